What follows belongs to an exercise in optimizing a design on an open flow for small area and a short achievable clock period; a production flow would make more cautious choices.
At most, simulation tests tie the RTL to the original design; equivalence was not proved.
Runs are listed by start time; runs that overlapped did not see each other's results, and the first one shown may already differ from the original design.
Not every run is shown, and edits may drop behaviour that the tests do not exercise.
The RTL of runs 4, 5, 8 to 14 and 16 was laid out without a check of its function.
No activity file was given, so power comes from the tool's default toggle rates.

--- design.v ---
`timescale 1ns/1ps
package dsb_pkg;
    localparam int NUM_PORTS = 5;
    localparam int COORD_W = 3;
    localparam int PAYLOAD_W = 10;
    localparam int FLIT_W = 2 * COORD_W + PAYLOAD_W;
    typedef enum logic [2:0] {
        PORT_S = 3'd0,
        PORT_W = 3'd1,
        PORT_N = 3'd2,
        PORT_E = 3'd3,
        PORT_P = 3'd4
    } port_e;
    typedef struct packed {
        logic [COORD_W-1:0]   dest_x;
        logic [COORD_W-1:0]   dest_y;
        logic [PAYLOAD_W-1:0] payload;
    } flit_t;
endpackage
`timescale 1ns/1ps
module flit_fifo #(
    parameter int DEPTH = 4
) (
    input  logic           clk,
    input  logic           rst,
    input  logic           push_i,
    input  logic           pop_i,
    input  logic [dsb_pkg::FLIT_W-1:0] data_i,
    output logic [dsb_pkg::FLIT_W-1:0] data_o,
    output logic           empty_o,
    output logic           full_o
);
    localparam int PTR_W = (DEPTH > 1) ? $clog2(DEPTH) : 1;
    localparam int CNT_W = $clog2(DEPTH + 1);
    logic [dsb_pkg::FLIT_W-1:0] mem [DEPTH];
    logic [PTR_W-1:0]           wr_ptr;
    logic [PTR_W-1:0]           rd_ptr;
    logic [CNT_W-1:0]           count;
    assign empty_o = (count == '0);
    assign full_o  = (count == CNT_W'(DEPTH));
    assign data_o  = mem[rd_ptr];
    always_ff @(posedge clk) begin
        if (push_i) begin
            mem[wr_ptr] <= data_i;
        end
    end
    always_ff @(posedge clk or posedge rst) begin
        if (rst) begin
            wr_ptr <= '0;
            rd_ptr <= '0;
            count  <= '0;
        end else begin
            if (push_i) begin
                wr_ptr <= (wr_ptr == PTR_W'(DEPTH - 1)) ? '0 : wr_ptr + 1'b1;
            end
            if (pop_i) begin
                rd_ptr <= (rd_ptr == PTR_W'(DEPTH - 1)) ? '0 : rd_ptr + 1'b1;
            end
            count <= count + CNT_W'(push_i) - CNT_W'(pop_i);
        end
    end
endmodule
`timescale 1ns/1ps
module rr_arbiter (
    input  logic                          clk,
    input  logic                          rst,
    input  logic [dsb_pkg::NUM_PORTS-1:0] req_i,
    input  logic                          advance_i,
    output logic [dsb_pkg::NUM_PORTS-1:0] gnt_o
);
    localparam int N     = dsb_pkg::NUM_PORTS;
    localparam int PTR_W = $clog2(N);
    logic [PTR_W-1:0] ptr;
    logic [PTR_W-1:0] win;
    always_comb begin
        int   idx;
        logic found;
        gnt_o = '0;
        win   = ptr;
        found = 1'b0;
        for (int off = 0; off < N; off++) begin
            idx = (int'(ptr) + off) % N;
            if (!found && req_i[idx]) begin
                gnt_o[idx] = 1'b1;
                win        = PTR_W'(idx);
                found      = 1'b1;
            end
        end
    end
    always_ff @(posedge clk or posedge rst) begin
        if (rst) begin
            ptr <= '0;
        end else if (|gnt_o) begin
            if (advance_i) begin
                ptr <= (win == PTR_W'(N - 1)) ? '0 : win + 1'b1;
            end else begin
                ptr <= win;
            end
        end
    end
endmodule
`timescale 1ns/1ps
module input_port #(
    parameter int FIFO_DEPTH = 4
) (
    input  logic                        clk,
    input  logic                        rst,
    input  logic                        req_i,
    input  logic [dsb_pkg::FLIT_W-1:0]  data_i,
    input  logic [dsb_pkg::COORD_W-1:0] lx_i,
    input  logic [dsb_pkg::COORD_W-1:0] ly_i,
    output logic                        ack_o,
    output logic                        valid_o,
    output logic [dsb_pkg::FLIT_W-1:0]  flit_o,
    output logic [2:0]                  dest_o,
    input  logic                        take_i
);
    logic           empty;
    logic           full;
    dsb_pkg::flit_t head;
    assign ack_o = req_i && !full;
    flit_fifo #(.DEPTH(FIFO_DEPTH)) u_fifo (
        .clk     (clk),
        .rst     (rst),
        .push_i  (ack_o),
        .pop_i   (take_i),
        .data_i  (data_i),
        .data_o  (head),
        .empty_o (empty),
        .full_o  (full)
    );
    assign valid_o = !empty;
    assign flit_o  = head;
    always_comb begin
        if (head.dest_x > lx_i) begin
            dest_o = dsb_pkg::PORT_E;
        end else if (head.dest_x < lx_i) begin
            dest_o = dsb_pkg::PORT_W;
        end else if (head.dest_y > ly_i) begin
            dest_o = dsb_pkg::PORT_N;
        end else if (head.dest_y < ly_i) begin
            dest_o = dsb_pkg::PORT_S;
        end else begin
            dest_o = dsb_pkg::PORT_P;
        end
    end
endmodule
`timescale 1ns/1ps
module mm_alloc #(
    parameter int FIFO_DEPTH = 4
) (
    input  logic                                          clk,
    input  logic                                          rst,
    input  logic [dsb_pkg::NUM_PORTS-1:0]                 in_valid_i,
    input  logic [dsb_pkg::NUM_PORTS*dsb_pkg::FLIT_W-1:0] in_flit_i,
    input  logic [dsb_pkg::NUM_PORTS*3-1:0]               in_dest_i,
    output logic [dsb_pkg::NUM_PORTS-1:0]                 in_take_o,
    output logic [dsb_pkg::NUM_PORTS-1:0]                 mm_valid_o,
    output logic [dsb_pkg::NUM_PORTS*dsb_pkg::FLIT_W-1:0] mm_flit_o,
    output logic [dsb_pkg::NUM_PORTS*3-1:0]               mm_dest_o,
    input  logic [dsb_pkg::NUM_PORTS-1:0]                 mm_take_i
);
    localparam int N = dsb_pkg::NUM_PORTS;
    localparam int W = dsb_pkg::FLIT_W;
    logic [N-1:0][N-1:0] compat;
    logic [N-1:0][N-1:0] arb_gnt;
    logic [N-1:0][N-1:0] final_gnt;
    logic [N-1:0][N-1:0] col_gnt;
    logic [N-1:0]        mm_push;
    logic [N-1:0]        mm_empty;
    logic [N-1:0]        mm_full;
    logic [N-1:0][W-1:0] mm_wdata;
    logic [N-1:0][2:0]   mm_wtype;
    logic [N-1:0][2:0]   mm_type;
    for (genvar i = 0; i < N; i++) begin : g_in
        assign in_take_o[i] = |final_gnt[i];
        for (genvar j = 0; j < N; j++) begin : g_compat
            assign compat[i][j] = in_valid_i[i] && !mm_full[j] &&
                                  (mm_empty[j] || (mm_type[j] == in_dest_i[i*3 +: 3]));
        end
        rr_arbiter u_arb (
            .clk       (clk),
            .rst       (rst),
            .req_i     (compat[i]),
            .advance_i (|final_gnt[i]),
            .gnt_o     (arb_gnt[i])
        );
    end
    always_comb begin
        logic [N-1:0] used;
        used = '0;
        for (int i = 0; i < N; i++) begin
            final_gnt[i] = arb_gnt[i] & ~used;
            used         = used | final_gnt[i];
        end
        for (int j = 0; j < N; j++) begin
            for (int i = 0; i < N; i++) begin
                col_gnt[j][i] = final_gnt[i][j];
            end
        end
    end
    always_comb begin
        for (int j = 0; j < N; j++) begin
            mm_wdata[j] = '0;
            mm_wtype[j] = 3'(dsb_pkg::PORT_S);
            for (int i = 0; i < N; i++) begin
                if (col_gnt[j][i]) begin
                    mm_wdata[j] = in_flit_i[i*W +: W];
                    mm_wtype[j] = in_dest_i[i*3 +: 3];
                end
            end
        end
    end
    for (genvar j = 0; j < N; j++) begin : g_mm
        assign mm_push[j] = |col_gnt[j];
        always_ff @(posedge clk or posedge rst) begin
            if (rst) begin
                mm_type[j] <= 3'(dsb_pkg::PORT_S);
            end else if (mm_push[j] && mm_empty[j]) begin
                mm_type[j] <= mm_wtype[j];
            end
        end
        flit_fifo #(.DEPTH(FIFO_DEPTH)) u_mem (
            .clk     (clk),
            .rst     (rst),
            .push_i  (mm_push[j]),
            .pop_i   (mm_take_i[j]),
            .data_i  (mm_wdata[j]),
            .data_o  (mm_flit_o[j*W +: W]),
            .empty_o (mm_empty[j]),
            .full_o  (mm_full[j])
        );
        assign mm_valid_o[j]       = !mm_empty[j];
        assign mm_dest_o[j*3 +: 3] = mm_type[j];
    end
endmodule
`timescale 1ns/1ps
module output_alloc (
    input  logic [dsb_pkg::NUM_PORTS-1:0]                 mm_valid_i,
    input  logic [dsb_pkg::NUM_PORTS*dsb_pkg::FLIT_W-1:0] mm_flit_i,
    input  logic [dsb_pkg::NUM_PORTS*3-1:0]               mm_dest_i,
    output logic [dsb_pkg::NUM_PORTS-1:0]                 mm_take_o,
    input  logic                                          clk,
    input  logic                                          rst,
    input  logic [dsb_pkg::NUM_PORTS-1:0]                 ack_i,
    output logic [dsb_pkg::NUM_PORTS-1:0]                 req_o,
    output logic [dsb_pkg::NUM_PORTS*dsb_pkg::FLIT_W-1:0] data_o
);
    localparam int N = dsb_pkg::NUM_PORTS;
    localparam int W = dsb_pkg::FLIT_W;
    logic [N-1:0][N-1:0] out_req;
    logic [N-1:0][N-1:0] out_gnt;
    always_comb begin
        mm_take_o = '0;
        for (int k = 0; k < N; k++) begin
            if (ack_i[k]) begin
                mm_take_o = mm_take_o | out_gnt[k];
            end
        end
    end
    for (genvar k = 0; k < N; k++) begin : g_out
        for (genvar j = 0; j < N; j++) begin : g_req
            assign out_req[k][j] = mm_valid_i[j] && (mm_dest_i[j*3 +: 3] == 3'(k));
        end
        rr_arbiter u_arb (
            .clk       (clk),
            .rst       (rst),
            .req_i     (out_req[k]),
            .advance_i (req_o[k] && ack_i[k]),
            .gnt_o     (out_gnt[k])
        );
        assign req_o[k] = |out_gnt[k];
        always_comb begin
            data_o[k*W +: W] = '0;
            for (int j = 0; j < N; j++) begin
                if (out_gnt[k][j]) begin
                    data_o[k*W +: W] = mm_flit_i[j*W +: W];
                end
            end
        end
    end
endmodule
`timescale 1ns/1ps
module dsb_router #(
    parameter int FIFO_DEPTH = 4
) (
    input  logic                                          clk,
    input  logic                                          rst,
    input  logic [dsb_pkg::COORD_W-1:0]                   lx_i,
    input  logic [dsb_pkg::COORD_W-1:0]                   ly_i,
    input  logic [dsb_pkg::NUM_PORTS-1:0]                 in_req_i,
    input  logic [dsb_pkg::NUM_PORTS*dsb_pkg::FLIT_W-1:0] in_data_i,
    output logic [dsb_pkg::NUM_PORTS-1:0]                 in_ack_o,
    output logic [dsb_pkg::NUM_PORTS-1:0]                 out_req_o,
    output logic [dsb_pkg::NUM_PORTS*dsb_pkg::FLIT_W-1:0] out_data_o,
    input  logic [dsb_pkg::NUM_PORTS-1:0]                 out_ack_i
);
    localparam int N = dsb_pkg::NUM_PORTS;
    localparam int W = dsb_pkg::FLIT_W;
    logic [N-1:0]   in_valid;
    logic [N*W-1:0] in_flit;
    logic [N*3-1:0] in_dest;
    logic [N-1:0]   in_take;
    logic [N-1:0]   mm_valid;
    logic [N*W-1:0] mm_flit;
    logic [N*3-1:0] mm_dest;
    logic [N-1:0]   mm_take;
    for (genvar i = 0; i < N; i++) begin : g_port
        input_port #(.FIFO_DEPTH(FIFO_DEPTH)) u_in (
            .clk     (clk),
            .rst     (rst),
            .req_i   (in_req_i[i]),
            .data_i  (in_data_i[i*W +: W]),
            .lx_i    (lx_i),
            .ly_i    (ly_i),
            .ack_o   (in_ack_o[i]),
            .valid_o (in_valid[i]),
            .flit_o  (in_flit[i*W +: W]),
            .dest_o  (in_dest[i*3 +: 3]),
            .take_i  (in_take[i])
        );
    end
    mm_alloc #(.FIFO_DEPTH(FIFO_DEPTH)) u_mm (
        .clk        (clk),
        .rst        (rst),
        .in_valid_i (in_valid),
        .in_flit_i  (in_flit),
        .in_dest_i  (in_dest),
        .in_take_o  (in_take),
        .mm_valid_o (mm_valid),
        .mm_flit_o  (mm_flit),
        .mm_dest_o  (mm_dest),
        .mm_take_i  (mm_take)
    );
    output_alloc u_out (
        .mm_valid_i (mm_valid),
        .mm_flit_i  (mm_flit),
        .mm_dest_i  (mm_dest),
        .mm_take_o  (mm_take),
        .clk        (clk),
        .rst        (rst),
        .ack_i      (out_ack_i),
        .req_o      (out_req_o),
        .data_o     (out_data_o)
    );
endmodule
--- run.sh ---
#!/bin/bash
# synth_recipe.tcl (not shown) runs the flow's synth.tcl, then flattens the netlist and writes it again
# the make line also repeats each setting of config.mk as NAME=value (left out here)
make -C /OpenROAD-flow-scripts/flow DESIGN_CONFIG=/design/flow/config.mk WORK_HOME=/design/flow/orfs CLKGATE_MAP_FILE= SYNTH_SCRIPT=/design/flow/synth_recipe.tcl finish
--- config.mk ---
export PLATFORM = sky130hd
export DESIGN_NAME = dsb_router
export DESIGN_NICKNAME = dsb_router
export VERILOG_FILES = /design/flow/design.v
export SDC_FILE = /design/flow/constraint.sdc
export NUM_CORES = 4
export LEC_CHECK = 0
export ABC_AREA = 1
export CAP_MARGIN = 20
export CELL_PAD_IN_SITES_DETAIL_PLACEMENT = 1
export CELL_PAD_IN_SITES_GLOBAL_PLACEMENT = 1
export CORE_MARGIN = 2
export CORE_UTILIZATION = 30
export PLACE_DENSITY = 0.5
export SLEW_MARGIN = 20
--- constraint.sdc ---
create_clock -name core_clock -period 8.0 [get_ports {clk}]
set_input_delay 1.6000 -clock core_clock [delete_from_list [all_inputs] [get_ports {clk}]]
set_output_delay 1.6000 -clock core_clock [all_outputs]
set_load 0.01 [all_outputs]
==> results.toml, run 1 <==
[logic_synthesis]
synth_cells = 9841
synth_area_leaders = "edfxtp_1 28%, nand2_1 15%, ha_1 7.6%"
syn_area_um2 = 68600
synth-compound-area-share_pct = 13.1
synth_top_cell_by_area = "edfxtp_1"
synth-seq-cells = 755
yosysWarnings = 5
synth_edf_count = 640
synth-seq-area-share_pct = 32.2
synth_comb_area_leader = "simple AND/OR/NAND/NOR gates"
synth_flop_cell = "edfxtp_1"
synthDistinctLibCells = 88
synthSimpleGateAreaFrac_pct = 34.7
yosys.area_share.xor_xnor_pct = 3.13
async_flop_share_pct = 15.2
yosys-mux-area-fraction_pct = 0.0146
synth_fa_ha_area_share_pct = 7.92
synth_top_area_share_pct = 28.0
avgSynthCellArea_um2 = 6.97

[floorplan]
dieArea_um2 = 233000
rows = 175
core_area_um2 = 227000
ioPinCount = 188
floorplan.initialDensity_pct = 30.2
fp.dieW_um = 482
die_y_um = 482

[worst_hold_path]
hold_class = "reg -> reg"

[worst_setup_path]
start_kind = "flip-flop"
slowest_stage = "clkdlybuf4s50_1"
worstSetupEndpointType = "output port"
slowest_delay_ns = 0.56
crit_fanout = 10
critical_path_class = "reg -> out"
worst_ep_required_time_ns = 6.40
cp_data_arrival_time_ns = 6.02

[timing]
period_minus_slack_ns = 7.62
min_period_over_period_pct = 95.2
slew_viol_final = 0
fmax_mhz = 131
skew_ns = 0.0819
hold_viol = 0
setup_violations = 0
tightest_slew_ns = 1.22
relSlewSlack_pct = 18.7

[clock_tree]
clk_pin_slew_ns = 0.06
cts_sinks = 755
cts_tree = "built"
cts_made_buffers = 93
cts_htree_levels = 3
clk_latency_ns = 0.77
clk_path_buf_depth = 3
cts_root_buf = "clkbuf_16"

[global_route]
grt_antenna_before_repair = 16
grt_pass1_vias = 69350
grt_pass1_wl_um = 445000
grt_max_degree = 63
overflow = 0
track_usage_pct = 25.1

[detailed_routing]
wire_per_inst_um = 22.5
firstDrtPassIters = 5
dr_wl_met2_um = 136000
drc = 0
drt-met1-wl_um = 143000
first_iter_violations = 4365
top_layer = "met5"
dr_wl_met3_um = 11800
vias = 68739
routed_wl_um = 299000
viasPerCell = 5.17
final_antenna_net_count = 0

[final_layout]
final_layout_size_suffix_gt1_share_pct = 11.0
nets = 10731
fin_util_pct = 35.0
area_growth_pct = 16.1

[place]
hpwlAfterDp_um = 237000
io_buffers = 187
gp_congestion = 0.934

[run_status]
outcome = "complete, no violations"

[flow_run]
maxCapViolCount = 0
## final timing paths
check                                                  to                       startpoint  depth (start not counted)  slack (ns)
setup / recovery                           out_data_o[31]      u_out.g_out[1].u_arb.ptr[1]                         30        0.38
hold / removal             g_port[2].u_in.u_fifo.count[2]   g_port[2].u_in.u_fifo.count[1]                          1        0.48
setup reg to reg             u_mm.g_mm[2].u_mem.mem[1][6]  g_port[2].u_in.u_fifo.rd_ptr[0]                         26        0.53
hold reg to reg            g_port[2].u_in.u_fifo.count[2]   g_port[2].u_in.u_fifo.count[1]                          1        0.48
max in group asynchronous     u_out.g_out[1].u_arb.ptr[1]                              rst                          3        5.20
min in group asynchronous     u_out.g_out[2].u_arb.ptr[2]                              rst                          2        1.37
## layer usage
layer  vias to the layer above  global-route usage (%)
li1                      33483                       -
met1                     33595                    35.0
met2                      1294                    41.4
met3                       363                    2.35
met4                         4                    6.81
met5                         -                       0
## logic make-up (layout without fill, tap and decap cells)
kind of cell    count (synthesis)  in the layout
simple gates                 5362           5363
buf+inv                      1562           1989
compound gates               1504           1504
flops                         755            755
fa+ha+maj                     428            428
xor+xnor                      228            228
other cells                     1             19
mux                             1              1
## cells in the mapped netlist (115+ instances only)
| library cell | number |
|---|---|
| nand3_1 | 760 |
| nand4_1 | 219 |
| nand2_1 | 2732 |
| xor2_1 | 159 |
| clkbuf_1 | 135 |
| o21ai_0 | 541 |
| ha_1 | 417 |
| o22ai_1 | 136 |
| a21oi_1 | 356 |
| inv_1 | 1201 |
| dfrtp_1 | 115 |
| edfxtp_1 | 640 |
| nor2_1 | 1054 |
## critical path, delay by kind of cell (launching register included)
| kind | cells | cell delay (ns) |
|---|---|---|
| AOI/OAI and AO/OA | 1 | 0.10 |
| adders and majority gates | 4 | 0.91 |
| and+or+nand+nor | 16 | 2.12 |
| DFF | 1 | 0.45 |
| buffers and inverters | 7 | 1.29 |
| xor gates and xnor gates | 2 | 0.37 |
## layout make-up
class	count	area [um^2]
inverter	1328	5010
multi-input combinational	7537	41200
fill	28191	148000
antenna	6	15.0
sequential	755	22100
timing repair buffer	490	4590
clock buffer	123	2470
clock inverter	48	522
tap	3009	3760
## registers in the layout, summed over array words and instances, names as in the netlist
name                       flops
u_mm.mm_type                  15
u_mm.g_mm.u_mem.rd_ptr        10
u_mm.g_in.u_arb.ptr           15
g_port.u_in.u_fifo.count      15
u_out.g_out.u_arb.ptr         15
u_mm.g_mm.u_mem.count         15
g_port.u_in.u_fifo.rd_ptr     10
g_port.u_in.u_fifo.mem       320
u_mm.g_mm.u_mem.mem          320
u_mm.g_mm.u_mem.wr_ptr        10
g_port.u_in.u_fifo.wr_ptr     10
## what timing repair did
action	4_1_cts	5_1_grt
gates resized for setup	50	244
hold buffers	0	0
setup buffers	9	50
gates cloned	1	2
pin swaps	5	29
setup endpoints to repair	85	85
## cell usage in the layout (no fill, tap or decap), types with 93 or more instances in the layout
cell             Yosys  final
nand2_1           2732   2718
inv_1             1201   1190
nor2_1            1054   1026
nand3_1            760    752
edfxtp_1           640    640
o21ai_0            541    522
ha_1               417    403
a21oi_1            356    347
buf_4               30    272
nand4_1            219    219
xor2_1             159    145
o22ai_1            136    136
inv_2              113    119
clkdlybuf4s50_1      0    117
dfrtp_1            115    110
nand2_2             85     98
nor3_1             102     98
clkbuf_16            0     94
o21ai_1             87     93
## through the flow
| stage | area, um^2 | instances | hold slack (ns) | worst slack [ns] | TNS (ns) |
|---|---|---|---|---|---|
| floorplan | 68700 | 9853 | 0.442 | 1.35 | 0 |
| CTS | 78400 | 13237 | 0.483 | 0.00217 | 0 |
| finish | 79700 | 13296 | 0.480 | 0.381 | 0 |
| global route | 79700 | 13291 | 0.506 | -0.0424 | -0.225 |
| detailed placement | 75100 | 13056 | 0.483 | 0.280 | 0 |
| global placement | 75100 | 13056 | 0.451 | 0.341 | 0 |
Power of run 1 is left out: the tool's default activity adds up to more than one toggle a clock period on the data nets, which glitch-free logic cannot reach.
==> run 2: changes to the inputs <==
==> design.v (replaced) <==
`timescale 1ns/1ps
package dsb_pkg;
    localparam int NUM_PORTS = 5;
    localparam int COORD_W = 3;
    localparam int PAYLOAD_W = 10;
    localparam int FLIT_W = 2 * COORD_W + PAYLOAD_W;
    typedef enum logic [2:0] {
        PORT_S = 3'd0,
        PORT_W = 3'd1,
        PORT_N = 3'd2,
        PORT_E = 3'd3,
        PORT_P = 3'd4
    } port_e;
    typedef struct packed {
        logic [COORD_W-1:0]   dest_x;
        logic [COORD_W-1:0]   dest_y;
        logic [PAYLOAD_W-1:0] payload;
    } flit_t;
endpackage
`timescale 1ns/1ps
module flit_fifo (
    input  logic                       clk,
    input  logic                       rst,
    input  logic                       push_i,
    input  logic                       pop_i,
    input  logic [dsb_pkg::FLIT_W-1:0] data_i,
    output logic [dsb_pkg::FLIT_W-1:0] data_o,
    output logic [dsb_pkg::FLIT_W-1:0] next_o,    
    output logic [3:0]                 occ_o      
);
    localparam int W = dsb_pkg::FLIT_W;
    logic [W-1:0] mem [4];
    logic [3:0]   wr_ptr;
    logic [3:0]   rd_ptr;
    logic [3:0]   occ;
    assign occ_o = occ;
    always_comb begin
        data_o = '0;
        next_o = '0;
        for (int e = 0; e < 4; e++) begin
            data_o = data_o | ({W{rd_ptr[e]}} & mem[e]);
            next_o = next_o | ({W{rd_ptr[(e + 3) % 4]}} & mem[e]);
        end
    end
    for (genvar e = 0; e < 4; e++) begin : g_mem
        always_ff @(posedge clk) begin
            if (push_i && wr_ptr[e]) begin
                mem[e] <= data_i;
            end
        end
    end
    always_ff @(posedge clk or posedge rst) begin
        if (rst) begin
            wr_ptr <= 4'b0001;
            rd_ptr <= 4'b0001;
            occ    <= 4'b0000;
        end else begin
            if (push_i) begin
                wr_ptr <= {wr_ptr[2:0], wr_ptr[3]};
            end
            if (pop_i) begin
                rd_ptr <= {rd_ptr[2:0], rd_ptr[3]};
            end
            if (push_i && !pop_i) begin
                occ <= {occ[2:0], 1'b1};
            end else if (pop_i && !push_i) begin
                occ <= {1'b0, occ[3:1]};
            end
        end
    end
endmodule
`timescale 1ns/1ps
module rr_arbiter (
    input  logic                          clk,
    input  logic                          rst,
    input  logic [dsb_pkg::NUM_PORTS-1:0] req_i,
    input  logic                          advance_i,
    output logic [dsb_pkg::NUM_PORTS-1:0] gnt_o
);
    localparam int N = dsb_pkg::NUM_PORTS;
    logic [N-1:0] ptr;
    always_comb begin
        for (int p = 0; p < N; p++) begin
            logic hit;
            hit = 1'b0;
            for (int s = 0; s < N; s++) begin
                logic clear;
                clear = ptr[s];
                for (int q = 0; q < N; q++) begin
                    if (((q - s + N) % N) < ((p - s + N) % N)) begin
                        clear = clear & ~req_i[q];
                    end
                end
                hit = hit | clear;
            end
            gnt_o[p] = req_i[p] & hit;
        end
    end
    always_ff @(posedge clk or posedge rst) begin
        if (rst) begin
            ptr <= N'(1);
        end else if (|req_i) begin
            ptr <= advance_i ? {gnt_o[N-2:0], gnt_o[N-1]} : gnt_o;
        end
    end
endmodule
`timescale 1ns/1ps
module input_port (
    input  logic                        clk,
    input  logic                        rst,
    input  logic                        req_i,
    input  logic [dsb_pkg::FLIT_W-1:0]  data_i,
    input  logic [dsb_pkg::COORD_W-1:0] lx_i,
    input  logic [dsb_pkg::COORD_W-1:0] ly_i,
    output logic                        ack_o,
    output logic                        valid_o,
    output logic [dsb_pkg::FLIT_W-1:0]  flit_o,
    output logic [4:0]                  dest_o,
    input  logic                        take_i
);
    localparam int W = dsb_pkg::FLIT_W;
    logic [W-1:0] next_flit;
    logic [3:0]   occ;
    logic         push;
    logic [4:0]   dest_q;
    function automatic logic [4:0] route(input logic [W-1:0] f,
                                         input logic [2:0] lx, input logic [2:0] ly);
        logic [2:0] dx;
        logic [2:0] dy;
        dx = f[15:13];
        dy = f[12:10];
        if (dx > lx)      route = 5'b01000;
        else if (dx < lx) route = 5'b00010;
        else if (dy > ly) route = 5'b00100;
        else if (dy < ly) route = 5'b00001;
        else              route = 5'b10000;
    endfunction
    assign ack_o = !occ[3];
    assign push  = req_i && !occ[3];
    flit_fifo u_fifo (
        .clk    (clk),
        .rst    (rst),
        .push_i (push),
        .pop_i  (take_i),
        .data_i (data_i),
        .data_o (flit_o),
        .next_o (next_flit),
        .occ_o  (occ)
    );
    assign valid_o = occ[0];
    assign dest_o  = dest_q;
    always_ff @(posedge clk) begin
        if (!occ[0] || (take_i && !occ[1])) begin
            dest_q <= route(data_i, lx_i, ly_i);
        end else if (take_i) begin
            dest_q <= route(next_flit, lx_i, ly_i);
        end
    end
endmodule
`timescale 1ns/1ps
module mm_alloc (
    input  logic                                          clk,
    input  logic                                          rst,
    input  logic [dsb_pkg::NUM_PORTS-1:0]                 in_valid_i,
    input  logic [dsb_pkg::NUM_PORTS*dsb_pkg::FLIT_W-1:0] in_flit_i,
    input  logic [dsb_pkg::NUM_PORTS*5-1:0]               in_dest_i,
    output logic [dsb_pkg::NUM_PORTS-1:0]                 in_take_o,
    output logic [dsb_pkg::NUM_PORTS*dsb_pkg::FLIT_W-1:0] mm_flit_o,
    output logic [dsb_pkg::NUM_PORTS*5-1:0]               mm_tv_o,
    input  logic [dsb_pkg::NUM_PORTS-1:0]                 mm_take_i
);
    localparam int N = dsb_pkg::NUM_PORTS;
    localparam int W = dsb_pkg::FLIT_W;
    logic [N-1:0][N-1:0] compat;
    logic [N-1:0][N-1:0] arb_gnt;
    logic [N-1:0][N-1:0] final_gnt;
    logic [N-1:0]        mm_push;
    logic [N-1:0][3:0]   mm_occ;
    logic [N-1:0][W-1:0] mm_wdata;
    logic [N-1:0][4:0]   mm_wtype;
    logic [N-1:0][4:0]   mm_tv;
    for (genvar i = 0; i < N; i++) begin : g_in
        assign in_take_o[i] = |final_gnt[i];
        for (genvar j = 0; j < N; j++) begin : g_compat
            assign compat[i][j] = in_valid_i[i] && !mm_occ[j][3] &&
                                  (!mm_occ[j][0] || |(mm_tv[j] & in_dest_i[i*5 +: 5]));
        end
        rr_arbiter u_arb (
            .clk       (clk),
            .rst       (rst),
            .req_i     (compat[i]),
            .advance_i (|final_gnt[i]),
            .gnt_o     (arb_gnt[i])
        );
    end
    always_comb begin
        for (int i = 0; i < N; i++) begin
            for (int j = 0; j < N; j++) begin
                logic lower;
                lower = 1'b0;
                for (int l = 0; l < i; l++) lower = lower | arb_gnt[l][j];
                final_gnt[i][j] = arb_gnt[i][j] & ~lower;
            end
        end
    end
    always_comb begin
        for (int j = 0; j < N; j++) begin
            mm_push[j]  = 1'b0;
            mm_wdata[j] = '0;
            mm_wtype[j] = '0;
            for (int i = 0; i < N; i++) begin
                mm_push[j]  = mm_push[j] | arb_gnt[i][j];
                mm_wdata[j] = mm_wdata[j] | ({W{final_gnt[i][j]}} & in_flit_i[i*W +: W]);
                mm_wtype[j] = mm_wtype[j] | ({5{final_gnt[i][j]}} & in_dest_i[i*5 +: 5]);
            end
        end
    end
    for (genvar j = 0; j < N; j++) begin : g_mm
        always_ff @(posedge clk or posedge rst) begin
            if (rst) begin
                mm_tv[j] <= '0;
            end else if (!mm_occ[j][0]) begin
                mm_tv[j] <= mm_push[j] ? mm_wtype[j] : '0;
            end else if (mm_take_i[j] && !mm_occ[j][1] && !mm_push[j]) begin
                mm_tv[j] <= '0;
            end
        end
        flit_fifo u_mem (
            .clk    (clk),
            .rst    (rst),
            .push_i (mm_push[j]),
            .pop_i  (mm_take_i[j]),
            .data_i (mm_wdata[j]),
            .data_o (mm_flit_o[j*W +: W]),
            .next_o (),
            .occ_o  (mm_occ[j])
        );
        assign mm_tv_o[j*5 +: 5] = mm_tv[j];
    end
endmodule
`timescale 1ns/1ps
module output_alloc (
    input  logic [dsb_pkg::NUM_PORTS*dsb_pkg::FLIT_W-1:0] mm_flit_i,
    input  logic [dsb_pkg::NUM_PORTS*5-1:0]               mm_tv_i,
    output logic [dsb_pkg::NUM_PORTS-1:0]                 mm_take_o,
    input  logic                                          clk,
    input  logic                                          rst,
    input  logic [dsb_pkg::NUM_PORTS-1:0]                 ack_i,
    output logic [dsb_pkg::NUM_PORTS-1:0]                 req_o,
    output logic [dsb_pkg::NUM_PORTS*dsb_pkg::FLIT_W-1:0] data_o
);
    localparam int N = dsb_pkg::NUM_PORTS;
    localparam int W = dsb_pkg::FLIT_W;
    logic [N-1:0][N-1:0] out_req;
    logic [N-1:0][N-1:0] out_gnt;
    always_comb begin
        mm_take_o = '0;
        for (int k = 0; k < N; k++) begin
            mm_take_o = mm_take_o | ({N{ack_i[k]}} & out_gnt[k]);
        end
    end
    for (genvar k = 0; k < N; k++) begin : g_out
        for (genvar j = 0; j < N; j++) begin : g_req
            assign out_req[k][j] = mm_tv_i[j*5 + k];
        end
        rr_arbiter u_arb (
            .clk       (clk),
            .rst       (rst),
            .req_i     (out_req[k]),
            .advance_i (ack_i[k]),
            .gnt_o     (out_gnt[k])
        );
        assign req_o[k] = |out_req[k];
        always_comb begin
            data_o[k*W +: W] = '0;
            for (int j = 0; j < N; j++) begin
                data_o[k*W +: W] = data_o[k*W +: W] | ({W{out_gnt[k][j]}} & mm_flit_i[j*W +: W]);
            end
        end
    end
endmodule
`timescale 1ns/1ps
module dsb_router (
    input  logic                                          clk,
    input  logic                                          rst,
    input  logic [dsb_pkg::COORD_W-1:0]                   lx_i,
    input  logic [dsb_pkg::COORD_W-1:0]                   ly_i,
    input  logic [dsb_pkg::NUM_PORTS-1:0]                 in_req_i,
    input  logic [dsb_pkg::NUM_PORTS*dsb_pkg::FLIT_W-1:0] in_data_i,
    output logic [dsb_pkg::NUM_PORTS-1:0]                 in_ack_o,
    output logic [dsb_pkg::NUM_PORTS-1:0]                 out_req_o,
    output logic [dsb_pkg::NUM_PORTS*dsb_pkg::FLIT_W-1:0] out_data_o,
    input  logic [dsb_pkg::NUM_PORTS-1:0]                 out_ack_i
);
    localparam int N = dsb_pkg::NUM_PORTS;
    localparam int W = dsb_pkg::FLIT_W;
    logic [N-1:0]   in_valid;
    logic [N*W-1:0] in_flit;
    logic [N*5-1:0] in_dest;
    logic [N-1:0]   in_take;
    logic [N*W-1:0] mm_flit;
    logic [N*5-1:0] mm_tv;
    logic [N-1:0]   mm_take;
    for (genvar i = 0; i < N; i++) begin : g_port
        input_port u_in (
            .clk     (clk),
            .rst     (rst),
            .req_i   (in_req_i[i]),
            .data_i  (in_data_i[i*W +: W]),
            .lx_i    (lx_i),
            .ly_i    (ly_i),
            .ack_o   (in_ack_o[i]),
            .valid_o (in_valid[i]),
            .flit_o  (in_flit[i*W +: W]),
            .dest_o  (in_dest[i*5 +: 5]),
            .take_i  (in_take[i])
        );
    end
    mm_alloc u_mm (
        .clk        (clk),
        .rst        (rst),
        .in_valid_i (in_valid),
        .in_flit_i  (in_flit),
        .in_dest_i  (in_dest),
        .in_take_o  (in_take),
        .mm_flit_o  (mm_flit),
        .mm_tv_o    (mm_tv),
        .mm_take_i  (mm_take)
    );
    output_alloc u_out (
        .mm_flit_i  (mm_flit),
        .mm_tv_i    (mm_tv),
        .mm_take_o  (mm_take),
        .clk        (clk),
        .rst        (rst),
        .ack_i      (out_ack_i),
        .req_o      (out_req_o),
        .data_o     (out_data_o)
    );
endmodule
==> run 2 against run 1 <==
Effect of this change: largest cell class is now sequential cells; area after synthesis down 37%; still clean; clock skew down 0.048 ns; critical path depth down 20; utilization about the same; sequential share of layout area up 22 points; final area down 37%; via count down 49%; wire length down 41%; cell count down 50%; critical path type unchanged.
==> results.toml, run 2 <==
[run_status]
outcome = "complete, no violations"

[logic_synthesis]
synthTopCellsByCount = "1573 x nand2_1, 665 x edfxtp_1, 360 x inv_1"
synth_edf_count = 665
yosysWarnings = 6
synth-seq-area-share_pct = 57.8
async_flop_share_pct = 22.7
avgSynthCellArea_um2 = 9.48
synth_most_common_cell = "nand2_1"
synth_top_cell_by_area = "edfxtp_1"
synth_flop_cell = "edfxtp_1"
synth_cells = 4543
syn_area_um2 = 43100
synth-seq-cells = 860
synthDistinctLibCells = 59
synth_area_leaders = "edfxtp_1 46%, nand2_1 14%, dfrtp_1 9.6%"
synth_top_area_share_pct = 46.4

[worst_setup_path]
crit_family = "buffers and inverters"
cp_cell_sequence = "nor2_1 -> nand2_1 -> nor2_1 -> a211oi_1 -> o21ai_0 -> nand2_1 -> clkinv_1 -> a21oi_1 -> nand3_1 -> clkdlybuf4s50_1"
worst_ep_required_time_ns = 6.40
slowest_delay_ns = 0.66
cp_data_arrival_time_ns = 3.91
critPathBufInv = 2
worstSetupEndpointType = "output port"
slowest_stage = "clkinv_1"
critical_path_class = "reg -> out"
start_kind = "flip-flop"
crit_fanout = 17

[timing]
fmax_mhz = 181
setup_tns_ns = 0
slew_viol_final = 0
hold_viol = 0
period_minus_slack_ns = 5.51
setup_violations = 0
rsz0062_at_grt = "false"
skew_ns = 0.0337
fin_ws_ns = 2.49
relSlewSlack_pct = 24.8
min_period_over_period_pct = 68.9
tightest_slew_ns = 1.13

[clock_tree]
cts_tree = "built"
clk_latency_ns = 0.72
hold_buffers = 0
cts_resized = 0
post_cts_buffers = 0
cts_made_buffers = 100
cts_sinks = 860
cts_root_buf = "clkbuf_16"
clk_path_buf_depth = 3
clk_pin_slew_ns = 0.06
cts_htree_levels = 3

[worst_hold_path]
hold_class = "reg -> reg"

[global_route]
grt_antenna_before_repair = 5
overflow = 0
track_usage_pct = 23.7
grt_pass1_wl_um = 253000
grt_pass1_vias = 35026
grt_max_degree = 89

[floorplan]
floorplan.initialDensity_pct = 30.1
core_area_um2 = 143000
rows = 139
fp.dieW_um = 383
ioPinCount = 188
die_y_um = 383
dieArea_um2 = 147000

[final_layout]
area_growth_pct = 16.4
fin_area_um2 = 50100
final_layout_size_suffix_gt1_share_pct = 7.45
final_cell_mix = "1573 x nand2_1, 665 x edfxtp_1, 359 x inv_1, 210 x nand3_1, 207 x nand4_1"
nets = 4870
final_common_cell = "nand2_1"
seq_area_um2 = 24900
fill_cells = 16245
finalNonFillerCells = 6696
multi_input_area_um2 = 15700
top_regs = "g_port.u_in.u_fifo.mem: 320 flops, u_mm.g_mm.u_mem.mem: 320 flops"

[pwr]
power_density_nw_per_um2 = 224
total_power_uw = 11200
power.leakage_uw = 0.0191
irDropWorstVdd_uv = 161

[detailed_routing]
firstDrtPassIters = 5
viasPerCell = 5.23
wire_per_inst_um = 26.2
vias = 35012
drc = 0
routed_wl_um = 175000
final_antenna_net_count = 0
first_iter_violations = 2476

[place]
gp_congestion = 0.846
place_area_um2 = 46900
place_ws_ns = 3.30
dp.cells = 6503
io_buffers = 187
hpwlAfterDp_um = 131000

[flow_run]
maxCapViolCount = 0
==> run 2: cell types whose count changed in the layout (fill, tap and decap cells not counted), sizes merged, moves of 86 or more <==
cell / change
xor2: -166
buf: -238
or2: -93
nand2: -1237
a21oi: -199
nor2: -946
inv: -929
o21ai: -524
nand3: -594
ha: -347
nor3: -86
==> run 2: per-stage QoR <==
stage                     utilization [%]  hold WS (ns)
after CTS                            35.1         0.489
final                                35.1         0.488
after floorplan                         -         0.465
after detailed placement             32.8         0.480
after global routing                 35.1         0.507
after global placement               32.8         0.476
==> run 2: layer usage <==
layer,vias up,track usage (%),share of wire [%]
met1,17770,32.9,47
met4,0,5.76,2.3
met2,860,39.0,47
li1,16173,-,-
met3,209,3.14,4.2
met5,-,0,0
==> run 2: power by group <==
group	leakage (uW)	total (uW)	switching, uW	internal [uW]
clock	0.00158	4560	1890	2670
combinational	0.00964	1200	889	313
sequential	0.00787	5470	398	5070
total	0.0191	11200	3180	8050
==> run 2: final cells by class <==
class,instances,share of cell area (%)
multi-input cells,3088,31.4
flip-flops and latches,860,49.6
diodes,4,0.0200
inverters,400,3.01
repair buffers,252,4.71
clock buffers,138,5.50
clock inverters,51,0.961
well taps,1903,4.75
==> run 2: final timing paths <==
path | slack, ns | cells after the start | startpoint | end
worst max-delay path | 2.49 | 10 | u_mm.mm_tv[13] | out_data_o[55]
worst min-delay path | 0.49 | 2 | u_mm.g_mm[1].u_mem.wr_ptr[0] | u_mm.g_mm[1].u_mem.wr_ptr[0]
worst max register to register | 3.67 | 19 | u_mm.mm_tv[3] | g_port[1].u_in.u_fifo.occ[0]
worst min register to register | 0.49 | 2 | u_mm.g_mm[1].u_mem.wr_ptr[0] | u_mm.g_mm[1].u_mem.wr_ptr[0]
max in group asynchronous | 5.12 | 3 | rst | g_port[0].u_in.u_fifo.occ[3]
min in group asynchronous | 1.41 | 2 | rst | u_mm.g_mm[1].u_mem.wr_ptr[3]
==> run 2: cell families (layout without fill, tap and decap cells) <==
group | after synthesis | in the layout | share of synthesized area (%)
AND/OR/NAND/NOR | 2263 | 2263 | 22.6
buffers and inverters | 595 | 841 | 5.65
adder cells (fa/ha/maj) | 70 | 70 | 2.03
flip-flops | 860 | 860 | 57.8
AO/OA/AOI/OAI | 755 | 755 | 12.0
other | 0 | 4 | 0
==> run 2: worst reg2reg max path, delay by kind of cell, from the launching register on <==
family / cells / cell delay [ns]
simple gates: 12 / 2.32
buf+inv: 4 / 0.74
flops: 1 / 0.61
fa+ha+maj: 1 / 0.34
compound gates: 2 / 0.19
==> run 3: changes to the inputs <==
--- a/config.mk
+++ b/config.mk
@@ -12,4 +12,5 @@
 export CORE_MARGIN = 2
 export CORE_UTILIZATION = 30
 export PLACE_DENSITY = 0.5
+export SETUP_SLACK_MARGIN = 3.5
 export SLEW_MARGIN = 20
==> run 3 against run 2 <==
Effect of this change: wire length increased by 5.6%; clock-buffer cell count shrank 11; highest routed layer is now met5; first-iteration DRC count grew 16%; die area unchanged; flip-flop and latch count is the same; maximum frequency is 21% higher; still clean on timing, DRC and antenna; critical path type unchanged; synthesized cell count unchanged; final area rose by 3.4%.
==> results.toml, run 3 <==
[run_status]
outcome = "complete, no violations"

[global_route]
grt_pass1_wl_um = 263000
track_usage_pct = 24.8
overflow = 0
grt_antenna_before_repair = 11
grt_pass1_vias = 35952
grt_max_degree = 93

[worst_setup_path]
crit_start = "u_out.g_out[4].u_arb.ptr[4]"
worst_ep_required_time_ns = 6.40
crit_fanout = 8
cp_data_arrival_time_ns = 2.97
worstSetupEndpointType = "output port"
critical_path_class = "reg -> out"
r2r_start = "g_port[1].u_in.dest_q[4]"
start_kind = "flip-flop"

[clock_tree]
cts_root_buf = "clkbuf_16"
cts_htree_levels = 3
cts_sinks = 860
cts_tree = "built"
clk_latency_ns = 0.75
clk_pin_slew_ns = 0.06
clk_path_buf_depth = 3
cts_made_buffers = 101

[logic_synthesis]
yosysWarnings = 6
synth_most_common_cell = "nand2_1"
synthTopCellsByCount = "1573 x nand2_1, 665 x edfxtp_1, 360 x inv_1"
syn_area_um2 = 43100
synth_top_area_share_pct = 46.4
synth-seq-area-share_pct = 57.8
avgSynthCellArea_um2 = 9.48
synth-seq-cells = 860
synth_flop_cell = "edfxtp_1"
synth_cells = 4543
synth_edf_count = 665
synth_top_cell_by_area = "edfxtp_1"
synthDistinctLibCells = 59
synth_area_leaders = "edfxtp_1 46%, nand2_1 14%, dfrtp_1 9.6%"
async_flop_share_pct = 22.7

[timing]
period_minus_slack_ns = 4.57
timing.hold.ws_ns = 0.489
tightest_slew_ns = 1.11
slew_viol_final = 0
rsz0062_at_grt = "true"
skew_ns = 0.0467
setup_violations = 0
setup_tns_ns = 0
relSlewSlack_pct = 25.6
fmax_mhz = 219
hold_viol = 0
min_period_over_period_pct = 57.1

[final_layout]
final_cell_mix = "1560 x nand2_1, 665 x edfxtp_1, 354 x inv_1, 208 x nand3_1, 207 x nand4_1"
top_regs = "g_port.u_in.u_fifo.mem: 320 flops, u_mm.g_mm.u_mem.mem: 320 flops"
final_layout_size_suffix_gt1_share_pct = 12.4
fin_util_pct = 36.3
fin_area_um2 = 51900
multi_input_area_um2 = 15900
nets = 5001
seq_area_um2 = 24900
area_growth_pct = 20.5
final_common_cell = "nand2_1"
fill_cells = 16264

[detailed_routing]
viasPerCell = 5.28
drc = 0
vias = 36025
routed_wl_um = 185000
firstDrtPassIters = 8
wire_per_inst_um = 27.1
final_antenna_net_count = 0
first_iter_violations = 2862

[floorplan]
core_area_um2 = 143000
die_y_um = 383
ioPinCount = 188
fp.dieW_um = 383
floorplan.initialDensity_pct = 30.1
dieArea_um2 = 147000
rows = 139

[flow_run]
maxCapViolCount = 0

[place]
hpwlAfterDp_um = 131000
place_area_um2 = 46900
gp_congestion = 0.861
io_buffers = 187

[pwr]
power.leakage_uw = 0.0205
power_density_nw_per_um2 = 222
irDropWorstVdd_uv = 168

[worst_hold_path]
hp-start = "u_mm.g_mm[0].u_mem.wr_ptr[0]"
hold_class = "reg -> reg"
run 3: final timing paths:
path | to | slack [ns] | depth (start not counted)
max | out_data_o[76] | 3.43 | 8
min | u_mm.g_mm[0].u_mem.wr_ptr[0] | 0.49 | 2
max reg2reg | g_port[2].u_in.u_fifo.occ[0] | 3.75 | 19
min reg2reg | u_mm.g_mm[0].u_mem.wr_ptr[0] | 0.49 | 2
max in group asynchronous | g_port[3].u_in.u_fifo.rd_ptr[3] | 5.39 | 3
min in group asynchronous | u_out.g_out[1].u_arb.ptr[2] | 1.37 | 2
run 3: repair_timing:
action | in CTS | in global routing
setup buffers | 92 | 26
hold buffers | 0 | 0
cloned | 12 | 4
pin swaps | 36 | 12
resized for setup | 195 | 51
endpoints found under the setup margin | 81 | 46
run 3: critical path: stages, from the launching register on:
cell	delay (ns)
dfrtp_1	0.41
o21bai_1	0.23
a211oi_2	0.23
o21ai_0	0.15
nand2_2	0.25
clkinv_2	0.38
nand2_1	0.15
nand3_1	0.12
dlygate4sd2_1	0.31
run 3: power by group:
group,switching (uW),leakage [uW],internal [uW]
clock,1960,0.00166,2810
sequential,388,0.00782,5070
combinational,914,0.0110,339
run 3: kinds of logic after synthesis:
family,after synthesis,share of synthesized area [%]
and+or+nand+nor,2263,22.6
DFF,860,57.8
AOI/OAI and AO/OA,755,12.0
buffers and inverters,595,5.65
adders and majority gates,70,2.03
run 3: cell type report:
cell class,instances,share of cell area (%)
diodes,1,0.00483
clock buffers,127,5.28
clock inverters,62,1.29
inverters,400,3.15
multi-input cells,3088,30.7
flip-flops and latches,860,48.1
well taps,1903,4.59
repair buffers,367,6.65
repair inverters,15,0.261
run 3: layer usage:
layer	vias to the layer above	track usage, %	share of wire [%]
met2	1078	40.1	46
met5	-	0	0.028
met4	8	7.15	3.0
met3	281	3.52	4.8
li1	16423	-	-
met1	18235	34.3	46
run 3: per-stage QoR:
step | cells | setup slack (ns) | total power, uW
6_report | 6823 | 3.43 | 11500
5_1_grt | 6822 | 3.24 | 11900
4_1_cts | 6792 | 3.35 | 11600
3_5_place_dp | 6499 | 3.30 | 6770
3_3_place_gp | 6499 | 3.34 | 6760
2_1_floorplan | 4543 | 3.91 | 6110
==> run 4: changes to the inputs <==
--- a/design.v
+++ b/design.v
@@ -30,11 +30,19 @@
 );
     localparam int W = dsb_pkg::FLIT_W;
     logic [W-1:0] mem [4];
-    logic [3:0]   wr_ptr;
+    logic [3:0]   wr_ptr;    
     logic [3:0]   rd_ptr;
     logic [3:0]   occ;
     assign occ_o = occ;
     always_comb begin
+        for (int e = 0; e < 4; e++) begin
+            wr_ptr[e] = (rd_ptr[e]           && !occ[0]) ||
+                        (rd_ptr[(e + 3) % 4] &&  occ[0] && !occ[1]) ||
+                        (rd_ptr[(e + 2) % 4] &&  occ[1] && !occ[2]) ||
+                        (rd_ptr[(e + 1) % 4] &&  occ[2]);
+        end
+    end
+    always_comb begin
         data_o = '0;
         next_o = '0;
         for (int e = 0; e < 4; e++) begin
@@ -51,13 +59,9 @@
     end
     always_ff @(posedge clk or posedge rst) begin
         if (rst) begin
-            wr_ptr <= 4'b0001;
             rd_ptr <= 4'b0001;
             occ    <= 4'b0000;
         end else begin
-            if (push_i) begin
-                wr_ptr <= {wr_ptr[2:0], wr_ptr[3]};
-            end
             if (pop_i) begin
                 rd_ptr <= {rd_ptr[2:0], rd_ptr[3]};
             end
@@ -167,6 +171,8 @@
     output logic [dsb_pkg::NUM_PORTS-1:0]                 in_take_o,
     output logic [dsb_pkg::NUM_PORTS*dsb_pkg::FLIT_W-1:0] mm_flit_o,
     output logic [dsb_pkg::NUM_PORTS*5-1:0]               mm_tv_o,
+    output logic [dsb_pkg::NUM_PORTS*5-1:0]               mm_new_o,
+    output logic [dsb_pkg::NUM_PORTS-1:0]                 mm_keep_o,
     input  logic [dsb_pkg::NUM_PORTS-1:0]                 mm_take_i
 );
     localparam int N = dsb_pkg::NUM_PORTS;
@@ -179,6 +185,7 @@
     logic [N-1:0][W-1:0] mm_wdata;
     logic [N-1:0][4:0]   mm_wtype;
     logic [N-1:0][4:0]   mm_tv;
+    logic [N-1:0][3:0][W-1:0] mm_mem;
     for (genvar i = 0; i < N; i++) begin : g_in
         assign in_take_o[i] = |final_gnt[i];
         for (genvar j = 0; j < N; j++) begin : g_compat
@@ -216,32 +223,65 @@
         end
     end
     for (genvar j = 0; j < N; j++) begin : g_mm
+        logic push;
+        logic pop;
+        assign push = mm_push[j];
+        assign pop  = mm_take_i[j];
         always_ff @(posedge clk or posedge rst) begin
             if (rst) begin
                 mm_tv[j] <= '0;
             end else if (!mm_occ[j][0]) begin
-                mm_tv[j] <= mm_push[j] ? mm_wtype[j] : '0;
-            end else if (mm_take_i[j] && !mm_occ[j][1] && !mm_push[j]) begin
+                mm_tv[j] <= push ? mm_wtype[j] : '0;
+            end else if (pop && !mm_occ[j][1] && !push) begin
                 mm_tv[j] <= '0;
             end
         end
-        flit_fifo u_mem (
-            .clk    (clk),
-            .rst    (rst),
-            .push_i (mm_push[j]),
-            .pop_i  (mm_take_i[j]),
-            .data_i (mm_wdata[j]),
-            .data_o (mm_flit_o[j*W +: W]),
-            .next_o (),
-            .occ_o  (mm_occ[j])
-        );
-        assign mm_tv_o[j*5 +: 5] = mm_tv[j];
+        assign mm_new_o[j*5 +: 5] = {5{!mm_occ[j][0] && push}} & mm_wtype[j];
+        assign mm_keep_o[j]       = mm_occ[j][1] || (mm_occ[j][0] && (!pop || push));
+        always_ff @(posedge clk or posedge rst) begin
+            if (rst) begin
+                mm_occ[j] <= 4'b0000;
+            end else if (push && !pop) begin
+                mm_occ[j] <= {mm_occ[j][2:0], 1'b1};
+            end else if (pop && !push) begin
+                mm_occ[j] <= {1'b0, mm_occ[j][3:1]};
+            end
+        end
+        for (genvar e = 0; e < 4; e++) begin : g_ent
+            logic at_tail;    
+            logic last;       
+            if (e == 0) begin : g_first
+                assign at_tail = !mm_occ[j][0];
+            end else begin : g_rest
+                assign at_tail = mm_occ[j][e-1] && !mm_occ[j][e];
+            end
+            if (e == 3) begin : g_top
+                assign last = mm_occ[j][3];
+            end else begin : g_low
+                assign last = mm_occ[j][e] && !mm_occ[j][e+1];
+            end
+            always_ff @(posedge clk) begin
+                if (pop) begin
+                    if (e == 3 || last) begin
+                        mm_mem[j][e] <= mm_wdata[j];
+                    end else begin
+                        mm_mem[j][e] <= mm_mem[j][(e+1) % 4];
+                    end
+                end else if (push && at_tail) begin
+                    mm_mem[j][e] <= mm_wdata[j];
+                end
+            end
+        end
+        assign mm_flit_o[j*W +: W] = mm_mem[j][0];
+        assign mm_tv_o[j*5 +: 5]   = mm_tv[j];
     end
 endmodule
 `timescale 1ns/1ps
 module output_alloc (
     input  logic [dsb_pkg::NUM_PORTS*dsb_pkg::FLIT_W-1:0] mm_flit_i,
     input  logic [dsb_pkg::NUM_PORTS*5-1:0]               mm_tv_i,
+    input  logic [dsb_pkg::NUM_PORTS*5-1:0]               mm_new_i,
+    input  logic [dsb_pkg::NUM_PORTS-1:0]                 mm_keep_i,
     output logic [dsb_pkg::NUM_PORTS-1:0]                 mm_take_o,
     input  logic                                          clk,
     input  logic                                          rst,
@@ -251,30 +291,60 @@
 );
     localparam int N = dsb_pkg::NUM_PORTS;
     localparam int W = dsb_pkg::FLIT_W;
-    logic [N-1:0][N-1:0] out_req;
-    logic [N-1:0][N-1:0] out_gnt;
+    logic [N-1:0][N-1:0] gnt_q;
+    logic [N-1:0]        adv_q;
+    logic [N-1:0]        req_q;
     always_comb begin
         mm_take_o = '0;
         for (int k = 0; k < N; k++) begin
-            mm_take_o = mm_take_o | ({N{ack_i[k]}} & out_gnt[k]);
+            mm_take_o = mm_take_o | ({N{ack_i[k] & req_q[k]}} & gnt_q[k]);
         end
     end
     for (genvar k = 0; k < N; k++) begin : g_out
+        logic [N-1:0] ptr_n;
+        logic [N-1:0] req_n;
+        logic [N-1:0] gnt_n;
+        logic         adv;
+        assign adv   = req_q[k] ? ack_i[k] : adv_q[k];
+        assign ptr_n = adv ? {gnt_q[k][N-2:0], gnt_q[k][N-1]} : gnt_q[k];
         for (genvar j = 0; j < N; j++) begin : g_req
-            assign out_req[k][j] = mm_tv_i[j*5 + k];
+            assign req_n[j] = (mm_tv_i[j*5 + k] && mm_keep_i[j]) || mm_new_i[j*5 + k];
         end
-        rr_arbiter u_arb (
-            .clk       (clk),
-            .rst       (rst),
-            .req_i     (out_req[k]),
-            .advance_i (ack_i[k]),
-            .gnt_o     (out_gnt[k])
-        );
-        assign req_o[k] = |out_req[k];
+        always_comb begin
+            for (int p = 0; p < N; p++) begin
+                logic hit;
+                hit = 1'b0;
+                for (int s = 0; s < N; s++) begin
+                    logic clear;
+                    clear = ptr_n[s];
+                    for (int q = 0; q < N; q++) begin
+                        if (((q - s + N) % N) < ((p - s + N) % N)) begin
+                            clear = clear & ~req_n[q];
+                        end
+                    end
+                    hit = hit | clear;
+                end
+                gnt_n[p] = req_n[p] & hit;
+            end
+        end
+        always_ff @(posedge clk or posedge rst) begin
+            if (rst) begin
+                gnt_q[k] <= N'(1);
+                adv_q[k] <= 1'b0;
+                req_q[k] <= 1'b0;
+            end else begin
+                if (|req_n) begin
+                    gnt_q[k] <= gnt_n;
+                end
+                adv_q[k] <= adv;
+                req_q[k] <= |req_n;
+            end
+        end
+        assign req_o[k] = req_q[k];
         always_comb begin
             data_o[k*W +: W] = '0;
             for (int j = 0; j < N; j++) begin
-                data_o[k*W +: W] = data_o[k*W +: W] | ({W{out_gnt[k][j]}} & mm_flit_i[j*W +: W]);
+                data_o[k*W +: W] = data_o[k*W +: W] | ({W{gnt_q[k][j]}} & mm_flit_i[j*W +: W]);
             end
         end
     end
@@ -300,6 +370,8 @@
     logic [N-1:0]   in_take;
     logic [N*W-1:0] mm_flit;
     logic [N*5-1:0] mm_tv;
+    logic [N*5-1:0] mm_new;
+    logic [N-1:0]   mm_keep;
     logic [N-1:0]   mm_take;
     for (genvar i = 0; i < N; i++) begin : g_port
         input_port u_in (
@@ -325,11 +397,15 @@
         .in_take_o  (in_take),
         .mm_flit_o  (mm_flit),
         .mm_tv_o    (mm_tv),
+        .mm_new_o   (mm_new),
+        .mm_keep_o  (mm_keep),
         .mm_take_i  (mm_take)
     );
     output_alloc u_out (
         .mm_flit_i  (mm_flit),
         .mm_tv_i    (mm_tv),
+        .mm_new_i   (mm_new),
+        .mm_keep_i  (mm_keep),
         .mm_take_o  (mm_take),
         .clk        (clk),
         .rst        (rst),
--- a/config.mk
+++ b/config.mk
@@ -12,5 +12,5 @@
 export CORE_MARGIN = 2
 export CORE_UTILIZATION = 30
 export PLACE_DENSITY = 0.5
-export SETUP_SLACK_MARGIN = 3.5
+export SETUP_SLACK_MARGIN = 4.5
 export SLEW_MARGIN = 20
==> run 4 against run 3 <==
Effect of this change: via count is 3.0% higher; flip-flop and latch count decreased by 50; global-route usage shrank 0.39 points; highest routed layer unchanged.
==> results.toml, run 4 <==
[clock_tree]
clk_path_buf_depth = 3
cts_sinks = 810
clk_pin_slew_ns = 0.06
clk_latency_ns = 0.73
cts_htree_levels = 3
cts_tree = "built"
cts_root_buf = "clkbuf_16"
cts_made_buffers = 97

[final_layout]
fill_cells = 16119
final_common_cell = "nand2_1"
final_layout_size_suffix_gt1_share_pct = 29.0
diodes = 0
final_cell_mix = "1332 x nand2_1, 665 x edfxtp_1, 350 x inv_1, 285 x buf_4, 234 x mux2_2"
top_regs = "g_port.u_in.u_fifo.mem: 320 flops, u_mm.mm_mem: 320 flops"
area_growth_pct = 28.6
nets = 5207

[worst_setup_path]
r2r_cells = 16
start_kind = "flip-flop"
worstSetupEndpointType = "output port"
crit_fanout = 5
r2r_start = "g_port[3].u_in.dest_q[3]"
slowest_delay_ns = 0.52
critical_path_class = "reg -> out"
worst_ep_required_time_ns = 6.40
cp_cell_sequence = "buf_12 -> buf_6 -> nand2_4 -> nand2_2 -> a221oi_2 -> nand2_1 -> buf_2"
critPathBufInv = 3
worstReg2RegEnd = "g_port[3].u_in.dest_q[0]"
crit_family = "flip-flops"
cp_data_arrival_time_ns = 2.06
r2r_setup_slack_ns = 4.49
slowest_stage = "dfrtp_4"

[global_route]
use_met1_pct = 33.3
overflow = 0
track_usage_pct = 24.4
grt_pass1_vias = 37023
grt_max_degree = 116
grt_busiest_layer = "met2"
grt_antenna_before_repair = 16
grt_pass1_wl_um = 265000
met3_usage_pct = 3.52
met2_usage_pct = 38.9

[floorplan]
fp.dieW_um = 385
floorplan.initialDensity_pct = 30.3
ioPinCount = 188
dieArea_um2 = 148000
rows = 139
die_y_um = 385
core_area_um2 = 144000

[detailed_routing]
vias = 37114
first_iter_violations = 2852
wire_per_inst_um = 26.4
drc = 0
firstDrtPassIters = 6
routed_wl_um = 186000
final_antenna_net_count = 0
viasPerCell = 5.29

[pwr]
power_density_nw_per_um2 = 232
irDropWorstVdd_uv = 160
power.leakage_uw = 0.0225

[worst_hold_path]
hold_class = "reg -> reg"
whs_path_depth = 2
hp-start = "u_mm.g_in[1].u_arb.ptr[4]"
min_to = "u_mm.g_in[1].u_arb.ptr[4]"

[place]
hpwlAfterDp_um = 129000
gp_congestion = 0.855
io_buffers = 187
place_ws_ns = 3.07

[logic_synthesis]
synth_flop_cell = "edfxtp_1"
avgSynthCellArea_um2 = 9.54
syn_area_um2 = 43600
synth_edf_count = 665
yosysWarnings = 6
synthTopCellsByCount = "1541 x nand2_1, 665 x edfxtp_1, 369 x inv_1"
async_flop_share_pct = 17.9
synth_top_area_share_pct = 45.8
synth_most_common_cell = "nand2_1"
synth_cells = 4574
synth-seq-area-share_pct = 54.1
synth_top_cell_by_area = "edfxtp_1"
synth_area_leaders = "edfxtp_1 46%, nand2_1 13%, dfrtp_1 7.5%"
synthDistinctLibCells = 56
synth-seq-cells = 810

[timing]
min_period_over_period_pct = 45.7
setup_violations = 0
period_minus_slack_ns = 3.66
fin_ws_ns = 4.34
relSlewSlack_pct = 23.7
timing.hold.ws_ns = 0.519
fmax_mhz = 273
hold_viol = 0
rsz0062_at_grt = "true"
setup_tns_ns = 0
slew_viol_final = 0
skew_ns = 0.0564
tightest_slew_ns = 1.14

[run_status]
outcome = "complete, no violations"

[flow_run]
maxCapViolCount = 0
-- run 4: cell types whose count changed in the layout (fill, tap and decap cells not counted), moves of 53 or more --
cell / before / now
a21oi_1: 153 / 77
nand2_1: 1560 / 1332
a221oi_2: 0 / 72
dlygate4sd2_1: 56 / 0
nor2_1: 168 / 115
nand2_2: 29 / 173
nand4_1: 207 / 146
buf_4: 153 / 285
a22o_1: 97 / 16
buf_2: 0 / 56
mux2_2: 0 / 234
nand2_4: 13 / 78
-- run 4: metal layers --
layer / wire length (um) / vias to the layer above / share of wire, %
li1: - / 16957 / -
met1: 83300 / 18679 / 45
met2: 84200 / 1112 / 45
met3: 9750 / 352 / 5.3
met4: 8150 / 14 / 4.4
met5: 102 / - / 0.055
-- run 4: tightest hold or removal path, cell delays in order, from the launching register on --
cell and delay (ns):
dfrtp_1 0.34, nand2_1 0.07, o211ai_1 0.07
-- run 4: what timing repair did --
item,in CTS,in global routing
cloned,5,5
setup buffers,204,83
pin swaps,140,176
endpoints found under the setup margin,832,390
hold buffers,0,0
resized for setup,644,423
-- run 4: report_power, final --
group	internal (uW)	switching [uW]	total (uW)
sequential	4730	188	4910
combinational	1390	2230	3630
clock	2630	1850	4480
-- run 4: how the worst max path moves through the flow --
stage | startpoint | endpoint | slack (ns) | depth (start not counted)
CTS | u_out.gnt_q[1] | out_data_o[2] | 4.26 | 6
floorplan | rst | g_port[0].u_in.u_fifo.occ[0] | 4.59 | 1
detailed placement | g_port[0].u_in.dest_q[2] | u_out.gnt_q[17] | 3.07 | 25
global route | u_out.gnt_q[1] | out_data_o[11] | 4.26 | 7
finish | u_out.gnt_q[21] | out_data_o[76] | 4.34 | 7
global placement | g_port[0].u_in.dest_q[2] | u_out.gnt_q[17] | 3.16 | 25
-- run 4: cell type report --
cell class	instances	area (um^2)	share of cell area (%)
Clock buffer	136	2660	4.75
Clock inverter	43	577	1.03
Inverter	410	1670	2.97
Multi-Input combinational cell	3155	20000	35.6
Sequential cell	810	23700	42.2
Tap cell	1903	2380	4.24
Timing Repair Buffer	558	5120	9.12
Timing Repair inverter	2	20.0	0.0357
-- run 4: kinds of logic (layout without fill, tap and decap cells) --
logic type,count (synthesis),after routing,synth area share (%)
AO/OA/AOI/OAI,697,699,11.0
adder cells (fa/ha/maj),75,75,2.15
buffers and inverters,613,1149,5.72
flip-flops,810,810,54.1
multiplexers,240,240,6.20
AND/OR/NAND/NOR,2139,2141,20.8
-- run 4: through the flow --
stage,area [um^2],cells,power (uW),utilization (%)
2_1_floorplan,43600,4574,6370,-
3_3_place_gp,47700,6541,7500,33.1
3_5_place_dp,47700,6541,7500,33.1
4_1_cts,53900,6929,12700,37.4
5_1_grt,56100,7017,13600,39.0
6_report,56100,7017,13000,39.0
==> run 5: changes to the inputs <==
--- a/config.mk
+++ b/config.mk
@@ -10,7 +10,9 @@
 export CELL_PAD_IN_SITES_DETAIL_PLACEMENT = 1
 export CELL_PAD_IN_SITES_GLOBAL_PLACEMENT = 1
 export CORE_MARGIN = 2
-export CORE_UTILIZATION = 30
-export PLACE_DENSITY = 0.5
+export CORE_UTILIZATION = 45
+export CTS_CLUSTER_DIAMETER = 100
+export CTS_CLUSTER_SIZE = 30
+export PLACE_DENSITY = 0.6
 export SETUP_SLACK_MARGIN = 4.5
 export SLEW_MARGIN = 20
==> run 5 against run 4 <==
Effect of this change: combinational power down 11%; flip-flop and latch count stayed put; via count increased by 0.37%; clock skew decreased by 0.012 ns; sequential power increased by 1%; setup slack improved by 0.061 ns; non-clock buffer count fell by 52; cell count is 11% lower; critical endpoint is now out_data_o[47]; largest power group unchanged; highest routed layer unchanged.
==> results.toml, run 5 <==
[final_layout]
fill_cells = 10647
multi_input_area_um2 = 19500
nets = 5096
finalNonFillerCells = 6223
seq_area_um2 = 23700
final_layout_size_suffix_gt1_share_pct = 25.8
top_regs = "g_port.u_in.u_fifo.mem: 320 flops, u_mm.mm_mem: 320 flops"
diodes = 0
area_growth_pct = 20.0
final_common_cell = "nand2_1"
final_cell_mix = "1395 x nand2_1, 665 x edfxtp_1, 347 x inv_1, 251 x buf_4, 233 x mux2_2"

[logic_synthesis]
avgSynthCellArea_um2 = 9.54
synthDistinctLibCells = 56
synth-seq-cells = 810
synth_area_leaders = "edfxtp_1 46%, nand2_1 13%, dfrtp_1 7.5%"
synth_top_area_share_pct = 45.8
synth-seq-area-share_pct = 54.1
async_flop_share_pct = 17.9
synth_most_common_cell = "nand2_1"
synth_cells = 4574
synthTopCellsByCount = "1541 x nand2_1, 665 x edfxtp_1, 369 x inv_1"
yosysWarnings = 6
syn_area_um2 = 43600
synth_edf_count = 665
synth_flop_cell = "edfxtp_1"
synth_top_cell_by_area = "edfxtp_1"

[global_route]
track_usage_pct = 33.3
overflow = 0
grt_pass1_vias = 36856
grt_antenna_before_repair = 9
grt_max_degree = 146
grt_pass1_wl_um = 245000

[timing]
tightest_slew_ns = 1.06
rsz0062_at_grt = "true"
min_period_over_period_pct = 45.0
relSlewSlack_pct = 29.0
setup_tns_ns = 0
fmax_mhz = 278
period_minus_slack_ns = 3.60
setup_violations = 0
hold_viol = 0
slew_viol_final = 0
fin_ws_ns = 4.40
skew_ns = 0.0446

[place]
io_buffers = 187
place_ws_ns = 3.08
hpwlAfterDp_um = 119000
gp_congestion = 0.926
dp.cells = 5895

[flow_run]
maxCapViolCount = 0

[clock_tree]
cts_made_buffers = 39
clk_latency_ns = 0.65
cts_htree_levels = 2
cts_tree = "built"
cts_sinks = 810
clk_path_buf_depth = 3
clk_pin_slew_ns = 0.11
cts_root_buf = "clkbuf_16"

[floorplan]
ioPinCount = 188
core_area_um2 = 96400
die_y_um = 315
fp.dieW_um = 315
floorplan.initialDensity_pct = 45.2
dieArea_um2 = 99400
rows = 114

[worst_setup_path]
cp_cell_sequence = "buf_12 -> nand2_4 -> nand2_2 -> a221oi_2 -> nand2_1 -> buf_2"
slowest_stage = "dfrtp_4"
crit_family = "flip-flops"
r2r_start = "g_port[0].u_in.dest_q[1]"
r2r_cells = 23
critical_path_class = "reg -> out"
worstSetupEndpointType = "output port"
r2r_setup_slack_ns = 4.45
cp_data_arrival_time_ns = 2.00
slowest_delay_ns = 0.60
critPathBufInv = 2
crit_fanout = 7
worst_ep_required_time_ns = 6.40
start_kind = "flip-flop"
worstReg2RegEnd = "g_port[4].u_in.dest_q[0]"

[pwr]
power.leakage_uw = 0.0210
irDropWorstVdd_uv = 178
power_density_nw_per_um2 = 204

[worst_hold_path]
whs_path_depth = 2
hold_class = "reg -> reg"
min_to = "u_mm.g_in[2].u_arb.ptr[0]"
hp-start = "u_mm.g_in[2].u_arb.ptr[0]"

[detailed_routing]
vias = 37252
drc = 0
viasPerCell = 5.99
firstDrtPassIters = 9
first_iter_violations = 3733
wire_per_inst_um = 27.6
final_antenna_net_count = 0
routed_wl_um = 171000

[run_status]
outcome = "complete, no violations"
run 5: cell counts after synthesis:
Identical to the previous run, type by type.
run 5: worst max-delay path by stage:
stage / startpoint / to / slack, ns / cells past startpoint
4_1_cts: u_out.gnt_q[10] / out_data_o[42] / 4.37 / 7
3_5_place_dp: out_ack_i[3] / u_out.gnt_q[4] / 3.08 / 16
2_1_floorplan: rst / g_port[0].u_in.u_fifo.occ[0] / 4.59 / 1
3_3_place_gp: out_ack_i[3] / u_out.gnt_q[4] / 3.11 / 16
6_report: u_out.gnt_q[11] / out_data_o[47] / 4.40 / 6
5_1_grt: u_out.gnt_q[11] / out_data_o[47] / 4.33 / 6
run 5: layout make-up:
cell class,instances,share of cell area (%)
sequential,810,45.3
multi-input combinational,3156,37.3
timing repair buffer,506,8.72
inverter,410,3.11
tap,1276,3.05
clock buffer,49,2.02
clock inverter,16,0.459
run 5: logic make-up after synthesis:
group                    count (synthesis)  share of synthesized area [%]
AO/OA/AOI/OAI                          697                           11.0
multiplexers                           240                           6.20
adder cells (fa/ha/maj)                 75                           2.15
AND/OR/NAND/NOR                       2139                           20.8
buffers and inverters                  613                           5.72
flip-flops                             810                           54.1
run 5: through the flow:
step | hold slack, ns | utilization [%] | area [um^2] | total power (uW)
3_3_place_gp | 0.491 | 48.5 | 46700 | 7370
3_5_place_dp | 0.502 | 48.5 | 46700 | 7390
2_1_floorplan | 0.470 | - | 43600 | 6370
5_1_grt | 0.551 | 54.3 | 52300 | 11100
6_report | 0.525 | 54.3 | 52300 | 10700
4_1_cts | 0.529 | 52.1 | 50200 | 10400
run 5: layer usage:
metal	vias up	share of wire (%)	track usage, %
met5	-	0.069	0
met4	18	5.4	14.2
met3	439	6.7	5.68
met2	1472	46	53.8
met1	18645	42	44.3
li1	16678	-	-
run 5: worst min-delay path, stage by stage, from the launching register on:
cell and delay [ns]:
dfstp_2 0.40, inv_1 0.05, o22ai_1 0.08
run 5: timing repair:
action,in CTS,in global routing
pin swaps,81,174
gates resized for setup,591,331
setup endpoints to repair,631,377
hold buffers,0,0
cloned,5,5
setup buffers,141,112
run 5: power breakdown:
group,internal [uW],switching (uW),leakage [uW]
combinational,1200,2040,0.0128
clock,1000,1470,0.000616
sequential,4720,242,0.00764
==> run 6: changes to the inputs <==
--- a/design.v
+++ b/design.v
@@ -237,7 +237,7 @@
             end
         end
         assign mm_new_o[j*5 +: 5] = {5{!mm_occ[j][0] && push}} & mm_wtype[j];
-        assign mm_keep_o[j]       = mm_occ[j][1] || (mm_occ[j][0] && (!pop || push));
+        assign mm_keep_o[j]       = mm_occ[j][1] || push;
         always_ff @(posedge clk or posedge rst) begin
             if (rst) begin
                 mm_occ[j] <= 4'b0000;
@@ -301,14 +301,14 @@
         end
     end
     for (genvar k = 0; k < N; k++) begin : g_out
-        logic [N-1:0] ptr_n;
-        logic [N-1:0] req_n;
-        logic [N-1:0] gnt_n;
-        logic         adv;
-        assign adv   = req_q[k] ? ack_i[k] : adv_q[k];
-        assign ptr_n = adv ? {gnt_q[k][N-2:0], gnt_q[k][N-1]} : gnt_q[k];
+        logic [N-1:0] ptr_a;
+        logic [N-1:0] req_a;
+        logic [N-1:0] gnt_a;
+        assign ptr_a = (req_q[k] || adv_q[k]) ? {gnt_q[k][N-2:0], gnt_q[k][N-1]} : gnt_q[k];
         for (genvar j = 0; j < N; j++) begin : g_req
-            assign req_n[j] = (mm_tv_i[j*5 + k] && mm_keep_i[j]) || mm_new_i[j*5 + k];
+            logic taken;
+            assign taken    = req_q[k] && gnt_q[k][j];
+            assign req_a[j] = (mm_tv_i[j*5 + k] && (!taken || mm_keep_i[j])) || mm_new_i[j*5 + k];
         end
         always_comb begin
             for (int p = 0; p < N; p++) begin
@@ -316,15 +316,15 @@
                 hit = 1'b0;
                 for (int s = 0; s < N; s++) begin
                     logic clear;
-                    clear = ptr_n[s];
+                    clear = ptr_a[s];
                     for (int q = 0; q < N; q++) begin
                         if (((q - s + N) % N) < ((p - s + N) % N)) begin
-                            clear = clear & ~req_n[q];
+                            clear = clear & ~req_a[q];
                         end
                     end
                     hit = hit | clear;
                 end
-                gnt_n[p] = req_n[p] & hit;
+                gnt_a[p] = req_a[p] & hit;
             end
         end
         always_ff @(posedge clk or posedge rst) begin
@@ -332,12 +332,12 @@
                 gnt_q[k] <= N'(1);
                 adv_q[k] <= 1'b0;
                 req_q[k] <= 1'b0;
-            end else begin
-                if (|req_n) begin
-                    gnt_q[k] <= gnt_n;
+            end else if (!(req_q[k] && !ack_i[k])) begin
+                if (|req_a) begin
+                    gnt_q[k] <= gnt_a;
                 end
-                adv_q[k] <= adv;
-                req_q[k] <= |req_n;
+                adv_q[k] <= req_q[k] || adv_q[k];
+                req_q[k] <= |req_a;
             end
         end
         assign req_o[k] = req_q[k];
==> run 6 against run 5 <==
Effect of this change: still clean on timing, DRC and antenna; setup slack got worse by 0.18 ns; die area increased by 0.72%; clock-buffer cell count increased by 7; flip-flop and latch count unchanged; hold slack got worse by 0.039 ns; sequential share of layout area decreased by 0.76 points; maximum frequency decreased by 4.7%; sequential power increased by 4%; synthesized cell count increased by 2.1%; cell count increased by 1.7%; largest power group unchanged.
==> results.toml, run 6 <==
[worst_setup_path]
start_kind = "flip-flop"
r2r_setup_slack_ns = 4.42
critical_path_class = "reg -> out"
worstReg2RegEnd = "g_port[4].u_in.dest_q[0]"
r2r_cells = 20
crit_fanout = 11
worst_ep_required_time_ns = 6.40
r2r_start = "g_port[2].u_in.dest_q[1]"
worstSetupEndpointType = "output port"
cp_data_arrival_time_ns = 2.18

[timing]
timing.hold.ws_ns = 0.486
fmax_mhz = 265
slew_viol_final = 0
period_minus_slack_ns = 3.78
rsz0062_at_grt = "true"
hold_viol = 0
skew_ns = 0.0466
tightest_slew_ns = 1.24
setup_violations = 0
relSlewSlack_pct = 16.5
setup_tns_ns = 0
min_period_over_period_pct = 47.2

[place]
gp_congestion = 0.918
io_buffers = 187
hpwlAfterDp_um = 122000

[clock_tree]
cts_root_buf = "clkbuf_16"
cts_tree = "built"
cts_htree_levels = 2
cts_sinks = 810
clk_pin_slew_ns = 0.11
hold_buffers = 0
clk_path_buf_depth = 3
clk_latency_ns = 0.67
cts_made_buffers = 40

[detailed_routing]
firstDrtPassIters = 6
drc = 0
routed_wl_um = 181000
wire_per_inst_um = 28.5
vias = 38422
first_iter_violations = 4110
viasPerCell = 6.07
final_antenna_net_count = 0

[floorplan]
ioPinCount = 188
dieArea_um2 = 100000
fp.dieW_um = 316
core_area_um2 = 96700
die_y_um = 316
rows = 114
floorplan.initialDensity_pct = 45.4

[final_layout]
nets = 5192
area_growth_pct = 21.2
final_layout_size_suffix_gt1_share_pct = 25.9
final_cell_mix = "1386 x nand2_1, 665 x edfxtp_1, 382 x inv_1, 237 x mux2_2, 216 x buf_4"
top_regs = "g_port.u_in.u_fifo.mem: 320 flops, u_mm.mm_mem: 320 flops"
final_common_cell = "nand2_1"

[worst_hold_path]
min_to = "u_out.adv_q[4]"
hold_class = "reg -> reg"
hp-start = "u_out.adv_q[4]"
whs_path_depth = 1

[global_route]
grt_max_degree = 122
track_usage_pct = 34.1
met3_usage_pct = 5.47
use_met1_pct = 45.1
met2_usage_pct = 53.8
grt_pass1_wl_um = 251000
grt_busiest_layer = "met2"
grt_pass1_vias = 37033
grt_antenna_before_repair = 8
overflow = 0

[pwr]
power.leakage_uw = 0.0222
irDropWorstVdd_uv = 279
power_density_nw_per_um2 = 204

[logic_synthesis]
synthTopCellsByCount = "1574 x nand2_1, 665 x edfxtp_1, 400 x inv_1"
synth_top_cell_by_area = "edfxtp_1"
yosysWarnings = 6
syn_area_um2 = 43900
synth_cells = 4668
async_flop_share_pct = 17.9
synth_flop_cell = "edfxtp_1"
avgSynthCellArea_um2 = 9.41
synth_edf_count = 665
synthDistinctLibCells = 58
synth_most_common_cell = "nand2_1"
synth_top_area_share_pct = 45.4
synth-seq-cells = 810
synth_area_leaders = "edfxtp_1 45%, nand2_1 13%, dfrtp_1 7.4%"
synth-seq-area-share_pct = 53.7

[run_status]
outcome = "complete, no violations"

[flow_run]
maxCapViolCount = 0
-- run 6: cell count changes after synthesis, sizes merged, moves of 5 or more --
cell    before   now
nor2       184   203
a31oi       19    28
nand2     1585  1619
ha          75    70
nand3b       3     8
buf         77    83
o221ai      11    16
nand4      146   133
clkbuf     126   115
nand3      204   250
o21ai      210   192
inv        405   436
-- run 6: power by group --
part           switching, uW  total [uW]  internal (uW)
registers                407        5150           4740
logic                   2050        3140           1090
clock network           1530        2600           1070
total                   3980       10900           6910
-- run 6: cell families (layout without fill, tap and decap cells) --
kind of cell             Yosys count  in the layout  share of synthesized area, %
other                              0              1                             0
adder cells (fa/ha/maj)           70             70                          1.99
AO/OA/AOI/OAI                    682            682                          10.6
AND/OR/NAND/NOR                 2228           2231                          21.6
multiplexers                     240            240                          6.15
buffers and inverters            638           1021                          5.92
flip-flops                       810            810                          53.7
-- run 6: area by class of cell --
class	count	area, um^2
fillers	10683	43500
flip-flops and latches	810	23700
multi-input cells	3223	20000
repair buffers	503	4720
inverters	440	1800
well taps	1276	1600
clock buffers	56	1080
clock inverters	16	319
repair inverters	6	45.0
diodes	1	2.50
-- run 6: through the flow --
step	power, uW	cell area (um^2)	worst slack [ns]	utilization (%)	instances
after floorplan	6420	43900	4.59	-	4668
after global placement	7630	46900	3.59	48.5	5980
after detailed placement	7660	46900	3.53	48.5	5980
after CTS	10500	50800	4.26	52.6	6225
after global routing	11300	53300	4.19	55.1	6330
final	10900	53300	4.22	55.1	6331
-- run 6: critical path: stages (launching register included) --
cell and delay [ns]:
dfstp_4 0.50, buf_12 0.15, buf_4 0.15, nand2_1 0.05
nand2_1 0.07, a221oi_2 0.28, nand2_1 0.12, buf_2 0.15
-- run 6: what timing repair did --
item,CTS,global route
setup buffers,167,96
endpoints found under the setup margin,666,474
cloned,6,9
pin swaps,120,166
gates resized for setup,603,402
-- run 6: how the worst max path moves through the flow --
stage	startpoint	cells after the start	end	slack (ns)
floorplan	rst	1	g_port[0].u_in.u_fifo.occ[0]	4.59
global placement	out_ack_i[1]	8	u_mm.mm_mem[44]	3.59
detailed placement	out_ack_i[1]	8	u_mm.mm_mem[22]	3.53
CTS	u_out.gnt_q[6]	7	out_data_o[25]	4.26
global route	u_out.gnt_q[15]	7	out_data_o[61]	4.19
finish	u_out.gnt_q[15]	7	out_data_o[61]	4.22
-- run 6: metal layers --
layer  share of wire (%)  vias up
li1                    -    16970
met1                  40    19218
met2                  45     1697
met3                 7.3      527
met4                 7.2       10
met5               0.042        -
==> run 7: changes to the inputs <==
==> flow/run.sh (new file) <==
#!/bin/bash
# Standard ORFS layout, with plain buffers (buf_2) on the ports instead of the default delay cells.
set -euo pipefail
bash standard.sh finish BUFFER_PORTS_ARGS="-buffer_cell sky130_fd_sc_hd__buf_2" > flow_make.log 2>&1
==> standard.sh (new file) <==
#!/bin/bash
# synth_recipe.tcl (not shown) runs the flow's synth.tcl, then flattens the netlist and writes it again
# the make line also repeats each setting of config.mk as NAME=value (left out here)
make -C /OpenROAD-flow-scripts/flow DESIGN_CONFIG=/design/flow/config.mk WORK_HOME=/design/flow/orfs CLKGATE_MAP_FILE= SYNTH_SCRIPT=/design/flow/synth_recipe.tcl "${@:-finish}"
removed: run.sh
==> run 7 against run 6 <==
Effect of this change: critical endpoint is now g_port[2].u_in.dest_q[0]; largest cell class unchanged; global-route usage shrank 0.58 points; non-clock buffer count fell by 56; wire length is 3.9% lower; still clean on timing, DRC and antenna.
==> results.toml, run 7 <==
[run_status]
outcome = "complete, no violations"

[final_layout]
top_regs = "g_port.u_in.u_fifo.mem: 320 flops, u_mm.mm_mem: 320 flops"
area_growth_pct = 17.4
final_cell_mix = "1467 x nand2_1, 665 x edfxtp_1, 384 x inv_1, 231 x mux2_2, 210 x nand3_1"
fin_util_pct = 53.3
nets = 5139
final_layout_size_suffix_gt1_share_pct = 25.0
final_common_cell = "nand2_1"

[worst_setup_path]
critical_path_class = "reg -> reg"
cp_cell_sequence = "buf_6 -> nand2_1 -> nand3_2 -> o21ai_4 -> buf_4 -> nand3_1 -> nand3_1 -> nand2_1 -> a21oi_4 -> buf_4 -> nand3_4 -> nand4_1 -> nor2_4 -> buf_12 -> o21ai_4 -> nand2_4 -> o32ai_4"
r2r_setup_slack_ns = 4.40
crit_fanout = 11
worst_ep_required_time_ns = 8.36
start_kind = "flip-flop"
cp_data_arrival_time_ns = 3.96
slowest_delay_ns = 0.57
worstSetupEndpointType = "flip-flop"
slowest_stage = "edfxtp_1"

[logic_synthesis]
synth_flop_cell = "edfxtp_1"
synthTopCellsByCount = "1574 x nand2_1, 665 x edfxtp_1, 400 x inv_1"
synth_area_leaders = "edfxtp_1 45%, nand2_1 13%, dfrtp_1 7.4%"
synth_edf_count = 665
synth_top_cell_by_area = "edfxtp_1"
synth_top_area_share_pct = 45.4
synth-seq-cells = 810
syn_area_um2 = 43900
synthDistinctLibCells = 58
synth_cells = 4668
yosysWarnings = 6
avgSynthCellArea_um2 = 9.41
async_flop_share_pct = 17.9
synth-seq-area-share_pct = 53.7
synth_most_common_cell = "nand2_1"

[timing]
hold_viol = 0
relSlewSlack_pct = 23.3
rsz0062_at_grt = "true"
setup_tns_ns = 0
period_minus_slack_ns = 3.60
tightest_slew_ns = 1.14
min_period_over_period_pct = 45.1
setup_violations = 0
fmax_mhz = 277
timing.hold.ws_ns = 0.480
skew_ns = 0.0503
slew_viol_final = 0

[clock_tree]
clk_latency_ns = 0.67
cts_made_buffers = 41
cts_sinks = 810
cts_root_buf = "clkbuf_16"
cts_tree = "built"
clk_path_buf_depth = 3
clk_pin_slew_ns = 0.12
cts_htree_levels = 2
hold_buffers = 0

[pwr]
p_comb_share_pct = 27.7
switching_power_uw = 3920
p_clk_share_pct = 24.6
seqPwrFrac_pct = 47.8
irDropWorstVdd_uv = 187
total_power_uw = 10700
intPower_uw = 6790
power_density_nw_per_um2 = 208
power.leakage_uw = 0.0217
netSwitchingFraction_pct = 36.6

[floorplan]
ioPinCount = 188
dieArea_um2 = 100000
rows = 114
die_y_um = 316
fp.dieW_um = 316
core_area_um2 = 96700
floorplan.initialDensity_pct = 45.4

[detailed_routing]
routed_wl_um = 174000
vias = 37578
firstDrtPassIters = 5
drc = 0
first_iter_violations = 3752
final_antenna_net_count = 0
wire_per_inst_um = 27.7
viasPerCell = 5.98

[global_route]
track_usage_pct = 33.5
grt_pass1_wl_um = 247000
grt_max_degree = 64
overflow = 0
grt_antenna_before_repair = 13
grt_pass1_vias = 36901

[place]
hpwlAfterDp_um = 121000
io_buffers = 187
gp_congestion = 0.940

[flow_run]
maxCapViolCount = 0

[worst_hold_path]
hold_class = "reg -> reg"
==> run 7: cell counts after synthesis <==
No cell type changed its count.
==> run 7: final cells by class <==
cell class	count	area, um^2
fill	10799	45100
sequential	810	23700
multi-input combinational	3227	19400
timing repair buffer	447	3590
inverter	440	1790
tap	1276	1600
clock buffer	58	1110
clock inverter	17	319
timing repair inverter	4	26.3
antenna	2	5.00
==> run 7: per-stage QoR <==
stage / cell area [um^2] / cells / worst slack, ns
floorplan: 43900 / 4668 / 4.59
finish: 51600 / 6281 / 4.40
CTS: 49700 / 6192 / 4.39
global placement: 46000 / 5983 / 2.90
detailed placement: 46100 / 5985 / 3.46
global route: 51600 / 6279 / 4.35
==> run 7: layer usage <==
metal  track usage (%)  vias up  routed length [um]
li1                  -    16852                   -
met1              45.3    18802               72800
met2              53.3     1464               79300
met3              5.10      442               11800
met4              15.3       18                9790
met5                 0        -                  87
==> run 7: path summary, 6_finish.rpt <==
| path | startpoint | endpoint | cells after the start |
|---|---|---|---|
| min in group asynchronous | rst | u_out.gnt_q[16] | 2 |
| hold reg to reg | u_out.adv_q[3] | u_out.adv_q[3] | 1 |
| hold / removal | u_out.adv_q[3] | u_out.adv_q[3] | 1 |
| setup reg to reg | g_port[2].u_in.dest_q[3] | g_port[2].u_in.dest_q[0] | 17 |
| setup / recovery | g_port[2].u_in.dest_q[3] | g_port[2].u_in.dest_q[0] | 17 |
| max in group asynchronous | rst | u_out.gnt_q[21] | 3 |
==> run 7: worst max-delay path: cells and delay by family (launching register included) <==
family | cells | cell delay (ns)
flops | 1 | 0.57
compound gates | 4 | 1.12
buf+inv | 4 | 0.65
simple gates | 9 | 0.96
==> run 7: cell families after synthesis <==
family,Yosys count,synth area share [%]
adders and majority gates,70,1.99
muxes,240,6.15
DFF,810,53.7
AOI/OAI and AO/OA,682,10.6
and+or+nand+nor,2228,21.6
buffers and inverters,638,5.92
==> run 7: what timing repair did <==
item / in CTS / in global routing
resized for setup: 200 / 296
setup buffers: 124 / 81
gates cloned: 8 / 6
pin swaps: 51 / 132
setup endpoints to repair: 508 / 472
==> run 7: power groups by stage <==
stage / registers (uW) / logic [uW] / clock network [uW]
2_1_floorplan: 4950 / 1470 / 0
3_3_place_gp: 5440 / 1970 / 0
3_5_place_dp: 5440 / 1990 / 0
4_1_cts: 5140 / 2620 / 2670
5_1_grt: 5130 / 3170 / 2800
6_report: 5120 / 2960 / 2630
==> run 8: changes to the inputs <==
--- a/design.v
+++ b/design.v
@@ -294,6 +294,7 @@
     logic [N-1:0][N-1:0] gnt_q;
     logic [N-1:0]        adv_q;
     logic [N-1:0]        req_q;
+    logic [N-1:0][N-1:0] gnt_qn;
     always_comb begin
         mm_take_o = '0;
         for (int k = 0; k < N; k++) begin
@@ -330,11 +331,13 @@
         always_ff @(posedge clk or posedge rst) begin
             if (rst) begin
                 gnt_q[k] <= N'(1);
+                gnt_qn[k] <= ~N'(1);
                 adv_q[k] <= 1'b0;
                 req_q[k] <= 1'b0;
             end else if (!(req_q[k] && !ack_i[k])) begin
                 if (|req_a) begin
                     gnt_q[k] <= gnt_a;
+                    gnt_qn[k] <= ~gnt_a;
                 end
                 adv_q[k] <= req_q[k] || adv_q[k];
                 req_q[k] <= |req_a;
@@ -344,7 +347,10 @@
         always_comb begin
             data_o[k*W +: W] = '0;
             for (int j = 0; j < N; j++) begin
-                data_o[k*W +: W] = data_o[k*W +: W] | ({W{gnt_q[k][j]}} & mm_flit_i[j*W +: W]);
+                data_o[k*W +: W/2] = data_o[k*W +: W/2] |
+                                     ({(W/2){gnt_q[k][j]}} & mm_flit_i[j*W +: W/2]);
+                data_o[k*W+W/2 +: W/2] = data_o[k*W+W/2 +: W/2] |
+                                     ({(W/2){!gnt_qn[k][j]}} & mm_flit_i[j*W+W/2 +: W/2]);
             end
         end
     end
==> run 8 against run 7 <==
Effect of this change: clock-buffer cell count down 6; critical endpoint is now out_data_o[10]; power up 17%; combinational power up 45%; cell count up 1.6%; setup slack worse by 0.19 ns; critical path depth down 11; highest routed layer unchanged; clock skew down 0.0076 ns; global-route usage up 0.22 points; flip-flop and latch count up 25; still clean; die area up 2.1%.
==> results.toml, run 8 <==
[run_status]
outcome = "complete, no violations"

[timing]
setup_tns_ns = 0
period_minus_slack_ns = 3.79
skew_ns = 0.0427
relSlewSlack_pct = 29.4
setup_violations = 0
min_period_over_period_pct = 47.4
slew_viol_final = 0
rsz0062_at_grt = "true"
timing.hold.ws_ns = 0.483
fmax_mhz = 264
tightest_slew_ns = 1.06
hold_viol = 0

[logic_synthesis]
synth_most_common_cell = "nand2_1"
synth_flop_cell = "edfxtp_1"
yosysWarnings = 6
async_flop_share_pct = 20.4
avgSynthCellArea_um2 = 9.53
synth_top_cell_by_area = "edfxtp_1"
synth_top_area_share_pct = 44.5
synth_area_leaders = "edfxtp_1 45%, nand2_1 13%, dfrtp_1 8.4%"
synthTopCellsByCount = "1560 x nand2_1, 665 x edfxtp_1, 380 x inv_1"
synth-seq-area-share_pct = 54.0
synthDistinctLibCells = 55
synth_cells = 4706
syn_area_um2 = 44900
synth_edf_count = 665
synth-seq-cells = 835

[clock_tree]
clk_pin_slew_ns = 0.11
cts_root_buf = "clkbuf_16"
hold_buffers = 0
cts_tree = "built"
clk_latency_ns = 0.68
clk_path_buf_depth = 3
cts_htree_levels = 2
cts_made_buffers = 41
cts_sinks = 835

[final_layout]
finalNonFillerCells = 6380
nets = 5233
top_regs = "g_port.u_in.u_fifo.mem: 320 flops, u_mm.mm_mem: 320 flops"
fin_util_pct = 54.0
final_cell_mix = "1385 x nand2_1, 665 x edfxtp_1, 358 x inv_1, 242 x buf_4, 232 x mux2_2"
final_layout_size_suffix_gt1_share_pct = 28.7
area_growth_pct = 18.7
final_common_cell = "nand2_1"

[worst_hold_path]
hold_class = "reg -> reg"
hp-start = "u_out.adv_q[2]"

[floorplan]
fp.dieW_um = 320
dieArea_um2 = 102000
die_y_um = 320
core_area_um2 = 98600
rows = 115
ioPinCount = 188
floorplan.initialDensity_pct = 45.5

[detailed_routing]
final_antenna_net_count = 0
top_layer = "met5"
dr_wl_met2_um = 81400
first_iter_violations = 3600
drc = 0
dr_wl_met3_um = 11500
viasPerCell = 6.00
wire_per_inst_um = 27.9
routed_wl_um = 178000
firstDrtPassIters = 6
drt-met1-wl_um = 74100
vias = 38263

[flow_run]
maxCapViolCount = 0

[pwr]
total_power_uw = 12500
intPower_uw = 7600
netSwitchingFraction_pct = 39.2
power_density_nw_per_um2 = 235
seqPwrFrac_pct = 44.2
irDropWorstVdd_uv = 158
p_comb_share_pct = 34.3
p_clk_share_pct = 21.5
power.leakage_uw = 0.0220
switching_power_uw = 4900

[worst_setup_path]
worstSetupEndpointType = "output port"
critical_path_class = "reg -> out"
cp-endpoint = "out_data_o[10]"
cp_data_arrival_time_ns = 2.19
worst_ep_required_time_ns = 6.40
r2r_setup_slack_ns = 4.48
crit_start = "u_out.gnt_qn[0]"
crit_fanout = 8
worstReg2RegEnd = "u_mm.mm_mem[135]"
r2r_cells = 14
r2r_start = "g_port[3].u_in.dest_q[1]"
start_kind = "flip-flop"

[place]
gp_congestion = 0.970
dp.cells = 6061
io_buffers = 187
hpwlAfterDp_um = 129000

[global_route]
overflow = 0
grt_pass1_wl_um = 255000
grt_antenna_before_repair = 10
grt_pass1_vias = 37400
grt_max_degree = 84
track_usage_pct = 33.7
## run 8: power groups by stage
stage	Combinational (uW)	Sequential, uW	Clock (uW)
floorplan	2170	5180	0
global placement	2900	5780	0
detailed placement	2950	5780	0
CTS	3650	5540	2730
global route	4620	5540	2850
finish	4290	5530	2680
## run 8: worst min path at each step
stage | cells past startpoint | to | slack [ns]
6_report | 1 | u_out.adv_q[2] | 0.48
5_1_grt | 1 | u_out.adv_q[4] | 0.51
4_1_cts | 1 | u_out.adv_q[4] | 0.49
3_5_place_dp | 1 | u_out.adv_q[2] | 0.46
3_3_place_gp | 1 | u_out.adv_q[2] | 0.45
2_1_floorplan | 2 | u_out.adv_q[1] | 0.44
## run 8: cells by family (layout without fill, tap and decap cells)
group / count (synthesis) / count (layout) / synth area share, %
flops: 835 / 835 / 54.0
simple gates: 2253 / 2258 / 21.6
other cells: 0 / 2 / 0
mux: 240 / 240 / 6.02
buf+inv: 608 / 988 / 5.54
fa+ha+maj: 70 / 70 / 1.95
compound gates: 700 / 700 / 10.8
## run 8: stage by stage
| stage | area [um^2] | setup WS (ns) |
|---|---|---|
| after global placement | 47100 | 3.40 |
| after detailed placement | 47100 | 3.44 |
| after floorplan | 44900 | 4.25 |
| after CTS | 50500 | 4.19 |
| final | 53200 | 4.21 |
| after global routing | 53200 | 4.14 |
## run 8: what timing repair did
action                     in CTS  in global routing
resized for setup             232                440
setup endpoints to repair     528                410
pin swaps                      53                205
gates cloned                    7                  2
setup buffers                 108                131
hold endpoints to repair        0                  0
## run 8: critical path, cell delays in order (launching register included)
cell and delay, ns:
dfstp_2 0.65, inv_1 0.19, nand2_1 0.10, nand2_1 0.05, a221oi_1 0.21, nand2_1 0.14
buf_2 0.17
## run 8: cell type report
type	count	area (um^2)
timing repair inverter	3	20.0
fill	11011	45300
clock buffer	52	1110
inverter	434	1810
timing repair buffer	482	3640
tap	1287	1610
antenna	2	5.00
clock inverter	17	304
multi-input combinational	3268	20400
sequential	835	24300
## run 8: layer usage
layer | GRT usage (%) | vias up
met1 | 44.7 | 19257
met4 | 17.1 | 16
met2 | 53.9 | 1458
li1 | - | 17157
met3 | 5.00 | 375
met5 | 0 | -
==> run 9: changes to the inputs <==
--- a/design.v
+++ b/design.v
@@ -154,10 +154,8 @@
     assign valid_o = occ[0];
     assign dest_o  = dest_q;
     always_ff @(posedge clk) begin
-        if (!occ[0] || (take_i && !occ[1])) begin
-            dest_q <= route(data_i, lx_i, ly_i);
-        end else if (take_i) begin
-            dest_q <= route(next_flit, lx_i, ly_i);
+        if (!occ[0] || take_i) begin
+            dest_q <= (take_i && occ[1]) ? route(next_flit, lx_i, ly_i) : route(data_i, lx_i, ly_i);
         end
     end
 endmodule
@@ -185,12 +183,12 @@
     logic [N-1:0][W-1:0] mm_wdata;
     logic [N-1:0][4:0]   mm_wtype;
     logic [N-1:0][4:0]   mm_tv;
+    logic [N-1:0][4:0]   mm_acc;
     logic [N-1:0][3:0][W-1:0] mm_mem;
     for (genvar i = 0; i < N; i++) begin : g_in
         assign in_take_o[i] = |final_gnt[i];
         for (genvar j = 0; j < N; j++) begin : g_compat
-            assign compat[i][j] = in_valid_i[i] && !mm_occ[j][3] &&
-                                  (!mm_occ[j][0] || |(mm_tv[j] & in_dest_i[i*5 +: 5]));
+            assign compat[i][j] = in_valid_i[i] && |(mm_acc[j] & in_dest_i[i*5 +: 5]);
         end
         rr_arbiter u_arb (
             .clk       (clk),
@@ -236,6 +234,17 @@
                 mm_tv[j] <= '0;
             end
         end
+        always_ff @(posedge clk or posedge rst) begin
+            if (rst) begin
+                mm_acc[j] <= '1;
+            end else begin
+                logic full_n;
+                logic some_n;
+                full_n = (mm_occ[j][3] && !pop) || (mm_occ[j][2] && push && !pop);
+                some_n = mm_occ[j][1] || (mm_occ[j][0] && !pop) || push;
+                mm_acc[j] <= {5{!full_n}} & ({5{!some_n}} | (mm_occ[j][0] ? mm_tv[j] : mm_wtype[j]));
+            end
+        end
         assign mm_new_o[j*5 +: 5] = {5{!mm_occ[j][0] && push}} & mm_wtype[j];
         assign mm_keep_o[j]       = mm_occ[j][1] || push;
         always_ff @(posedge clk or posedge rst) begin
@@ -294,7 +303,6 @@
     logic [N-1:0][N-1:0] gnt_q;
     logic [N-1:0]        adv_q;
     logic [N-1:0]        req_q;
-    logic [N-1:0][N-1:0] gnt_qn;
     always_comb begin
         mm_take_o = '0;
         for (int k = 0; k < N; k++) begin
@@ -331,13 +339,11 @@
         always_ff @(posedge clk or posedge rst) begin
             if (rst) begin
                 gnt_q[k] <= N'(1);
-                gnt_qn[k] <= ~N'(1);
                 adv_q[k] <= 1'b0;
                 req_q[k] <= 1'b0;
             end else if (!(req_q[k] && !ack_i[k])) begin
                 if (|req_a) begin
                     gnt_q[k] <= gnt_a;
-                    gnt_qn[k] <= ~gnt_a;
                 end
                 adv_q[k] <= req_q[k] || adv_q[k];
                 req_q[k] <= |req_a;
@@ -347,10 +353,7 @@
         always_comb begin
             data_o[k*W +: W] = '0;
             for (int j = 0; j < N; j++) begin
-                data_o[k*W +: W/2] = data_o[k*W +: W/2] |
-                                     ({(W/2){gnt_q[k][j]}} & mm_flit_i[j*W +: W/2]);
-                data_o[k*W+W/2 +: W/2] = data_o[k*W+W/2 +: W/2] |
-                                     ({(W/2){!gnt_qn[k][j]}} & mm_flit_i[j*W+W/2 +: W/2]);
+                data_o[k*W +: W] = data_o[k*W +: W] | ({W{gnt_q[k][j]}} & mm_flit_i[j*W +: W]);
             end
         end
     end
==> run 9 against run 8 <==
Effect of this change: still clean; non-clock buffer count is 67 lower; register-to-register slack better by 0.05 ns; maximum frequency is 5.1% higher; first-iteration DRC count is 13% lower; clock power is 4% lower; global-route usage is 0.057 points higher; clock-buffer cell count is 4 higher; die area is 0.46% higher; critical path depth stayed put; setup slack better by 0.18 ns; critical endpoint is now out_data_o[7].
==> results.toml, run 9 <==
[clock_tree]
cts_tree = "built"
clk_latency_ns = 0.67
clk_pin_slew_ns = 0.11
clk_path_buf_depth = 3
cts_root_buf = "clkbuf_16"
cts_sinks = 835
hold_buffers = 0
cts_made_buffers = 39
cts_htree_levels = 2

[floorplan]
fp.dieW_um = 321
dieArea_um2 = 103000
ioPinCount = 188
core_area_um2 = 99700
rows = 116
floorplan.initialDensity_pct = 45.2
die_y_um = 321

[worst_setup_path]
start_kind = "flip-flop"
critPathBufInv = 2
worstReg2RegEnd = "u_mm.mm_mem[132]"
crit_top_cell = "nand2_2"
r2r_start = "g_port[0].u_in.dest_q[2]"
crit_fanout = 7
worst_ep_required_time_ns = 6.40
worstSetupEndpointType = "output port"
cp_cell_sequence = "buf_6 -> nand2_2 -> nand2_2 -> a221oi_2 -> nand2_1 -> buf_2"
r2r_setup_slack_ns = 4.53
slowest_delay_ns = 0.76
critical_path_class = "reg -> out"
r2r_cells = 15
crit_family = "flip-flops"
slowest_stage = "dfstp_4"
cp_data_arrival_time_ns = 2.01

[final_layout]
nets = 5104
top_regs = "g_port.u_in.u_fifo.mem: 320 flops, u_mm.mm_mem: 320 flops"
area_growth_pct = 16.3
final_layout_size_suffix_gt1_share_pct = 26.1
final_common_cell = "nand2_1"
fill_cells = 11045
final_cell_mix = "1399 x nand2_1, 665 x edfxtp_1, 369 x inv_1, 240 x mux2_2, 236 x nand3_1"

[logic_synthesis]
yosys-mux-area-fraction_pct = 6.00
avgSynthCellArea_um2 = 9.66
synth_area_leaders = "edfxtp_1 44%, nand2_1 13%, dfrtp_1 7.2%"
async_flop_share_pct = 20.4
synth_fa_ha_area_share_pct = 1.94
yosys.area_share.xor_xnor_pct = 0
syn_area_um2 = 45100
synth_comb_area_leader = "simple AND/OR/NAND/NOR gates"
synth_edf_count = 665
synthSimpleGateAreaFrac_pct = 21.3
synth-seq-cells = 835
synth_top_area_share_pct = 44.3
synth_cells = 4669
synth_flop_cell = "edfxtp_1"
synth-compound-area-share_pct = 11.2
synthDistinctLibCells = 63
synth-seq-area-share_pct = 53.8
synth_most_common_cell = "nand2_1"
synthTopCellsByCount = "1541 x nand2_1, 665 x edfxtp_1, 384 x inv_1"
yosysWarnings = 6
synth_top_cell_by_area = "edfxtp_1"

[timing]
relSlewSlack_pct = 25.8
period_minus_slack_ns = 3.61
rsz0062_at_grt = "true"
slew_viol_final = 0
setup_violations = 0
timing.hold.ws_ns = 0.486
min_period_over_period_pct = 45.1
hold_viol = 0
fmax_mhz = 277
skew_ns = 0.0395
fin_ws_ns = 4.39
tightest_slew_ns = 1.11
setup_tns_ns = 0

[detailed_routing]
final_antenna_net_count = 0
wire_per_inst_um = 28.3
routed_wl_um = 178000
first_iter_violations = 3140
firstDrtPassIters = 5
vias = 37650
viasPerCell = 6.01
drc = 0

[place]
hpwlAfterDp_um = 127000
io_buffers = 187
place_ws_ns = 3.59
gp_congestion = 0.917

[global_route]
track_usage_pct = 33.8
grt_pass1_vias = 37299
overflow = 0
grt_antenna_before_repair = 2
grt_max_degree = 64
grt_pass1_wl_um = 256000

[worst_hold_path]
min_to = "u_out.adv_q[3]"
whs_path_depth = 1
hp-start = "u_out.adv_q[3]"
hold_class = "reg -> reg"

[pwr]
power.leakage_uw = 0.0220
irDropWorstVdd_uv = 238
power_density_nw_per_um2 = 203

[flow_run]
maxCapViolCount = 0

[run_status]
outcome = "complete, no violations"
run 9: cell count changes in the layout (fill, tap and decap cells not counted), sizes merged, moves of 24 or more:
cell | previous run | this run
nand2 | 1615 | 1591
a21oi | 107 | 57
buf | 482 | 414
o2111ai | 0 | 32
nand4 | 143 | 93
run 9: layout make-up:
class                           instances  area (um^2)  share of cell area (%)
Sequential cell                       835        24300                    46.4
Multi-Input combinational cell       3226        20300                    38.6
Timing Repair Buffer                  415         3220                    6.15
Inverter                              417         1660                    3.17
Tap cell                             1298         1620                    3.10
Clock buffer                           56         1090                    2.08
Clock inverter                         16          230                   0.439
Timing Repair inverter                  2         16.3                  0.0310
Antenna cell                            3         7.51                  0.0143
run 9: worst max path at each step:
| stage | cells past startpoint | start | endpoint | slack, ns |
|---|---|---|---|---|
| 2_1_floorplan | 1 | rst | g_port[0].u_in.u_fifo.occ[0] | 4.26 |
| 3_3_place_gp | 16 | g_port[3].u_in.dest_q[4] | g_port[3].u_in.u_fifo.occ[2] | 3.64 |
| 3_5_place_dp | 16 | g_port[3].u_in.dest_q[4] | g_port[3].u_in.u_fifo.occ[0] | 3.59 |
| 4_1_cts | 6 | u_out.gnt_q[1] | out_data_o[8] | 4.36 |
| 5_1_grt | 6 | u_out.gnt_q[0] | out_data_o[1] | 4.35 |
| 6_report | 6 | u_out.gnt_q[0] | out_data_o[7] | 4.39 |
run 9: routing by layer:
layer | global-route usage [%] | wire [um]
met5 | 0 | 0
met4 | 15.3 | 10600
met3 | 4.60 | 11300
met2 | 55.2 | 81900
met1 | 44.8 | 73900
run 9: logic make-up (layout without fill, tap and decap cells):
kind of cell	Yosys count	in the layout
compound gates	692	692
flops	835	835
buf+inv	618	906
other cells	0	3
fa+ha+maj	70	70
mux	240	240
simple gates	2214	2224
run 9: report_power, final:
part	switching (uW)	total [uW]	internal, uW
Combinational	1800	2730	923
Sequential	450	5380	4920
Clock	1520	2560	1030
Total	3780	10700	6880
run 9: repair_timing:
action | CTS | global route
endpoints found under the setup margin | 469 | 336
pin swaps | 73 | 171
resized for setup | 212 | 301
setup buffers | 86 | 76
cloned | 7 | 5
run 9: per-stage QoR:
step,utilization [%],instance area [um^2],power [uW],cells
finish,52.6,52400,10700,6268
floorplan,-,45100,6640,4669
CTS,50.7,50600,10400,6183
detailed placement,47.5,47300,7570,6018
global route,52.6,52400,11000,6265
global placement,47.4,47300,7550,6018
==> run 10: changes to the inputs <==
--- a/design.v
+++ b/design.v
@@ -183,12 +183,12 @@
     logic [N-1:0][W-1:0] mm_wdata;
     logic [N-1:0][4:0]   mm_wtype;
     logic [N-1:0][4:0]   mm_tv;
-    logic [N-1:0][4:0]   mm_acc;
+    logic [N-1:0][4:0]   mm_nacc;
     logic [N-1:0][3:0][W-1:0] mm_mem;
     for (genvar i = 0; i < N; i++) begin : g_in
         assign in_take_o[i] = |final_gnt[i];
         for (genvar j = 0; j < N; j++) begin : g_compat
-            assign compat[i][j] = in_valid_i[i] && |(mm_acc[j] & in_dest_i[i*5 +: 5]);
+            assign compat[i][j] = in_valid_i[i] && |(~mm_nacc[j] & in_dest_i[i*5 +: 5]);
         end
         rr_arbiter u_arb (
             .clk       (clk),
@@ -236,13 +236,13 @@
         end
         always_ff @(posedge clk or posedge rst) begin
             if (rst) begin
-                mm_acc[j] <= '1;
+                mm_nacc[j] <= '0;
             end else begin
                 logic full_n;
                 logic some_n;
                 full_n = (mm_occ[j][3] && !pop) || (mm_occ[j][2] && push && !pop);
                 some_n = mm_occ[j][1] || (mm_occ[j][0] && !pop) || push;
-                mm_acc[j] <= {5{!full_n}} & ({5{!some_n}} | (mm_occ[j][0] ? mm_tv[j] : mm_wtype[j]));
+                mm_nacc[j] <= ~({5{!full_n}} & ({5{!some_n}} | (mm_occ[j][0] ? mm_tv[j] : mm_wtype[j])));
             end
         end
         assign mm_new_o[j*5 +: 5] = {5{!mm_occ[j][0] && push}} & mm_wtype[j];
@@ -303,6 +303,7 @@
     logic [N-1:0][N-1:0] gnt_q;
     logic [N-1:0]        adv_q;
     logic [N-1:0]        req_q;
+    logic [N-1:0]        ini_q;
     always_comb begin
         mm_take_o = '0;
         for (int k = 0; k < N; k++) begin
@@ -313,7 +314,8 @@
         logic [N-1:0] ptr_a;
         logic [N-1:0] req_a;
         logic [N-1:0] gnt_a;
-        assign ptr_a = (req_q[k] || adv_q[k]) ? {gnt_q[k][N-2:0], gnt_q[k][N-1]} : gnt_q[k];
+        assign ptr_a = ini_q[k]              ? N'(1) :
+                       (req_q[k] || adv_q[k]) ? {gnt_q[k][N-2:0], gnt_q[k][N-1]} : gnt_q[k];
         for (genvar j = 0; j < N; j++) begin : g_req
             logic taken;
             assign taken    = req_q[k] && gnt_q[k][j];
@@ -336,17 +338,22 @@
                 gnt_a[p] = req_a[p] & hit;
             end
         end
+        always_ff @(posedge clk) begin
+            if (!(req_q[k] && !ack_i[k]) && |req_a) begin
+                gnt_q[k] <= gnt_a;
+            end
+        end
         always_ff @(posedge clk or posedge rst) begin
             if (rst) begin
-                gnt_q[k] <= N'(1);
                 adv_q[k] <= 1'b0;
                 req_q[k] <= 1'b0;
+                ini_q[k] <= 1'b1;
             end else if (!(req_q[k] && !ack_i[k])) begin
-                if (|req_a) begin
-                    gnt_q[k] <= gnt_a;
-                end
                 adv_q[k] <= req_q[k] || adv_q[k];
                 req_q[k] <= |req_a;
+                if (|req_a) begin
+                    ini_q[k] <= 1'b0;
+                end
             end
         end
         assign req_o[k] = req_q[k];
--- a/config.mk
+++ b/config.mk
@@ -12,7 +12,7 @@
 export CORE_MARGIN = 2
 export CORE_UTILIZATION = 45
 export CTS_CLUSTER_DIAMETER = 100
-export CTS_CLUSTER_SIZE = 30
+export CTS_CLUSTER_SIZE = 25
 export PLACE_DENSITY = 0.6
 export SETUP_SLACK_MARGIN = 4.5
 export SLEW_MARGIN = 20
==> run 10 against run 9 <==
Effect of this change: global-route usage is 1.0 points lower; clock-buffer cell count up 13; cell count rose by 0.11%; maximum frequency shrank 0.98%; final area up 1.0%; first-iteration DRC count rose by 11%; utilization increased by 1.1 points; clock power rose by 8.2%; hold slack better by 0.0034 ns; die area shrank 0.21%; flip-flop and latch count is 5 higher; critical path type unchanged; wire length down 2.6%.
==> results.toml, run 10 <==
[run_status]
outcome = "complete, no violations"

[worst_setup_path]
r2r_start = "g_port[0].u_in.dest_q[2]"
slowest_delay_ns = 0.48
crit_fanout = 16
crit_top_cell = "nand2_1"
r2r_setup_slack_ns = 4.46
critical_path_class = "reg -> out"
worstReg2RegEnd = "u_mm.mm_mem[142]"
start_kind = "flip-flop"
cp_cell_sequence = "buf_6 -> nand2_1 -> nand2_1 -> a221oi_2 -> nand2_1 -> buf_2"
r2r_cells = 15
crit_start = "u_out.gnt_q[0]"
cp_data_arrival_time_ns = 2.05
slowest_stage = "edfxtp_1"
worstSetupEndpointType = "output port"
cp-endpoint = "out_data_o[10]"
worst_ep_required_time_ns = 6.40

[floorplan]
ioPinCount = 188
floorplan.initialDensity_pct = 45.6
dieArea_um2 = 103000
fp.dieW_um = 320
rows = 115
die_y_um = 320
core_area_um2 = 98700

[global_route]
overflow = 0
track_usage_pct = 32.7
grt_pass1_wl_um = 250000
grt_pass1_vias = 37088
grt_antenna_before_repair = 9
grt_max_degree = 141

[worst_hold_path]
whs_path_depth = 1
hold_class = "reg -> reg"

[final_layout]
seq_area_um2 = 24500
multi_input_area_um2 = 20100
fin_util_pct = 53.7
area_growth_pct = 17.8
final_cell_mix = "1304 x nand2_1, 690 x edfxtp_1, 372 x inv_1, 240 x mux2_2, 229 x nand3_1"
nets = 5112
final_layout_size_suffix_gt1_share_pct = 26.5
top_regs = "g_port.u_in.u_fifo.mem: 320 flops, u_mm.mm_mem: 320 flops"
final_common_cell = "nand2_1"
fill_cells = 10938

[logic_synthesis]
synth_area_leaders = "edfxtp_1 46%, nand2_1 12%, dfrtp_1 7.5%"
synthSimpleGateAreaFrac_pct = 20.7
async_flop_share_pct = 17.9
synth_comb_area_leader = "simple AND/OR/NAND/NOR gates"
synth_cells = 4626
synth_edf_count = 690
synth_most_common_cell = "nand2_1"
avgSynthCellArea_um2 = 9.72
yosys-mux-area-fraction_pct = 6.01
syn_area_um2 = 45000
synth_top_cell_by_area = "edfxtp_1"
yosys.area_share.xor_xnor_pct = 0
yosysWarnings = 6
synthDistinctLibCells = 59
synthTopCellsByCount = "1431 x nand2_1, 690 x edfxtp_1, 390 x inv_1"
synth_flop_cell = "edfxtp_1"
synth-seq-cells = 840
synth-compound-area-share_pct = 11.3
synth-seq-area-share_pct = 54.4
synth_top_area_share_pct = 46.1
synth_fa_ha_area_share_pct = 1.95

[detailed_routing]
routed_wl_um = 173000
firstDrtPassIters = 6
wire_per_inst_um = 27.6
viasPerCell = 5.99
final_antenna_net_count = 0
drc = 0
first_iter_violations = 3501
vias = 37584

[timing]
fin_ws_ns = 4.35
fmax_mhz = 274
period_minus_slack_ns = 3.65
skew_ns = 0.0462
setup_tns_ns = 0
tightest_slew_ns = 1.17
hold_viol = 0
setup_violations = 0
rsz0062_at_grt = "true"
slew_viol_final = 0
min_period_over_period_pct = 45.6
relSlewSlack_pct = 21.8

[pwr]
p_comb_share_pct = 18.6
switching_power_uw = 3190
intPower_uw = 6590
seqPwrFrac_pct = 53.1
power_density_nw_per_um2 = 185
netSwitchingFraction_pct = 32.6
p_clk_share_pct = 28.3
power.leakage_uw = 0.0216
irDropWorstVdd_uv = 196

[clock_tree]
clk_path_buf_depth = 3
cts_htree_levels = 2
cts_tree = "built"
cts_made_buffers = 46
clk_pin_slew_ns = 0.11
hold_buffers = 0
clk_latency_ns = 0.68
cts_sinks = 840
cts_root_buf = "clkbuf_16"

[place]
hpwlAfterDp_um = 122000
place_ws_ns = 3.69
io_buffers = 187
gp_congestion = 0.926

[flow_run]
maxCapViolCount = 0
run 10: changes by cell type after synthesis, sizes merged, moves of 6 or more:
cell / change
a31oi: -29
nand2: -110
nor3: +19
o22ai: +6
dfstp: -25
buf: -11
edfxtp: +25
nand3: -22
inv: +23
o21ai: +27
nor2: +34
run 10: logic make-up (layout without fill, tap and decap cells):
logic type	Yosys count	count (layout)
mux	240	240
flops	840	840
other cells	0	6
buf+inv	634	983
compound gates	710	710
simple gates	2132	2139
fa+ha+maj	70	70
run 10: area by class of cell:
cell class	count	area share [%]
sequential	840	46.2
multi-input combinational	3159	37.8
timing repair buffer	456	6.69
inverter	439	3.27
tap	1287	3.04
clock buffer	69	2.38
clock inverter	17	0.470
timing repair inverter	2	0.0331
antenna	6	0.0283
run 10: layer usage:
metal	GRT usage, %	vias up	share of wire, %
met5	0	-	0.031
met4	13.1	10	5.5
met3	5.13	368	6.8
met2	52.3	1392	46
met1	44.7	18894	42
li1	-	16920	-
run 10: worst max-delay path, delay by kind of cell (launching register included):
kind	cells	cell delay [ns]
simple gates	3	0.25
compound gates	1	0.25
flops	1	0.48
buf+inv	2	0.37
run 10: per-stage QoR:
step | total power (uW) | std cells | hold slack [ns] | instance area (um^2)
2_1_floorplan | 6100 | 4626 | 0.435 | 45000
3_3_place_gp | 6690 | 5961 | 0.449 | 47200
3_5_place_dp | 6700 | 5962 | 0.458 | 47300
4_1_cts | 9590 | 6170 | 0.491 | 50800
5_1_grt | 10100 | 6270 | 0.511 | 53000
6_report | 9780 | 6275 | 0.489 | 53000
run 10: power by group through the flow:
stage	combinational, uW	sequential (uW)	clock [uW]
final	1820	5190	2770
after global routing	1950	5200	2960
after CTS	1590	5180	2820
after detailed placement	1340	5360	0
after global placement	1330	5360	0
after floorplan	1020	5070	0
run 10: worst min path at each step:
stage	end	start
6_report	u_out.adv_q[2]	u_out.adv_q[2]
5_1_grt	u_out.ini_q[1]	u_out.ini_q[1]
4_1_cts	u_out.adv_q[3]	u_out.adv_q[3]
3_5_place_dp	u_out.adv_q[3]	u_out.adv_q[3]
3_3_place_gp	u_out.adv_q[1]	u_out.adv_q[1]
2_1_floorplan	u_out.adv_q[1]	u_out.adv_q[1]
run 10: repair_timing:
action / CTS / global route
gates cloned: 8 / 7
setup buffers: 114 / 92
resized for setup: 173 / 305
pin swaps: 48 / 150
endpoints found under the setup margin: 662 / 434
==> run 11: changes to the inputs <==
==> design.v: back to that of run 9 <==
--- a/config.mk
+++ b/config.mk
@@ -13,6 +13,7 @@
 export CORE_UTILIZATION = 45
 export CTS_CLUSTER_DIAMETER = 100
 export CTS_CLUSTER_SIZE = 25
+export GPL_TIMING_DRIVEN = 1
 export PLACE_DENSITY = 0.6
 export SETUP_SLACK_MARGIN = 4.5
 export SLEW_MARGIN = 20
==> run 11 against run 10 <==
Effect of this change: global-route usage grew 1.3 points; setup slack better by 0.0081 ns; combinational power rose by 49%; largest cell class unchanged; clock power decreased by 4%; non-clock buffer count down 49; die area increased by 0.21%; utilization down 0.95 points; first-iteration DRC count shrank 9.3%; cell count down 0.13%; clock skew decreased by 0.018 ns; highest routed layer is now met4; final area fell by 0.78%.
==> results.toml, run 11 <==
[timing]
setup_tns_ns = 0
setup_violations = 0
relSlewSlack_pct = 24.5
slew_viol_final = 0
skew_ns = 0.0283
fmax_mhz = 275
min_period_over_period_pct = 45.5
tightest_slew_ns = 1.13
period_minus_slack_ns = 3.64
hold_viol = 0
rsz0062_at_grt = "true"

[flow_run]
maxCapViolCount = 0

[clock_tree]
cts_made_buffers = 44
clk_path_buf_depth = 3
hold_buffers = 0
cts_root_buf = "clkbuf_16"
cts_tree = "built"
clk_latency_ns = 0.67
clk_pin_slew_ns = 0.10
cts_sinks = 835
cts_htree_levels = 2

[logic_synthesis]
synth_top_area_share_pct = 44.3
synth-seq-area-share_pct = 53.8
avgSynthCellArea_um2 = 9.66
synthTopCellsByCount = "1541 x nand2_1, 665 x edfxtp_1, 384 x inv_1"
async_flop_share_pct = 20.4
synthDistinctLibCells = 63
synth_flop_cell = "edfxtp_1"
yosysWarnings = 6
synth_cells = 4669
synth_edf_count = 665
synth_most_common_cell = "nand2_1"
synth-seq-cells = 835
synth_top_cell_by_area = "edfxtp_1"
syn_area_um2 = 45100
synth_area_leaders = "edfxtp_1 44%, nand2_1 13%, dfrtp_1 7.2%"

[worst_setup_path]
cp_cell_sequence = "buf_12 -> buf_6 -> nand2_4 -> nand2_2 -> a221oi_2 -> nand2_1 -> buf_6"
slowest_delay_ns = 0.51
crit_top_cell = "buf_6"
crit_family = "flip-flops"
critical_path_class = "reg -> out"
critPathBufInv = 3
slowest_stage = "dfstp_4"
crit_fanout = 4
worstSetupEndpointType = "output port"
worst_ep_required_time_ns = 6.40
cp_data_arrival_time_ns = 2.04
start_kind = "flip-flop"

[floorplan]
ioPinCount = 188
floorplan.initialDensity_pct = 45.2
core_area_um2 = 99700
rows = 116
dieArea_um2 = 103000
die_y_um = 321
fp.dieW_um = 321

[final_layout]
final_common_cell = "nand2_1"
fin_util_pct = 52.7
fill_cells = 11010
nets = 5100
final_cell_mix = "1379 x nand2_1, 665 x edfxtp_1, 372 x inv_1, 246 x nand3_1, 240 x mux2_2"
final_layout_size_suffix_gt1_share_pct = 26.1
area_growth_pct = 16.6
top_regs = "g_port.u_in.u_fifo.mem: 320 flops, u_mm.mm_mem: 320 flops"
fin_area_um2 = 52600

[global_route]
track_usage_pct = 34.1
grt_pass1_wl_um = 258000
overflow = 0
grt_pass1_vias = 37539
grt_antenna_before_repair = 1
grt_max_degree = 64

[place]
place_area_um2 = 47300
hpwlAfterDp_um = 127000
io_buffers = 187
gp_congestion = 0.917

[detailed_routing]
final_antenna_net_count = 0
drc = 0
wire_per_inst_um = 28.5
routed_wl_um = 179000
firstDrtPassIters = 5
vias = 37787
first_iter_violations = 3176
viasPerCell = 6.03

[pwr]
total_power_uw = 10700
power.leakage_uw = 0.0221
irDropWorstVdd_uv = 190
power_density_nw_per_um2 = 204

[run_status]
outcome = "complete, no violations"

[worst_hold_path]
hold_class = "reg -> reg"
-- run 11: per-layer routing --
layer	up-vias	wire length, um	part of all wire [%]	global-route usage (%)
met4	0	9700	5.4	16.4
met5	-	0	0	0
met3	370	11500	6.4	4.97
li1	16904	-	-	-
met1	19052	74100	42	44.9
met2	1461	83200	47	55.3
-- run 11: cell type report --
type,count,area [um^2],share of cell area (%)
sequential,835,24300,46.3
multi-input combinational,3225,20300,38.6
timing repair buffer,407,3210,6.11
inverter,417,1660,3.16
tap,1298,1620,3.09
clock buffer,69,1260,2.39
clock inverter,12,161,0.307
timing repair inverter,2,16.3,0.0309
antenna,2,5.00,0.00952
-- run 11: final timing paths --
check / startpoint / depth (start not counted) / slack, ns / end
max: u_out.gnt_q[5] / 7 / 4.36 / out_data_o[27]
min: u_out.adv_q[3] / 1 / 0.48 / u_out.adv_q[3]
max reg2reg: g_port[0].u_in.dest_q[2] / 16 / 4.56 / u_mm.mm_mem[211]
min reg2reg: u_out.adv_q[3] / 1 / 0.48 / u_out.adv_q[3]
max in group asynchronous: rst / 3 / 5.87 / g_port[4].u_in.u_fifo.occ[0]
min in group asynchronous: rst / 2 / 0.85 / u_out.gnt_q[18]
-- run 11: kinds of logic after synthesis --
kind of cell	count (synthesis)	synth area share, %
AO/OA/AOI/OAI	692	11.2
AND/OR/NAND/NOR	2214	21.3
multiplexers	240	6.00
buffers and inverters	618	5.69
flip-flops	835	53.8
adder cells (fa/ha/maj)	70	1.94
-- run 11: timing repair --
action	in CTS	in global routing
resized for setup	269	266
cloned	8	3
setup buffers	90	64
endpoints found under the hold margin	0	0
endpoints found under the setup margin	471	327
pin swaps	106	176
-- run 11: metrics by stage --
stage / instances / hold slack, ns / setup WS [ns]
finish: 6267 / 0.483 / 4.36
global route: 6265 / 0.513 / 4.28
CTS: 6197 / 0.482 / 4.33
detailed placement: 6018 / 0.458 / 3.59
global placement: 6018 / 0.455 / 3.64
floorplan: 4669 / 0.435 / 4.26
-- run 11: power breakdown --
group	leakage (uW)	switching (uW)	internal, uW
Clock	0.000682	1520	1140
Sequential	0.00817	451	4920
Combinational	0.0132	1810	903
==> run 12: changes to the inputs <==
--- a/config.mk
+++ b/config.mk
@@ -13,7 +13,7 @@
 export CORE_UTILIZATION = 45
 export CTS_CLUSTER_DIAMETER = 100
 export CTS_CLUSTER_SIZE = 25
-export GPL_TIMING_DRIVEN = 1
 export PLACE_DENSITY = 0.6
-export SETUP_SLACK_MARGIN = 4.5
+export SETUP_SLACK_MARGIN = 4.4
 export SLEW_MARGIN = 20
+export TNS_END_PERCENT = 50
==> run 12 against run 11 <==
Effect of this change: via count is 1.8% lower; critical path depth is 1 lower; combinational power is 12% lower; hold slack better by 0.0014 ns; first-iteration DRC count is 0.54% higher; power is 2.8% lower; clock power hardly changed; flip-flop and latch count stayed put; non-clock buffer count is 49 lower; sequential share of layout area is 1.7 points higher; register-to-register slack worse by 0.25 ns; area after synthesis stayed put; critical endpoint is now out_data_o[8].
==> results.toml, run 12 <==
[timing]
fmax_mhz = 271
setup_tns_ns = 0
skew_ns = 0.0323
min_period_over_period_pct = 46.1
period_minus_slack_ns = 3.69
hold_viol = 0
relSlewSlack_pct = 22.1
setup_violations = 0
timing.hold.ws_ns = 0.485
slew_viol_final = 0
tightest_slew_ns = 1.17
rsz0062_at_grt = "true"

[pwr]
power_density_nw_per_um2 = 206
power.leakage_uw = 0.0210
seqPwrFrac_pct = 51.9
intPower_uw = 6810
switching_power_uw = 3640
p_comb_share_pct = 22.7
p_clk_share_pct = 25.4
netSwitchingFraction_pct = 34.8
irDropWorstVdd_uv = 192

[worst_setup_path]
slowest_stage = "dfrtp_4"
cp_cell_sequence = "buf_4 -> nand2_1 -> nand2_1 -> a221oi_1 -> nand2_1 -> buf_2"
slowest_delay_ns = 0.58
critPathBufInv = 2
cp-endpoint = "out_data_o[8]"
crit_start = "u_out.gnt_q[1]"
worst_ep_required_time_ns = 6.40
worstReg2RegEnd = "u_mm.mm_mem[144]"
r2r_setup_slack_ns = 4.31
worstSetupEndpointType = "output port"
start_kind = "flip-flop"
critical_path_class = "reg -> out"
r2r_start = "g_port[0].u_in.dest_q[4]"
r2r_cells = 14
cp.depth = 6
crit_fanout = 7
crit_top_cell = "nand2_1"
cp_data_arrival_time_ns = 2.09
crit_family = "flip-flops"

[logic_synthesis]
synthSimpleGateAreaFrac_pct = 21.3
yosysWarnings = 6
avgSynthCellArea_um2 = 9.66
synth_top_cell_by_area = "edfxtp_1"
synth_fa_ha_area_share_pct = 1.94
yosys-mux-area-fraction_pct = 6.00
synth-seq-area-share_pct = 53.8
synth-compound-area-share_pct = 11.2
synth_flop_cell = "edfxtp_1"
synthTopCellsByCount = "1541 x nand2_1, 665 x edfxtp_1, 384 x inv_1"
synth-seq-cells = 835
yosys.area_share.xor_xnor_pct = 0
synth_most_common_cell = "nand2_1"
synth_comb_area_leader = "simple AND/OR/NAND/NOR gates"
syn_area_um2 = 45100
async_flop_share_pct = 20.4
synthDistinctLibCells = 63
synth_area_leaders = "edfxtp_1 44%, nand2_1 13%, dfrtp_1 7.2%"
synth_edf_count = 665
synth_cells = 4669
synth_top_area_share_pct = 44.3

[floorplan]
floorplan.initialDensity_pct = 45.2
fp.dieW_um = 321
ioPinCount = 188
dieArea_um2 = 103000
core_area_um2 = 99700
rows = 116
die_y_um = 321

[final_layout]
fill_cells = 11144
fin_util_pct = 50.9
finalNonFillerCells = 6217
fin_area_um2 = 50700
final_cell_mix = "1517 x nand2_1, 665 x edfxtp_1, 371 x inv_1, 241 x nand3_1, 240 x mux2_2"
area_growth_pct = 12.5
top_regs = "g_port.u_in.u_fifo.mem: 320 flops, u_mm.mm_mem: 320 flops"
nets = 5049
final_common_cell = "nand2_1"
final_layout_size_suffix_gt1_share_pct = 21.1

[place]
dp.cells = 6018
gp_congestion = 0.917
io_buffers = 187
hpwlAfterDp_um = 127000
place_area_um2 = 47300

[clock_tree]
clk_pin_slew_ns = 0.10
clk_path_buf_depth = 3
cts_htree_levels = 2
cts_sinks = 835
clk_latency_ns = 0.66
hold_buffers = 0
cts_made_buffers = 44
cts_tree = "built"
cts_root_buf = "clkbuf_16"

[global_route]
grt_antenna_before_repair = 1
track_usage_pct = 33.1
grt_pass1_vias = 36841
overflow = 0
grt_pass1_wl_um = 252000
grt_max_degree = 64

[run_status]
outcome = "complete, no violations"

[detailed_routing]
final_antenna_net_count = 0
drc = 0
first_iter_violations = 3193
routed_wl_um = 175000
wire_per_inst_um = 28.1
firstDrtPassIters = 5
vias = 37125
viasPerCell = 5.97

[flow_run]
maxCapViolCount = 0

[worst_hold_path]
hold_class = "reg -> reg"
-- run 12: area by class of cell --
cell class / instances / area [um^2] / area share, %
Timing Repair inverter: 2 / 13.8 / 0.0271
Sequential cell: 835 / 24300 / 47.9
Inverter: 417 / 1670 / 3.28
Timing Repair Buffer: 358 / 2540 / 5.00
Tap cell: 1298 / 1620 / 3.20
Antenna cell: 3 / 7.51 / 0.0148
Clock buffer: 69 / 1260 / 2.48
Clock inverter: 12 / 161 / 0.318
Multi-Input combinational cell: 3223 / 19100 / 37.7
-- run 12: worst min-delay path by stage --
stage / startpoint / endpoint / slack (ns) / cells past startpoint
final: u_out.adv_q[3] / u_out.adv_q[3] / 0.48 / 1
after global routing: u_out.adv_q[4] / u_out.adv_q[4] / 0.51 / 1
after CTS: u_out.adv_q[4] / u_out.adv_q[4] / 0.48 / 1
after detailed placement: u_out.adv_q[3] / u_out.adv_q[3] / 0.46 / 1
after global placement: u_out.adv_q[2] / u_out.adv_q[2] / 0.46 / 1
after floorplan: u_out.adv_q[0] / u_out.adv_q[0] / 0.44 / 2
-- run 12: per-stage QoR --
step	total power, uW	setup WS [ns]
after floorplan	6640	4.26
after global placement	7550	3.64
after detailed placement	7570	3.59
after CTS	10300	4.27
after global routing	10900	4.23
final	10400	4.31
-- run 12: worst reg2reg max path, cell delays in order, from the launching register on --
cell        delay (ns)
edfxtp_1          0.52
buf_4             0.19
nand2_1           0.05
nand3_1           0.14
o21ai_2           0.09
nand2_1           0.12
nor2_1            0.06
nor2_1            0.11
nand3_1           0.13
nand2_4           0.18
buf_4             0.21
clkinvlp_2        0.55
nand2_1           0.20
nand4_1           0.42
mux2_2            0.46
-- run 12: power by group through the flow --
stage	logic (uW)	registers [uW]	clock network (uW)
detailed placement	1980	5590	0
global placement	1960	5590	0
floorplan	1480	5160	0
finish	2380	5420	2650
global route	2570	5440	2840
CTS	2210	5430	2700
-- run 12: per-layer routing --
layer  share of wire, %  global-route usage, %
met1                 42                   44.7
met2                 47                   54.4
met3                6.2                   4.51
met4                4.7                   12.6
met5                  0                      0
-- run 12: cell families (layout without fill, tap and decap cells) --
| kind of cell | Yosys count | in the layout |
|---|---|---|
| and+or+nand+nor | 2214 | 2221 |
| DFF | 835 | 835 |
| AOI/OAI and AO/OA | 692 | 692 |
| buffers and inverters | 618 | 858 |
| muxes | 240 | 240 |
| adders and majority gates | 70 | 70 |
| other | 0 | 3 |
-- run 12: what timing repair did --
item                       in CTS  in global routing
setup endpoints to repair     353                315
pin swaps                      13                 33
gates resized for setup        56                147
gates cloned                    6                  4
setup buffers                  47                 56
==> run 13: changes to the inputs <==
--- a/design.v
+++ b/design.v
@@ -183,12 +183,12 @@
     logic [N-1:0][W-1:0] mm_wdata;
     logic [N-1:0][4:0]   mm_wtype;
     logic [N-1:0][4:0]   mm_tv;
-    logic [N-1:0][4:0]   mm_acc;
+    logic [N-1:0][4:0]   mm_nacc;
     logic [N-1:0][3:0][W-1:0] mm_mem;
     for (genvar i = 0; i < N; i++) begin : g_in
         assign in_take_o[i] = |final_gnt[i];
         for (genvar j = 0; j < N; j++) begin : g_compat
-            assign compat[i][j] = in_valid_i[i] && |(mm_acc[j] & in_dest_i[i*5 +: 5]);
+            assign compat[i][j] = in_valid_i[i] && |(~mm_nacc[j] & in_dest_i[i*5 +: 5]);
         end
         rr_arbiter u_arb (
             .clk       (clk),
@@ -236,13 +236,13 @@
         end
         always_ff @(posedge clk or posedge rst) begin
             if (rst) begin
-                mm_acc[j] <= '1;
+                mm_nacc[j] <= '0;
             end else begin
                 logic full_n;
                 logic some_n;
                 full_n = (mm_occ[j][3] && !pop) || (mm_occ[j][2] && push && !pop);
                 some_n = mm_occ[j][1] || (mm_occ[j][0] && !pop) || push;
-                mm_acc[j] <= {5{!full_n}} & ({5{!some_n}} | (mm_occ[j][0] ? mm_tv[j] : mm_wtype[j]));
+                mm_nacc[j] <= ~({5{!full_n}} & ({5{!some_n}} | (mm_occ[j][0] ? mm_tv[j] : mm_wtype[j])));
             end
         end
         assign mm_new_o[j*5 +: 5] = {5{!mm_occ[j][0] && push}} & mm_wtype[j];
@@ -303,6 +303,7 @@
     logic [N-1:0][N-1:0] gnt_q;
     logic [N-1:0]        adv_q;
     logic [N-1:0]        req_q;
+    logic [N-1:0]        ini_q;
     always_comb begin
         mm_take_o = '0;
         for (int k = 0; k < N; k++) begin
@@ -313,7 +314,8 @@
         logic [N-1:0] ptr_a;
         logic [N-1:0] req_a;
         logic [N-1:0] gnt_a;
-        assign ptr_a = (req_q[k] || adv_q[k]) ? {gnt_q[k][N-2:0], gnt_q[k][N-1]} : gnt_q[k];
+        assign ptr_a = ini_q[k]              ? N'(1) :
+                       (req_q[k] || adv_q[k]) ? {gnt_q[k][N-2:0], gnt_q[k][N-1]} : gnt_q[k];
         for (genvar j = 0; j < N; j++) begin : g_req
             logic taken;
             assign taken    = req_q[k] && gnt_q[k][j];
@@ -338,15 +340,22 @@
         end
         always_ff @(posedge clk or posedge rst) begin
             if (rst) begin
-                gnt_q[k] <= N'(1);
+                gnt_q[k] <= '0;
+            end else if (!(req_q[k] && !ack_i[k]) && |req_a) begin
+                gnt_q[k] <= gnt_a;
+            end
+        end
+        always_ff @(posedge clk or posedge rst) begin
+            if (rst) begin
                 adv_q[k] <= 1'b0;
                 req_q[k] <= 1'b0;
+                ini_q[k] <= 1'b1;
             end else if (!(req_q[k] && !ack_i[k])) begin
-                if (|req_a) begin
-                    gnt_q[k] <= gnt_a;
-                end
                 adv_q[k] <= req_q[k] || adv_q[k];
                 req_q[k] <= |req_a;
+                if (|req_a) begin
+                    ini_q[k] <= 1'b0;
+                end
             end
         end
         assign req_o[k] = req_q[k];
--- a/config.mk
+++ b/config.mk
@@ -14,6 +14,5 @@
 export CTS_CLUSTER_DIAMETER = 100
 export CTS_CLUSTER_SIZE = 25
 export PLACE_DENSITY = 0.6
-export SETUP_SLACK_MARGIN = 4.4
+export SETUP_SLACK_MARGIN = 4.5
 export SLEW_MARGIN = 20
-export TNS_END_PERCENT = 50
==> run 13 against run 12 <==
Effect of this change: power rose by 16%; non-clock buffer count rose by 84; combinational power increased by 68%; highest routed layer is now met5; maximum frequency increased by 2.4%; sequential power about the same; sequential share of layout area shrank 1.8 points; still clean; final area is 4.4% higher; hold slack improved by 0.0066 ns; utilization rose by 2.3 points; clock power barely moved; flip-flop and latch count grew 5.
==> results.toml, run 13 <==
[final_layout]
nets = 5173
fill_cells = 11077
top_regs = "g_port.u_in.u_fifo.mem: 320 flops, u_mm.mm_mem: 320 flops"
diodes = 0
seq_area_um2 = 24400
final_layout_size_suffix_gt1_share_pct = 26.2
final_common_cell = "nand2_1"
area_growth_pct = 17.6
final_cell_mix = "1341 x nand2_1, 665 x edfxtp_1, 364 x inv_1, 256 x nand3_1, 240 x mux2_2"
multi_input_area_um2 = 20500

[clock_tree]
clk_path_buf_depth = 3
cts_htree_levels = 2
cts_root_buf = "clkbuf_16"
cts_made_buffers = 45
cts_tree = "built"
clk_pin_slew_ns = 0.09
clk_latency_ns = 0.68
cts_sinks = 840
hold_buffers = 0

[pwr]
power_density_nw_per_um2 = 229
total_power_uw = 12100
irDropWorstVdd_uv = 197
power.leakage_uw = 0.0223

[logic_synthesis]
synthDistinctLibCells = 57
synth_area_leaders = "edfxtp_1 44%, nand2_1 12%, dfrtp_1 8.9%"
synth_top_cell_by_area = "edfxtp_1"
synth_cells = 4701
avgSynthCellArea_um2 = 9.58
synth_most_common_cell = "nand2_1"
synth-seq-area-share_pct = 54.1
async_flop_share_pct = 20.8
synthTopCellsByCount = "1470 x nand2_1, 665 x edfxtp_1, 389 x inv_1"
synth_flop_cell = "edfxtp_1"
synth_edf_count = 665
syn_area_um2 = 45000
synth_top_area_share_pct = 44.4
synth-seq-cells = 840
yosysWarnings = 6

[global_route]
grt_pass1_wl_um = 254000
grt_max_degree = 126
track_usage_pct = 33.3
overflow = 0
grt_antenna_before_repair = 6
grt_pass1_vias = 37319

[worst_setup_path]
crit_fanout = 10
start_kind = "flip-flop"
slowest_delay_ns = 0.52
cp_cell_sequence = "buf_12 -> nand2_1 -> nand2_1 -> a221oi_2 -> nand2_1 -> buf_2"
worstReg2RegEnd = "u_out.gnt_q[14]"
crit_top_cell = "nand2_1"
worst_ep_required_time_ns = 6.40
r2r_cells = 21
r2r_setup_slack_ns = 4.53
critPathBufInv = 2
r2r_start = "g_port[3].u_in.dest_q[2]"
critical_path_class = "reg -> out"
worstSetupEndpointType = "output port"
slowest_stage = "dfrtp_4"
crit_family = "flip-flops"
cp_data_arrival_time_ns = 2.00

[floorplan]
core_area_um2 = 99600
ioPinCount = 188
rows = 116
floorplan.initialDensity_pct = 45.2
fp.dieW_um = 320
die_y_um = 320
dieArea_um2 = 103000

[timing]
min_period_over_period_pct = 45.0
period_minus_slack_ns = 3.60
slew_viol_final = 0
fmax_mhz = 278
setup_tns_ns = 0
rsz0062_at_grt = "true"
timing.hold.ws_ns = 0.491
setup_violations = 0
tightest_slew_ns = 1.22
hold_viol = 0
relSlewSlack_pct = 18.0
fin_ws_ns = 4.40
skew_ns = 0.0399

[place]
hpwlAfterDp_um = 125000
io_buffers = 187
gp_congestion = 0.958
place_ws_ns = 3.43

[detailed_routing]
first_iter_violations = 3410
dr_wl_met3_um = 12100
drt-met1-wl_um = 74500
routed_wl_um = 176000
viasPerCell = 6.03
drc = 0
dr_wl_met2_um = 80400
vias = 38206
top_layer = "met5"
wire_per_inst_um = 27.9
firstDrtPassIters = 6
final_antenna_net_count = 0

[worst_hold_path]
hp-start = "u_out.adv_q[3]"
hold_class = "reg -> reg"
min_to = "u_out.adv_q[3]"
whs_path_depth = 1

[flow_run]
maxCapViolCount = 0

[run_status]
outcome = "complete, no violations"
## run 13: area by class of cell
cell class                 instances  area share (%)
timing repair buffer             442            6.32
clock buffer                      58            2.22
sequential                       840            46.1
clock inverter                    17           0.437
timing repair inverter             3          0.0425
multi-input combinational       3250            38.7
tap                             1298            3.07
inverter                         423            3.11
## run 13: worst register-to-register path, cell delays in order, from the launching register on
cell,delay (ns)
edfxtp_1,0.55
nand2_1,0.13
nand3_1,0.17
o21ai_4,0.30
nand2_1,0.15
o21ai_1,0.18
nand2_1,0.09
nand2_1,0.10
nand2_4,0.14
nor3_4,0.25
buf_6,0.25
nand2_1,0.08
nand3_1,0.23
nand2_2,0.18
nand3_1,0.14
nand2_1,0.06
inv_1,0.08
nand2_1,0.07
nand2_1,0.06
nand2_1,0.06
nand2_1,0.05
nand2_1,0.05
## run 13: worst max path at each step
| stage | from | endpoint | slack (ns) | cells past startpoint |
|---|---|---|---|---|
| final | u_out.gnt_q[6] | out_data_o[27] | 4.40 | 6 |
| after global routing | u_out.gnt_q[1] | out_data_o[2] | 4.35 | 6 |
| after CTS | u_out.gnt_q[6] | out_data_o[25] | 4.34 | 6 |
| after detailed placement | u_mm.mm_nacc[4] | g_port[4].u_in.u_fifo.occ[1] | 3.43 | 20 |
| after global placement | g_port[2].u_in.dest_q[2] | g_port[4].u_in.u_fifo.occ[2] | 3.62 | 19 |
| after floorplan | rst | g_port[0].u_in.u_fifo.occ[0] | 4.17 | 1 |
## run 13: power by group
group / internal [uW] / switching (uW)
Combinational: 1370 / 2640
Sequential: 4950 / 471
Clock: 1130 / 1550
Total: 7450 / 4660
## run 13: kinds of logic (layout without fill, tap and decap cells)
family / after synthesis / count (layout) / share of synthesized area [%]
compound gates: 704 / 704 / 11.2
fa+ha+maj: 70 / 70 / 1.95
buf+inv: 620 / 943 / 5.49
flops: 840 / 840 / 54.1
mux: 240 / 240 / 6.00
simple gates: 2227 / 2236 / 21.3
## run 13: per-layer routing
metal,vias to the layer above,track usage (%)
met3,386,4.75
met1,19196,45.3
met5,-,0
met2,1477,53.8
met4,8,13.0
li1,17139,-
## run 13: stage by stage
| step | instances | instance area, um^2 | utilization [%] |
|---|---|---|---|
| 2_1_floorplan | 4701 | 45000 | - |
| 3_3_place_gp | 6062 | 47400 | 47.6 |
| 3_5_place_dp | 6062 | 47400 | 47.6 |
| 4_1_cts | 6227 | 50900 | 51.2 |
| 5_1_grt | 6331 | 52900 | 53.2 |
| 6_report | 6331 | 52900 | 53.2 |
## run 13: timing repair
item,CTS,global route
gates resized for setup,305,273
setup buffers,85,95
cloned,5,7
pin swaps,107,106
hold endpoints to repair,0,0
endpoints found under the setup margin,439,405
==> run 14: changes to the inputs <==
==> flow/run.sh (replaced) <==
#!/bin/bash
# Standard ORFS layout, with plain buffers (buf_1) on the ports instead of the default delay cells.
set -euo pipefail
bash standard.sh finish BUFFER_PORTS_ARGS="-buffer_cell sky130_fd_sc_hd__buf_1" > flow_make.log 2>&1
--- a/config.mk
+++ b/config.mk
@@ -10,9 +10,9 @@
 export CELL_PAD_IN_SITES_DETAIL_PLACEMENT = 1
 export CELL_PAD_IN_SITES_GLOBAL_PLACEMENT = 1
 export CORE_MARGIN = 2
-export CORE_UTILIZATION = 45
+export CORE_UTILIZATION = 40
 export CTS_CLUSTER_DIAMETER = 100
 export CTS_CLUSTER_SIZE = 25
-export PLACE_DENSITY = 0.6
+export PLACE_DENSITY = 0.55
 export SETUP_SLACK_MARGIN = 4.5
 export SLEW_MARGIN = 20
==> run 14 against run 13 <==
Effect of this change: still clean on timing, DRC and antenna; flip-flop and latch count stayed put; clock skew rose by 0.0012 ns; utilization is 5.5 points lower; final area grew 0.90%; clock power up 1%; hold slack lost 0.0079 ns; area after synthesis stayed put; clock-buffer cell count grew 2; via count decreased by 0.91%; critical path type unchanged; critical endpoint is now out_data_o[21]; highest routed layer unchanged.
==> results.toml, run 14 <==
[detailed_routing]
first_iter_violations = 3128
wire_per_inst_um = 27.5
final_antenna_net_count = 0
drc = 0
vias = 37859
routed_wl_um = 180000
firstDrtPassIters = 5
viasPerCell = 5.79

[global_route]
grt_pass1_wl_um = 260000
overflow = 0
track_usage_pct = 30.4
grt_antenna_before_repair = 3
grt_max_degree = 85
grt_pass1_vias = 37283

[logic_synthesis]
synth-seq-area-share_pct = 54.1
synth_top_area_share_pct = 44.4
avgSynthCellArea_um2 = 9.58
syn_area_um2 = 45000
synth_edf_count = 665
synthTopCellsByCount = "1470 x nand2_1, 665 x edfxtp_1, 389 x inv_1"
async_flop_share_pct = 20.8
synthDistinctLibCells = 57
synth_most_common_cell = "nand2_1"
synth_cells = 4701
synth_flop_cell = "edfxtp_1"
yosysWarnings = 6
synth-seq-cells = 840
synth_area_leaders = "edfxtp_1 44%, nand2_1 12%, dfrtp_1 8.9%"
synth_top_cell_by_area = "edfxtp_1"

[timing]
skew_ns = 0.0411
rsz0062_at_grt = "true"
slew_viol_final = 0
setup_tns_ns = 0
hold_viol = 0
setup_violations = 0
relSlewSlack_pct = 16.1
tightest_slew_ns = 1.24
period_minus_slack_ns = 3.61
fmax_mhz = 277
min_period_over_period_pct = 45.1

[floorplan]
ioPinCount = 188
dieArea_um2 = 115000
rows = 123
die_y_um = 339
fp.dieW_um = 339
core_area_um2 = 112000
floorplan.initialDensity_pct = 40.2

[final_layout]
final_common_cell = "nand2_1"
area_growth_pct = 18.7
nets = 5180
final_layout_size_suffix_gt1_share_pct = 23.9
fin_area_um2 = 53400
fin_util_pct = 47.7
final_cell_mix = "1351 x nand2_1, 665 x edfxtp_1, 356 x inv_1, 257 x nand3_1, 239 x mux2_2"
top_regs = "g_port.u_in.u_fifo.mem: 320 flops, u_mm.mm_mem: 320 flops"
finalNonFillerCells = 6543

[worst_hold_path]
hp-start = "u_out.adv_q[2]"
hold_class = "reg -> reg"

[pwr]
seqPwrFrac_pct = 44.7
power_density_nw_per_um2 = 226
netSwitchingFraction_pct = 38.5
power.leakage_uw = 0.0219
p_comb_share_pct = 32.8
p_clk_share_pct = 22.5
irDropWorstVdd_uv = 176
switching_power_uw = 4650
total_power_uw = 12100
intPower_uw = 7440

[worst_setup_path]
critical_path_class = "reg -> out"
start_kind = "flip-flop"
worstSetupEndpointType = "output port"
r2r_start = "g_port[0].u_in.dest_q[4]"
worst_ep_required_time_ns = 6.40
crit_fanout = 12
crit_start = "u_out.gnt_q[8]"
cp_data_arrival_time_ns = 2.01

[clock_tree]
cts_htree_levels = 2
cts_made_buffers = 46
cts_sinks = 840
cts_root_buf = "clkbuf_16"
clk_pin_slew_ns = 0.10
clk_latency_ns = 0.67
clk_path_buf_depth = 3
cts_tree = "built"

[place]
gp_congestion = 0.948
io_buffers = 187
dp.cells = 6271
place_area_um2 = 47500
hpwlAfterDp_um = 129000

[run_status]
outcome = "complete, no violations"

[flow_run]
maxCapViolCount = 0
## run 14: cell counts after synthesis
No cell type changed its count.
## run 14: what timing repair did
action	in CTS	in global routing
cloned	5	4
pin swaps	69	134
endpoints found under the setup margin	437	372
hold buffers	0	0
resized for setup	346	321
setup buffers	80	102
## run 14: final timing paths
check	end	slack, ns	depth (start not counted)
setup / recovery	out_data_o[21]	4.39	4
min in group asynchronous	u_out.gnt_q[20]	1.09	2
setup reg to reg	u_mm.mm_mem[302]	4.55	16
hold / removal	u_out.adv_q[2]	0.48	1
max in group asynchronous	u_mm.mm_nacc[21]	5.59	3
hold reg to reg	u_out.adv_q[2]	0.48	1
## run 14: critical path, cell delays in order (launching register included)
cell      delay (ns)
dfrtp_4         0.64
buf_8           0.24
a221oi_2        0.24
nand2_1         0.08
buf_1           0.14
## run 14: layout make-up
class	count	area (um^2)
Antenna cell	2	5.00
Multi-Input combinational cell	3246	20700
Clock inverter	17	243
Fill cell	12525	58600
Timing Repair inverter	2	15.0
Inverter	423	1650
Timing Repair Buffer	453	3340
Clock buffer	60	1220
Sequential cell	840	24400
Tap cell	1500	1880
## run 14: logic make-up (layout without fill, tap and decap cells)
logic type	after synthesis	in the layout	share of synthesized area [%]
fa+ha+maj	70	70	1.95
other cells	0	2	0
compound gates	704	704	11.2
mux	240	240	6.00
simple gates	2227	2232	21.3
buf+inv	620	955	5.49
flops	840	840	54.1
## run 14: power by group through the flow
| stage | registers, uW | logic [uW] | clock network [uW] |
|---|---|---|---|
| after CTS | 5390 | 3540 | 2790 |
| after global placement | 5590 | 2870 | 0 |
| after floorplan | 5180 | 2060 | 0 |
| after detailed placement | 5590 | 2880 | 0 |
| final | 5410 | 3970 | 2720 |
| after global routing | 5440 | 4280 | 2930 |
## run 14: layer usage
metal	wire length (um)	GRT usage, %	up-vias
met4	8270	11.3	2
met3	10600	4.30	319
met1	79100	42.3	19126
met5	13	0	-
met2	81800	48.3	1246
li1	-	-	17166
## run 14: per-stage QoR
step	hold WS [ns]	setup slack, ns
floorplan	0.440	4.17
global placement	0.457	3.55
detailed placement	0.458	3.45
CTS	0.483	4.38
global route	0.499	4.32
finish	0.483	4.39
==> run 15: changes to the inputs <==
--- a/design.v
+++ b/design.v
@@ -183,12 +183,12 @@
     logic [N-1:0][W-1:0] mm_wdata;
     logic [N-1:0][4:0]   mm_wtype;
     logic [N-1:0][4:0]   mm_tv;
-    logic [N-1:0][4:0]   mm_nacc;
     logic [N-1:0][3:0][W-1:0] mm_mem;
     for (genvar i = 0; i < N; i++) begin : g_in
         assign in_take_o[i] = |final_gnt[i];
         for (genvar j = 0; j < N; j++) begin : g_compat
-            assign compat[i][j] = in_valid_i[i] && |(~mm_nacc[j] & in_dest_i[i*5 +: 5]);
+            assign compat[i][j] = in_valid_i[i] && !mm_occ[j][3] &&
+                                  (!mm_occ[j][0] || |(mm_tv[j] & in_dest_i[i*5 +: 5]));
         end
         rr_arbiter u_arb (
             .clk       (clk),
@@ -234,17 +234,6 @@
                 mm_tv[j] <= '0;
             end
         end
-        always_ff @(posedge clk or posedge rst) begin
-            if (rst) begin
-                mm_nacc[j] <= '0;
-            end else begin
-                logic full_n;
-                logic some_n;
-                full_n = (mm_occ[j][3] && !pop) || (mm_occ[j][2] && push && !pop);
-                some_n = mm_occ[j][1] || (mm_occ[j][0] && !pop) || push;
-                mm_nacc[j] <= ~({5{!full_n}} & ({5{!some_n}} | (mm_occ[j][0] ? mm_tv[j] : mm_wtype[j])));
-            end
-        end
         assign mm_new_o[j*5 +: 5] = {5{!mm_occ[j][0] && push}} & mm_wtype[j];
         assign mm_keep_o[j]       = mm_occ[j][1] || push;
         always_ff @(posedge clk or posedge rst) begin
==> flow/run.sh (replaced) <==
#!/bin/bash
# Standard ORFS layout, with plain buffers (buf_2) on the ports instead of the default delay cells.
set -euo pipefail
bash standard.sh finish BUFFER_PORTS_ARGS="-buffer_cell sky130_fd_sc_hd__buf_2" > flow_make.log 2>&1
--- a/config.mk
+++ b/config.mk
@@ -10,9 +10,9 @@
 export CELL_PAD_IN_SITES_DETAIL_PLACEMENT = 1
 export CELL_PAD_IN_SITES_GLOBAL_PLACEMENT = 1
 export CORE_MARGIN = 2
-export CORE_UTILIZATION = 40
+export CORE_UTILIZATION = 45
 export CTS_CLUSTER_DIAMETER = 100
 export CTS_CLUSTER_SIZE = 25
-export PLACE_DENSITY = 0.55
+export PLACE_DENSITY = 0.6
 export SETUP_SLACK_MARGIN = 4.5
 export SLEW_MARGIN = 20
==> run 15 against run 14 <==
Effect of this change: still clean on timing, DRC and antenna; cell count decreased by 3.7%; hold slack got worse by 0.0036 ns; clock skew down 0.011 ns; register-to-register slack worse by 0.03 ns; clock-buffer cell count is 4 higher; utilization is 5.9 points higher; area after synthesis is 2.1% lower; first-iteration DRC count increased by 9.8%; critical path type unchanged; largest cell class unchanged; highest routed layer unchanged.
==> results.toml, run 15 <==
[run_status]
outcome = "complete, no violations"

[detailed_routing]
routed_wl_um = 173000
drt-met1-wl_um = 73600
drc = 0
viasPerCell = 6.00
dr_wl_met3_um = 12100
firstDrtPassIters = 5
final_antenna_net_count = 0
vias = 37815
dr_wl_met2_um = 79100
first_iter_violations = 3434
wire_per_inst_um = 27.5
top_layer = "met5"

[clock_tree]
cts_sinks = 815
cts_tree = "built"
cts_made_buffers = 45
clk_pin_slew_ns = 0.10
cts_root_buf = "clkbuf_16"
clk_path_buf_depth = 3
cts_htree_levels = 2
clk_latency_ns = 0.67

[final_layout]
nets = 5155
area_growth_pct = 17.8
diodes = 0
final_common_cell = "nand2_1"
final_cell_mix = "1492 x nand2_1, 665 x edfxtp_1, 340 x inv_1, 239 x mux2_2, 234 x buf_4"
top_regs = "g_port.u_in.u_fifo.mem: 320 flops, u_mm.mm_mem: 320 flops"
final_layout_size_suffix_gt1_share_pct = 25.2
fin_util_pct = 53.6

[pwr]
power.leakage_uw = 0.0216
power_density_nw_per_um2 = 227
irDropWorstVdd_uv = 199

[logic_synthesis]
synth_top_cell_by_area = "edfxtp_1"
synth_flop_cell = "edfxtp_1"
synth-seq-area-share_pct = 53.9
synthTopCellsByCount = "1604 x nand2_1, 665 x edfxtp_1, 357 x inv_1"
synth_top_area_share_pct = 45.3
synth_edf_count = 665
synthDistinctLibCells = 53
synth_cells = 4655
synth_most_common_cell = "nand2_1"
yosysWarnings = 6
synth-seq-cells = 815
synth_area_leaders = "edfxtp_1 45%, nand2_1 14%, dfrtp_1 7.7%"
avgSynthCellArea_um2 = 9.47
async_flop_share_pct = 18.4
syn_area_um2 = 44100

[worst_setup_path]
critical_path_class = "reg -> out"
r2r_cells = 27
crit_fanout = 11
cp_data_arrival_time_ns = 2.01
start_kind = "flip-flop"
worst_ep_required_time_ns = 6.40
worstSetupEndpointType = "output port"

[timing]
fmax_mhz = 277
slew_viol_final = 0
relSlewSlack_pct = 27.4
period_minus_slack_ns = 3.61
tightest_slew_ns = 1.09
setup_violations = 0
skew_ns = 0.0300
rsz0062_at_grt = "true"
setup_tns_ns = 0
min_period_over_period_pct = 45.1
hold_viol = 0

[place]
io_buffers = 187
gp_congestion = 0.951
hpwlAfterDp_um = 123000

[floorplan]
fp.dieW_um = 317
rows = 114
floorplan.initialDensity_pct = 45.5
core_area_um2 = 96900
dieArea_um2 = 100000
ioPinCount = 188
die_y_um = 317

[worst_hold_path]
hold_class = "reg -> reg"
whs_path_depth = 1

[flow_run]
maxCapViolCount = 0

[global_route]
grt_max_degree = 62
grt_pass1_vias = 37001
grt_pass1_wl_um = 248000
grt_antenna_before_repair = 3
track_usage_pct = 33.5
overflow = 0
run 15: changes by cell type in the layout (fill, tap and decap cells not counted), sizes merged, moves of 51 or more:
cell / previous run / this run
a22oi: 36 / 91
nand4: 99 / 179
o21ai: 226 / 162
nand2: 1507 / 1644
a221oi: 147 / 90
nand3: 319 / 226
buf: 424 / 475
run 15: final cells by class:
cell class | instances | area [um^2]
Inverter | 397 | 1620
Fill cell | 10813 | 44900
Clock buffer | 64 | 1200
Tap cell | 1276 | 1600
Sequential cell | 815 | 23800
Multi-Input combinational cell | 3251 | 19700
Timing Repair inverter | 2 | 13.8
Clock inverter | 18 | 295
Timing Repair Buffer | 475 | 3660
run 15: critical path: stages (launching register included):
cell	delay [ns]
dfrtp_4	0.52
buf_12	0.17
nand2_1	0.07
nand2_1	0.08
a221oi_2	0.21
nand2_1	0.12
buf_2	0.16
run 15: per-layer routing:
| layer | track usage [%] | up-vias |
|---|---|---|
| met5 | 0 | - |
| met4 | 14.5 | 4 |
| met3 | 5.18 | 398 |
| met2 | 53.1 | 1479 |
| met1 | 45.8 | 18994 |
| li1 | - | 16940 |
run 15: what timing repair did:
action                     CTS  global route
gates cloned                 3             2
setup endpoints to repair  654           379
setup buffers              111           122
hold buffers                 0             0
pin swaps                   49           129
gates resized for setup    197           284
run 15: kinds of logic (layout without fill, tap and decap cells):
| group | after synthesis | after routing | share of synthesized area (%) |
|---|---|---|---|
| simple gates | 2307 | 2310 | 22.6 |
| fa+ha+maj | 70 | 70 | 1.99 |
| flops | 815 | 815 | 53.9 |
| compound gates | 631 | 631 | 9.95 |
| buf+inv | 592 | 956 | 5.46 |
| mux | 240 | 240 | 6.13 |
run 15: worst paths after layout:
| check | from | slack, ns | endpoint |
|---|---|---|---|
| worst min-delay path | u_out.adv_q[1] | 0.48 | u_out.adv_q[1] |
| max in group asynchronous | rst | 5.37 | g_port[4].u_in.u_fifo.occ[0] |
| min in group asynchronous | rst | 1.08 | u_out.req_q[2] |
| worst min register to register | u_out.adv_q[1] | 0.48 | u_out.adv_q[1] |
| worst max-delay path | u_out.gnt_q[0] | 4.39 | out_data_o[14] |
| worst max register to register | g_port[0].u_in.dest_q[3] | 4.52 | u_out.gnt_q[5] |
run 15: report_power, final:
part / internal [uW] / switching (uW) / leakage [uW]
sequential: 4770 / 404 / 0.00796
clock: 1150 / 1560 / 0.000711
combinational: 1370 / 2500 / 0.0129
run 15: per-stage QoR:
step | hold slack, ns | power, uW | area [um^2] | instances | worst slack [ns]
after global routing | 0.499 | 12200 | 51900 | 6298 | 4.27
after CTS | 0.483 | 11400 | 49800 | 6174 | 4.37
after global placement | 0.453 | 8100 | 46300 | 5978 | 3.28
after detailed placement | 0.456 | 8130 | 46300 | 5978 | 3.10
after floorplan | 0.440 | 6920 | 44100 | 4655 | 4.52
final | 0.480 | 11800 | 51900 | 6298 | 4.39
==> run 16: changes to the inputs <==
--- a/design.v
+++ b/design.v
@@ -293,6 +293,7 @@
     logic [N-1:0]        adv_q;
     logic [N-1:0]        req_q;
     logic [N-1:0]        ini_q;
+    logic [N-1:0][N-1:0] gnt_d;
     always_comb begin
         mm_take_o = '0;
         for (int k = 0; k < N; k++) begin
@@ -336,6 +337,13 @@
         end
         always_ff @(posedge clk or posedge rst) begin
             if (rst) begin
+                gnt_d[k] <= '0;
+            end else if (!(req_q[k] && !ack_i[k])) begin
+                gnt_d[k] <= gnt_a;
+            end
+        end
+        always_ff @(posedge clk or posedge rst) begin
+            if (rst) begin
                 adv_q[k] <= 1'b0;
                 req_q[k] <= 1'b0;
                 ini_q[k] <= 1'b1;
@@ -351,7 +359,10 @@
         always_comb begin
             data_o[k*W +: W] = '0;
             for (int j = 0; j < N; j++) begin
-                data_o[k*W +: W] = data_o[k*W +: W] | ({W{gnt_q[k][j]}} & mm_flit_i[j*W +: W]);
+                data_o[k*W +: W/2] = data_o[k*W +: W/2] |
+                                     ({(W/2){gnt_q[k][j]}} & mm_flit_i[j*W +: W/2]);
+                data_o[k*W+W/2 +: W/2] = data_o[k*W+W/2 +: W/2] |
+                                     ({(W/2){gnt_d[k][j]}} & mm_flit_i[j*W+W/2 +: W/2]);
             end
         end
     end
==> run 16 against run 15 <==
Effect of this change: highest routed layer unchanged; maximum frequency decreased by 1.2%; register-to-register slack gained 0.02 ns; sequential share of layout area barely moved.
==> results.toml, run 16 <==
[worst_setup_path]
r2r_start = "g_port[3].u_in.dest_q[2]"
crit_top_cell = "nand2_2"
crit_fanout = 7
cp_data_arrival_time_ns = 2.05
worstSetupEndpointType = "output port"
crit_family = "flip-flops"
worst_ep_required_time_ns = 6.40
critical_path_class = "reg -> out"
r2r_setup_slack_ns = 4.54
r2r_cells = 16
worstReg2RegEnd = "u_mm.mm_mem[199]"
slowest_stage = "dfrtp_4"
slowest_delay_ns = 0.59
cp_cell_sequence = "buf_4 -> nand2_2 -> nand2_2 -> a221oi_2 -> nand2_2 -> buf_6"
critPathBufInv = 2
start_kind = "flip-flop"

[timing]
setup_tns_ns = 0
relSlewSlack_pct = 19.5
min_period_over_period_pct = 45.7
setup_violations = 0
skew_ns = 0.0399
fmax_mhz = 274
slew_viol_final = 0
tightest_slew_ns = 1.20
rsz0062_at_grt = "true"
fin_ws_ns = 4.35
hold_viol = 0
timing.hold.ws_ns = 0.486
period_minus_slack_ns = 3.65

[pwr]
switching_power_uw = 3960
netSwitchingFraction_pct = 35.9
p_comb_share_pct = 27.6
irDropWorstVdd_uv = 156
p_clk_share_pct = 24.2
power_density_nw_per_um2 = 207
seqPwrFrac_pct = 48.1
power.leakage_uw = 0.0222
intPower_uw = 7070

[clock_tree]
clk_latency_ns = 0.68
hold_buffers = 0
cts_sinks = 840
cts_htree_levels = 2
clk_path_buf_depth = 3
cts_root_buf = "clkbuf_16"
cts_tree = "built"
clk_pin_slew_ns = 0.11
cts_made_buffers = 45

[logic_synthesis]
syn_area_um2 = 45000
synth-seq-area-share_pct = 54.1
yosysWarnings = 6
avgSynthCellArea_um2 = 9.49
synth_flop_cell = "edfxtp_1"
synth_cells = 4744
synth_area_leaders = "edfxtp_1 44%, nand2_1 13%, dfrtp_1 8.9%"
synthTopCellsByCount = "1608 x nand2_1, 665 x edfxtp_1, 352 x inv_1"
synth_top_cell_by_area = "edfxtp_1"
synth-seq-cells = 840
synthDistinctLibCells = 58
synth_top_area_share_pct = 44.3
synth_edf_count = 665
async_flop_share_pct = 20.8
synth_most_common_cell = "nand2_1"

[global_route]
grt_pass1_vias = 37863
grt_pass1_wl_um = 262000
grt_antenna_before_repair = 6
track_usage_pct = 34.6
grt_max_degree = 53
overflow = 0

[detailed_routing]
final_antenna_net_count = 0
dr_wl_met2_um = 84100
dr_wl_met3_um = 10700
first_iter_violations = 3609
drt-met1-wl_um = 77000
routed_wl_um = 183000
vias = 38643
wire_per_inst_um = 28.5
viasPerCell = 6.03
firstDrtPassIters = 6
drc = 0
top_layer = "met5"

[floorplan]
floorplan.initialDensity_pct = 45.2
die_y_um = 320
dieArea_um2 = 103000
ioPinCount = 188
core_area_um2 = 99700
rows = 116
fp.dieW_um = 320

[final_layout]
nets = 5251
final_cell_mix = "1449 x nand2_1, 665 x edfxtp_1, 335 x inv_1, 236 x mux2_2, 234 x buf_4"
final_layout_size_suffix_gt1_share_pct = 27.9
fin_util_pct = 53.5
final_common_cell = "nand2_1"
top_regs = "g_port.u_in.u_fifo.mem: 320 flops, u_mm.mm_mem: 320 flops"
area_growth_pct = 18.4

[place]
gp_congestion = 0.938
io_buffers = 187
hpwlAfterDp_um = 131000
place_ws_ns = 3.44

[flow_run]
maxCapViolCount = 0

[worst_hold_path]
hp-start = "u_out.adv_q[3]"
min_to = "u_out.adv_q[3]"
whs_path_depth = 1
hold_class = "reg -> reg"

[run_status]
outcome = "complete, no violations"
-- run 16: cell count changes in the layout (fill, tap and decap cells not counted), moves of 11 or more --
cell,previous run,this run
o21ai_0,122,109
a22oi_1,91,72
dfrtp_2,29,58
nand2_2,92,159
nand2_1,1492,1449
nand3_4,9,20
nor2_2,10,30
buf_6,19,41
a22o_1,1,17
nand3_1,197,217
nor2_1,180,166
nor3_1,10,22
nand4_1,179,153
nand3_2,20,40
-- run 16: how the worst max path moves through the flow --
stage / start / depth (start not counted) / slack, ns / end
detailed placement: g_port[4].u_in.dest_q[4] / 16 / 3.44 / g_port[4].u_in.u_fifo.occ[2]
CTS: u_out.gnt_q[5] / 6 / 4.34 / out_data_o[22]
floorplan: rst / 1 / 4.17 / g_port[0].u_in.u_fifo.occ[0]
finish: u_out.gnt_q[6] / 6 / 4.35 / out_data_o[22]
global placement: g_port[4].u_in.dest_q[4] / 16 / 3.44 / g_port[4].u_in.u_fifo.occ[0]
global route: u_out.gnt_q[5] / 6 / 4.30 / out_data_o[20]
-- run 16: worst register-to-register path: stages (launching register included) --
cell,delay (ns)
edfxtp_1,0.55
buf_6,0.19
a21oi_1,0.14
nand4_1,0.13
nand2_2,0.12
nand2_1,0.07
inv_2,0.10
nand3_1,0.10
nand2_1,0.08
nand2_1,0.10
a21oi_4,0.23
nor2_4,0.09
nand2_2,0.21
inv_4,0.16
nand2_1,0.11
nand4_1,0.35
mux2_2,0.45
-- run 16: final cells by class --
class	count	area [um^2]
Timing Repair inverter	5	38.8
Inverter	398	1620
Sequential cell	840	24500
Antenna cell	2	5.00
Timing Repair Buffer	485	3750
Clock buffer	59	1190
Tap cell	1298	1620
Clock inverter	17	238
Fill cell	11130	46400
Multi-Input combinational cell	3308	20400
-- run 16: what timing repair did --
item                                    4_1_cts  5_1_grt
endpoints found under the setup margin      582      373
gates cloned                                  5        7
resized for setup                           254      419
setup buffers                               133      102
pin swaps                                    59      152
-- run 16: kinds of logic (layout without fill, tap and decap cells) --
kind of cell,after synthesis,after routing,share of synthesized area (%)
simple gates,2376,2379,22.9
flops,840,840,54.1
mux,240,240,6.00
fa+ha+maj,70,70,1.94
compound gates,619,619,9.54
buf+inv,599,964,5.48
other cells,0,2,0
-- run 16: per-layer routing --
| layer | track usage (%) | vias to the layer above |
|---|---|---|
| li1 | - | 17184 |
| met2 | 55.5 | 1481 |
| met1 | 46.7 | 19590 |
| met5 | 0 | - |
| met4 | 16.8 | 4 |
| met3 | 3.99 | 384 |
-- run 16: per-stage QoR --
| step | power [uW] | instance area, um^2 | std cells |
|---|---|---|---|
| after CTS | 10700 | 50700 | 6301 |
| after detailed placement | 7590 | 47200 | 6087 |
| final | 11000 | 53300 | 6412 |
| after global placement | 7570 | 47100 | 6087 |
| after global routing | 11400 | 53300 | 6412 |
| after floorplan | 6680 | 45000 | 4744 |
-- run 16: power groups by stage --
stage          registers [uW]  logic [uW]  clock network, uW
6_report                 5310        3050               2670
3_5_place_dp             5580        2010                  0
5_1_grt                  5320        3260               2840
4_1_cts                  5280        2670               2720
3_3_place_gp             5580        1990                  0
2_1_floorplan            5110        1570                  0
==> run 17: changes to the inputs <==
--- a/design.v
+++ b/design.v
@@ -293,7 +293,6 @@
     logic [N-1:0]        adv_q;
     logic [N-1:0]        req_q;
     logic [N-1:0]        ini_q;
-    logic [N-1:0][N-1:0] gnt_d;
     always_comb begin
         mm_take_o = '0;
         for (int k = 0; k < N; k++) begin
@@ -337,13 +336,6 @@
         end
         always_ff @(posedge clk or posedge rst) begin
             if (rst) begin
-                gnt_d[k] <= '0;
-            end else if (!(req_q[k] && !ack_i[k])) begin
-                gnt_d[k] <= gnt_a;
-            end
-        end
-        always_ff @(posedge clk or posedge rst) begin
-            if (rst) begin
                 adv_q[k] <= 1'b0;
                 req_q[k] <= 1'b0;
                 ini_q[k] <= 1'b1;
@@ -359,10 +351,7 @@
         always_comb begin
             data_o[k*W +: W] = '0;
             for (int j = 0; j < N; j++) begin
-                data_o[k*W +: W/2] = data_o[k*W +: W/2] |
-                                     ({(W/2){gnt_q[k][j]}} & mm_flit_i[j*W +: W/2]);
-                data_o[k*W+W/2 +: W/2] = data_o[k*W+W/2 +: W/2] |
-                                     ({(W/2){gnt_d[k][j]}} & mm_flit_i[j*W+W/2 +: W/2]);
+                data_o[k*W +: W] = data_o[k*W +: W] | ({W{gnt_q[k][j]}} & mm_flit_i[j*W +: W]);
             end
         end
     end
--- a/config.mk
+++ b/config.mk
@@ -11,8 +11,8 @@
 export CELL_PAD_IN_SITES_GLOBAL_PLACEMENT = 1
 export CORE_MARGIN = 2
 export CORE_UTILIZATION = 45
-export CTS_CLUSTER_DIAMETER = 100
-export CTS_CLUSTER_SIZE = 25
+export CTS_CLUSTER_DIAMETER = 50
+export CTS_CLUSTER_SIZE = 16
 export PLACE_DENSITY = 0.6
 export SETUP_SLACK_MARGIN = 4.5
 export SLEW_MARGIN = 20
==> run 17 against run 16 <==
Effect of this change: still clean on timing, DRC and antenna; cell count is essentially flat; sequential share of layout area shrank 1.9 points; area after synthesis shrank 2.1%; maximum frequency grew 1.2%; synthesized cell count shrank 1.9%; utilization grew 2.5 points; final area grew 1.6%; first-iteration DRC count shrank 6.3%; register-to-register slack lost 0.12 ns; via count shrank 0.45%; largest power group unchanged.
==> results.toml, run 17 <==
[timing]
period_minus_slack_ns = 3.61
rsz0062_at_grt = "true"
slew_viol_final = 0
hold_viol = 0
min_period_over_period_pct = 45.1
fmax_mhz = 277
fin_ws_ns = 4.39
skew_ns = 0.0392
relSlewSlack_pct = 26.8
setup_violations = 0
tightest_slew_ns = 1.10
setup_tns_ns = 0

[floorplan]
dieArea_um2 = 100000
ioPinCount = 188
core_area_um2 = 96900
fp.dieW_um = 317
rows = 114
floorplan.initialDensity_pct = 45.5
die_y_um = 317

[final_layout]
final_cell_mix = "1469 x nand2_1, 665 x edfxtp_1, 338 x inv_1, 239 x mux2_2, 227 x buf_4"
fin_util_pct = 55.9
nets = 5206
final_common_cell = "nand2_1"
final_layout_size_suffix_gt1_share_pct = 27.5
top_regs = "g_port.u_in.u_fifo.mem: 320 flops, u_mm.mm_mem: 320 flops"
area_growth_pct = 22.9
finalNonFillerCells = 6406
diodes = 0

[pwr]
intPower_uw = 8960
power_density_nw_per_um2 = 258
p_clk_share_pct = 35.0
seqPwrFrac_pct = 37.3
irDropWorstVdd_uv = 211
power.leakage_uw = 0.0227
p_comb_share_pct = 27.7
switching_power_uw = 5000
netSwitchingFraction_pct = 35.8

[logic_synthesis]
synth_most_common_cell = "nand2_1"
synth_cells = 4655
yosysWarnings = 6
syn_area_um2 = 44100
synth_area_leaders = "edfxtp_1 45%, nand2_1 14%, dfrtp_1 7.7%"
synthDistinctLibCells = 53
async_flop_share_pct = 18.4
synth-seq-area-share_pct = 53.9
synth_top_area_share_pct = 45.3
synth_flop_cell = "edfxtp_1"
avgSynthCellArea_um2 = 9.47
synth_top_cell_by_area = "edfxtp_1"
synth-seq-cells = 815
synth_edf_count = 665
synthTopCellsByCount = "1604 x nand2_1, 665 x edfxtp_1, 357 x inv_1"

[detailed_routing]
viasPerCell = 6.01
vias = 38470
first_iter_violations = 3380
wire_per_inst_um = 27.4
firstDrtPassIters = 6
drc = 0
final_antenna_net_count = 0
routed_wl_um = 176000

[global_route]
grt_max_degree = 62
grt_pass1_wl_um = 252000
track_usage_pct = 34.0
overflow = 0
grt_pass1_vias = 37733
grt_antenna_before_repair = 4

[worst_setup_path]
worstSetupEndpointType = "output port"
cp_data_arrival_time_ns = 2.01
worst_ep_required_time_ns = 6.40
critPathBufInv = 1
crit_fanout = 21
critical_path_class = "reg -> out"
start_kind = "flip-flop"
r2r_setup_slack_ns = 4.42
slowest_stage = "dfrtp_4"
crit_family = "flip-flops"
slowest_delay_ns = 0.65
cp_cell_sequence = "a221oi_2 -> nand2_1 -> buf_2"

[clock_tree]
clk_latency_ns = 0.72
cts_root_buf = "clkbuf_16"
cts_sinks = 815
clk_pin_slew_ns = 0.06
cts_made_buffers = 104
cts_tree = "built"
hold_buffers = 0
cts_htree_levels = 3
clk_path_buf_depth = 3

[place]
place_ws_ns = 3.10
io_buffers = 187
hpwlAfterDp_um = 123000
gp_congestion = 0.951
dp.cells = 5978

[flow_run]
maxCapViolCount = 0

[worst_hold_path]
hold_class = "reg -> reg"

[run_status]
outcome = "complete, no violations"
==> run 17: cell count changes in the layout (fill, tap and decap cells not counted), sizes merged, moves of 20 or more <==
cell,previous run,this run
clkbuf,61,113
nand3,277,226
dfrtp,160,135
clkinv,17,50
inv,388,408
nand4,153,179
nand2,1675,1645
==> run 17: power by group through the flow <==
stage	Combinational (uW)	Sequential, uW	Clock, uW
after floorplan	1950	4970	0
after global placement	2600	5500	0
after detailed placement	2630	5510	0
after CTS	3460	5160	4950
after global routing	4140	5220	5110
final	3870	5210	4890
==> run 17: kinds of logic after synthesis <==
logic type,Yosys count,synth area share (%)
AO/OA/AOI/OAI,631,9.95
AND/OR/NAND/NOR,2307,22.6
flip-flops,815,53.9
adder cells (fa/ha/maj),70,1.99
buffers and inverters,592,5.46
multiplexers,240,6.13
==> run 17: repair_timing <==
| action | in CTS | in global routing |
|---|---|---|
| pin swaps | 57 | 177 |
| gates resized for setup | 196 | 319 |
| setup endpoints to repair | 656 | 414 |
| gates cloned | 3 | 3 |
| setup buffers | 117 | 107 |
==> run 17: path summary, 6_finish.rpt <==
kind / from / to / depth (start not counted)
setup reg to reg: g_port[0].u_in.dest_q[1] / u_out.gnt_q[5] / 29
hold / removal: u_out.adv_q[1] / u_out.adv_q[1] / 1
min in group asynchronous: rst / u_out.req_q[2] / 2
max in group asynchronous: rst / g_port[4].u_in.u_fifo.occ[0] / 3
setup / recovery: u_out.gnt_q[8] / out_data_o[25] / 3
hold reg to reg: u_out.adv_q[1] / u_out.adv_q[1] / 1
==> run 17: cell type report <==
cell class,count,area (um^2)
inverter,397,1610
sequential,815,23800
timing repair buffer,467,3620
fill,10694,42700
clock buffer,112,2640
timing repair inverter,1,5.00
tap,1276,1600
multi-input combinational,3252,19800
clock inverter,86,1050
==> run 17: metal layers <==
layer / track usage (%) / part of all wire, % / vias to the layer above
met4: 16.1 / 5.3 / 6
met1: 45.6 / 42 / 19225
met3: 5.88 / 7.5 / 459
li1: - / - / 17124
met2: 53.6 / 46 / 1656
met5: 0 / 0.024 / -
==> run 17: per-stage QoR <==
step           hold WS [ns]  total power (uW)  instance area (um^2)
6_report              0.470             14000                 54200
4_1_cts               0.471             13600                 52100
5_1_grt               0.487             14500                 54200
3_5_place_dp          0.456              8130                 46300
3_3_place_gp          0.453              8100                 46300
2_1_floorplan         0.440              6920                 44100
==> run 18: changes to the inputs <==
--- a/config.mk
+++ b/config.mk
@@ -11,8 +11,8 @@
 export CELL_PAD_IN_SITES_GLOBAL_PLACEMENT = 1
 export CORE_MARGIN = 2
 export CORE_UTILIZATION = 45
-export CTS_CLUSTER_DIAMETER = 50
-export CTS_CLUSTER_SIZE = 16
+export CTS_CLUSTER_DIAMETER = 100
+export CTS_CLUSTER_SIZE = 25
 export PLACE_DENSITY = 0.6
-export SETUP_SLACK_MARGIN = 4.5
+export SETUP_SLACK_MARGIN = 4.6
 export SLEW_MARGIN = 20
==> run 18 against run 17 <==
Effect of this change: utilization shrank 1.0 points; final area is 1.8% lower; critical endpoint is now out_data_o[12]; first-iteration DRC count is 6.3% higher; area after synthesis did not move; clock-buffer cell count shrank 48; maximum frequency shrank 0.26%; sequential power decreased by 1%; power down 14%; flip-flop and latch count stayed put; largest power group unchanged; hold slack gained 0.011 ns; still clean; clock power down 44%; critical path depth increased by 3.
==> results.toml, run 18 <==
[logic_synthesis]
synthTopCellsByCount = "1604 x nand2_1, 665 x edfxtp_1, 357 x inv_1"
synth_edf_count = 665
synth-seq-cells = 815
synthDistinctLibCells = 53
synth_most_common_cell = "nand2_1"
synth_cells = 4655
synth_top_cell_by_area = "edfxtp_1"
avgSynthCellArea_um2 = 9.47
syn_area_um2 = 44100
async_flop_share_pct = 18.4
synth-seq-area-share_pct = 53.9
synth_flop_cell = "edfxtp_1"
synth_area_leaders = "edfxtp_1 45%, nand2_1 14%, dfrtp_1 7.7%"
yosysWarnings = 6
synth_top_area_share_pct = 45.3

[floorplan]
dieArea_um2 = 100000
die_y_um = 317
floorplan.initialDensity_pct = 45.5
ioPinCount = 188
core_area_um2 = 96900
fp.dieW_um = 317
rows = 114

[worst_setup_path]
start_kind = "flip-flop"
r2r_start = "u_mm.mm_occ[3]"
worst_ep_required_time_ns = 6.40
worstSetupEndpointType = "output port"
crit_fanout = 11
crit_start = "u_out.gnt_q[0]"
critical_path_class = "reg -> out"
cp_data_arrival_time_ns = 2.02

[timing]
period_minus_slack_ns = 3.62
setup_violations = 0
relSlewSlack_pct = 23.7
min_period_over_period_pct = 45.2
fin_ws_ns = 4.38
rsz0062_at_grt = "true"
setup_tns_ns = 0
fmax_mhz = 276
slew_viol_final = 0
hold_viol = 0
tightest_slew_ns = 1.13
skew_ns = 0.0286

[clock_tree]
clk_pin_slew_ns = 0.10
cts_sinks = 815
clk_latency_ns = 0.67
cts_made_buffers = 45
cts_tree = "built"
cts_root_buf = "clkbuf_16"
clk_path_buf_depth = 3
cts_htree_levels = 2

[detailed_routing]
wire_per_inst_um = 27.9
vias = 38624
final_antenna_net_count = 0
first_iter_violations = 3593
drc = 0
viasPerCell = 6.07
firstDrtPassIters = 6
routed_wl_um = 177000

[final_layout]
final_common_cell = "nand2_1"
area_growth_pct = 20.7
fin_area_um2 = 53200
top_regs = "g_port.u_in.u_fifo.mem: 320 flops, u_mm.mm_mem: 320 flops"
finalNonFillerCells = 6359
nets = 5215
final_cell_mix = "1431 x nand2_1, 665 x edfxtp_1, 329 x inv_1, 274 x buf_4, 232 x mux2_2"
final_layout_size_suffix_gt1_share_pct = 28.6

[worst_hold_path]
hp-start = "u_out.adv_q[1]"
hold_class = "reg -> reg"

[place]
hpwlAfterDp_um = 123000
io_buffers = 187
place_area_um2 = 46300
place_ws_ns = 3.10
gp_congestion = 0.951
dp.cells = 5978

[pwr]
power.leakage_uw = 0.0221
total_power_uw = 12000
irDropWorstVdd_uv = 202
power_density_nw_per_um2 = 225

[global_route]
grt_pass1_vias = 37530
grt_pass1_wl_um = 251000
grt_max_degree = 62
track_usage_pct = 33.8
overflow = 0
grt_antenna_before_repair = 7

[flow_run]
maxCapViolCount = 0

[run_status]
outcome = "complete, no violations"
run 18: cell counts after synthesis:
No cell type changed its count.
run 18: cell type report:
cell class / instances / area (um^2)
timing repair buffer: 534 / 4250
clock inverter: 18 / 295
tap: 1276 / 1600
fill: 10738 / 43700
sequential: 815 / 23800
clock buffer: 64 / 1200
antenna: 1 / 2.50
inverter: 397 / 1650
multi-input combinational: 3251 / 20300
timing repair inverter: 3 / 22.5
run 18: final timing paths:
path,endpoint,slack [ns],cells after the start
max,out_data_o[12],4.38,6
min,u_out.adv_q[1],0.48,1
max reg2reg,g_port[4].u_in.u_fifo.occ[0],4.52,19
min reg2reg,u_out.adv_q[1],0.48,1
max in group asynchronous,g_port[4].u_in.u_fifo.occ[0],5.35,3
min in group asynchronous,u_out.req_q[2],1.08,2
run 18: layer usage:
layer | vias up | GRT usage [%] | share of wire (%) | wire length (um)
met3 | 477 | 5.46 | 7.3 | 13000
li1 | 17071 | - | - | -
met1 | 19384 | 45.7 | 42 | 74000
met5 | - | 0 | 0.021 | 38
met4 | 6 | 15.2 | 5.5 | 9720
met2 | 1686 | 53.7 | 45 | 80700
run 18: power by group:
part	leakage [uW]	internal [uW]	switching, uW
combinational	0.0134	1460	2650
clock	0.000711	1150	1560
sequential	0.00796	4770	385
total	0.0221	7390	4590
run 18: critical path, stage by stage (launching register included):
cell	delay, ns
dfrtp_4	0.52
buf_12	0.16
nand2_1	0.06
nand2_1	0.06
a221oi_2	0.22
nand2_2	0.15
buf_6	0.15
run 18: cell families after synthesis:
kind of cell    count (synthesis)  share of synthesized area [%]
compound gates                631                           9.95
fa+ha+maj                      70                           1.99
buf+inv                       592                           5.46
flops                         815                           53.9
mux                           240                           6.13
simple gates                 2307                           22.6
run 18: stage by stage:
stage | utilization (%) | hold WS, ns
finish | 54.9 | 0.481
floorplan | - | 0.440
detailed placement | 47.8 | 0.456
global placement | 47.8 | 0.453
global route | 54.9 | 0.499
CTS | 52.2 | 0.483
run 18: timing repair:
item                                    4_1_cts  5_1_grt
setup buffers                               162      129
endpoints found under the setup margin      677      498
resized for setup                           285      395
gates cloned                                  3        4
hold buffers                                  0        0
pin swaps                                   126      176
==> run 19: changes to the inputs <==
--- a/design.v
+++ b/design.v
@@ -293,6 +293,7 @@
     logic [N-1:0]        adv_q;
     logic [N-1:0]        req_q;
     logic [N-1:0]        ini_q;
+    logic [N-1:0][N-1:0] gnt_s;
     always_comb begin
         mm_take_o = '0;
         for (int k = 0; k < N; k++) begin
@@ -334,6 +335,9 @@
                 gnt_q[k] <= gnt_a;
             end
         end
+        always_ff @(posedge clk) begin
+            gnt_s[k] <= (req_q[k] && !ack_i[k]) ? gnt_q[k] : gnt_a;
+        end
         always_ff @(posedge clk or posedge rst) begin
             if (rst) begin
                 adv_q[k] <= 1'b0;
@@ -351,7 +355,7 @@
         always_comb begin
             data_o[k*W +: W] = '0;
             for (int j = 0; j < N; j++) begin
-                data_o[k*W +: W] = data_o[k*W +: W] | ({W{gnt_q[k][j]}} & mm_flit_i[j*W +: W]);
+                data_o[k*W +: W] = data_o[k*W +: W] | ({W{gnt_s[k][j]}} & mm_flit_i[j*W +: W]);
             end
         end
     end
--- a/config.mk
+++ b/config.mk
@@ -14,5 +14,5 @@
 export CTS_CLUSTER_DIAMETER = 100
 export CTS_CLUSTER_SIZE = 25
 export PLACE_DENSITY = 0.6
-export SETUP_SLACK_MARGIN = 4.6
+export SETUP_SLACK_MARGIN = 4.5
 export SLEW_MARGIN = 20
==> run 19 against run 18 <==
Effect of this change: clock-buffer cell count fell by 6; largest power group unchanged; hold slack better by 0.00074 ns; largest cell class unchanged; clock skew grew 0.013 ns; cell count fell by 0.69%; clock power hardly changed; non-clock buffer count decreased by 120; sequential share of layout area increased by 2.6 points; sequential power up 1%.
==> results.toml, run 19 <==
[timing]
slew_viol_final = 0
tightest_slew_ns = 1.20
setup_tns_ns = 0
skew_ns = 0.0420
setup_violations = 0
rsz0062_at_grt = "true"
relSlewSlack_pct = 19.3
fmax_mhz = 287
hold_viol = 0
period_minus_slack_ns = 3.49
min_period_over_period_pct = 43.6
fin_ws_ns = 4.51

[logic_synthesis]
synth_flop_cell = "edfxtp_1"
synth-seq-area-share_pct = 54.1
async_flop_share_pct = 17.9
synth_most_common_cell = "nand2_1"
synth_top_cell_by_area = "edfxtp_1"
avgSynthCellArea_um2 = 9.48
synthDistinctLibCells = 59
syn_area_um2 = 44800
synth-seq-cells = 840
synth_edf_count = 665
synth_top_area_share_pct = 44.5
synth_area_leaders = "edfxtp_1 45%, nand2_1 13%, dfrtp_1 7.5%"
synthTopCellsByCount = "1576 x nand2_1, 665 x edfxtp_1, 373 x inv_1"
synth_cells = 4730
yosysWarnings = 6

[worst_hold_path]
hp-start = "u_out.adv_q[3]"
hold_class = "reg -> reg"
whs_path_depth = 1
min_to = "u_out.adv_q[3]"

[detailed_routing]
drc = 0
vias = 37537
wire_per_inst_um = 26.6
firstDrtPassIters = 6
routed_wl_um = 168000
dr_wl_met2_um = 76800
drt-met1-wl_um = 73500
first_iter_violations = 3530
top_layer = "met5"
final_antenna_net_count = 0
viasPerCell = 5.94
dr_wl_met3_um = 10800

[floorplan]
ioPinCount = 188
core_area_um2 = 98600
dieArea_um2 = 102000
floorplan.initialDensity_pct = 45.5
die_y_um = 320
rows = 115
fp.dieW_um = 320

[final_layout]
seq_area_um2 = 24300
fin_area_um2 = 51400
final_common_cell = "nand2_1"
fill_cells = 11069
multi_input_area_um2 = 19300
top_regs = "g_port.u_in.u_fifo.mem: 320 flops, u_mm.mm_mem: 320 flops"
nets = 5165
final_layout_size_suffix_gt1_share_pct = 22.9
area_growth_pct = 14.5
final_cell_mix = "1530 x nand2_1, 665 x edfxtp_1, 355 x inv_1, 229 x mux2_2, 221 x nand3_1"
finalNonFillerCells = 6315

[worst_setup_path]
start_kind = "flip-flop"
r2r_setup_slack_ns = 4.51
crit_fanout = 10
worstSetupEndpointType = "flip-flop"
worst_ep_required_time_ns = 8.42
r2r_cells = 17
critical_path_class = "reg -> reg"
worstReg2RegEnd = "u_mm.mm_mem[3]"
cp_data_arrival_time_ns = 3.91
r2r_start = "g_port[3].u_in.dest_q[3]"

[pwr]
seqPwrFrac_pct = 52.1
intPower_uw = 6650
switching_power_uw = 3380
p_comb_share_pct = 20.9
power.leakage_uw = 0.0214
power_density_nw_per_um2 = 195
irDropWorstVdd_uv = 215
p_clk_share_pct = 27.0
netSwitchingFraction_pct = 33.7

[global_route]
overflow = 0
grt_antenna_before_repair = 11
grt_pass1_vias = 36978
grt_pass1_wl_um = 246000
grt_max_degree = 122
track_usage_pct = 32.1

[flow_run]
maxCapViolCount = 0

[clock_tree]
cts_root_buf = "clkbuf_16"
cts_htree_levels = 2
clk_path_buf_depth = 3
clk_pin_slew_ns = 0.10
hold_buffers = 0
clk_latency_ns = 0.69
cts_tree = "built"
cts_made_buffers = 46
cts_sinks = 840

[place]
io_buffers = 187
gp_congestion = 0.984
place_ws_ns = 3.80
dp.cells = 6061
hpwlAfterDp_um = 125000
place_area_um2 = 47000

[run_status]
outcome = "complete, no violations"
-- run 19: through the flow --
| step | total power, uW | utilization [%] | hold WS, ns |
|---|---|---|---|
| after floorplan | 6410 | - | 0.435 |
| final | 10000 | 52.1 | 0.482 |
| after global routing | 10400 | 52.1 | 0.507 |
| after global placement | 7050 | 47.7 | 0.454 |
| after CTS | 9910 | 50.5 | 0.484 |
| after detailed placement | 7070 | 47.7 | 0.459 |
-- run 19: routing by layer --
metal	vias to the layer above	global-route usage [%]
met2	1331	51.3
met5	-	0
met4	16	11.3
met3	323	5.17
li1	17031	-
met1	18836	44.4
-- run 19: critical path: stages (launching register included) --
cell and delay (ns):
edfxtp_1 0.55, inv_1 0.18, o21ai_1 0.10, inv_1 0.07, nand4_1 0.20, nand2_2 0.22, nand2_1 0.12, nor2_2 0.17
nand2_1 0.08, nand2_1 0.10, nand2_4 0.11, inv_2 0.10, nor3_4 0.04, buf_4 0.17, buf_2 0.23, nand2_1 0.10
nand4_1 0.29, mux2_4 0.38
-- run 19: final cells by class --
class	count	area share (%)
Sequential cell	840	47.4
Multi-Input combinational cell	3284	37.6
Timing Repair Buffer	414	5.75
Inverter	411	3.20
Tap cell	1287	3.14
Clock buffer	58	2.37
Clock inverter	19	0.519
Antenna cell	2	0.00974
-- run 19: worst max-delay path by stage --
stage,start,to,slack (ns),cells past startpoint
2_1_floorplan,rst,g_port[0].u_in.u_fifo.occ[0],4.52,1
3_3_place_gp,g_port[3].u_in.dest_q[3],g_port[3].u_in.u_fifo.occ[0],3.84,18
3_5_place_dp,g_port[3].u_in.dest_q[3],g_port[3].u_in.u_fifo.occ[1],3.80,18
4_1_cts,g_port[2].u_in.dest_q[0],u_mm.mm_mem[202],4.47,19
5_1_grt,g_port[0].u_in.dest_q[2],u_out.gnt_s[23],4.31,26
6_report,g_port[3].u_in.dest_q[3],u_mm.mm_mem[3],4.51,17
-- run 19: logic make-up after synthesis --
group | Yosys count | synth area share, %
AOI/OAI and AO/OA | 643 | 9.88
adders and majority gates | 70 | 1.95
buffers and inverters | 607 | 5.50
DFF | 840 | 54.1
muxes | 240 | 6.03
and+or+nand+nor | 2330 | 22.6
-- run 19: power groups by stage --
| stage | Sequential (uW) | Clock [uW] | Combinational [uW] |
|---|---|---|---|
| after global routing | 5250 | 2890 | 2290 |
| after floorplan | 5150 | 0 | 1260 |
| after global placement | 5460 | 0 | 1580 |
| after detailed placement | 5460 | 0 | 1610 |
| after CTS | 5220 | 2760 | 1920 |
| final | 5220 | 2710 | 2100 |
-- run 19: repair_timing --
item / CTS / global route
resized for setup: 123 / 223
setup buffers: 86 / 85
gates cloned: 2 / 2
endpoints found under the setup margin: 512 / 415
pin swaps: 39 / 78
==> run 20: changes to the inputs <==
--- a/config.mk
+++ b/config.mk
@@ -10,9 +10,9 @@
 export CELL_PAD_IN_SITES_DETAIL_PLACEMENT = 1
 export CELL_PAD_IN_SITES_GLOBAL_PLACEMENT = 1
 export CORE_MARGIN = 2
-export CORE_UTILIZATION = 45
+export CORE_UTILIZATION = 50
 export CTS_CLUSTER_DIAMETER = 100
 export CTS_CLUSTER_SIZE = 25
-export PLACE_DENSITY = 0.6
+export PLACE_DENSITY = 0.65
 export SETUP_SLACK_MARGIN = 4.5
 export SLEW_MARGIN = 20
==> run 20 against run 19 <==
Effect of this change: register-to-register slack lost 0.08 ns; critical path depth grew 2; wire length grew 0.93%; clock-buffer cell count grew 2; via count grew 2.1%; flip-flop and latch count is the same; final area grew 0.30%; cell count shrank 1.7%; die area shrank 9.9%; global-route usage grew 3.6 points.
==> results.toml, run 20 <==
[timing]
setup_violations = 0
period_minus_slack_ns = 3.57
skew_ns = 0.0418
tightest_slew_ns = 1.17
relSlewSlack_pct = 20.9
slew_viol_final = 0
setup_tns_ns = 0
fmax_mhz = 280
min_period_over_period_pct = 44.6
hold_viol = 0
rsz0062_at_grt = "true"

[worst_setup_path]
r2r_setup_slack_ns = 4.43
worstReg2RegEnd = "g_port[0].u_in.dest_q[0]"
r2r_start = "g_port[0].u_in.dest_q[3]"
r2r_cells = 19
crit_top_cell = "nand2_1"
cp_data_arrival_time_ns = 4.07
start_kind = "flip-flop"
critical_path_class = "reg -> reg"
cp_cell_sequence = "nand2_1 -> nand2_1 -> nor2_1 -> nand2_1 -> nand2_4 -> a21oi_2 -> nand2_1 -> nor2_1 -> nand2_2 -> nand2_4 -> buf_4 -> nand3_1 -> nor3_1 -> buf_4 -> nor2_2 -> inv_1 -> nand2_1 -> o31ai_1 -> buf_4"
worstSetupEndpointType = "flip-flop"
slowest_stage = "edfxtp_1"
worst_ep_required_time_ns = 8.50
slowest_delay_ns = 0.55
crit_fanout = 11

[final_layout]
top_regs = "g_port.u_in.u_fifo.mem: 320 flops, u_mm.mm_mem: 320 flops"
final_layout_size_suffix_gt1_share_pct = 23.7
fill_cells = 9883
fin_area_um2 = 51500
finalNonFillerCells = 6209
area_growth_pct = 14.9
final_cell_mix = "1492 x nand2_1, 665 x edfxtp_1, 354 x inv_1, 237 x mux2_2, 210 x nand3_1"
nets = 5184
final_common_cell = "nand2_1"

[pwr]
p_clk_share_pct = 26.7
switching_power_uw = 3430
power.leakage_uw = 0.0215
intPower_uw = 6730
seqPwrFrac_pct = 51.8
netSwitchingFraction_pct = 33.7
p_comb_share_pct = 21.5
power_density_nw_per_um2 = 197
irDropWorstVdd_uv = 225

[logic_synthesis]
synthTopCellsByCount = "1576 x nand2_1, 665 x edfxtp_1, 373 x inv_1"
synth_cells = 4730
synth_edf_count = 665
synth_flop_cell = "edfxtp_1"
yosysWarnings = 6
syn_area_um2 = 44800
synth-seq-cells = 840
synth_area_leaders = "edfxtp_1 45%, nand2_1 13%, dfrtp_1 7.5%"
synth_top_cell_by_area = "edfxtp_1"
synth-seq-area-share_pct = 54.1
avgSynthCellArea_um2 = 9.48
async_flop_share_pct = 17.9
synth_top_area_share_pct = 44.5
synthDistinctLibCells = 59
synth_most_common_cell = "nand2_1"

[floorplan]
rows = 109
core_area_um2 = 88600
fp.dieW_um = 303
floorplan.initialDensity_pct = 50.6
dieArea_um2 = 92100
die_y_um = 303
ioPinCount = 188

[place]
place_area_um2 = 46800
gp_congestion = 1.01
hpwlAfterDp_um = 123000
io_buffers = 187
dp.cells = 5935

[global_route]
grt_pass1_wl_um = 245000
track_usage_pct = 35.7
grt_antenna_before_repair = 6
overflow = 0
grt_max_degree = 126
grt_pass1_vias = 37851

[clock_tree]
hold_buffers = 0
cts_tree = "built"
cts_made_buffers = 45
clk_pin_slew_ns = 0.10
clk_latency_ns = 0.66
cts_root_buf = "clkbuf_16"
clk_path_buf_depth = 3
cts_sinks = 840
cts_htree_levels = 2

[worst_hold_path]
hold_class = "reg -> reg"
min_to = "u_out.adv_q[2]"
hp-start = "u_out.adv_q[2]"
whs_path_depth = 1

[detailed_routing]
firstDrtPassIters = 6
drc = 0
final_antenna_net_count = 0
wire_per_inst_um = 27.3
viasPerCell = 6.17
vias = 38339
first_iter_violations = 4124
routed_wl_um = 170000

[flow_run]
maxCapViolCount = 0

[run_status]
outcome = "complete, no violations"
## run 20: cell count changes in the layout (fill, tap and decap cells not counted), moves of 7 or more
cell and change:
nor2_2 -9, nor2_4 +7, buf_4 +16, mux2_2 +8, nand2_1 -38, mux2_4 -8, nand3_2 +10, nand2_2 +24
a221oi_1 +24, nand3_1 -11, nand2_4 +15, a41oi_2 -7, a221oi_2 -24
## run 20: timing repair
| item | in CTS | in global routing |
|---|---|---|
| gates cloned | 1 | 7 |
| endpoints found under the setup margin | 528 | 384 |
| pin swaps | 22 | 109 |
| hold endpoints to repair | 0 | 0 |
| setup buffers | 78 | 112 |
| gates resized for setup | 121 | 280 |
## run 20: per-stage QoR
stage / hold slack, ns / utilization [%] / worst slack [ns] / power, uW
after detailed placement: 0.459 / 52.8 / 3.52 / 7070
after floorplan: 0.435 / - / 4.52 / 6410
after global routing: 0.509 / 58.1 / 4.37 / 10500
after CTS: 0.486 / 55.7 / 4.48 / 9910
after global placement: 0.453 / 52.8 / 3.41 / 7030
final: 0.481 / 58.1 / 4.43 / 10200
## run 20: how the worst max path moves through the flow
stage	end	startpoint	slack [ns]
global placement	g_port[3].u_in.dest_q[4]	g_port[0].u_in.dest_q[2]	3.41
finish	g_port[0].u_in.dest_q[0]	g_port[0].u_in.dest_q[3]	4.43
detailed placement	g_port[3].u_in.dest_q[4]	g_port[0].u_in.dest_q[4]	3.52
global route	g_port[0].u_in.dest_q[2]	g_port[0].u_in.dest_q[1]	4.37
floorplan	g_port[0].u_in.u_fifo.occ[0]	rst	4.52
CTS	g_port[1].u_in.dest_q[4]	u_mm.mm_occ[0]	4.48
## run 20: power by group through the flow
| stage | Sequential [uW] | Combinational [uW] | Clock (uW) |
|---|---|---|---|
| floorplan | 5150 | 1260 | 0 |
| global placement | 5430 | 1600 | 0 |
| detailed placement | 5430 | 1640 | 0 |
| CTS | 5240 | 1920 | 2750 |
| global route | 5290 | 2370 | 2870 |
| finish | 5270 | 2180 | 2710 |
## run 20: final cells by class
class                      count  area [um^2]  area share, %
timing repair buffer         432         3070           5.96
multi-input combinational   3286        19600           38.0
tap                         1165         1460           2.83
antenna                        1         2.50        0.00486
clock buffer                  60         1200           2.34
clock inverter                14          264          0.512
inverter                     411         1630           3.17
sequential                   840        24300           47.2
## run 20: logic make-up after synthesis
kind of cell / after synthesis / share of synthesized area (%)
AO/OA/AOI/OAI: 643 / 9.88
adder cells (fa/ha/maj): 70 / 1.95
buffers and inverters: 607 / 5.50
flip-flops: 840 / 54.1
multiplexers: 240 / 6.03
AND/OR/NAND/NOR: 2330 / 22.6
## run 20: critical path: cells and delay by family, from the launching register on
kind	cells	cell delay, ns
and+or+nand+nor	13	1.73
AOI/OAI and AO/OA	2	0.43
buffers and inverters	4	0.71
DFF	1	0.55
## run 20: layer usage
layer  part of all wire (%)  global-route usage, %
met1                     41                   47.9
met2                     46                   57.3
met3                    8.1                   6.67
met4                    4.8                   14.4
met5                  0.044                      0
==> run 21: changes to the inputs <==
--- a/config.mk
+++ b/config.mk
@@ -10,9 +10,9 @@
 export CELL_PAD_IN_SITES_DETAIL_PLACEMENT = 1
 export CELL_PAD_IN_SITES_GLOBAL_PLACEMENT = 1
 export CORE_MARGIN = 2
-export CORE_UTILIZATION = 50
+export CORE_UTILIZATION = 45
 export CTS_CLUSTER_DIAMETER = 100
 export CTS_CLUSTER_SIZE = 25
-export PLACE_DENSITY = 0.65
-export SETUP_SLACK_MARGIN = 4.5
+export PLACE_DENSITY = 0.6
+export SETUP_SLACK_MARGIN = 4.6
 export SLEW_MARGIN = 20
==> run 21 against run 20 <==
Effect of this change: wire length increased by 1.4%; sequential share of layout area is 1.3 points lower; final area rose by 3.0%; setup slack improved by 0.049 ns; sequential power down 0.9%; die area up 11%; via count is 0.21% lower; power grew 0.70%; combinational power grew 6%; hold slack worse by 0.0021 ns; clock power hardly changed; global-route usage shrank 3.4 points; critical path type is now reg -> out; critical endpoint is now out_data_o[7]; largest cell class unchanged.
==> results.toml, run 21 <==
[logic_synthesis]
async_flop_share_pct = 17.9
syn_area_um2 = 44800
synthDistinctLibCells = 59
synth-seq-area-share_pct = 54.1
synth-seq-cells = 840
synth_edf_count = 665
synthTopCellsByCount = "1576 x nand2_1, 665 x edfxtp_1, 373 x inv_1"
synth_most_common_cell = "nand2_1"
synth_area_leaders = "edfxtp_1 45%, nand2_1 13%, dfrtp_1 7.5%"
synth_flop_cell = "edfxtp_1"
synth_top_area_share_pct = 44.5
avgSynthCellArea_um2 = 9.48
synth_top_cell_by_area = "edfxtp_1"
yosysWarnings = 6
synth_cells = 4730

[run_status]
outcome = "complete, no violations"

[global_route]
overflow = 0
grt_pass1_wl_um = 247000
grt_pass1_vias = 37157
grt_antenna_before_repair = 12
grt_max_degree = 122
track_usage_pct = 32.3

[floorplan]
core_area_um2 = 98600
dieArea_um2 = 102000
rows = 115
die_y_um = 320
floorplan.initialDensity_pct = 45.5
fp.dieW_um = 320
ioPinCount = 188

[clock_tree]
cts_sinks = 840
cts_root_buf = "clkbuf_16"
cts_made_buffers = 46
clk_latency_ns = 0.69
clk_path_buf_depth = 3
cts_tree = "built"
clk_pin_slew_ns = 0.09
cts_htree_levels = 2
hold_buffers = 0

[worst_setup_path]
critical_path_class = "reg -> out"
r2r_setup_slack_ns = 4.58
r2r_cells = 17
worst_ep_required_time_ns = 6.40
crit_fanout = 5
start_kind = "flip-flop"
worstSetupEndpointType = "output port"
cp_data_arrival_time_ns = 1.92

[final_layout]
final_common_cell = "nand2_1"
final_cell_mix = "1469 x nand2_1, 665 x edfxtp_1, 349 x inv_1, 243 x buf_4, 216 x mux2_2"
final_layout_size_suffix_gt1_share_pct = 27.1
area_growth_pct = 18.3
fill_cells = 10963
top_regs = "g_port.u_in.u_fifo.mem: 320 flops, u_mm.mm_mem: 320 flops"
nets = 5234

[place]
gp_congestion = 0.984
hpwlAfterDp_um = 125000
io_buffers = 187
place_ws_ns = 3.80

[detailed_routing]
final_antenna_net_count = 0
wire_per_inst_um = 26.9
routed_wl_um = 172000
viasPerCell = 5.99
firstDrtPassIters = 6
vias = 38259
first_iter_violations = 3484
drc = 0

[flow_run]
maxCapViolCount = 0

[timing]
hold_viol = 0
setup_violations = 0
slew_viol_final = 0
setup_tns_ns = 0
fin_ws_ns = 4.48
period_minus_slack_ns = 3.52
relSlewSlack_pct = 17.2
tightest_slew_ns = 1.23
min_period_over_period_pct = 44.0
skew_ns = 0.0390
fmax_mhz = 284
rsz0062_at_grt = "true"

[worst_hold_path]
whs_path_depth = 1
hold_class = "reg -> reg"

[pwr]
power_density_nw_per_um2 = 193
irDropWorstVdd_uv = 216
power.leakage_uw = 0.0221
run 21: cell counts after synthesis:
No cell type changed its count.
run 21: power by group:
| group | switching (uW) | internal [uW] | total (uW) |
|---|---|---|---|
| clock network | 1570 | 1140 | 2720 |
| logic | 1600 | 699 | 2300 |
| registers | 342 | 4880 | 5220 |
run 21: kinds of logic after synthesis:
group | count (synthesis) | share of synthesized area [%]
AO/OA/AOI/OAI | 643 | 9.88
adder cells (fa/ha/maj) | 70 | 1.95
buffers and inverters | 607 | 5.50
flip-flops | 840 | 54.1
multiplexers | 240 | 6.03
AND/OR/NAND/NOR | 2330 | 22.6
run 21: final timing paths:
kind,end,from
min reg2reg,u_out.adv_q[3],u_out.adv_q[3]
min in group asynchronous,u_out.req_q[0],rst
max reg2reg,u_mm.mm_mem[3],g_port[3].u_in.dest_q[3]
max in group asynchronous,g_port[0].u_in.u_fifo.occ[0],rst
min,u_out.adv_q[3],u_out.adv_q[3]
max,out_data_o[7],u_mm.mm_mem[7]
run 21: cell type report:
cell class	count	area [um^2]	area share, %
Sequential cell	840	24400	45.9
Clock inverter	19	267	0.502
Antenna cell	1	2.50	0.00472
Inverter	411	1660	3.12
Timing Repair Buffer	480	3570	6.73
Multi-Input combinational cell	3287	20400	38.4
Clock buffer	58	1220	2.30
Tap cell	1287	1610	3.04
run 21: worst max-delay path, cell delays in order (launching register included):
cell and delay (ns):
edfxtp_1 0.54, buf_6 0.19, nand2_4 0.06, nand2_4 0.05, a221oi_2 0.17, nand2_1 0.09
buf_2 0.15
run 21: stage by stage:
| stage | cells | util (%) | hold slack (ns) | power [uW] | instance area [um^2] |
|---|---|---|---|---|---|
| 5_1_grt | 6383 | 53.8 | 0.505 | 10600 | 53000 |
| 2_1_floorplan | 4730 | - | 0.435 | 6410 | 44800 |
| 4_1_cts | 6247 | 51.1 | 0.484 | 9920 | 50400 |
| 3_5_place_dp | 6061 | 47.7 | 0.459 | 7070 | 47000 |
| 3_3_place_gp | 6059 | 47.7 | 0.454 | 7050 | 47000 |
| 6_report | 6383 | 53.8 | 0.479 | 10200 | 53000 |
run 21: layer usage:
metal,part of all wire [%],global-route usage (%),vias to the layer above
met5,0.064,0,-
li1,-,-,17193
met1,43,44.2,19264
met3,6.7,5.51,354
met4,4.1,11.3,18
met2,46,51.8,1430
run 21: repair_timing:
item | in CTS | in global routing
gates cloned | 2 | 7
endpoints found under the setup margin | 575 | 442
resized for setup | 225 | 402
setup buffers | 107 | 128
pin swaps | 61 | 202
==> run 22: changes to the inputs <==
--- a/config.mk
+++ b/config.mk
@@ -14,5 +14,5 @@
 export CTS_CLUSTER_DIAMETER = 100
 export CTS_CLUSTER_SIZE = 25
 export PLACE_DENSITY = 0.6
-export SETUP_SLACK_MARGIN = 4.6
+export SETUP_SLACK_MARGIN = 4.75
 export SLEW_MARGIN = 20
==> run 22 against run 21 <==
Effect of this change: still clean; die area stayed put; critical path depth stayed put; cell count is 1.5% higher; area after synthesis stayed put; utilization is 2.9 points higher; register-to-register slack better by 0.02 ns; sequential share of layout area is 2.3 points lower; setup slack better by 0.064 ns; maximum frequency is 1.9% higher; largest cell class unchanged; largest power group unchanged.
==> results.toml, run 22 <==
[timing]
relSlewSlack_pct = 8.64
rsz0062_at_grt = "true"
slew_viol_final = 0
tightest_slew_ns = 1.36
setup_violations = 0
skew_ns = 0.0373
fmax_mhz = 290
setup_tns_ns = 0
min_period_over_period_pct = 43.2
period_minus_slack_ns = 3.45
hold_viol = 0

[detailed_routing]
vias = 39097
dr_wl_met3_um = 11900
first_iter_violations = 3451
drc = 0
firstDrtPassIters = 6
routed_wl_um = 177000
top_layer = "met5"
viasPerCell = 6.03
drt-met1-wl_um = 73900
final_antenna_net_count = 0
dr_wl_met2_um = 81200
wire_per_inst_um = 27.3

[pwr]
power.leakage_uw = 0.0232
total_power_uw = 10700
power_density_nw_per_um2 = 191
irDropWorstVdd_uv = 204

[final_layout]
fin_area_um2 = 55900
final_common_cell = "nand2_1"
final_layout_size_suffix_gt1_share_pct = 33.8
nets = 5334
top_regs = "g_port.u_in.u_fifo.mem: 320 flops, u_mm.mm_mem: 320 flops"
area_growth_pct = 24.7
final_cell_mix = "1329 x nand2_1, 665 x edfxtp_1, 341 x inv_1, 280 x buf_4, 192 x nand2_2"

[place]
place_area_um2 = 47000
io_buffers = 187
gp_congestion = 0.938
hpwlAfterDp_um = 123000

[worst_setup_path]
slowest_delay_ns = 0.39
cp-endpoint = "out_data_o[23]"
worstReg2RegEnd = "u_mm.mm_mem[207]"
r2r_setup_slack_ns = 4.60
r2r_start = "g_port[0].u_in.dest_q[2]"
crit_fanout = 8
crit_start = "u_out.gnt_s[6]"
critPathBufInv = 2
crit_family = "flip-flops"
r2r_cells = 20
crit_top_cell = "nand2_1"
start_kind = "flip-flop"
cp_data_arrival_time_ns = 1.85
slowest_stage = "dfxtp_4"
cp.depth = 6
worstSetupEndpointType = "output port"
critical_path_class = "reg -> out"
cp_cell_sequence = "buf_12 -> nand2_1 -> nand2_1 -> a221oi_2 -> nand2_1 -> buf_2"
worst_ep_required_time_ns = 6.40

[floorplan]
ioPinCount = 188
floorplan.initialDensity_pct = 45.5
fp.dieW_um = 320
core_area_um2 = 98600
die_y_um = 320
dieArea_um2 = 102000
rows = 115

[global_route]
grt_pass1_wl_um = 250000
overflow = 0
track_usage_pct = 32.6
grt_antenna_before_repair = 10
grt_pass1_vias = 37933
grt_max_degree = 115

[logic_synthesis]
yosysWarnings = 6
syn_area_um2 = 44800
async_flop_share_pct = 17.9
synth_edf_count = 665
avgSynthCellArea_um2 = 9.48
synth_top_area_share_pct = 44.5
synth_area_leaders = "edfxtp_1 45%, nand2_1 13%, dfrtp_1 7.5%"
synth-seq-cells = 840
synth_cells = 4730
synthDistinctLibCells = 59
synth-seq-area-share_pct = 54.1
synth_top_cell_by_area = "edfxtp_1"
synth_most_common_cell = "nand2_1"
synth_flop_cell = "edfxtp_1"
synthTopCellsByCount = "1576 x nand2_1, 665 x edfxtp_1, 373 x inv_1"

[clock_tree]
clk_latency_ns = 0.67
cts_htree_levels = 2
cts_sinks = 840
cts_root_buf = "clkbuf_16"
cts_tree = "built"
cts_made_buffers = 43
clk_path_buf_depth = 3
clk_pin_slew_ns = 0.11

[flow_run]
maxCapViolCount = 0

[worst_hold_path]
hold_class = "reg -> reg"
whs_path_depth = 1

[run_status]
outcome = "complete, no violations"
[run 22: changes by cell type in the layout (fill, tap and decap cells not counted), sizes merged]
cell / change
nor2: -1
clkinv: -4
nand2: -2
nand3: +1
clkinvlp: -1
clkbuf: +4
inv: -4
buf: +105
bufbuf: -1
[run 22: power breakdown]
part	internal [uW]	switching, uW	total (uW)	leakage [uW]
Combinational	963	1890	2850	0.0143
Sequential	4880	345	5230	0.00820
Clock	1080	1500	2580	0.000644
[run 22: cell type report]
class	count	area [um^2]
Fill cell	10852	42700
Timing Repair Buffer	585	4790
Clock inverter	10	134
Clock buffer	61	1200
Antenna cell	1	2.50
Tap cell	1287	1610
Inverter	411	1750
Sequential cell	840	24400
Multi-Input combinational cell	3285	22000
[run 22: through the flow]
| step | worst slack [ns] | hold slack [ns] | utilization, % | cells |
|---|---|---|---|---|
| 2_1_floorplan | 4.52 | 0.435 | - | 4730 |
| 3_3_place_gp | 3.70 | 0.454 | 47.7 | 6055 |
| 3_5_place_dp | 3.62 | 0.457 | 47.7 | 6056 |
| 4_1_cts | 4.57 | 0.483 | 52.4 | 6325 |
| 5_1_grt | 4.47 | 0.499 | 56.7 | 6479 |
| 6_report | 4.55 | 0.478 | 56.7 | 6480 |
[run 22: worst min-delay path by stage]
stage	start	end
CTS	u_out.adv_q[2]	u_out.adv_q[2]
global route	u_out.adv_q[2]	u_out.adv_q[2]
global placement	u_out.adv_q[3]	u_out.adv_q[3]
floorplan	u_out.adv_q[1]	u_out.adv_q[1]
finish	u_out.adv_q[4]	u_out.adv_q[4]
detailed placement	u_out.adv_q[2]	u_out.adv_q[2]
[run 22: timing repair]
action                                 in CTS  in global routing
endpoints found under the hold margin       0                  0
resized for setup                         392                771
setup buffers                             193                151
gates cloned                                5                  3
hold buffers                                0                  0
pin swaps                                 181                397
setup endpoints to repair                 655                585
[run 22: cell families (layout without fill, tap and decap cells)]
logic type,count (synthesis),in the layout,synth area share (%)
fa+ha+maj,70,70,1.95
other cells,0,1,0
flops,840,840,54.1
simple gates,2330,2332,22.6
buf+inv,607,1067,5.50
mux,240,240,6.03
compound gates,643,643,9.88
[run 22: layer usage]
metal | vias to the layer above | GRT usage (%)
met4 | 16 | 13.4
met1 | 19675 | 43.8
li1 | 17397 | -
met3 | 503 | 5.41
met5 | - | 0
met2 | 1506 | 52.4

re-timing with driven ports:
Ports are ideal in the flow. The routed layouts listed here were re-timed in OpenROAD.
Step 1, drivers: a clkbuf_16 drives clk and a buf_2 each remaining input, both assumed.
Step 2 also shifts input and output timing later by t, the mid clock arrival at the registers, as if the neighbouring blocks saw the same clock.
Three values: ideal ports, drivers, drivers and shift; two values: the first two.
run	t, ns	slack for setup (ns)	cell pins on the clock port's net
run 1	0.818	0.381 / 0.292 / 0.183	1
run 2	0.790	2.488 / 2.404 / 3.193	1
run 3	0.803	3.434 / 3.353 / 3.527	1
run 4	0.786	4.340 / 4.257 / 3.859	1
run 5	0.697	4.401 / 4.328 / 3.904	1
run 6	0.720	4.223 / 4.150 / 3.902	1
run 7	0.725	4.396 / 4.322 / 3.965	1
run 8	0.740	4.205 / 4.128 / 3.962	1
run 9	0.731	4.389 / 4.310 / 3.993	1
run 10	0.731	4.354 / 4.280 / 3.840	1
run 11	0.728	4.362 / 4.286 / 3.997	1
run 12	0.730	4.314 / 4.232 / 3.853	1
run 13	0.734	4.401 / 4.324 / 3.962	1
run 14	0.737	4.390 / 4.308 / 3.897	1
run 15	0.735	4.389 / 4.314 / 3.935	1
run 16	0.736	4.346 / 4.270 / 3.937	1
run 17	0.778	4.390 / 4.309 / 3.864	1
run 18	0.732	4.380 / 4.306 / 4.033	1
run 19	0.742	4.513 / 4.454 / 3.937	1
run 20	0.718	4.434 / 4.384 / 3.989	1
run 21	0.745	4.483 / 4.407 / 3.987	1
run 22	0.722	4.547 / 4.474 / 4.149	1
After both steps every run listed still meets setup and hold. For run 19, which loses most, drivers alone change the setup slack by -0.059 ns; drivers and shift together by -0.576 ns.
